Context: an optimization exercise on an open-source flow, tuned for small area and a short achievable clock period. The choices shown serve that exercise and are no tape-out recipe. At most, simulation tests tie the RTL to the original design; equivalence was not proved. The runs stand in the order in which they began. Some may have run side by side, so a run need not build on the results above it, and the first need not be the original design. Not every run is shown, and edits may drop behaviour that the tests do not exercise. Only the layout flow was run in runs 1, 4, 6 to 11, 13 and 15; the RTL was not checked for function there. No activity file was given, so power comes from the tool's default toggle rates.

===== design/flow/run.sh =====
#!/bin/bash
# synth_recipe.tcl (not shown) runs the flow's synth.tcl, then flattens the netlist and writes it again
# the make line also repeats each setting of config.mk as NAME=value (left out here)
make -C /OpenROAD-flow-scripts/flow DESIGN_CONFIG=/design/flow/config.mk WORK_HOME=/design/flow/orfs CLKGATE_MAP_FILE= SYNTH_SCRIPT=/design/flow/synth_recipe.tcl finish

===== design/flow/config.mk =====
export PLATFORM = sky130hd
export DESIGN_NAME = rob_top
export DESIGN_NICKNAME = rob_top
export VERILOG_FILES = /design/flow/design.v
export SDC_FILE = /design/flow/constraint.sdc
export NUM_CORES = 4
export LEC_CHECK = 0
export CAP_MARGIN = 20
export CORE_MARGIN = 2
export CORE_UTILIZATION = 40
export SLEW_MARGIN = 20

===== design/flow/constraint.sdc =====
create_clock -name core_clock -period 5.5 [get_ports {clk}]
set_input_delay 1.1000 -clock core_clock [delete_from_list [all_inputs] [get_ports {clk}]]
set_output_delay 1.1000 -clock core_clock [all_outputs]
set_load 0.01 [all_outputs]

===== design/flow/design.v =====
`timescale 1ns/100ps
`default_nettype none
module dispatch_alloc (
	input wire clk,
	input wire rst_n,
	input wire pipe_flush,
	input wire [2-1:0] disp_valid,
	input wire [2*53-1:0] disp_pkt,
	output logic [2-1:0] disp_ready,
	output logic [2*(4+1)-1:0] resp_tag,
	input wire [4:0] head_tag,
	input wire misp_pending,
	output logic [2-1:0] alloc_wr_en,
	output logic [2*4-1:0] alloc_wr_idx,
	output logic [2*56-1:0] alloc_wr_entry
);
	logic [4:0] tail_q;  
	logic [4:0] used_cnt;
	logic [4:0] free_cnt;
	logic [2-1:0] accept;
	logic [$clog2(2+1)-1:0] acc_cnt;
	logic [4:0] tag_k;
	logic [53-1:0] pkt_k;
	logic [1:0] exc_k;
	assign used_cnt = tail_q - head_tag;  
	assign free_cnt = (4+1)'(16) - used_cnt;
	always_comb begin
		acc_cnt = '0;
		for (int k = 0; k < 2; k++) begin
			pkt_k = disp_pkt[k*53 +: 53];
			disp_ready[k] = !misp_pending && !pipe_flush && (free_cnt > (4+1)'(k));
			accept[k] = disp_valid[k] && disp_ready[k];
			tag_k = tail_q + (4+1)'(k);
			resp_tag[k*(4+1) +: (4+1)] = tag_k;
			acc_cnt = acc_cnt + ($bits(acc_cnt))'(accept[k]);
			if (pkt_k[0]) begin
				exc_k = 2'd2;
			end else if (pkt_k[1]) begin
				exc_k = 2'd1;
			end else begin
				exc_k = 2'd0;
			end
			alloc_wr_en[k] = accept[k];
			alloc_wr_idx[k*4 +: 4] = tag_k[4-1:0];
			alloc_wr_entry[k*56 +: 56] = {1'b1, pkt_k[2] || (exc_k != 2'd0),
				pkt_k[3], 1'b0, 1'b0, exc_k, pkt_k[53-1:4]};
		end
	end
	always_ff @(posedge clk or negedge rst_n) begin
		if (!rst_n) begin
			tail_q <= '0;
		end else if (pipe_flush) begin
			tail_q <= '0;
		end else begin
			tail_q <= tail_q + (4+1)'(acc_cnt);
		end
	end
endmodule
`default_nettype wire
`timescale 1ns/100ps
`default_nettype none
module rob_slot #(
	parameter int unsigned slot_idx = 0
) (
	input wire clk,
	input wire rst_n,
	input wire pipe_flush,
	input wire [2-1:0] alloc_wr_en,
	input wire [2*4-1:0] alloc_wr_idx,
	input wire [2*56-1:0] alloc_wr_entry,
	input wire [2-1:0] wb_valid,
	input wire [2*(4+1)-1:0] wb_tag,
	input wire wb_br_misp,
	input wire wb_br_dir,
	input wire [2-1:0] ret_clr_en,
	input wire [4-1:0] ret_head_idx,
	input wire ret_flush,
	output logic [56-1:0] state
);
	localparam logic [4-1:0] my_idx = 4'(slot_idx);
	logic [2-1:0] alloc_hit;
	logic [2-1:0] clr_hit;
	logic [2-1:0] wb_hit;
	logic [56-1:0] alloc_entry;
	logic valid_q, complete_q, branch_q, dir_q, misp_q;
	logic [1:0] exc_q;
	logic [49-1:0] payload_q;
	always_comb begin
		alloc_entry = alloc_wr_entry[0 +: 56];
		for (int k = 0; k < 2; k++) begin
			alloc_hit[k] = alloc_wr_en[k] && (alloc_wr_idx[k*4 +: 4] == my_idx);
			clr_hit[k] = ret_clr_en[k] && (4'(ret_head_idx + 4'(k)) == my_idx);
			if (alloc_hit[k]) begin
				alloc_entry = alloc_wr_entry[k*56 +: 56];
			end
		end
		for (int p = 0; p < 2; p++) begin
			wb_hit[p] = wb_valid[p] && (wb_tag[p*(4+1) +: 4] == my_idx);
		end
	end
	always_ff @(posedge clk or negedge rst_n) begin
		if (!rst_n) begin
			valid_q <= 1'b0;
			complete_q <= 1'b0;
			branch_q <= 1'b0;
			dir_q <= 1'b0;
			misp_q <= 1'b0;
			exc_q <= 2'd0;
		end else if (pipe_flush) begin
			valid_q <= 1'b0;
			complete_q <= 1'b0;
		end else if (|alloc_hit) begin
			valid_q <= alloc_entry[55];
			complete_q <= alloc_entry[54];
			branch_q <= alloc_entry[53];
			dir_q <= alloc_entry[52];
			misp_q <= alloc_entry[51];
			exc_q <= alloc_entry[49 +: 2];
		end else begin
			if (valid_q && !complete_q && |wb_hit) begin
				complete_q <= 1'b1;
				if (wb_hit[0]) begin  
					misp_q <= wb_br_misp;
					dir_q <= wb_br_dir;
				end
			end
			if (|clr_hit || ret_flush) begin
				valid_q <= 1'b0;
			end
		end
	end
	always_ff @(posedge clk) begin
		if (|alloc_hit) begin
			payload_q <= alloc_entry[49-1:0];
		end
	end
	assign state = {valid_q, complete_q, branch_q, dir_q, misp_q, exc_q, payload_q};
endmodule
`default_nettype wire
`timescale 1ns/100ps
`default_nettype none
module retire_unit (
	input wire clk,
	input wire rst_n,
	input wire pipe_flush,
	input wire [16*56-1:0] slots,
	input wire [2-1:0] wb_valid,
	input wire [2*(4+1)-1:0] wb_tag,
	input wire wb_br_misp,
	input wire [32-1:0] wb_redirect_pc,
	output logic [2-1:0] ret_clr_en,
	output logic [4-1:0] ret_head_idx,
	output logic ret_flush,
	output logic [2-1:0] ret_valid,
	output logic [2*91-1:0] ret_pkt,
	output logic [4:0] head_tag,
	output logic misp_pending
);
	logic [4:0] head_q;
	logic [4-1:0] head_idx;
	logic [56-1:0] ent [2];
	logic [2-1:0] ret_en;
	logic [2-1:0] cut;
	logic [$clog2(2+1)-1:0] ret_cnt;
	logic misp_q;
	logic [4:0] misp_tag_q;
	logic [32-1:0] redirect_q;
	logic [4:0] new_dist;
	logic [4:0] old_dist;
	logic misp_wb;
	assign head_idx = head_q[4-1:0];
	always_comb begin
		for (int k = 0; k < 2; k++) begin
			ent[k] = slots[4'(head_idx + 4'(k))*56 +: 56];
			cut[k] = ent[k][51] || (ent[k][49 +: 2] != 2'd0);
		end
	end
	assign ret_en[0] = ent[0][55] && ent[0][54];
	assign ret_en[1] = ret_en[0] && !cut[0] && ent[1][55] && ent[1][54] &&
		!(ent[0][53] && ent[1][53]);
	always_comb begin
		ret_cnt = '0;
		for (int k = 0; k < 2; k++) begin
			ret_cnt = ret_cnt + ($bits(ret_cnt))'(ret_en[k]);
			ret_pkt[k*91 +: 91] = {ent[k][49-1:0], head_q + (4+1)'(k),
				ent[k][53], ent[k][52], ent[k][51], ent[k][49 +: 2],
				redirect_q};
		end
	end
	assign ret_valid = ret_en;
	assign ret_clr_en = ret_en;
	assign ret_head_idx = head_idx;
	assign ret_flush = |(ret_en & cut);
	assign head_tag = head_q;
	assign misp_pending = misp_q;
	always_ff @(posedge clk or negedge rst_n) begin
		if (!rst_n) begin
			head_q <= '0;
		end else if (pipe_flush) begin
			head_q <= '0;
		end else begin
			head_q <= head_q + (4+1)'(ret_cnt);
		end
	end
	assign misp_wb = wb_valid[0] && wb_br_misp;
	assign new_dist = wb_tag[0 +: 4+1] - head_q;
	assign old_dist = misp_tag_q - head_q;
	always_ff @(posedge clk or negedge rst_n) begin
		if (!rst_n) begin
			misp_q <= 1'b0;
			misp_tag_q <= '0;
			redirect_q <= '0;
		end else if (pipe_flush) begin
			misp_q <= 1'b0;
			misp_tag_q <= '0;
			redirect_q <= '0;
		end else if (misp_wb && (!misp_q || new_dist < old_dist)) begin
			misp_q <= 1'b1;
			misp_tag_q <= wb_tag[0 +: 4+1];
			redirect_q <= wb_redirect_pc;
		end
	end
endmodule
`default_nettype wire
`timescale 1ns/100ps
`default_nettype none
module rob_top (
	input wire clk,
	input wire rst_n,
	input wire pipe_flush,
	input wire [1:0] disp_valid,
	input wire [105:0] disp_pkt,  
	output wire [1:0] disp_ready,
	output wire [9:0] resp_tag,  
	input wire [1:0] wb_valid,
	input wire [9:0] wb_tag,  
	input wire wb_br_misp,
	input wire wb_br_dir,
	input wire [31:0] wb_redirect_pc,
	output wire [1:0] ret_valid,
	output wire [181:0] ret_pkt  
);
	logic [2-1:0] alloc_wr_en;
	logic [2*4-1:0] alloc_wr_idx;
	logic [2*56-1:0] alloc_wr_entry;
	logic [2-1:0] ret_clr_en;
	logic [4-1:0] ret_head_idx;
	logic ret_flush;
	logic [16*56-1:0] slot_state;
	logic [4:0] head_tag;
	logic misp_pending;
	dispatch_alloc u_alloc (
		.clk (clk),
		.rst_n (rst_n),
		.pipe_flush (pipe_flush),
		.disp_valid (disp_valid),
		.disp_pkt (disp_pkt),
		.disp_ready (disp_ready),
		.resp_tag (resp_tag),
		.head_tag (head_tag),
		.misp_pending (misp_pending),
		.alloc_wr_en (alloc_wr_en),
		.alloc_wr_idx (alloc_wr_idx),
		.alloc_wr_entry (alloc_wr_entry)
	);
	for (genvar i = 0; i < 16; i++) begin : g_slot
		rob_slot #(
			.slot_idx (i)
		) u_slot (
			.clk (clk),
			.rst_n (rst_n),
			.pipe_flush (pipe_flush),
			.alloc_wr_en (alloc_wr_en),
			.alloc_wr_idx (alloc_wr_idx),
			.alloc_wr_entry (alloc_wr_entry),
			.wb_valid (wb_valid),
			.wb_tag (wb_tag),
			.wb_br_misp (wb_br_misp),
			.wb_br_dir (wb_br_dir),
			.ret_clr_en (ret_clr_en),
			.ret_head_idx (ret_head_idx),
			.ret_flush (ret_flush),
			.state (slot_state[i*56 +: 56])
		);
	end
	retire_unit u_retire (
		.clk (clk),
		.rst_n (rst_n),
		.pipe_flush (pipe_flush),
		.slots (slot_state),
		.wb_valid (wb_valid),
		.wb_tag (wb_tag),
		.wb_br_misp (wb_br_misp),
		.wb_redirect_pc (wb_redirect_pc),
		.ret_clr_en (ret_clr_en),
		.ret_head_idx (ret_head_idx),
		.ret_flush (ret_flush),
		.ret_valid (ret_valid),
		.ret_pkt (ret_pkt),
		.head_tag (head_tag),
		.misp_pending (misp_pending)
	);
endmodule
`default_nettype wire

==> results.toml, run 1 <==
[die]
row_count = 136
ios = 353
die_area_sq_um = 141600
initial_core_util = 0.4034
core_sq_um = 137500
die_width_microns = 376.4
die_h_microns = 376.4

[synth]
synth-warning-count = 19
synthCells = 3402
postSynthAreaPerCell_sq_um = 16.30
async_reset_ff_frac = 0.1695
synth_edf_count = 784
syn_nets = 3595
synth_ff_type = "edfxtp_1"
ys_seq_elements = 944
ys_types = 72
syn_area_sq_um = 55460
synth-seq-area-share = 0.4967

[worst_setup_path]
cp.required_ns = 4.40
crit_path_end_kind = "output pin"
reg2reg_slack_ns = 0.63
arrival_ns = 4.24
worst-setup-path-type = "reg -> out"
timing.rr.end = "g_slot[12].u_slot.payload_q[32]$_DFFE_PP_"
critPathMaxStageDelay_ns = 0.60
start_kind = "register"
critPathBufInv = 4
critPathCapture = "ret_pkt[150]"
worstPathCellList = "inv_1, ha_4, buf_12, buf_4, mux4_2, mux4_2, clkdlybuf4s50_1"
cp_max_fo = 50
critical_path.startpoint = "u_retire.head_q[1]$_DFF_PN0_"
critPathMostFrequentCell = "mux4_2"
cp_num_cells = 7
reg2reg_depth = 14
cpLargestDelayFamily = "buffers and inverters"
slowest_stage = "dfrtp_4"
r2r-start = "u_retire.head_q[0]$_DFF_PN0_"

[timing]
setup_viol = 0
fin_skew_ns = 0.02799
relSlewSlack = 0.2873
setup_tns_ns = 0
fmax_mhz = 187.4
post-route-period-util = 0.9702
hold_viol_final = 0
slew_violations = 0
min_period_ns = 5.336
grt_setup_unrepaired = "false"
worst_slew_pin_slew_ns = 1.069

[route]
ant_nets = 0
wirelength_microns = 179600
post-route-drc-count = 0
via_per_inst = 6.249
firstDrtPassIters = 5
first_iter_violations = 3287
routedWlPerCell_microns = 32.87
vias = 34138

[clocking]
h-tree-depth = 3
cts-root-buf = "clkbuf_16"
insertion_delay_ns = 0.74
cts_buffers = 109
clockBufferDepth = 3
holdBufCountCts = 0
cts_tree = "built"
clkSinkCount = 944
clk_pin_slew_worst_paths_ns = 0.06

[final_layout]
n_fill_cell = 11984
layout.nets = 3762
layout-drive-gt1-share = 0.4507
final_core_util = 0.4680
postLayoutCellArea_sq_um = 64350
final_common_cell = "mux2_2"
syn_to_final_growth_pct = 16.02
final_cell_mix = "mux2_2, edfxtp_1, mux4_2, clkdlybuf4s50_1, dfrtp_1"

[placed_design]
place_area_sq_um = 60710
gp_congestion = 0.8839
dpl.hpwl_microns = 103600
numPortBuffers = 351

[pwr]
worst_ir_drop_vdd_v = 0.0002490
total_power_uw = 19900
p_leak_uw = 0.02120
power_density_nw_per_um2 = 309.3

[global_route]
antenna_found_initial = 20
grt_pass1_vias = 35205
grt_start_max_net_pins = 126
track_usage = 0.2524
grt_pass1_wl_microns = 258100
grt-ovfl-total = 0

[job]
cap_viol_max_count = 0

[run_status]
status = "finished clean"

[min_path]
worstHoldPathType = "in -> async"
where the power goes:
| group | total [uW] | switching, uW | internal, uW | leakage [uW] |
|---|---|---|---|---|
| Clock | 7310 | 3130 | 4180 | 0.00172 |
| Sequential | 8230 | 163 | 8060 | 0.00926 |
| Combinational | 4370 | 2110 | 2260 | 0.0102 |
| Total | 19900 | 5400 | 14500 | 0.0212 |
worst min path at each step:
stage,endpoint,slack [ns],cells past startpoint
finish,u_alloc.tail_q[4]$_DFF_PN0_,0.34,1
global route,u_alloc.tail_q[4]$_DFF_PN0_,0.36,1
CTS,u_alloc.tail_q[2]$_DFF_PN0_,0.32,1
detailed placement,g_slot[13].u_slot.branch_q$_DFFE_PN0P_,0.48,2
global placement,g_slot[13].u_slot.branch_q$_DFFE_PN0P_,0.48,2
floorplan,g_slot[11].u_slot.branch_q$_DFFE_PN0P_,0.46,2
Yosys cell counts (21+ instances only):
library cell	count	area (sq um)
mux2_2	790	8896
edfxtp_1	784	23540
mux4_2	531	11960
clkbuf_1	242	908.4
dfrtp_1	160	4004
nor2_1	127	476.7
mux2i_1	108	1081
nand2_1	88	330.3
buf_2	87	435.4
a21oi_1	53	265.3
o21ai_0	38	190.2
buf_4	32	240.2
inv_1	32	120.1
ha_1	31	387.9
nand3_1	27	135.1
buf_1	21	78.83
sequential cells by signal, indices dropped and copies added, names as in the netlist:
signal,count
g_slot.u_slot.branch_q,16
g_slot.u_slot.complete_q,16
g_slot.u_slot.dir_q,16
g_slot.u_slot.exc_q,32
g_slot.u_slot.misp_q,16
g_slot.u_slot.payload_q,784
g_slot.u_slot.valid_q,16
u_alloc.tail_q,5
u_retire.head_q,5
u_retire.misp_q,1
u_retire.misp_tag_q,5
u_retire.redirect_q,32
cell type report:
cell class	count	area, sq um	area share
inverters	34	155.1	0.002411
clock buffers	132	2855	0.04437
multi-input cells	2026	26090	0.4055
clock inverters	73	685.7	0.01066
flip-flops and latches	944	27560	0.4283
well taps	1794	2245	0.03488
repair buffers	454	4742	0.07370
diodes	6	15.01	0.0002333
logic make-up after synthesis:
| kind of cell | synth area share |
|---|---|
| flip-flops | 0.4967 |
| AND/OR/NAND/NOR | 0.02872 |
| XOR/XNOR | 0.004264 |
| multiplexers | 0.4024 |
| buffers and inverters | 0.03621 |
| AO/OA/AOI/OAI | 0.02297 |
| adder cells (fa/ha/maj) | 0.008798 |
layer usage:
metal	share of wire	up-vias	GRT usage
met5	0.00067	-	0
li1	-	14180	-
met3	0.061	315	0.04482
met2	0.51	1271	0.4355
met1	0.40	18354	0.3247
met4	0.030	18	0.07479
timing repair:
action,CTS,global route
endpoints found under the setup margin,27,21
gates resized for setup,3,4
gates cloned,0,0
pin swaps,1,0
setup buffers,3,0
through the flow:
stage	cells	worst slack (ns)	hold WS, ns
floorplan	3402	0.1134	0.4584
global placement	5249	0.6558	0.4760
detailed placement	5249	0.6552	0.4846
CTS	5457	0.003071	0.3185
global route	5462	0.006379	0.3564
finish	5463	0.1637	0.3442
==> run 2: changes to the inputs <==
==> design/flow/design.v (replaced) <==
`timescale 1ns/100ps
`default_nettype none
module rob_top (
	input wire clk,
	input wire rst_n,
	input wire pipe_flush,
	input wire [1:0] disp_valid,
	input wire [105:0] disp_pkt,
	output wire [1:0] disp_ready,
	output wire [9:0] resp_tag,
	input wire [1:0] wb_valid,
	input wire [9:0] wb_tag,
	input wire wb_br_misp,
	input wire wb_br_dir,
	input wire [31:0] wb_redirect_pc,
	output wire [1:0] ret_valid,
	output wire [181:0] ret_pkt
);
	localparam int PW = 49;  
	logic [4:0] head_q, tail_q;
	logic [15:0] v_q;     
	logic [15:0] c_q;     
	logic [15:0] br_q;    
	logic [15:0] dir_q;   
	logic [15:0] mis_q;   
	logic [15:0] ex1_q;   
	logic [15:0] ex0_q;   
	logic [16*PW-1:0] pay_q;
	logic mp_q;
	logic [4:0] mp_tag_q;
	logic [31:0] mp_pc_q;
	logic [4:0] used;
	logic rdy0, rdy1, acc0, acc1;
	assign used = tail_q - head_q;
	assign rdy0 = !mp_q && !pipe_flush && !used[4];
	assign rdy1 = !mp_q && !pipe_flush && !used[4] && (used[3:0] != 4'hf);
	assign acc0 = disp_valid[0] && rdy0;
	assign acc1 = disp_valid[1] && rdy1;
	assign disp_ready = {rdy1, rdy0};
	assign resp_tag = {tail_q + 5'd1, tail_q};
	logic [52:0] wr_e, wr_o;
	assign wr_e = tail_q[0] ? disp_pkt[105:53] : disp_pkt[52:0];
	assign wr_o = tail_q[0] ? disp_pkt[52:0] : disp_pkt[105:53];
	logic [2:0] eidx, oidx;
	assign oidx = head_q[3:1];
	assign eidx = head_q[3:1] + {2'b00, head_q[0]};
	logic [7:0] esel, osel;
	always_comb begin
		for (int j = 0; j < 8; j++) begin
			esel[j] = (eidx == 3'(j));
			osel[j] = (oidx == 3'(j));
		end
	end
	localparam int RDW = PW + 7;
	logic [RDW-1:0] rd_e, rd_o;
	always_comb begin
		rd_e = '0;
		rd_o = '0;
		for (int j = 0; j < 8; j++) begin
			rd_e = rd_e | ({RDW{esel[j]}} & {pay_q[(2*j)*PW +: PW], br_q[2*j], dir_q[2*j],
				mis_q[2*j], ex1_q[2*j], ex0_q[2*j], v_q[2*j], c_q[2*j]});
			rd_o = rd_o | ({RDW{osel[j]}} & {pay_q[(2*j+1)*PW +: PW], br_q[2*j+1], dir_q[2*j+1],
				mis_q[2*j+1], ex1_q[2*j+1], ex0_q[2*j+1], v_q[2*j+1], c_q[2*j+1]});
		end
	end
	logic [RDW-1:0] rd0, rd1;
	assign rd0 = head_q[0] ? rd_o : rd_e;
	assign rd1 = head_q[0] ? rd_e : rd_o;
	logic cut0, cut1, ret0, ret1, rflush;
	assign cut0 = rd0[4] | rd0[3] | rd0[2];
	assign cut1 = rd1[4] | rd1[3] | rd1[2];
	assign ret0 = rd0[1] & rd0[0];
	assign ret1 = ret0 & !cut0 & rd1[1] & rd1[0] & !(rd0[6] & rd1[6]);
	assign rflush = (ret0 & cut0) | (ret1 & cut1);
	assign ret_valid = {ret1, ret0};
	logic [31:0] redir;
	assign redir = mp_pc_q & {32{mp_q}};
	assign ret_pkt[90:0] = {rd0[RDW-1:7], head_q, rd0[6:2], redir};
	assign ret_pkt[181:91] = {rd1[RDW-1:7], head_q + 5'd1, rd1[6:2], redir};
	always_ff @(posedge clk or negedge rst_n) begin
		if (!rst_n) begin
			head_q <= '0;
			tail_q <= '0;
		end else if (pipe_flush) begin
			head_q <= '0;
			tail_q <= '0;
		end else begin
			head_q <= head_q + {4'd0, ret0} + {4'd0, ret1};
			tail_q <= tail_q + {4'd0, acc0} + {4'd0, acc1};
		end
	end
	logic [4:0] new_dist, old_dist;
	logic mp_upd;
	assign new_dist = wb_tag[4:0] - head_q;
	assign old_dist = mp_tag_q - head_q;
	assign mp_upd = wb_valid[0] && wb_br_misp && (!mp_q || new_dist < old_dist);
	always_ff @(posedge clk or negedge rst_n) begin
		if (!rst_n) begin
			mp_q <= 1'b0;
		end else if (pipe_flush) begin
			mp_q <= 1'b0;
		end else if (mp_upd) begin
			mp_q <= 1'b1;
		end
	end
	always_ff @(posedge clk) begin
		if (mp_upd) begin
			mp_tag_q <= wb_tag[4:0];
			mp_pc_q <= wb_redirect_pc;
		end
	end
	logic [15:0] wb0_hit, wb1_hit;
	always_comb begin
		for (int i = 0; i < 16; i++) begin
			wb0_hit[i] = wb_valid[0] && (wb_tag[3:0] == 4'(i));
			wb1_hit[i] = wb_valid[1] && (wb_tag[8:5] == 4'(i));
		end
	end
	for (genvar i = 0; i < 16; i++) begin : g_slot
		localparam logic [3:0] IDX = 4'(i);
		localparam logic [3:0] IDXM1 = 4'(i - 1);
		wire [52:0] wr = (i % 2 == 0) ? wr_e : wr_o;
		wire alloc = (acc0 && tail_q[3:0] == IDX) || (acc1 && tail_q[3:0] == IDXM1);
		wire clr = (ret0 && head_q[3:0] == IDX) || (ret1 && head_q[3:0] == IDXM1);
		always_ff @(posedge clk or negedge rst_n) begin
			if (!rst_n) begin
				v_q[i] <= 1'b0;
			end else if (pipe_flush) begin
				v_q[i] <= 1'b0;
			end else if (alloc) begin
				v_q[i] <= 1'b1;
			end else if (clr || rflush) begin
				v_q[i] <= 1'b0;
			end
		end
		always_ff @(posedge clk) begin
			if (!v_q[i]) begin
				pay_q[i*PW +: PW] <= wr[52:4];
				br_q[i] <= wr[3];
				ex1_q[i] <= wr[0];
				ex0_q[i] <= wr[1] & !wr[0];
				c_q[i] <= wr[2] | wr[1] | wr[0];
				dir_q[i] <= 1'b0;
				mis_q[i] <= 1'b0;
			end else begin
				if (wb0_hit[i] || wb1_hit[i]) begin
					c_q[i] <= 1'b1;
				end
				if (wb0_hit[i]) begin
					dir_q[i] <= wb_br_dir;
					mis_q[i] <= wb_br_misp;
				end
			end
		end
	end
endmodule
`default_nettype wire
==> results.toml, run 2 <==
[synth]
synth_common_cells = "edfxtp_1, mux2i_1, a22oi_1"
ys_top_cells_by_area = "edfxtp_1, mux2i_1, mux2_2"
postSynthAreaPerCell_sq_um = 16.20
yosys.area_share.adder = 0.01157
synth-warning-count = 1
ys_types = 68
synth_comb_area_leader = "compound AO/OA/AOI/OAI gates"
synthSimpleGateAreaFrac = 0.04951
yosys.area.top_type = "edfxtp_1"
synthMuxAreaShare = 0.09439
netlist.area_leader.share = 0.6829
ys_seq_elements = 944
synthCells = 2403
syn_nets = 2593
async_reset_ff_frac = 0.02860
synth_xor_area_frac = 0.006012
syn_area_sq_um = 38920
synth_ff_type = "edfxtp_1"
synth_compound_area_frac = 0.09725
yosysMostFrequentCell = "edfxtp_1"
synth_edf_count = 885
synth-seq-area-share = 0.7167

[global_route]
grt_start_max_net_pins = 59
track_usage = 0.2442
grt_pass1_vias = 24090
grt-ovfl-total = 0
antenna_found_initial = 14
grt_pass1_wl_microns = 174000

[min_path]
worstHoldStart = "mis_q[0]$_SDFFE_PN0P_"
worstHoldPathType = "reg -> reg"

[final_layout]
layout.nets = 2986
largest_reg_flops = 784
n_fill_cell = 8025
layout-drive-gt1-share = 0.1618
top_regs = "pay_q: 784 flops, mp_pc_q: 32 flops"
largest-register = "pay_q"
final_cell_mix = "edfxtp_1, clkdlybuf4s50_1, mux2i_1, a22oi_1, mux2_2"
seqCellArea_sq_um = 27910
final_common_cell = "edfxtp_1"
multi_input_area_sq_um = 10250
syn_to_final_growth_pct = 22.16

[pwr]
comb_power_share = 0.295
worst_ir_drop_vdd_v = 0.0004167
intPower_uw = 16510
clkPwrFrac = 0.273
p_leak_uw = 0.01686
power_density_nw_per_um2 = 497.6
netSwitchingFraction = 0.3019
p_seq_frac = 0.432
p_switching_uw = 7141

[placed_design]
numPortBuffers = 351
gp_congestion = 0.9087
dpl.hpwl_microns = 81560
pre_cts_ws_ns = 0.3501

[worst_setup_path]
cp_max_fo = 26
critPathMaxStageDelay_ns = 0.50
start_kind = "register"
crit_path_end_kind = "output pin"
arrival_ns = 4.26
worst-setup-path-type = "reg -> out"
cp.required_ns = 4.40
slowest_stage = "dfrtp_4"
r2r-start = "head_q[0]$_DFF_PN0_"
critical_path.startpoint = "head_q[0]$_DFF_PN0_"
critPathMostFrequentCell = "buf_4"
worstPathCellList = "ha_1, ha_2, xnor2_4, buf_4, nor2_2, buf_4, a22o_1, a221oi_1, and3_1, mux2i_1, buf_4, clkdlybuf4s50_1"

[timing]
final.setup.worst_slack_ns = 0.1370
post-route-period-util = 0.9751
slew_violations = 0
setup_tns_ns = 0
fmax_mhz = 186.5
min_period_ns = 5.363
relSlewSlack = 0.3104
grt_setup_unrepaired = "false"
worst_slew_pin_slew_ns = 1.034
setup_viol = 0
fin_skew_ns = 0.02977
hold_viol_final = 0

[route]
routedWlPerCell_microns = 29.72
first_iter_violations = 2987
via_per_inst = 5.907
firstDrtPassIters = 8
post-route-drc-count = 0
ant_nets = 0
vias = 24549
wirelength_microns = 123500

[die]
row_count = 114
ios = 353
core_sq_um = 96570
die_h_microns = 315.9
die_width_microns = 315.9
initial_core_util = 0.4030
die_area_sq_um = 99810

[clocking]
cts-root-buf = "clkbuf_16"
clk_pin_slew_worst_paths_ns = 0.06
h-tree-depth = 3
insertion_delay_ns = 0.66
clockBufferDepth = 3
cts_buffers = 97
clkSinkCount = 944
cts_tree = "built"

[run_status]
status = "finished clean"

[job]
cap_viol_max_count = 0
-- run 2: cell types whose count changed in the layout (fill, tap and decap cells not counted), moves of 75 or more --
| cell | change |
|---|---|
| a22o_1 | +75 |
| a22oi_1 | +133 |
| mux2_2 | -680 |
| edfxtp_1 | +101 |
| and3_1 | +77 |
| dfrtp_1 | -135 |
| mux4_2 | -502 |
| a221oi_1 | +82 |
-- run 2: cell families after synthesis --
family          after synthesis
xor+xnor                     25
buf+inv                     204
simple gates                376
flops                       944
compound gates              504
mux                         317
fa+ha+maj                    33
-- run 2: area by class of cell --
| class | instances | share of cell area |
|---|---|---|
| repair buffers | 464 | 0.09503 |
| diodes | 6 | 0.0003158 |
| clock inverters | 51 | 0.01034 |
| clock buffers | 126 | 0.05553 |
| multi-input cells | 1255 | 0.2155 |
| inverters | 34 | 0.002711 |
| flip-flops and latches | 944 | 0.5870 |
| well taps | 1276 | 0.03358 |
-- run 2: what timing repair did --
action | 4_1_cts | 5_1_grt
resized for setup | 10 | 11
pin swaps | 3 | 4
setup buffers | 2 | 10
hold buffers | 0 | 0
endpoints found under the hold margin | 0 | 0
endpoints found under the setup margin | 44 | 18
-- run 2: critical path, delay by kind of cell (launching register included) --
| family | cells | cell delay [ns] |
|---|---|---|
| AO/OA/AOI/OAI | 2 | 0.53 |
| XOR/XNOR | 1 | 0.35 |
| adder cells (fa/ha/maj) | 2 | 0.48 |
| buffers and inverters | 4 | 1.15 |
| flip-flops | 1 | 0.50 |
| multiplexers | 1 | 0.12 |
| AND/OR/NAND/NOR | 2 | 0.43 |
-- run 2: power by group through the flow --
| stage | clock network [uW] | logic, uW | registers, uW |
|---|---|---|---|
| 2_1_floorplan | 0 | 3240 | 10200 |
| 5_1_grt | 6820 | 7330 | 10300 |
| 4_1_cts | 6540 | 6920 | 10200 |
| 6_report | 6450 | 6990 | 10200 |
| 3_5_place_dp | 0 | 6840 | 10400 |
| 3_3_place_gp | 0 | 6790 | 10200 |
-- run 2: final timing paths --
| path | to | slack (ns) | cells past startpoint |
|---|---|---|---|
| worst max-delay path | ret_pkt[70] | 0.14 | 12 |
| worst min-delay path | mis_q[0]$_SDFFE_PN0P_ | 0.47 | 2 |
| worst max register to register | head_q[4]$_DFF_PN0_ | 1.65 | 15 |
| worst min register to register | mis_q[0]$_SDFFE_PN0P_ | 0.47 | 2 |
| max in group asynchronous | head_q[0]$_DFF_PN0_ | 4.34 | 2 |
| min in group asynchronous | tail_q[2]$_DFF_PN0_ | 0.83 | 2 |
-- run 2: through the flow --
| stage | area, sq um | hold slack (ns) | cells | total power (uW) | util |
|---|---|---|---|---|---|
| detailed placement | 44200 | 0.4565 | 3961 | 17190 | 0.4577 |
| global route | 47540 | 0.4797 | 4154 | 24490 | 0.4923 |
| CTS | 47400 | 0.4691 | 4140 | 23670 | 0.4909 |
| global placement | 44200 | 0.4594 | 3961 | 17030 | 0.4577 |
| finish | 47540 | 0.4702 | 4156 | 23660 | 0.4923 |
| floorplan | 38920 | 0.4357 | 2403 | 13440 | - |
-- run 2: layer usage --
metal / share of wire / up-vias / track usage
li1: - / 10402 / -
met1: 0.42 / 12546 / 0.3445
met2: 0.44 / 1390 / 0.3770
met3: 0.10 / 197 / 0.05700
met4: 0.030 / 14 / 0.07411
met5: 0.00074 / - / 0
==> run 3: changes to the inputs <==
--- a/design/flow/config.mk
+++ b/design/flow/config.mk
@@ -9,3 +9,4 @@
 export CORE_MARGIN = 2
 export CORE_UTILIZATION = 40
+export SETUP_SLACK_MARGIN = 3.0
 export SLEW_MARGIN = 20
==> results.toml, run 3 <==
[run_status]
status = "finished clean"

[synth]
netlist.area_leader.share = 0.6829
synthCells = 2403
yosysMostFrequentCell = "edfxtp_1"
yosys.area.top_type = "edfxtp_1"
syn_area_sq_um = 38920
ys_seq_elements = 944
synth_common_cells = "edfxtp_1, mux2i_1, a22oi_1"
syn_nets = 2593
async_reset_ff_frac = 0.02860
postSynthAreaPerCell_sq_um = 16.20
synth_edf_count = 885
ys_types = 68
synth-seq-area-share = 0.7167
synth_ff_type = "edfxtp_1"
synth-warning-count = 1
ys_top_cells_by_area = "edfxtp_1, mux2i_1, mux2_2"

[timing]
fin_skew_ns = 0.03370
slew_violations = 0
relSlewSlack = 0.1797
setup_tns_ns = 0
setup_viol = 0
grt_setup_unrepaired = "true"
post-route-period-util = 0.8392
fmax_mhz = 216.7
worst_slew_pin_slew_ns = 1.227
min_period_ns = 4.616
hold_viol_final = 0

[worst_setup_path]
worstPathCellList = "buf_6, inv_6, ha_4, buf_6, mux4_2, a221oi_4, nand4bb_1, mux2i_2, nand2_2, inv_4, buf_6"
critPathMaxStageDelay_ns = 0.53
crit_path_end_kind = "output pin"
cp_max_fo = 5
reg2reg_slack_ns = 1.90
arrival_ns = 3.52
slowest_stage = "mux4_2"
cp.required_ns = 4.40
cpLargestDelayFamily = "multiplexers"
critPathMostFrequentCell = "buf_6"
start_kind = "register"
worst-setup-path-type = "reg -> out"
critPathBufInv = 5

[route]
post-route-drc-count = 0
ant_nets = 0
via_per_inst = 6.031
first_iter_violations = 3489
wirelength_microns = 139900
routedWlPerCell_microns = 31.65
firstDrtPassIters = 6
vias = 26662

[global_route]
grt-ovfl-total = 0
grt_start_max_net_pins = 65
antenna_found_initial = 15
grt_pass1_vias = 24871
track_usage = 0.2596
grt_pass1_wl_microns = 183300

[pwr]
power_density_nw_per_um2 = 477.7
worst_ir_drop_vdd_v = 0.0004367
p_leak_uw = 0.01946

[final_layout]
final_core_util = 0.5453
largest_reg_flops = 784
largest-register = "pay_q"
final_common_cell = "edfxtp_1"
syn_to_final_growth_pct = 35.29
top_regs = "pay_q: 784 flops, mp_pc_q: 32 flops"
final_cell_mix = "edfxtp_1, buf_4, clkdlybuf4s50_1, buf_6, a22oi_1"
layout-drive-gt1-share = 0.3777
layout.nets = 3248

[clocking]
h-tree-depth = 3
clkSinkCount = 944
cts-root-buf = "clkbuf_16"
holdBufCountCts = 0
clk_pin_slew_worst_paths_ns = 0.07
cts_tree = "built"
cts_buffers = 99
insertion_delay_ns = 0.68
clockBufferDepth = 3

[die]
die_width_microns = 315.9
ios = 353
core_sq_um = 96570
die_h_microns = 315.9
row_count = 114
initial_core_util = 0.4030
die_area_sq_um = 99810

[min_path]
worstHoldPathType = "reg -> reg"

[placed_design]
dpl.hpwl_microns = 77880
numPortBuffers = 351
gp_congestion = 0.8998

[job]
cap_viol_max_count = 0
-- run 3: cell counts after synthesis --
No cell type changed its count.
-- run 3: per-layer routing --
layer,vias to the layer above,wire length (microns),global-route usage
met5,-,194,0
met3,287,16290,0.07235
met4,20,4269,0.06387
met2,1795,62550,0.3960
li1,10940,-,-
met1,13620,56610,0.3687
-- run 3: cell families (layout without fill, tap and decap cells) --
family / Yosys count / after routing / synth area share
AO/OA/AOI/OAI: 504 / 504 / 0.09726
XOR/XNOR: 25 / 25 / 0.006012
adder cells (fa/ha/maj): 33 / 33 / 0.01157
buffers and inverters: 204 / 934 / 0.02456
flip-flops: 944 / 944 / 0.7167
multiplexers: 317 / 317 / 0.09439
other: 0 / 8 / 0
AND/OR/NAND/NOR: 376 / 380 / 0.04951
-- run 3: tightest hold or removal path, delay by kind of cell, from the launching register on --
family             cells  cell delay, ns
DFF                    1            0.31
and+or+nand+nor        1            0.05
AOI/OAI and AO/OA      1            0.05
-- run 3: repair_timing --
action | 4_1_cts | 5_1_grt
endpoints found under the setup margin | 775 | 789
gates cloned | 23 | 23
pin swaps | 83 | 105
gates resized for setup | 614 | 640
setup buffers | 140 | 112
-- run 3: path summary, 6_finish.rpt --
kind,startpoint,endpoint,cells after the start
min in group asynchronous,rst_n,head_q[4]$_DFF_PN0_,2
hold reg to reg,mis_q[0]$_SDFFE_PN0P_,mis_q[0]$_SDFFE_PN0P_,2
hold / removal,mis_q[0]$_SDFFE_PN0P_,mis_q[0]$_SDFFE_PN0P_,2
setup reg to reg,head_q[0]$_DFF_PN0_,head_q[4]$_DFF_PN0_,16
max in group asynchronous,rst_n,tail_q[0]$_DFF_PN0_,2
setup / recovery,head_q[0]$_DFF_PN0_,ret_valid[1],11
-- run 3: area by class of cell --
| type | count | area (sq um) |
|---|---|---|
| well taps | 1276 | 1597 |
| multi-input cells | 1259 | 12040 |
| repair buffers | 720 | 7841 |
| diodes | 8 | 20.02 |
| fillers | 7525 | 43910 |
| flip-flops and latches | 944 | 27920 |
| clock inverters | 51 | 412.9 |
| clock buffers | 129 | 2664 |
| inverters | 34 | 156.4 |
-- run 3: report_power, final --
group	leakage (uW)	internal (uW)	switching, uW
clock	0.00149	3570	2790
combinational	0.00808	3850	4660
sequential	0.00989	9790	490
total	0.0195	17200	7940
-- run 3: metrics by stage --
step,hold slack [ns],instance area (sq um),worst slack (ns),total power (uW),cells
CTS,0.4634,50400,0.9456,24200,4278
detailed placement,0.4552,44400,0.3078,17210,3935
finish,0.4568,52650,0.8843,25150,4421
global placement,0.4592,44400,0.3889,17060,3935
global route,0.4882,52640,0.8381,25940,4415
floorplan,0.4357,39560,1.318,13900,2403
==> run 4: changes to the inputs <==
==> design/flow/design.v (replaced) <==
`timescale 1ns/100ps
`default_nettype none
module rob_top (
	input wire clk,
	input wire rst_n,
	input wire pipe_flush,
	input wire [1:0] disp_valid,
	input wire [105:0] disp_pkt,
	output wire [1:0] disp_ready,
	output wire [9:0] resp_tag,
	input wire [1:0] wb_valid,
	input wire [9:0] wb_tag,
	input wire wb_br_misp,
	input wire wb_br_dir,
	input wire [31:0] wb_redirect_pc,
	output wire [1:0] ret_valid,
	output wire [181:0] ret_pkt
);
	localparam int PW = 49;  
	localparam int SW = PW + 7;
	localparam int S_V = 0;
	localparam int S_C = 1;
	localparam int S_EX0 = 2;
	localparam int S_EX1 = 3;
	localparam int S_MIS = 4;
	localparam int S_DIR = 5;
	localparam int S_BR = 6;
	localparam int S_PAY = 7;
	logic [4:0] h_q, h1_q, t_q, t1_q;
	logic [4:0] cnt_q;  
	logic rdy0_q, rdy1_q;  
	logic rv0_q, rv1_q;  
	logic [7:0] es_q, os_q;  
	logic [15:0] v_q;     
	logic [15:0] c_q;     
	logic [15:0] br_q;    
	logic [15:0] dir_q;   
	logic [15:0] mis_q;   
	logic [15:0] ex1_q;   
	logic [15:0] ex0_q;   
	logic [16*PW-1:0] pay_q;
	logic [SW-1:2] l0_q, l1_q;  
	logic mp_q;
	logic [4:0] mp_tag_q;
	logic [31:0] mp_pc_q;
	logic [31:0] redir;
	assign redir = mp_pc_q & {32{mp_q}};
	assign disp_ready = {rdy1_q, rdy0_q} & {2{!pipe_flush}};
	assign resp_tag = {t1_q, t_q};
	assign ret_valid = {rv1_q, rv0_q};
	assign ret_pkt[90:0] = {l0_q[SW-1:S_PAY], h_q, l0_q[S_BR], l0_q[S_DIR], l0_q[S_MIS],
		l0_q[S_EX1], l0_q[S_EX0], redir};
	assign ret_pkt[181:91] = {l1_q[SW-1:S_PAY], h1_q, l1_q[S_BR], l1_q[S_DIR], l1_q[S_MIS],
		l1_q[S_EX1], l1_q[S_EX0], redir};
	logic acc0, acc1;
	assign acc0 = disp_valid[0] && rdy0_q && !pipe_flush;
	assign acc1 = disp_valid[1] && rdy1_q && !pipe_flush;
	function automatic logic [SW-1:0] wr_image(input logic [52:0] p);
		wr_image = {p[52:4], p[3], 1'b0, 1'b0, p[0], p[1] & !p[0], p[2] | p[1] | p[0], 1'b0};
	endfunction
	logic [SW-1:0] wi0, wi1;
	assign wi0 = wr_image(disp_pkt[52:0]);
	assign wi1 = wr_image(disp_pkt[105:53]);
	logic [SW-1:0] wr_e, wr_o;
	assign wr_e = t_q[0] ? wi1 : wi0;
	assign wr_o = t_q[0] ? wi0 : wi1;
	logic cut0, cut1, rflush;
	assign cut0 = l0_q[S_MIS] | l0_q[S_EX1] | l0_q[S_EX0];
	assign cut1 = l1_q[S_MIS] | l1_q[S_EX1] | l1_q[S_EX0];
	assign rflush = (rv0_q & cut0) | (rv1_q & cut1);
	logic [4:0] new_dist, old_dist;
	logic mp_upd;
	assign new_dist = wb_tag[4:0] - h_q;
	assign old_dist = mp_tag_q - h_q;
	assign mp_upd = wb_valid[0] && wb_br_misp && (!mp_q || new_dist < old_dist);
	always_ff @(posedge clk) begin
		if (mp_upd) begin
			mp_tag_q <= wb_tag[4:0];
			mp_pc_q <= wb_redirect_pc;
		end
	end
	logic [SW-1:0] img [16];
	for (genvar i = 0; i < 16; i++) begin : g_slot
		localparam logic [3:0] IDX = 4'(i);
		wire [SW-1:0] wr = (i % 2 == 0) ? wr_e : wr_o;
		wire alloc = (acc0 && t_q[3:0] == IDX) || (acc1 && t1_q[3:0] == IDX);
		wire clr = (rv0_q && h_q[3:0] == IDX) || (rv1_q && h1_q[3:0] == IDX);
		wire wb0 = wb_valid[0] && wb_tag[3:0] == IDX;
		wire wb1 = wb_valid[1] && wb_tag[8:5] == IDX;
		always_ff @(posedge clk or negedge rst_n) begin
			if (!rst_n) begin
				v_q[i] <= 1'b0;
			end else if (pipe_flush) begin
				v_q[i] <= 1'b0;
			end else if (alloc) begin
				v_q[i] <= 1'b1;
			end else if (clr || rflush) begin
				v_q[i] <= 1'b0;
			end
		end
		always_ff @(posedge clk) begin
			if (!v_q[i]) begin
				pay_q[i*PW +: PW] <= wr[SW-1:S_PAY];
				br_q[i] <= wr[S_BR];
				ex1_q[i] <= wr[S_EX1];
				ex0_q[i] <= wr[S_EX0];
				c_q[i] <= wr[S_C];
				dir_q[i] <= 1'b0;
				mis_q[i] <= 1'b0;
			end else begin
				if (wb0 || wb1) begin
					c_q[i] <= 1'b1;
				end
				if (wb0) begin
					dir_q[i] <= wb_br_dir;
					mis_q[i] <= wb_br_misp;
				end
			end
		end
		assign img[i] = {pay_q[i*PW +: PW], br_q[i], dir_q[i], mis_q[i], ex1_q[i], ex0_q[i],
			c_q[i], v_q[i]};
	end
	logic [1:0] rcnt;
	logic [4:0] h_n;
	logic eadv, oadv, hp;
	logic [7:0] esel, osel;
	assign rcnt = {rv1_q, rv0_q & !rv1_q};
	assign h_n = h_q + {3'd0, rcnt};
	assign eadv = rv1_q | (rv0_q & !h_q[0]);
	assign oadv = rv1_q | (rv0_q & h_q[0]);
	assign esel = eadv ? {es_q[6:0], es_q[7]} : es_q;
	assign osel = oadv ? {os_q[6:0], os_q[7]} : os_q;
	assign hp = h_n[0];
	logic [SW-1:0] rd_e, rd_o, cur0, cur1;
	always_comb begin
		rd_e = '0;
		rd_o = '0;
		for (int j = 0; j < 8; j++) begin
			rd_e = rd_e | ({SW{esel[j]}} & img[2*j]);
			rd_o = rd_o | ({SW{osel[j]}} & img[2*j+1]);
		end
	end
	assign cur0 = hp ? rd_o : rd_e;
	assign cur1 = hp ? rd_e : rd_o;
	logic [SW-1:0] bus0, bus1;
	assign bus0 = (hp ^ t_q[0]) ? wi1 : wi0;
	assign bus1 = (hp ^ t_q[0]) ? wi0 : wi1;
	logic at0, at1, ws0, ws1, al0, al1;
	assign at0 = cnt_q == {3'd0, rcnt};
	assign at1 = cnt_q == {3'd0, rcnt} + 5'd1;
	assign ws0 = at0;
	assign ws1 = at0 | at1;
	assign al0 = acc0 & at0;
	assign al1 = (acc1 & at0) | (acc0 & at1);
	logic [3:0] hk0, hk1;
	logic wb0_0, wb1_0, wb0_1, wb1_1;
	assign hk0 = h_n[3:0];
	assign hk1 = h_n[3:0] + 4'd1;
	assign wb0_0 = wb_valid[0] && wb_tag[3:0] == hk0;
	assign wb1_0 = wb_valid[1] && wb_tag[8:5] == hk0;
	assign wb0_1 = wb_valid[0] && wb_tag[3:0] == hk1;
	assign wb1_1 = wb_valid[1] && wb_tag[8:5] == hk1;
	function automatic logic [SW-1:0] next_image(input logic [SW-1:0] cur, input logic [SW-1:0] bus,
			input logic ws, input logic alloc, input logic wb0, input logic wb1, input logic kill,
			input logic cutall, input logic bdir, input logic bmis);
		logic [SW-1:0] n;
		if (ws) begin
			n = bus;
		end else begin
			n = cur;
			n[S_C] = cur[S_C] | wb0 | wb1;
			if (wb0) begin
				n[S_DIR] = bdir;
				n[S_MIS] = bmis;
			end
		end
		n[S_V] = !kill && (alloc || (cur[S_V] && !cutall));
		next_image = n;
	endfunction
	logic [SW-1:0] l0_n, l1_n;
	logic rv0_n, rv1_n;
	assign l0_n = next_image(cur0, bus0, ws0, al0, wb0_0, wb1_0, pipe_flush, rflush, wb_br_dir,
		wb_br_misp);
	assign l1_n = next_image(cur1, bus1, ws1, al1, wb0_1, wb1_1, pipe_flush, rflush, wb_br_dir,
		wb_br_misp);
	assign rv0_n = l0_n[S_V] & l0_n[S_C];
	assign rv1_n = rv0_n & !(l0_n[S_MIS] | l0_n[S_EX1] | l0_n[S_EX0]) & l1_n[S_V] & l1_n[S_C] &
		!(l0_n[S_BR] & l1_n[S_BR]);
	always_ff @(posedge clk) begin
		l0_q <= l0_n[SW-1:2];
		l1_q <= l1_n[SW-1:2];
	end
	logic [4:0] cnt_n;
	logic mp_n;
	assign cnt_n = cnt_q + {4'd0, acc0} + {4'd0, acc1} - {3'd0, rcnt};
	assign mp_n = mp_q | mp_upd;
	always_ff @(posedge clk or negedge rst_n) begin
		if (!rst_n) begin
			h_q <= 5'd0;
			h1_q <= 5'd1;
			t_q <= 5'd0;
			t1_q <= 5'd1;
			cnt_q <= 5'd0;
			rdy0_q <= 1'b1;
			rdy1_q <= 1'b1;
			rv0_q <= 1'b0;
			rv1_q <= 1'b0;
			es_q <= 8'b1;
			os_q <= 8'b1;
			mp_q <= 1'b0;
		end else if (pipe_flush) begin
			h_q <= 5'd0;
			h1_q <= 5'd1;
			t_q <= 5'd0;
			t1_q <= 5'd1;
			cnt_q <= 5'd0;
			rdy0_q <= 1'b1;
			rdy1_q <= 1'b1;
			rv0_q <= 1'b0;
			rv1_q <= 1'b0;
			es_q <= 8'b1;
			os_q <= 8'b1;
			mp_q <= 1'b0;
		end else begin
			h_q <= h_n;
			h1_q <= h1_q + {3'd0, rcnt};
			t_q <= t_q + {4'd0, acc0} + {4'd0, acc1};
			t1_q <= t1_q + {4'd0, acc0} + {4'd0, acc1};
			cnt_q <= cnt_n;
			rdy0_q <= !mp_n && cnt_n != 5'd16;
			rdy1_q <= !mp_n && cnt_n < 5'd15;
			rv0_q <= rv0_n;
			rv1_q <= rv1_n;
			es_q <= esel;
			os_q <= osel;
			mp_q <= mp_n;
		end
	end
endmodule
`default_nettype wire
--- a/design/flow/config.mk
+++ b/design/flow/config.mk
@@ -9,4 +9,4 @@
 export CORE_MARGIN = 2
 export CORE_UTILIZATION = 40
-export SETUP_SLACK_MARGIN = 3.0
+export SETUP_SLACK_MARGIN = 2.5
 export SLEW_MARGIN = 20
==> results.toml, run 4 <==
[run_status]
status = "finished clean"

[synth]
synth_xor_area_frac = 0.008004
ys_seq_elements = 1087
ys_top_cells_by_area = "edfxtp_1, a22oi_1, dfxtp_1"
yosys.area_share.adder = 0.01058
syn_nets = 3428
yosys.area.top_type = "edfxtp_1"
synth_ff_type = "edfxtp_1"
synthCells = 3238
synth-warning-count = 2
syn_area_sq_um = 44710
ys_types = 72
async_reset_ff_frac = 0.05704
synthSimpleGateAreaFrac = 0.08242
synth_compound_area_frac = 0.1280
synth_edf_count = 885
synthMuxAreaShare = 0.05082
synth_common_cells = "edfxtp_1, a22oi_1, nand2_1"
yosysMostFrequentCell = "edfxtp_1"
synth-seq-area-share = 0.6920
postSynthAreaPerCell_sq_um = 13.81
netlist.area_leader.share = 0.5944
synth_comb_area_leader = "compound AO/OA/AOI/OAI gates"

[die]
die_width_microns = 338.3
core_sq_um = 110800
ios = 353
die_h_microns = 338.3
die_area_sq_um = 114500
initial_core_util = 0.4034
row_count = 122

[placed_design]
gp_congestion = 0.9043
numPortBuffers = 351
dpl.hpwl_microns = 88390

[pwr]
worst_ir_drop_vdd_v = 0.0003942
power_density_nw_per_um2 = 551.8
p_seq_frac = 0.405
comb_power_share = 0.346
clkPwrFrac = 0.249
p_leak_uw = 0.02023
p_switching_uw = 10760
intPower_uw = 19430
netSwitchingFraction = 0.3564

[timing]
setup_tns_ns = 0
worst_slew_pin_slew_ns = 1.143
setup_viol = 0
grt_setup_unrepaired = "true"
hold-worst-slack_ns = 0.3902
relSlewSlack = 0.2353
hold_viol_final = 0
fin_skew_ns = 0.04085
fmax_mhz = 320.6
post-route-period-util = 0.5672
slew_violations = 0
min_period_ns = 3.120

[global_route]
grt_pass1_vias = 29296
track_usage = 0.2560
grt-ovfl-total = 0
grt_start_max_net_pins = 108
grt_pass1_wl_microns = 214300
antenna_found_initial = 7

[route]
post-route-drc-count = 0
firstDrtPassIters = 11
first_iter_violations = 3949
routedWlPerCell_microns = 29.88
vias = 31472
ant_nets = 0
via_per_inst = 6.053
wirelength_microns = 155300

[worst_setup_path]
worst-setup-path-type = "reg -> reg"
arrival_ns = 3.52
crit_path_end_kind = "register"
cp_max_fo = 9
cp.required_ns = 5.91
start_kind = "register"

[job]
cap_viol_max_count = 0

[clocking]
clockBufferDepth = 3
holdBufCountCts = 0
clk_pin_slew_worst_paths_ns = 0.06
cts_tree = "built"
cts_buffers = 111
insertion_delay_ns = 0.73
cts-root-buf = "clkbuf_16"
clkSinkCount = 1087
h-tree-depth = 3

[final_layout]
n_fill_cell = 9556
layout.nets = 3798
largest-register = "pay_q"
layout-drive-gt1-share = 0.1487
largest_reg_flops = 784
final_common_cell = "edfxtp_1"
syn_to_final_growth_pct = 22.37
final_core_util = 0.4937
top_regs = "pay_q: 784 flops, l0_q: 54 flops, l1_q: 54 flops"
final_cell_mix = "edfxtp_1, a22oi_1, nand2_1, clkdlybuf4s50_1, dfxtp_1"

[min_path]
worstHoldPathType = "in -> async"
run 4: changes by cell type after synthesis, sizes merged, moves of 46 or more:
cell / before / now
a221oi: 85 / 36
a22o: 75 / 29
a22oi: 143 / 409
and3: 82 / 19
clkbuf: 96 / 149
dfxtp: 32 / 140
mux2i: 178 / 80
nand2: 94 / 343
nand3: 14 / 60
nand4: 0 / 62
o211ai: 0 / 49
o21ai: 40 / 116
run 4: metrics by stage:
| step | instance area, sq um | power (uW) | instances | setup WS, ns |
|---|---|---|---|---|
| floorplan | 44820 | 17370 | 3238 | 2.102 |
| global placement | 49740 | 21690 | 4896 | 1.039 |
| detailed placement | 49740 | 21750 | 4896 | 1.002 |
| CTS | 53880 | 29580 | 5136 | 2.296 |
| global route | 54700 | 31320 | 5194 | 2.320 |
| finish | 54710 | 30190 | 5199 | 2.380 |
run 4: what timing repair did:
| item | in CTS | in global routing |
|---|---|---|
| gates cloned | 8 | 11 |
| gates resized for setup | 134 | 56 |
| pin swaps | 6 | 20 |
| setup endpoints to repair | 274 | 117 |
| setup buffers | 21 | 47 |
run 4: cells by family (layout without fill, tap and decap cells):
logic type                 count (synthesis)  in the layout
AOI/OAI and AO/OA                        804            804
xor gates and xnor gates                  40             41
adders and majority gates                 33             33
buffers and inverters                    292            744
DFF                                     1087           1087
muxes                                    210            219
other                                      0              5
and+or+nand+nor                          772            778
run 4: path summary, 6_finish.rpt:
path	depth (start not counted)	slack, ns	startpoint	end
worst max-delay path	13	2.38	h_q[0]$_DFF_PN0_	mp_pc_q[25]$_DFFE_PP_
worst min-delay path	1	0.39	rst_n	h1_q[2]$_DFF_PN0_
worst max register to register	13	2.38	h_q[0]$_DFF_PN0_	mp_pc_q[25]$_DFFE_PP_
worst min register to register	2	0.47	dir_q[0]$_SDFFE_PN0P_	dir_q[0]$_SDFFE_PN0P_
max in group asynchronous	2	4.02	rst_n	h_q[0]$_DFF_PN0_
min in group core_clock	2	0.47	dir_q[0]$_SDFFE_PN0P_	dir_q[0]$_SDFFE_PN0P_
run 4: worst max-delay path: stages, from the launching register on:
cell and delay (ns):
dfrtp_4 0.55, buf_12 0.15, buf_6 0.09, ha_4 0.12, inv_4 0.03, fa_2 0.58
ha_4 0.20, a21o_1 0.15, a21o_1 0.17, a21oi_1 0.12, nor2b_1 0.07, o21ai_2 0.14
and3_4 0.27, clkbuf_16 0.18
run 4: layout make-up:
type	count	area, sq um	share of cell area
flip-flops and latches	1087	30970	0.5660
multi-input cells	1875	13240	0.2420
repair buffers	478	4742	0.08668
clock buffers	149	3073	0.05617
well taps	1488	1862	0.03403
clock inverters	62	564.3	0.01031
inverters	55	247.7	0.004528
diodes	5	12.51	0.0002287
run 4: per-layer routing:
layer | vias to the layer above | track usage | wire length (microns)
met5 | - | 0 | 46
li1 | 13276 | - | -
met1 | 15748 | 0.3747 | 65330
met3 | 304 | 0.06216 | 18680
met2 | 2136 | 0.3790 | 66510
met4 | 8 | 0.07111 | 4784
run 4: power groups by stage:
stage | sequential [uW] | combinational, uW | clock [uW]
floorplan | 12300 | 5110 | 0
detailed placement | 12400 | 9360 | 0
global route | 12400 | 11000 | 7890
CTS | 12200 | 9770 | 7580
global placement | 12400 | 9320 | 0
finish | 12200 | 10400 | 7510
==> run 5: changes to the inputs <==
--- a/design/flow/design.v
+++ b/design/flow/design.v
@@ -33,10 +33,9 @@
 	logic [7:0] es_q, os_q;  
 	logic [15:0] v_q;     
-	logic [15:0] c_q;     
 	logic [15:0] br_q;    
 	logic [15:0] dir_q;   
 	logic [15:0] mis_q;   
-	logic [15:0] ex1_q;   
-	logic [15:0] ex0_q;   
+	logic [15:0] st1_q;
+	logic [15:0] st0_q;
 	logic [16*PW-1:0] pay_q;
 	logic [SW-1:2] l0_q, l1_q;  
@@ -69,9 +68,8 @@
 	assign cut1 = l1_q[S_MIS] | l1_q[S_EX1] | l1_q[S_EX0];
 	assign rflush = (rv0_q & cut0) | (rv1_q & cut1);
-	logic [4:0] new_dist, old_dist;
+	logic [4:0] age_diff;
 	logic mp_upd;
-	assign new_dist = wb_tag[4:0] - h_q;
-	assign old_dist = mp_tag_q - h_q;
-	assign mp_upd = wb_valid[0] && wb_br_misp && (!mp_q || new_dist < old_dist);
+	assign age_diff = wb_tag[4:0] - mp_tag_q;
+	assign mp_upd = wb_valid[0] && wb_br_misp && (!mp_q || age_diff[4]);
 	always_ff @(posedge clk) begin
 		if (mp_upd) begin
@@ -103,12 +101,11 @@
 				pay_q[i*PW +: PW] <= wr[SW-1:S_PAY];
 				br_q[i] <= wr[S_BR];
-				ex1_q[i] <= wr[S_EX1];
-				ex0_q[i] <= wr[S_EX0];
-				c_q[i] <= wr[S_C];
+				st1_q[i] <= wr[S_EX1] | wr[S_EX0];
+				st0_q[i] <= wr[S_EX1] | (wr[S_C] & !wr[S_EX0]);
 				dir_q[i] <= 1'b0;
 				mis_q[i] <= 1'b0;
 			end else begin
 				if (wb0 || wb1) begin
-					c_q[i] <= 1'b1;
+					st0_q[i] <= 1'b1;
 				end
 				if (wb0) begin
@@ -118,6 +115,6 @@
 			end
 		end
-		assign img[i] = {pay_q[i*PW +: PW], br_q[i], dir_q[i], mis_q[i], ex1_q[i], ex0_q[i],
-			c_q[i], v_q[i]};
+		assign img[i] = {pay_q[i*PW +: PW], br_q[i], dir_q[i], mis_q[i], st1_q[i], st0_q[i],
+			1'b0, v_q[i]};
 	end
 	logic [1:0] rcnt;
@@ -132,5 +129,5 @@
 	assign osel = oadv ? {os_q[6:0], os_q[7]} : os_q;
 	assign hp = h_n[0];
-	logic [SW-1:0] rd_e, rd_o, cur0, cur1;
+	logic [SW-1:0] rd_e, rd_o, raw0, raw1, cur0, cur1;
 	always_comb begin
 		rd_e = '0;
@@ -141,9 +138,17 @@
 		end
 	end
-	assign cur0 = hp ? rd_o : rd_e;
-	assign cur1 = hp ? rd_e : rd_o;
+	assign raw0 = hp ? rd_o : rd_e;
+	assign raw1 = hp ? rd_e : rd_o;
+	function automatic logic [SW-1:0] decode_st(input logic [SW-1:0] raw);
+		logic [SW-1:0] d;
+		d = raw;
+		d[S_EX1] = raw[S_EX1] & raw[S_EX0];
+		d[S_EX0] = raw[S_EX1] & !raw[S_EX0];
+		d[S_C] = raw[S_EX1] | raw[S_EX0];
+		decode_st = d;
+	endfunction
+	assign cur0 = decode_st(raw0);
+	assign cur1 = decode_st(raw1);
 	logic [SW-1:0] bus0, bus1;
-	assign bus0 = (hp ^ t_q[0]) ? wi1 : wi0;
-	assign bus1 = (hp ^ t_q[0]) ? wi0 : wi1;
 	logic at0, at1, ws0, ws1, al0, al1;
 	assign at0 = cnt_q == {3'd0, rcnt};
@@ -153,4 +158,6 @@
 	assign al0 = acc0 & at0;
 	assign al1 = (acc1 & at0) | (acc0 & at1);
+	assign bus0 = wi0;
+	assign bus1 = at0 ? wi1 : wi0;
 	logic [3:0] hk0, hk1;
 	logic wb0_0, wb1_0, wb0_1, wb1_1;
==> results.toml, run 5 <==
[die]
die_area_sq_um = 110200
row_count = 120
die_h_microns = 331.9
die_width_microns = 331.9
ios = 353
core_sq_um = 106900
initial_core_util = 0.4023

[synth]
syn_nets = 3072
synth_compound_area_frac = 0.1346
ys_seq_elements = 1071
synth_xor_area_frac = 0.006692
yosys.area_share.adder = 0.007448
postSynthAreaPerCell_sq_um = 14.87
async_reset_ff_frac = 0.05789
synth_edf_count = 869
syn_area_sq_um = 43000
synthSimpleGateAreaFrac = 0.05732
synthCells = 2893
synth_ff_type = "edfxtp_1"
ys_top_cells_by_area = "edfxtp_1, dfxtp_1, a22oi_1"
synth-warning-count = 2
netlist.area_leader.share = 0.6068
ys_types = 77
synth_common_cells = "edfxtp_1, a22oi_1, dfxtp_1"
synth-seq-area-share = 0.7082
yosys.area.top_type = "edfxtp_1"
synth_comb_area_leader = "compound AO/OA/AOI/OAI gates"
synthMuxAreaShare = 0.05761
yosysMostFrequentCell = "edfxtp_1"

[worst_setup_path]
worst-setup-path-type = "reg -> reg"
cp_max_fo = 21
start_kind = "register"
crit_path_end_kind = "register"
arrival_ns = 3.66
r2r-start = "rv0_q$_DFF_PN0_"
cp.required_ns = 6.11
critical_path.startpoint = "rv0_q$_DFF_PN0_"

[job]
cap_viol_max_count = 0

[timing]
hold_viol_final = 0
setup_viol = 0
worst_slew_pin_slew_ns = 1.060
post-route-period-util = 0.5554
fin_skew_ns = 0.03237
min_period_ns = 3.055
relSlewSlack = 0.2935
slew_violations = 0
grt_setup_unrepaired = "true"
fmax_mhz = 327.4
setup_tns_ns = 0

[global_route]
grt_start_max_net_pins = 76
antenna_found_initial = 18
grt-ovfl-total = 0
grt_pass1_vias = 27425
track_usage = 0.2438
grt_pass1_wl_microns = 196600

[final_layout]
n_fill_cell = 9103
largest_reg_flops = 784
layout-drive-gt1-share = 0.1659
final_cell_mix = "edfxtp_1, a22oi_1, clkdlybuf4s50_1, dfxtp_1, mux2_2"
final_common_cell = "edfxtp_1"
layout.nets = 3437
largest-register = "pay_q"
syn_to_final_growth_pct = 21.99
top_regs = "pay_q: 784 flops, l0_q: 54 flops, l1_q: 54 flops"

[pwr]
worst_ir_drop_vdd_v = 0.0003582
p_leak_uw = 0.01922
total_power_uw = 28380
power_density_nw_per_um2 = 540.9
p_seq_frac = 0.423
clkPwrFrac = 0.255
comb_power_share = 0.321
netSwitchingFraction = 0.3328
intPower_uw = 18930
p_switching_uw = 9444

[placed_design]
numPortBuffers = 351
dpl.hpwl_microns = 80260
gp_congestion = 0.8935

[route]
vias = 28520
via_per_inst = 5.993
post-route-drc-count = 0
routedWlPerCell_microns = 29.54
wirelength_microns = 140600
firstDrtPassIters = 6
ant_nets = 0
first_iter_violations = 3341

[clocking]
cts-root-buf = "clkbuf_16"
clockBufferDepth = 3
clk_pin_slew_worst_paths_ns = 0.06
cts_buffers = 106
insertion_delay_ns = 0.70
cts_tree = "built"
clkSinkCount = 1071
h-tree-depth = 3

[min_path]
worstHoldPathType = "reg -> reg"
worstHoldStart = "dir_q[0]$_SDFFE_PN0P_"

[run_status]
status = "finished clean"
## run 5: cell families (layout without fill, tap and decap cells)
logic type | count (synthesis) | in the layout
AOI/OAI and AO/OA | 796 | 796
xor gates and xnor gates | 32 | 32
adders and majority gates | 22 | 22
buffers and inverters | 261 | 709
DFF | 1071 | 1071
muxes | 227 | 235
other | 0 | 5
and+or+nand+nor | 484 | 486
## run 5: area by class of cell
class / instances / area, sq um / area share
flip-flops and latches: 1071 / 30470 / 0.5809
multi-input cells: 1571 / 12030 / 0.2293
repair buffers: 463 / 4522 / 0.08620
clock buffers: 160 / 3133 / 0.05972
well taps: 1403 / 1755 / 0.03346
clock inverters: 41 / 362.8 / 0.006917
inverters: 45 / 172.7 / 0.003291
diodes: 5 / 12.51 / 0.0002385
## run 5: path summary, 6_finish.rpt
check	end	slack (ns)	cells after the start
worst max-delay path	rv1_q$_DFF_PN0_	2.45	9
worst min-delay path	dir_q[0]$_SDFFE_PN0P_	0.48	2
worst max register to register	rv1_q$_DFF_PN0_	2.45	9
worst min register to register	dir_q[0]$_SDFFE_PN0P_	0.48	2
max in group asynchronous	t_q[0]$_DFF_PN0_	3.98	2
min in group asynchronous	h1_q[2]$_DFF_PN0_	0.50	1
## run 5: power by group through the flow
stage | sequential (uW) | clock [uW] | combinational, uW
2_1_floorplan | 12000 | 0 | 4780
3_3_place_gp | 12200 | 0 | 8280
3_5_place_dp | 12200 | 0 | 8350
4_1_cts | 12000 | 7310 | 8660
5_1_grt | 12200 | 7620 | 9650
6_report | 12000 | 7240 | 9120
## run 5: timing repair
item,in CTS,in global routing
resized for setup,118,67
hold buffers,0,0
setup buffers,35,29
pin swaps,14,29
cloned,5,5
setup endpoints to repair,216,86
## run 5: metal layers
| layer | up-vias | track usage | routed length (microns) |
|---|---|---|---|
| li1 | 12218 | - | - |
| met1 | 14357 | 0.3444 | 58690 |
| met2 | 1661 | 0.3805 | 62670 |
| met3 | 258 | 0.06019 | 15460 |
| met4 | 26 | 0.05561 | 3616 |
| met5 | - | 0 | 159 |
## run 5: worst max-delay path, stage by stage (launching register included)
cell and delay, ns:
dfrtp_2 0.49, inv_2 0.17, o21ai_4 0.32, mux2_8 0.45, buf_4 0.27, a22oi_1 0.22, nand3_1 0.24, o311a_1 0.43
o2bb2a_4 0.20, and4b_1 0.19
## run 5: metrics by stage
stage | instance area (sq um) | setup slack (ns) | cells | hold WS, ns | utilization
after floorplan | 43140 | 2.380 | 2893 | 0.4342 | -
after global placement | 47790 | 1.648 | 4479 | 0.4600 | 0.4471
after detailed placement | 47790 | 1.631 | 4479 | 0.4637 | 0.4471
after CTS | 51830 | 2.348 | 4720 | 0.4743 | 0.4848
after global routing | 52460 | 2.402 | 4757 | 0.4962 | 0.4907
final | 52460 | 2.445 | 4759 | 0.4751 | 0.4907
==> run 6: changes to the inputs <==
--- a/design/flow/design.v
+++ b/design/flow/design.v
@@ -31,5 +31,7 @@
 	logic rdy0_q, rdy1_q;  
 	logic rv0_q, rv1_q;  
-	logic [7:0] es_q, os_q;  
+	logic [7:0] er_q, or_q;  
+	logic [7:0] pe_q, po_q;  
+	logic hp_q;  
 	logic [15:0] v_q;     
 	logic [15:0] br_q;    
@@ -39,10 +41,11 @@
 	logic [15:0] st0_q;
 	logic [16*PW-1:0] pay_q;
-	logic [SW-1:2] l0_q, l1_q;  
+	logic [SW-1:0] l0_q, l1_q;  
+	logic [S_BR:0] c2_q, c3_q;  
 	logic mp_q;
 	logic [4:0] mp_tag_q;
 	logic [31:0] mp_pc_q;
 	logic [31:0] redir;
-	assign redir = mp_pc_q & {32{mp_q}};
+	assign redir = mp_pc_q;
 	assign disp_ready = {rdy1_q, rdy0_q} & {2{!pipe_flush}};
 	assign resp_tag = {t1_q, t_q};
@@ -65,7 +68,9 @@
 	assign wr_o = t_q[0] ? wi0 : wi1;
 	logic cut0, cut1, rflush;
+	logic [1:0] rcnt;
 	assign cut0 = l0_q[S_MIS] | l0_q[S_EX1] | l0_q[S_EX0];
 	assign cut1 = l1_q[S_MIS] | l1_q[S_EX1] | l1_q[S_EX0];
 	assign rflush = (rv0_q & cut0) | (rv1_q & cut1);
+	assign rcnt = {rv1_q, rv0_q & !rv1_q};
 	logic [4:0] age_diff;
 	logic mp_upd;
@@ -75,5 +80,9 @@
 		if (mp_upd) begin
 			mp_tag_q <= wb_tag[4:0];
-			mp_pc_q <= wb_redirect_pc;
+		end
+	end
+	always_ff @(posedge clk) begin
+		if (mp_upd || !mp_q) begin
+			mp_pc_q <= wb_redirect_pc & {32{mp_upd}};
 		end
 	end
@@ -118,26 +127,4 @@
 			1'b0, v_q[i]};
 	end
-	logic [1:0] rcnt;
-	logic [4:0] h_n;
-	logic eadv, oadv, hp;
-	logic [7:0] esel, osel;
-	assign rcnt = {rv1_q, rv0_q & !rv1_q};
-	assign h_n = h_q + {3'd0, rcnt};
-	assign eadv = rv1_q | (rv0_q & !h_q[0]);
-	assign oadv = rv1_q | (rv0_q & h_q[0]);
-	assign esel = eadv ? {es_q[6:0], es_q[7]} : es_q;
-	assign osel = oadv ? {os_q[6:0], os_q[7]} : os_q;
-	assign hp = h_n[0];
-	logic [SW-1:0] rd_e, rd_o, raw0, raw1, cur0, cur1;
-	always_comb begin
-		rd_e = '0;
-		rd_o = '0;
-		for (int j = 0; j < 8; j++) begin
-			rd_e = rd_e | ({SW{esel[j]}} & img[2*j]);
-			rd_o = rd_o | ({SW{osel[j]}} & img[2*j+1]);
-		end
-	end
-	assign raw0 = hp ? rd_o : rd_e;
-	assign raw1 = hp ? rd_e : rd_o;
 	function automatic logic [SW-1:0] decode_st(input logic [SW-1:0] raw);
 		logic [SW-1:0] d;
@@ -148,24 +135,4 @@
 		decode_st = d;
 	endfunction
-	assign cur0 = decode_st(raw0);
-	assign cur1 = decode_st(raw1);
-	logic [SW-1:0] bus0, bus1;
-	logic at0, at1, ws0, ws1, al0, al1;
-	assign at0 = cnt_q == {3'd0, rcnt};
-	assign at1 = cnt_q == {3'd0, rcnt} + 5'd1;
-	assign ws0 = at0;
-	assign ws1 = at0 | at1;
-	assign al0 = acc0 & at0;
-	assign al1 = (acc1 & at0) | (acc0 & at1);
-	assign bus0 = wi0;
-	assign bus1 = at0 ? wi1 : wi0;
-	logic [3:0] hk0, hk1;
-	logic wb0_0, wb1_0, wb0_1, wb1_1;
-	assign hk0 = h_n[3:0];
-	assign hk1 = h_n[3:0] + 4'd1;
-	assign wb0_0 = wb_valid[0] && wb_tag[3:0] == hk0;
-	assign wb1_0 = wb_valid[1] && wb_tag[8:5] == hk0;
-	assign wb0_1 = wb_valid[0] && wb_tag[3:0] == hk1;
-	assign wb1_1 = wb_valid[1] && wb_tag[8:5] == hk1;
 	function automatic logic [SW-1:0] next_image(input logic [SW-1:0] cur, input logic [SW-1:0] bus,
 			input logic ws, input logic alloc, input logic wb0, input logic wb1, input logic kill,
@@ -185,21 +152,132 @@
 		next_image = n;
 	endfunction
-	logic [SW-1:0] l0_n, l1_n;
+	logic [5:0] w0k, w1k, alk, hit0k, hit1k;
+	always_comb begin
+		for (int k = 0; k < 6; k++) begin
+			logic [3:0] hs;
+			w0k[k] = cnt_q == 5'(k);
+			w1k[k] = (k > 0) && cnt_q == 5'(k - 1);
+			alk[k] = (acc0 & w0k[k]) | (acc1 & w1k[k]);
+			hs = h_q[3:0] + 4'(k);
+			hit0k[k] = wb_valid[0] && wb_tag[3:0] == hs;
+			hit1k[k] = wb_valid[1] && wb_tag[8:5] == hs;
+		end
+	end
+	logic [SW-1:0] rd_e, rd_o, cur0, cur1, l0_n, l1_n;
+	always_comb begin
+		rd_e = '0;
+		rd_o = '0;
+		for (int j = 0; j < 8; j++) begin
+			rd_e = rd_e | ({SW{pe_q[j]}} & img[2*j]);
+			rd_o = rd_o | ({SW{po_q[j]}} & img[2*j+1]);
+		end
+	end
+	assign cur0 = decode_st(hp_q ? rd_o : rd_e);
+	assign cur1 = decode_st(hp_q ? rd_e : rd_o);
+	logic ws0, ws1, al0, al1, dh0, dh1;
+	always_comb begin
+		case (rcnt)
+			2'd1: begin
+				ws0 = w0k[1] | w1k[1];
+				ws1 = w0k[2] | w1k[2];
+				dh0 = hit0k[1];
+				dh1 = hit0k[2];
+			end
+			2'd2: begin
+				ws0 = w0k[2] | w1k[2];
+				ws1 = w0k[3] | w1k[3];
+				dh0 = hit0k[2];
+				dh1 = hit0k[3];
+			end
+			default: begin
+				ws0 = w0k[0] | w1k[0];
+				ws1 = w0k[1] | w1k[1];
+				dh0 = hit0k[0];
+				dh1 = hit0k[1];
+			end
+		endcase
+	end
+	assign al0 = 1'b0;  
+	assign al1 = 1'b0;
+	assign l0_n = next_image(cur0, wi0, ws0, al0, dh0, 1'b0, pipe_flush, rflush, wb_br_dir,
+		wb_br_misp);
+	assign l1_n = next_image(cur1, (cnt_q == {3'd0, rcnt}) ? wi1 : wi0, ws1, al1, dh1, 1'b0,
+		pipe_flush, rflush, wb_br_dir, wb_br_misp);
+	logic [7:0] er2, or2;
+	logic [SW-1:0] fe, fo;
+	logic [SW-1:0] fk [6];
+	assign er2 = {er_q[5:0], er_q[7:6]};
+	assign or2 = {or_q[5:0], or_q[7:6]};
+	always_comb begin
+		fe = '0;
+		fo = '0;
+		for (int j = 0; j < 8; j++) begin
+			fe = fe | ({SW{er2[j]}} & img[2*j]);
+			fo = fo | ({SW{or2[j]}} & img[2*j+1]);
+		end
+	end
+	assign fk[0] = {{PW{1'b0}}, l0_q[S_BR:S_V]};
+	assign fk[1] = {{PW{1'b0}}, l1_q[S_BR:S_V]};
+	assign fk[2] = {{PW{1'b0}}, c2_q};
+	assign fk[3] = {{PW{1'b0}}, c3_q};
+	assign fk[4] = decode_st(h_q[0] ? fo : fe);
+	assign fk[5] = decode_st(h_q[0] ? fe : fo);
+	logic [SW-1:0] nf [6];
+	always_comb begin
+		for (int k = 0; k < 6; k++) begin
+			nf[k] = next_image(fk[k], w0k[k] ? wi0 : wi1, w0k[k] | w1k[k], alk[k], hit0k[k],
+				hit1k[k], pipe_flush, rflush, wb_br_dir, wb_br_misp);
+		end
+	end
+	logic [SW-1:0] g0_n, g1_n, g2_n, g3_n;
+	always_comb begin
+		case (rcnt)
+			2'd1: begin
+				g0_n = nf[1];
+				g1_n = nf[2];
+				g2_n = nf[3];
+				g3_n = nf[4];
+			end
+			2'd2: begin
+				g0_n = nf[2];
+				g1_n = nf[3];
+				g2_n = nf[4];
+				g3_n = nf[5];
+			end
+			default: begin
+				g0_n = nf[0];
+				g1_n = nf[1];
+				g2_n = nf[2];
+				g3_n = nf[3];
+			end
+		endcase
+	end
 	logic rv0_n, rv1_n;
-	assign l0_n = next_image(cur0, bus0, ws0, al0, wb0_0, wb1_0, pipe_flush, rflush, wb_br_dir,
-		wb_br_misp);
-	assign l1_n = next_image(cur1, bus1, ws1, al1, wb0_1, wb1_1, pipe_flush, rflush, wb_br_dir,
-		wb_br_misp);
-	assign rv0_n = l0_n[S_V] & l0_n[S_C];
-	assign rv1_n = rv0_n & !(l0_n[S_MIS] | l0_n[S_EX1] | l0_n[S_EX0]) & l1_n[S_V] & l1_n[S_C] &
-		!(l0_n[S_BR] & l1_n[S_BR]);
+	assign rv0_n = g0_n[S_V] & g0_n[S_C];
+	assign rv1_n = rv0_n & !(g0_n[S_MIS] | g0_n[S_EX1] | g0_n[S_EX0]) & g1_n[S_V] & g1_n[S_C] &
+		!(g0_n[S_BR] & g1_n[S_BR]);
 	always_ff @(posedge clk) begin
-		l0_q <= l0_n[SW-1:2];
-		l1_q <= l1_n[SW-1:2];
-	end
-	logic [4:0] cnt_n;
+		l0_q[SW-1:S_DIR] <= l0_n[SW-1:S_DIR];
+		l1_q[SW-1:S_DIR] <= l1_n[SW-1:S_DIR];
+		l0_q[S_BR] <= g0_n[S_BR];
+		l1_q[S_BR] <= g1_n[S_BR];
+		l0_q[S_MIS:S_C] <= g0_n[S_MIS:S_C];
+		l1_q[S_MIS:S_C] <= g1_n[S_MIS:S_C];
+		c2_q[S_BR:S_C] <= g2_n[S_BR:S_C];
+		c3_q[S_BR:S_C] <= g3_n[S_BR:S_C];
+	end
+	logic [4:0] h_n, cnt_n;
 	logic mp_n;
+	logic eadv, oadv, eadv_n, oadv_n;
+	logic [7:0] er_n, or_n;
+	assign h_n = h_q + {3'd0, rcnt};
 	assign cnt_n = cnt_q + {4'd0, acc0} + {4'd0, acc1} - {3'd0, rcnt};
 	assign mp_n = mp_q | mp_upd;
+	assign eadv = rv1_q | (rv0_q & !h_q[0]);
+	assign oadv = rv1_q | (rv0_q & h_q[0]);
+	assign er_n = eadv ? {er_q[6:0], er_q[7]} : er_q;
+	assign or_n = oadv ? {or_q[6:0], or_q[7]} : or_q;
+	assign eadv_n = rv1_n | (rv0_n & !h_n[0]);
+	assign oadv_n = rv1_n | (rv0_n & h_n[0]);
 	always_ff @(posedge clk or negedge rst_n) begin
 		if (!rst_n) begin
@@ -213,7 +291,14 @@
 			rv0_q <= 1'b0;
 			rv1_q <= 1'b0;
-			es_q <= 8'b1;
-			os_q <= 8'b1;
+			er_q <= 8'b1;
+			or_q <= 8'b1;
+			pe_q <= 8'b1;
+			po_q <= 8'b1;
+			hp_q <= 1'b0;
 			mp_q <= 1'b0;
+			l0_q[S_V] <= 1'b0;
+			l1_q[S_V] <= 1'b0;
+			c2_q[S_V] <= 1'b0;
+			c3_q[S_V] <= 1'b0;
 		end else if (pipe_flush) begin
 			h_q <= 5'd0;
@@ -226,7 +311,14 @@
 			rv0_q <= 1'b0;
 			rv1_q <= 1'b0;
-			es_q <= 8'b1;
-			os_q <= 8'b1;
+			er_q <= 8'b1;
+			or_q <= 8'b1;
+			pe_q <= 8'b1;
+			po_q <= 8'b1;
+			hp_q <= 1'b0;
 			mp_q <= 1'b0;
+			l0_q[S_V] <= 1'b0;
+			l1_q[S_V] <= 1'b0;
+			c2_q[S_V] <= 1'b0;
+			c3_q[S_V] <= 1'b0;
 		end else begin
 			h_q <= h_n;
@@ -239,7 +331,14 @@
 			rv0_q <= rv0_n;
 			rv1_q <= rv1_n;
-			es_q <= esel;
-			os_q <= osel;
+			er_q <= er_n;
+			or_q <= or_n;
+			pe_q <= eadv_n ? {er_n[6:0], er_n[7]} : er_n;
+			po_q <= oadv_n ? {or_n[6:0], or_n[7]} : or_n;
+			hp_q <= h_n[0] ^ (rv0_n & !rv1_n);
 			mp_q <= mp_n;
+			l0_q[S_V] <= g0_n[S_V];
+			l1_q[S_V] <= g1_n[S_V];
+			c2_q[S_V] <= g2_n[S_V];
+			c3_q[S_V] <= g3_n[S_V];
 		end
 	end
==> design/flow/flow/run.sh (new file) <==
#!/bin/bash
# The standard layout (standard.sh), with plain buf_1 cells as the port buffers instead of the
# buffer_ports default. Make's output goes to standard_flow.log; each ORFS step keeps its own
# log under orfs/logs/.
set -euo pipefail
export BUFFER_PORTS_ARGS="-buffer_cell sky130_fd_sc_hd__buf_1"
bash standard.sh finish > standard_flow.log 2>&1
==> design/flow/standard.sh (new file) <==
#!/bin/bash
# synth_recipe.tcl (not shown) runs the flow's synth.tcl, then flattens the netlist and writes it again
# the make line also repeats each setting of config.mk as NAME=value (left out here)
make -C /OpenROAD-flow-scripts/flow DESIGN_CONFIG=/design/flow/config.mk WORK_HOME=/design/flow/orfs CLKGATE_MAP_FILE= SYNTH_SCRIPT=/design/flow/synth_recipe.tcl "${@:-finish}"
--- a/design/flow/config.mk
+++ b/design/flow/config.mk
@@ -9,4 +9,7 @@
 export CORE_MARGIN = 2
 export CORE_UTILIZATION = 40
-export SETUP_SLACK_MARGIN = 2.5
+export CTS_BUF_LIST = sky130_fd_sc_hd__clkbuf_16
+export CTS_CLUSTER_DIAMETER = 60
+export CTS_CLUSTER_SIZE = 20
+export SETUP_SLACK_MARGIN = 2.9
 export SLEW_MARGIN = 20
removed: design/flow/run.sh
==> results.toml, run 6 <==
[timing]
slew_violations = 0
fmax_mhz = 310.2
post-route-period-util = 0.5861
hold-worst-slack_ns = 0.4648
relSlewSlack = 0.2531
min_period_ns = 3.224
setup_tns_ns = 0
fin_skew_ns = 0.03676
final.setup.worst_slack_ns = 2.276
worst_slew_pin_slew_ns = 1.120
hold_viol_final = 0
grt_setup_unrepaired = "true"
setup_viol = 0

[route]
firstDrtPassIters = 5
first_iter_violations = 3177
via_per_inst = 5.946
post-route-drc-count = 0
wirelength_microns = 142000
routedWlPerCell_microns = 27.42
ant_nets = 0
vias = 30787

[worst_setup_path]
timing.rr.end = "pe_q[2]$_DFF_PN0_"
crit_path_end_kind = "register"
worst-setup-path-type = "reg -> reg"
cp_max_fo = 6
arrival_ns = 3.79
critical_path.startpoint = "h_q[1]$_DFF_PN0_"
reg2reg_depth = 12
cp.required_ns = 6.06
r2r-start = "h_q[1]$_DFF_PN0_"
start_kind = "register"
critPathCapture = "pe_q[2]$_DFF_PN0_"
reg2reg_slack_ns = 2.28

[final_layout]
top_regs = "pay_q: 784 flops, l0_q: 56 flops, l1_q: 56 flops"
final_cell_mix = "edfxtp_1, a22oi_1, buf_1, mux2i_1, nand2_1"
largest-register = "pay_q"
final_common_cell = "edfxtp_1"
layout.nets = 3773
layout-drive-gt1-share = 0.1581
syn_to_final_growth_pct = 15.93
largest_reg_flops = 784
final_cells = 5178

[run_status]
status = "finished clean"

[global_route]
track_usage = 0.2332
grt-ovfl-total = 0
grt_pass1_wl_microns = 202700
grt_pass1_vias = 29641
antenna_found_initial = 8
grt_start_max_net_pins = 100

[synth]
synth-warning-count = 4
yosys.area.top_type = "edfxtp_1"
ys_top_cells_by_area = "edfxtp_1, a22oi_1, dfxtp_1"
netlist.area_leader.share = 0.5689
ys_types = 101
synth-seq-area-share = 0.6807
synth_ff_type = "edfxtp_1"
async_reset_ff_frac = 0.07518
syn_area_sq_um = 45870
yosysMostFrequentCell = "edfxtp_1"
synth_common_cells = "edfxtp_1, a22oi_1, mux2i_1"
synthCells = 3281
synth_edf_count = 869
ys_seq_elements = 1104
postSynthAreaPerCell_sq_um = 13.98
syn_nets = 3471

[pwr]
power_density_nw_per_um2 = 518.6
worst_ir_drop_vdd_v = 0.0003889
p_leak_uw = 0.01875

[clocking]
holdBufCountCts = 0
clockBufferDepth = 3
cts_tree = "built"
cts-root-buf = "clkbuf_16"
cts_buffers = 95
clkSinkCount = 1104
insertion_delay_ns = 0.70
clk_pin_slew_worst_paths_ns = 0.07
h-tree-depth = 3

[placed_design]
dp_cells = 4930
pre_cts_ws_ns = 1.190
gp_congestion = 0.8863
dpl.hpwl_microns = 81150
numPortBuffers = 351

[die]
die_h_microns = 342.6
initial_core_util = 0.4023
ios = 353
row_count = 124
die_area_sq_um = 117400
core_sq_um = 114000
die_width_microns = 342.6

[min_path]
worstHoldPathType = "reg -> reg"

[job]
cap_viol_max_count = 0
## run 6: worst max-delay path: stages (launching register included)
cell and delay [ns]:
dfrtp_1 0.35, buf_8 0.13, clkinvlp_4 0.13, ha_4 0.25, xnor2_1 0.12, or4_4 0.57
o22ai_4 0.18, o32a_4 0.20, o211a_4 0.22, nand2_8 0.09, and3_1 0.17, o41a_1 0.40
a221o_1 0.26
## run 6: timing repair
action | CTS | global route
endpoints found under the setup margin | 497 | 159
gates cloned | 4 | 2
pin swaps | 34 | 21
setup buffers | 41 | 21
resized for setup | 92 | 65
## run 6: how the worst min path moves through the flow
stage / startpoint / to / slack [ns] / depth (start not counted)
3_3_place_gp: dir_q[0]$_SDFFE_PN0P_ / dir_q[0]$_SDFFE_PN0P_ / 0.45 / 2
2_1_floorplan: dir_q[0]$_SDFFE_PN0P_ / dir_q[0]$_SDFFE_PN0P_ / 0.44 / 2
3_5_place_dp: dir_q[0]$_SDFFE_PN0P_ / dir_q[0]$_SDFFE_PN0P_ / 0.45 / 2
6_report: dir_q[0]$_SDFFE_PN0P_ / dir_q[0]$_SDFFE_PN0P_ / 0.46 / 2
5_1_grt: mis_q[0]$_SDFFE_PN0P_ / mis_q[0]$_SDFFE_PN0P_ / 0.49 / 2
4_1_cts: dir_q[0]$_SDFFE_PN0P_ / dir_q[0]$_SDFFE_PN0P_ / 0.47 / 2
## run 6: stage by stage
| stage | cell area [sq um] | util | total power (uW) |
|---|---|---|---|
| 2_1_floorplan | 46040 | - | 16970 |
| 3_3_place_gp | 48440 | 0.4248 | 19460 |
| 3_5_place_dp | 48440 | 0.4248 | 19550 |
| 4_1_cts | 52640 | 0.4617 | 27170 |
| 5_1_grt | 53170 | 0.4663 | 28730 |
| 6_report | 53180 | 0.4664 | 27580 |
## run 6: cell families (layout without fill, tap and decap cells)
group           count (synthesis)  after routing  synth area share
simple gates                  657            660           0.07315
other cells                     0              3                 0
flops                        1104           1104            0.6807
buf+inv                       313            691           0.03175
xor+xnor                       47             47           0.01004
fa+ha+maj                      33             33          0.009983
compound gates                842            843            0.1293
mux                           285            285           0.06511
## run 6: power breakdown
part / switching, uW / internal [uW]
Combinational: 5000 / 2890
Sequential: 954 / 11500
Clock: 3400 / 3820
Total: 9360 / 18200
## run 6: routing by layer
metal | share of wire | GRT usage
met2 | 0.45 | 0.3583
met3 | 0.092 | 0.03962
met4 | 0.024 | 0.06067
met5 | 0.00020 | 0
met1 | 0.43 | 0.3427
## run 6: area by class of cell
cell class	instances	area [sq um]
Sequential cell	1104	31300
Multi-Input combinational cell	1868	13920
Antenna cell	3	7.507
Tap cell	1512	1892
Fill cell	10136	60850
Timing Repair Buffer	467	2509
Clock inverter	79	919.6
Clock buffer	98	2452
Inverter	47	188.9
==> run 7: changes to the inputs <==
--- a/design/flow/config.mk
+++ b/design/flow/config.mk
@@ -9,7 +9,7 @@
 export CORE_MARGIN = 2
 export CORE_UTILIZATION = 40
-export CTS_BUF_LIST = sky130_fd_sc_hd__clkbuf_16
-export CTS_CLUSTER_DIAMETER = 60
-export CTS_CLUSTER_SIZE = 20
+export CTS_BUF_LIST = sky130_fd_sc_hd__clkbuf_8
+export CTS_CLUSTER_DIAMETER = 50
+export CTS_CLUSTER_SIZE = 12
 export SETUP_SLACK_MARGIN = 2.9
 export SLEW_MARGIN = 20
==> results.toml, run 7 <==
[worst_setup_path]
cp_max_fo = 6
slowest_stage = "or4_4"
critPathCapture = "pe_q[2]$_DFF_PN0_"
worst-setup-path-type = "reg -> reg"
timing.rr.end = "pe_q[2]$_DFF_PN0_"
worstPathCellList = "buf_8, clkinvlp_4, ha_4, xnor2_1, or4_4, o22ai_4, o32a_4, o211a_4, nand2_8, and3_1, o41a_1, a221o_1"
crit_path_end_kind = "register"
start_kind = "register"
reg2reg_slack_ns = 2.27
critical_path.startpoint = "h_q[1]$_DFF_PN0_"
cp.required_ns = 6.18
critPathMaxStageDelay_ns = 0.58
arrival_ns = 3.91
reg2reg_depth = 12
r2r-start = "h_q[1]$_DFF_PN0_"

[placed_design]
dpl.hpwl_microns = 81150
dp_cells = 4930
pre_cts_ws_ns = 1.190
gp_congestion = 0.8863
numPortBuffers = 351

[clocking]
cts-root-buf = "clkbuf_8"
insertion_delay_ns = 0.83
h-tree-depth = 3
clkSinkCount = 1104
cts_tree = "built"
cts_buffers = 121
clk_pin_slew_worst_paths_ns = 0.07
clockBufferDepth = 3
holdBufCountCts = 0

[synth]
syn_nets = 3471
ys_seq_elements = 1104
synthCells = 3281
netlist.area_leader.share = 0.5689
yosysMostFrequentCell = "edfxtp_1"
synth_ff_type = "edfxtp_1"
synth_edf_count = 869
postSynthAreaPerCell_sq_um = 13.98
synth-warning-count = 4
yosys.area.top_type = "edfxtp_1"
ys_top_cells_by_area = "edfxtp_1, a22oi_1, dfxtp_1"
ys_types = 101
synth_common_cells = "edfxtp_1, a22oi_1, mux2i_1"
synth-seq-area-share = 0.6807
async_reset_ff_frac = 0.07518
syn_area_sq_um = 45870

[route]
firstDrtPassIters = 5
vias = 30847
routedWlPerCell_microns = 27.02
wirelength_microns = 141800
ant_nets = 0
via_per_inst = 5.877
post-route-drc-count = 0
first_iter_violations = 3452

[timing]
fmax_mhz = 309.8
post-route-period-util = 0.5869
final.setup.worst_slack_ns = 2.272
setup_tns_ns = 0
slew_violations = 0
min_period_ns = 3.228
setup_viol = 0
relSlewSlack = 0.2370
worst_slew_pin_slew_ns = 1.145
hold_viol_final = 0
grt_setup_unrepaired = "true"
fin_skew_ns = 0.04468

[pwr]
worst_ir_drop_vdd_v = 0.0003955
power_density_nw_per_um2 = 498.1
p_leak_uw = 0.01872

[min_path]
worstHoldPathType = "in -> async"

[run_status]
status = "finished clean"

[die]
row_count = 124
die_width_microns = 342.6
core_sq_um = 114000
initial_core_util = 0.4023
die_h_microns = 342.6
ios = 353
die_area_sq_um = 117400

[global_route]
track_usage = 0.2348
grt_pass1_wl_microns = 202800
grt_start_max_net_pins = 100
grt_pass1_vias = 29783
grt-ovfl-total = 0
antenna_found_initial = 10

[job]
cap_viol_max_count = 0

[final_layout]
final_cells = 5249
syn_to_final_growth_pct = 14.57
top_regs = "pay_q: 784 flops, l0_q: 56 flops, l1_q: 56 flops"
final_cell_mix = "edfxtp_1, a22oi_1, buf_1, mux2i_1, nand2_1"
largest-register = "pay_q"
layout.nets = 3813
layout-drive-gt1-share = 0.1640
largest_reg_flops = 784
final_common_cell = "edfxtp_1"
-- run 7: repair_timing --
item                                    4_1_cts  5_1_grt
pin swaps                                    26       30
resized for setup                            93       83
setup buffers                                46       28
cloned                                        4        4
endpoints found under the setup margin      498      383
-- run 7: worst min-delay path by stage --
stage,from,endpoint,cells past startpoint
after floorplan,dir_q[0]$_SDFFE_PN0P_,dir_q[0]$_SDFFE_PN0P_,2
after global placement,dir_q[0]$_SDFFE_PN0P_,dir_q[0]$_SDFFE_PN0P_,2
after detailed placement,dir_q[0]$_SDFFE_PN0P_,dir_q[0]$_SDFFE_PN0P_,2
after CTS,rst_n,v_q[5]$_DFFE_PN0P_,1
after global routing,rst_n,v_q[7]$_DFFE_PN0P_,1
final,rst_n,t1_q[3]$_DFF_PN0_,1
-- run 7: worst max-delay path: cells and delay by family, from the launching register on --
| family | cells | cell delay, ns |
|---|---|---|
| AOI/OAI and AO/OA | 5 | 1.26 |
| xor gates and xnor gates | 1 | 0.12 |
| and+or+nand+nor | 3 | 0.86 |
| adders and majority gates | 1 | 0.25 |
| DFF | 1 | 0.36 |
| buffers and inverters | 2 | 0.24 |
-- run 7: where the power goes --
group	total, uW	internal [uW]	switching, uW
Sequential	12400	11500	940
Combinational	7870	2940	4930
Clock	5850	2750	3100
-- run 7: cell families after synthesis --
| logic type | synth area share |
|---|---|
| flops | 0.6807 |
| buf+inv | 0.03175 |
| mux | 0.06511 |
| fa+ha+maj | 0.009983 |
| xor+xnor | 0.01004 |
| compound gates | 0.1293 |
| simple gates | 0.07315 |
-- run 7: final cells by class --
type                            count  area, sq um
Antenna cell                        5        12.51
Clock buffer                      132         1817
Clock inverter                    100        799.5
Fill cell                       10209        61480
Inverter                           47        188.9
Multi-Input combinational cell   1868        13840
Sequential cell                  1104        31320
Tap cell                         1512         1892
Timing Repair Buffer              481         2689
-- run 7: layer usage --
metal,track usage,routed length [microns],vias up
met2,0.3614,63770,1461
met1,0.3333,61080,15670
met3,0.05391,13200,234
li1,-,-,13474
met5,0,57,-
met4,0.06579,3737,8
-- run 7: through the flow --
stage	hold slack (ns)	utilization	total power [uW]	cell area (sq um)
2_1_floorplan	0.4366	-	16970	46040
4_1_cts	0.3770	0.4549	25870	51870
3_5_place_dp	0.4545	0.4248	19550	48440
6_report	0.4193	0.4609	26180	52560
5_1_grt	0.4455	0.4608	27340	52550
3_3_place_gp	0.4480	0.4248	19460	48440
==> run 8: changes to the inputs <==
--- a/design/flow/design.v
+++ b/design/flow/design.v
@@ -28,4 +28,5 @@
 	localparam int S_PAY = 7;
 	logic [4:0] h_q, h1_q, t_q, t1_q;
+	logic [15:0] hx_q;  
 	logic [4:0] cnt_q;  
 	logic rdy0_q, rdy1_q;  
@@ -159,5 +160,5 @@
 			w1k[k] = (k > 0) && cnt_q == 5'(k - 1);
 			alk[k] = (acc0 & w0k[k]) | (acc1 & w1k[k]);
-			hs = h_q[3:0] + 4'(k);
+			hs = (k == 0) ? h_q[3:0] : (k == 1) ? h1_q[3:0] : hx_q[4*(k-2) +: 4];
 			hit0k[k] = wb_valid[0] && wb_tag[3:0] == hs;
 			hit1k[k] = wb_valid[1] && wb_tag[8:5] == hs;
@@ -284,4 +285,5 @@
 			h_q <= 5'd0;
 			h1_q <= 5'd1;
+			hx_q <= {4'd5, 4'd4, 4'd3, 4'd2};
 			t_q <= 5'd0;
 			t1_q <= 5'd1;
@@ -304,4 +306,5 @@
 			h_q <= 5'd0;
 			h1_q <= 5'd1;
+			hx_q <= {4'd5, 4'd4, 4'd3, 4'd2};
 			t_q <= 5'd0;
 			t1_q <= 5'd1;
@@ -324,4 +327,5 @@
 			h_q <= h_n;
 			h1_q <= h1_q + {3'd0, rcnt};
+			for (int k = 0; k < 4; k++) hx_q[4*k +: 4] <= hx_q[4*k +: 4] + {2'd0, rcnt};
 			t_q <= t_q + {4'd0, acc0} + {4'd0, acc1};
 			t1_q <= t1_q + {4'd0, acc0} + {4'd0, acc1};
--- a/design/flow/config.mk
+++ b/design/flow/config.mk
@@ -12,4 +12,4 @@
 export CTS_CLUSTER_DIAMETER = 50
 export CTS_CLUSTER_SIZE = 12
-export SETUP_SLACK_MARGIN = 2.9
+export SETUP_SLACK_MARGIN = 2.8
 export SLEW_MARGIN = 20
==> results.toml, run 8 <==
[synth]
synth_common_cells = "edfxtp_1, a22oi_1, mux2i_1"
syn_area_sq_um = 46310
syn_nets = 3485
synth-warning-count = 4
synth_edf_count = 869
netlist.area_leader.share = 0.5635
synth-seq-area-share = 0.6831
ys_top_cells_by_area = "edfxtp_1, a22oi_1, dfxtp_1"
async_reset_ff_frac = 0.08839
yosysMostFrequentCell = "edfxtp_1"
synthCells = 3296
yosys.area.top_type = "edfxtp_1"
ys_types = 79
synth_ff_type = "edfxtp_1"
postSynthAreaPerCell_sq_um = 14.05
ys_seq_elements = 1120

[timing]
fmax_mhz = 355.2
relSlewSlack = 0.2338
grt_setup_unrepaired = "true"
fin_skew_ns = 0.03598
setup_tns_ns = 0
post-route-period-util = 0.5119
hold_viol_final = 0
min_period_ns = 2.815
hold-worst-slack_ns = 0.2630
setup_viol = 0
worst_slew_pin_slew_ns = 1.149
slew_violations = 0

[route]
post-route-drc-count = 0
first_iter_violations = 3525
routedWlPerCell_microns = 27.50
wirelength_microns = 145200
ant_nets = 0
firstDrtPassIters = 5
via_per_inst = 5.954
vias = 31437

[global_route]
grt-ovfl-total = 0
grt_pass1_vias = 30451
grt_start_max_net_pins = 100
track_usage = 0.2402
grt_pass1_wl_microns = 208300
antenna_found_initial = 13

[pwr]
worst_ir_drop_vdd_v = 0.0008877
power_density_nw_per_um2 = 505.2
p_leak_uw = 0.01921

[die]
die_width_microns = 344.3
core_sq_um = 114700
row_count = 124
die_h_microns = 344.3
ios = 353
die_area_sq_um = 118500
initial_core_util = 0.4039

[clocking]
h-tree-depth = 4
clockBufferDepth = 3
clk_pin_slew_worst_paths_ns = 0.08
cts_buffers = 130
insertion_delay_ns = 0.85
cts_tree = "built"
clkSinkCount = 1120
cts-root-buf = "clkbuf_8"

[min_path]
worstHoldPathType = "in -> async"

[placed_design]
dpl.hpwl_microns = 85140
gp_congestion = 0.8733
numPortBuffers = 351

[worst_setup_path]
arrival_ns = 1.72
start_kind = "register"
critPathMostFrequentCell = "buf_6"
crit_path_end_kind = "output pin"
worstPathCellList = "buf_6, buf_12, buf_6"
cp.required_ns = 4.40
worst-setup-path-type = "reg -> out"
slowest_stage = "dfrtp_2"
cp_max_fo = 4
critPathMaxStageDelay_ns = 0.49

[final_layout]
largest-register = "pay_q"
final_cell_mix = "edfxtp_1, a22oi_1, buf_1, mux2i_1, nor2_1"
top_regs = "pay_q: 784 flops, l0_q: 56 flops, l1_q: 56 flops"
largest_reg_flops = 784
final_common_cell = "edfxtp_1"
layout.nets = 3857
layout-drive-gt1-share = 0.1618
syn_to_final_growth_pct = 14.51

[job]
cap_viol_max_count = 0

[run_status]
status = "finished clean"
-- run 8: worst max-delay path: cells and delay by family (launching register included) --
| family | cells | cell delay [ns] |
|---|---|---|
| flops | 1 | 0.49 |
| buf+inv | 3 | 0.38 |
-- run 8: final cells by class --
class / count / area, sq um
fillers: 10207 / 61620
flip-flops and latches: 1120 / 31700
multi-input cells: 1868 / 13710
repair buffers: 498 / 2836
clock buffers: 142 / 1954
well taps: 1512 / 1892
clock inverters: 87 / 701.9
inverters: 49 / 226.5
repair inverters: 1 / 8.758
diodes: 3 / 7.507
-- run 8: what timing repair did --
item	in CTS	in global routing
gates cloned	6	4
resized for setup	90	52
setup buffers	63	13
pin swaps	12	15
hold buffers	0	0
setup endpoints to repair	436	80
-- run 8: cells by family (layout without fill, tap and decap cells) --
| family | Yosys count | count (layout) | share of synthesized area |
|---|---|---|---|
| XOR/XNOR | 68 | 68 | 0.01286 |
| AND/OR/NAND/NOR | 651 | 652 | 0.07276 |
| multiplexers | 323 | 323 | 0.07287 |
| AO/OA/AOI/OAI | 791 | 793 | 0.1182 |
| buffers and inverters | 311 | 777 | 0.03012 |
| adder cells (fa/ha/maj) | 32 | 32 | 0.01010 |
| other | 0 | 3 | 0 |
| flip-flops | 1120 | 1120 | 0.6831 |
-- run 8: metrics by stage --
step / utilization / std cells / setup WS, ns / power (uW) / cell area, sq um
floorplan: - / 3296 / 2.246 / 17180 / 46490
global placement: 0.4272 / 4962 / 1.187 / 19730 / 48990
detailed placement: 0.4272 / 4962 / 1.145 / 19830 / 48990
CTS: 0.4591 / 5260 / 2.675 / 26580 / 52640
global route: 0.4625 / 5278 / 2.594 / 27970 / 53030
finish: 0.4625 / 5280 / 2.685 / 26790 / 53030
-- run 8: final timing paths --
check	startpoint	to	slack (ns)	depth (start not counted)
setup reg to reg	l0_q[4]$_DFF_P_	pe_q[0]$_DFF_PN1_	2.70	10
setup / recovery	rv0_q$_DFF_PN0_	ret_valid[0]	2.68	3
hold / removal	rst_n	h_q[1]$_DFF_PN0_	0.26	1
min in group core_clock	dir_q[0]$_SDFFE_PN0P_	dir_q[0]$_SDFFE_PN0P_	0.48	2
hold reg to reg	dir_q[0]$_SDFFE_PN0P_	dir_q[0]$_SDFFE_PN0P_	0.48	2
max in group asynchronous	rst_n	pe_q[5]$_DFF_PN0_	4.26	2
-- run 8: power breakdown --
part	leakage, uW	total [uW]	switching, uW	internal, uW
registers	0.0117	12600	925	11600
logic	0.00604	8250	5180	3080
clock network	0.00146	5980	3190	2790
total	0.0192	26800	9290	17500
-- run 8: per-layer routing --
metal,up-vias,wire length [microns],GRT usage
met5,-,90,0
met4,12,3317,0.06712
met3,235,13580,0.04762
met2,1635,63870,0.3591
met1,16021,64320,0.3555
li1,13534,-,-
==> run 9: changes to the inputs <==
--- a/design/flow/config.mk
+++ b/design/flow/config.mk
@@ -12,4 +12,4 @@
 export CTS_CLUSTER_DIAMETER = 50
 export CTS_CLUSTER_SIZE = 12
-export SETUP_SLACK_MARGIN = 2.8
+export SETUP_SLACK_MARGIN = 2.95
 export SLEW_MARGIN = 20
==> results.toml, run 9 <==
[run_status]
status = "finished clean"

[timing]
min_period_ns = 2.885
worst_slew_pin_slew_ns = 1.121
setup_viol = 0
hold_viol_final = 0
fmax_mhz = 346.6
relSlewSlack = 0.2524
slew_violations = 0
fin_skew_ns = 0.06236
final.setup.worst_slack_ns = 2.615
setup_tns_ns = 0
grt_setup_unrepaired = "true"
post-route-period-util = 0.5245

[global_route]
grt-ovfl-total = 0
track_usage = 0.2429
antenna_found_initial = 16
grt_pass1_wl_microns = 210800
grt_pass1_vias = 30314
grt_start_max_net_pins = 100

[clocking]
insertion_delay_ns = 0.85
h-tree-depth = 3
clkSinkCount = 1120
holdBufCountCts = 0
cts_buffers = 121
clk_pin_slew_worst_paths_ns = 0.08
cts_tree = "built"
cts-root-buf = "clkbuf_8"
clockBufferDepth = 3

[final_layout]
largest-register = "pay_q"
top_regs = "pay_q: 784 flops, l0_q: 56 flops, l1_q: 56 flops"
largest_reg_flops = 784
syn_to_final_growth_pct = 15.94
final_cells = 5321
final_common_cell = "edfxtp_1"
layout.nets = 3886
layout-drive-gt1-share = 0.1798
final_cell_mix = "edfxtp_1, a22oi_1, buf_1, mux2i_1, nor2_1"

[worst_setup_path]
worst-setup-path-type = "reg -> reg"
critPathBufInv = 4
critPathMostFrequentCell = "buf_4"
cpLargestDelayFamily = "simple AND/OR/NAND/NOR gates"
arrival_ns = 3.63
crit_path_end_kind = "register"
worstPathCellList = "inv_2, ha_4, nor4b_4, buf_6, buf_4, mux2i_1, o32ai_1, a21o_1, a211oi_4, buf_4, and4b_4, a211oi_1, nor4_1"
cp_max_fo = 5
slowest_stage = "dfrtp_1"
critPathMaxStageDelay_ns = 0.42
cp.required_ns = 6.25
start_kind = "register"

[synth]
ys_types = 79
synth-seq-area-share = 0.6831
synthCells = 3296
netlist.area_leader.share = 0.5635
synth-warning-count = 4
syn_nets = 3485
yosys.area.top_type = "edfxtp_1"
async_reset_ff_frac = 0.08839
synth_ff_type = "edfxtp_1"
synth_common_cells = "edfxtp_1, a22oi_1, mux2i_1"
ys_top_cells_by_area = "edfxtp_1, a22oi_1, dfxtp_1"
yosysMostFrequentCell = "edfxtp_1"
synth_edf_count = 869
ys_seq_elements = 1120
postSynthAreaPerCell_sq_um = 14.05
syn_area_sq_um = 46310

[pwr]
worst_ir_drop_vdd_v = 0.0005451
power_density_nw_per_um2 = 503.3
total_power_uw = 27030
p_leak_uw = 0.01969

[min_path]
worstHoldPathType = "in -> async"

[die]
row_count = 124
core_sq_um = 114700
die_h_microns = 344.3
die_area_sq_um = 118500
die_width_microns = 344.3
initial_core_util = 0.4039
ios = 353

[route]
post-route-drc-count = 0
wirelength_microns = 147000
first_iter_violations = 3462
via_per_inst = 5.950
firstDrtPassIters = 6
ant_nets = 0
vias = 31662
routedWlPerCell_microns = 27.62

[placed_design]
dp_cells = 4954
dpl.hpwl_microns = 85900
numPortBuffers = 351
gp_congestion = 0.8777
pre_cts_ws_ns = 1.128

[job]
cap_viol_max_count = 0
[run 9: cell counts after synthesis]
Identical to the previous run, type by type.
[run 9: what timing repair did]
action,CTS,global route
gates cloned,14,0
resized for setup,200,39
setup buffers,95,23
pin swaps,21,31
setup endpoints to repair,700,119
[run 9: worst paths after layout]
| kind | end | depth (start not counted) | slack, ns | from |
|---|---|---|---|---|
| max | pe_q[0]$_DFF_PN1_ | 13 | 2.62 | cnt_q[3]$_DFF_PN0_ |
| min | h_q[2]$_DFF_PN0_ | 1 | 0.12 | rst_n |
| max reg2reg | pe_q[0]$_DFF_PN1_ | 13 | 2.62 | cnt_q[3]$_DFF_PN0_ |
| min reg2reg | mis_q[0]$_SDFFE_PN0P_ | 2 | 0.47 | mis_q[0]$_SDFFE_PN0P_ |
| max in group asynchronous | po_q[4]$_DFF_PN0_ | 2 | 4.19 | rst_n |
| min in group core_clock | mis_q[0]$_SDFFE_PN0P_ | 2 | 0.47 | mis_q[0]$_SDFFE_PN0P_ |
[run 9: cells by family (layout without fill, tap and decap cells)]
family,Yosys count,count (layout),share of synthesized area
flops,1120,1120,0.6831
compound gates,791,794,0.1182
simple gates,651,652,0.07276
mux,323,323,0.07287
buf+inv,311,816,0.03012
xor+xnor,68,68,0.01286
fa+ha+maj,32,32,0.01010
other cells,0,4,0
[run 9: power breakdown]
part	leakage [uW]	total, uW	switching, uW	internal, uW
logic	0.00649	8640	5310	3320
clock network	0.00151	5820	3150	2670
registers	0.0117	12600	916	11700
[run 9: cell type report]
| type | instances | area [sq um] |
|---|---|---|
| fillers | 10217 | 60960 |
| flip-flops and latches | 1120 | 31730 |
| multi-input cells | 1869 | 13780 |
| repair buffers | 535 | 3458 |
| well taps | 1512 | 1892 |
| clock buffers | 129 | 1775 |
| clock inverters | 102 | 803.3 |
| inverters | 49 | 239.0 |
| diodes | 4 | 10.01 |
| repair inverters | 1 | 6.256 |
[run 9: metrics by stage]
step	util	hold WS [ns]	instance area [sq um]
6_report	0.4683	0.1249	53690
5_1_grt	0.4683	0.09610	53690
4_1_cts	0.4651	0.06728	53320
3_5_place_dp	0.4269	0.4613	48940
3_3_place_gp	0.4268	0.4608	48930
2_1_floorplan	-	0.4366	46510
[run 9: worst reg2reg max path: cells and delay by family (launching register included)]
family	cells	cell delay, ns
flops	1	0.42
simple gates	3	0.81
buf+inv	4	0.52
mux	1	0.24
fa+ha+maj	1	0.16
compound gates	4	0.67
[run 9: per-layer routing]
| layer | up-vias | share of wire | track usage |
|---|---|---|---|
| li1 | 13637 | - | - |
| met1 | 16011 | 0.44 | 0.3570 |
| met2 | 1728 | 0.44 | 0.3630 |
| met3 | 270 | 0.099 | 0.05175 |
| met4 | 16 | 0.027 | 0.06966 |
| met5 | - | 0.00075 | 0 |
==> run 10: changes to the inputs <==
==> design/flow/design.v (replaced) <==
`timescale 1ns/100ps
`default_nettype none
module rob_top (
	input wire clk,
	input wire rst_n,
	input wire pipe_flush,
	input wire [1:0] disp_valid,
	input wire [105:0] disp_pkt,
	output wire [1:0] disp_ready,
	output wire [9:0] resp_tag,
	input wire [1:0] wb_valid,
	input wire [9:0] wb_tag,
	input wire wb_br_misp,
	input wire wb_br_dir,
	input wire [31:0] wb_redirect_pc,
	output wire [1:0] ret_valid,
	output wire [181:0] ret_pkt
);
	localparam int PW = 49;  
	localparam int SW = PW + 7;
	localparam int S_V = 0;
	localparam int S_C = 1;
	localparam int S_EX0 = 2;
	localparam int S_EX1 = 3;
	localparam int S_MIS = 4;
	localparam int S_DIR = 5;
	localparam int S_BR = 6;
	localparam int S_PAY = 7;
	logic [4:0] h_q, h1_q, t_q, t1_q;
	logic [4:0] cnt_q;  
	logic rdy0_q, rdy1_q;  
	logic rv0_q, rv1_q;  
	logic [7:0] es_q, os_q;  
	logic [15:0] v_q;     
	logic [15:0] br_q;    
	logic [15:0] dir_q;   
	logic [15:0] mis_q;   
	logic [15:0] st1_q;
	logic [15:0] st0_q;
	logic [16*PW-1:0] pay_q;
	logic [SW-1:0] l0_q, l1_q;  
	logic mp_q;
	logic [4:0] mp_tag_q;
	logic [31:0] mp_pc_q;
	logic [31:0] redir;
	assign redir = mp_pc_q & {32{mp_q}};
	assign disp_ready = {rdy1_q, rdy0_q} & {2{!pipe_flush}};
	assign resp_tag = {t1_q, t_q};
	assign ret_valid = {rv1_q, rv0_q};
	assign ret_pkt[90:0] = {l0_q[SW-1:S_PAY], h_q, l0_q[S_BR], l0_q[S_DIR], l0_q[S_MIS],
		l0_q[S_EX1], l0_q[S_EX0], redir};
	assign ret_pkt[181:91] = {l1_q[SW-1:S_PAY], h1_q, l1_q[S_BR], l1_q[S_DIR], l1_q[S_MIS],
		l1_q[S_EX1], l1_q[S_EX0], redir};
	logic acc0, acc1;
	assign acc0 = disp_valid[0] && rdy0_q && !pipe_flush;
	assign acc1 = disp_valid[1] && rdy1_q && !pipe_flush;
	function automatic logic [SW-1:0] wr_image(input logic [52:0] p);
		wr_image = {p[52:4], p[3], 1'b0, 1'b0, p[0], p[1] & !p[0], p[2] | p[1] | p[0], 1'b0};
	endfunction
	logic [SW-1:0] wi0, wi1;
	assign wi0 = wr_image(disp_pkt[52:0]);
	assign wi1 = wr_image(disp_pkt[105:53]);
	logic [SW-1:0] wr_e, wr_o;
	assign wr_e = t_q[0] ? wi1 : wi0;
	assign wr_o = t_q[0] ? wi0 : wi1;
	logic cut0, cut1, rflush;
	assign cut0 = l0_q[S_MIS] | l0_q[S_EX1] | l0_q[S_EX0];
	assign cut1 = l1_q[S_MIS] | l1_q[S_EX1] | l1_q[S_EX0];
	assign rflush = (rv0_q & cut0) | (rv1_q & cut1);
	logic [4:0] age_diff;
	logic mp_upd;
	assign age_diff = wb_tag[4:0] - mp_tag_q;
	assign mp_upd = wb_valid[0] && wb_br_misp && (!mp_q || age_diff[4]);
	always_ff @(posedge clk) begin
		if (mp_upd) begin
			mp_tag_q <= wb_tag[4:0];
			mp_pc_q <= wb_redirect_pc;
		end
	end
	logic [SW-1:0] img [16];
	for (genvar i = 0; i < 16; i++) begin : g_slot
		localparam logic [3:0] IDX = 4'(i);
		wire [SW-1:0] wr = (i % 2 == 0) ? wr_e : wr_o;
		wire alloc = (acc0 && t_q[3:0] == IDX) || (acc1 && t1_q[3:0] == IDX);
		wire clr = (rv0_q && h_q[3:0] == IDX) || (rv1_q && h1_q[3:0] == IDX);
		wire wb0 = wb_valid[0] && wb_tag[3:0] == IDX;
		wire wb1 = wb_valid[1] && wb_tag[8:5] == IDX;
		always_ff @(posedge clk or negedge rst_n) begin
			if (!rst_n) begin
				v_q[i] <= 1'b0;
			end else if (pipe_flush) begin
				v_q[i] <= 1'b0;
			end else if (alloc) begin
				v_q[i] <= 1'b1;
			end else if (clr || rflush) begin
				v_q[i] <= 1'b0;
			end
		end
		always_ff @(posedge clk) begin
			if (!v_q[i]) begin
				pay_q[i*PW +: PW] <= wr[SW-1:S_PAY];
				br_q[i] <= wr[S_BR];
				st1_q[i] <= wr[S_EX1] | wr[S_EX0];
				st0_q[i] <= wr[S_EX1] | (wr[S_C] & !wr[S_EX0]);
				dir_q[i] <= 1'b0;
				mis_q[i] <= 1'b0;
			end else begin
				if (wb0 || wb1) begin
					st0_q[i] <= 1'b1;
				end
				if (wb0) begin
					dir_q[i] <= wb_br_dir;
					mis_q[i] <= wb_br_misp;
				end
			end
		end
		assign img[i] = {pay_q[i*PW +: PW], br_q[i], dir_q[i], mis_q[i], st1_q[i], st0_q[i],
			1'b0, v_q[i]};
	end
	logic [1:0] rcnt;
	logic [4:0] h_n;
	logic eadv, oadv, hp;
	logic [7:0] esel, osel;
	assign rcnt = {rv1_q, rv0_q & !rv1_q};
	assign h_n = h_q + {3'd0, rcnt};
	assign eadv = rv1_q | (rv0_q & !h_q[0]);
	assign oadv = rv1_q | (rv0_q & h_q[0]);
	assign esel = eadv ? {es_q[6:0], es_q[7]} : es_q;
	assign osel = oadv ? {os_q[6:0], os_q[7]} : os_q;
	assign hp = h_n[0];
	logic [SW-1:0] rd_e, rd_o, raw0, raw1, cur0, cur1;
	always_comb begin
		rd_e = '0;
		rd_o = '0;
		for (int j = 0; j < 8; j++) begin
			rd_e = rd_e | ({SW{esel[j]}} & img[2*j]);
			rd_o = rd_o | ({SW{osel[j]}} & img[2*j+1]);
		end
	end
	assign raw0 = hp ? rd_o : rd_e;
	assign raw1 = hp ? rd_e : rd_o;
	function automatic logic [SW-1:0] decode_st(input logic [SW-1:0] raw);
		logic [SW-1:0] d;
		d = raw;
		d[S_EX1] = raw[S_EX1] & raw[S_EX0];
		d[S_EX0] = raw[S_EX1] & !raw[S_EX0];
		d[S_C] = raw[S_EX1] | raw[S_EX0];
		decode_st = d;
	endfunction
	assign cur0 = decode_st(raw0);
	assign cur1 = decode_st(raw1);
	logic [SW-1:0] bus0, bus1;
	logic at0, at1, ws0, ws1, al0, al1;
	assign at0 = cnt_q == {3'd0, rcnt};
	assign at1 = cnt_q == {3'd0, rcnt} + 5'd1;
	assign ws0 = at0;
	assign ws1 = at0 | at1;
	assign al0 = acc0 & at0;
	assign al1 = (acc1 & at0) | (acc0 & at1);
	assign bus0 = wi0;
	assign bus1 = at0 ? wi1 : wi0;
	logic [3:0] hk0, hk1;
	logic wb0_0, wb1_0, wb0_1, wb1_1;
	assign hk0 = h_n[3:0];
	assign hk1 = h_n[3:0] + 4'd1;
	assign wb0_0 = wb_valid[0] && wb_tag[3:0] == hk0;
	assign wb1_0 = wb_valid[1] && wb_tag[8:5] == hk0;
	assign wb0_1 = wb_valid[0] && wb_tag[3:0] == hk1;
	assign wb1_1 = wb_valid[1] && wb_tag[8:5] == hk1;
	function automatic logic [SW-1:0] next_image(input logic [SW-1:0] cur, input logic [SW-1:0] bus,
			input logic ws, input logic alloc, input logic wb0, input logic wb1, input logic kill,
			input logic cutall, input logic bdir, input logic bmis);
		logic [SW-1:0] n;
		if (ws) begin
			n = bus;
		end else begin
			n = cur;
			n[S_C] = cur[S_C] | wb0 | wb1;
			if (wb0) begin
				n[S_DIR] = bdir;
				n[S_MIS] = bmis;
			end
		end
		n[S_V] = !kill && (alloc || (cur[S_V] && !cutall));
		next_image = n;
	endfunction
	logic [SW-1:0] l0_n, l1_n;
	assign l0_n = next_image(cur0, bus0, ws0, al0, wb0_0, wb1_0, pipe_flush, rflush, wb_br_dir,
		wb_br_misp);
	assign l1_n = next_image(cur1, bus1, ws1, al1, wb0_1, wb1_1, pipe_flush, rflush, wb_br_dir,
		wb_br_misp);
	logic [7:0] es2, os2;
	logic [SW-1:0] fe, fo, f2raw, f3raw;
	logic [SW-1:0] fk [4];
	assign es2 = {es_q[6:0], es_q[7]};
	assign os2 = {os_q[6:0], os_q[7]};
	always_comb begin
		fe = '0;
		fo = '0;
		for (int j = 0; j < 8; j++) begin
			fe = fe | ({SW{es2[j]}} & img[2*j]);
			fo = fo | ({SW{os2[j]}} & img[2*j+1]);
		end
	end
	assign f2raw = h_q[0] ? fo : fe;
	assign f3raw = h_q[0] ? fe : fo;
	assign fk[0] = {{PW{1'b0}}, l0_q[S_BR:S_V]};
	assign fk[1] = {{PW{1'b0}}, l1_q[S_BR:S_V]};
	assign fk[2] = decode_st(f2raw);
	assign fk[3] = decode_st(f3raw);
	logic [SW-1:0] nf [4];
	always_comb begin
		for (int k = 0; k < 4; k++) begin
			logic w0, w1, ws, al, hit0, hit1;
			logic [3:0] hs;
			w0 = cnt_q == 5'(k);
			w1 = (k > 0) && cnt_q == 5'(k - 1);
			ws = w0 | w1;
			al = (acc0 & w0) | (acc1 & w1);
			hs = h_q[3:0] + 4'(k);
			hit0 = wb_valid[0] && wb_tag[3:0] == hs;
			hit1 = wb_valid[1] && wb_tag[8:5] == hs;
			nf[k] = next_image(fk[k], w0 ? wi0 : wi1, ws, al, hit0, hit1, pipe_flush, rflush,
				wb_br_dir, wb_br_misp);
		end
	end
	logic [SW-1:0] g0_n, g1_n;
	logic rv0_n, rv1_n;
	always_comb begin
		if (rv1_q) begin
			g0_n = nf[2];
			g1_n = nf[3];
		end else if (rv0_q) begin
			g0_n = nf[1];
			g1_n = nf[2];
		end else begin
			g0_n = nf[0];
			g1_n = nf[1];
		end
	end
	assign rv0_n = g0_n[S_V] & g0_n[S_C];
	assign rv1_n = rv0_n & !(g0_n[S_MIS] | g0_n[S_EX1] | g0_n[S_EX0]) & g1_n[S_V] & g1_n[S_C] &
		!(g0_n[S_BR] & g1_n[S_BR]);
	always_ff @(posedge clk) begin
		l0_q[SW-1:S_DIR] <= l0_n[SW-1:S_DIR];
		l1_q[SW-1:S_DIR] <= l1_n[SW-1:S_DIR];
		l0_q[S_MIS:S_C] <= g0_n[S_MIS:S_C];
		l1_q[S_MIS:S_C] <= g1_n[S_MIS:S_C];
		l0_q[S_BR] <= g0_n[S_BR];
		l1_q[S_BR] <= g1_n[S_BR];
	end
	logic [4:0] cnt_n;
	logic mp_n;
	assign cnt_n = cnt_q + {4'd0, acc0} + {4'd0, acc1} - {3'd0, rcnt};
	assign mp_n = mp_q | mp_upd;
	always_ff @(posedge clk or negedge rst_n) begin
		if (!rst_n) begin
			h_q <= 5'd0;
			h1_q <= 5'd1;
			t_q <= 5'd0;
			t1_q <= 5'd1;
			cnt_q <= 5'd0;
			rdy0_q <= 1'b1;
			rdy1_q <= 1'b1;
			rv0_q <= 1'b0;
			rv1_q <= 1'b0;
			es_q <= 8'b1;
			os_q <= 8'b1;
			mp_q <= 1'b0;
			l0_q[S_V] <= 1'b0;
			l1_q[S_V] <= 1'b0;
		end else if (pipe_flush) begin
			h_q <= 5'd0;
			h1_q <= 5'd1;
			t_q <= 5'd0;
			t1_q <= 5'd1;
			cnt_q <= 5'd0;
			rdy0_q <= 1'b1;
			rdy1_q <= 1'b1;
			rv0_q <= 1'b0;
			rv1_q <= 1'b0;
			es_q <= 8'b1;
			os_q <= 8'b1;
			mp_q <= 1'b0;
			l0_q[S_V] <= 1'b0;
			l1_q[S_V] <= 1'b0;
		end else begin
			h_q <= h_n;
			h1_q <= h1_q + {3'd0, rcnt};
			t_q <= t_q + {4'd0, acc0} + {4'd0, acc1};
			t1_q <= t1_q + {4'd0, acc0} + {4'd0, acc1};
			cnt_q <= cnt_n;
			rdy0_q <= !mp_n && cnt_n != 5'd16;
			rdy1_q <= !mp_n && cnt_n < 5'd15;
			rv0_q <= rv0_n;
			rv1_q <= rv1_n;
			es_q <= esel;
			os_q <= osel;
			mp_q <= mp_n;
			l0_q[S_V] <= g0_n[S_V];
			l1_q[S_V] <= g1_n[S_V];
		end
	end
endmodule
`default_nettype wire
==> design/flow/flow/run.sh (replaced) <==
#!/bin/bash
# The standard layout (standard.sh) with two changes: plain buf_1 cells as the port buffers
# instead of the buffer_ports default, and a clock tree of clkbuf_8 cells under a clkbuf_16
# root with no dummy loads. Make's output goes to standard_flow.log; each ORFS step keeps its
# own log under orfs/logs/.
set -euo pipefail
export BUFFER_PORTS_ARGS="-buffer_cell sky130_fd_sc_hd__buf_1"
export CTS_ARGS="-sink_clustering_enable -repair_clock_nets -dont_use_dummy_load -root_buf sky130_fd_sc_hd__clkbuf_16 -buf_list sky130_fd_sc_hd__clkbuf_8 -sink_clustering_size 12 -sink_clustering_max_diameter 50"
bash standard.sh finish > standard_flow.log 2>&1
--- a/design/flow/config.mk
+++ b/design/flow/config.mk
@@ -9,7 +9,4 @@
 export CORE_MARGIN = 2
 export CORE_UTILIZATION = 40
-export CTS_BUF_LIST = sky130_fd_sc_hd__clkbuf_8
-export CTS_CLUSTER_DIAMETER = 50
-export CTS_CLUSTER_SIZE = 12
-export SETUP_SLACK_MARGIN = 2.95
+export SETUP_SLACK_MARGIN = 2.7
 export SLEW_MARGIN = 20
==> results.toml, run 10 <==
[run_status]
status = "finished clean"

[clocking]
cts-root-buf = "clkbuf_16"
clk_pin_slew_worst_paths_ns = 0.08
insertion_delay_ns = 0.67
cts_buffers = 113
holdBufCountCts = 0
clockBufferDepth = 3
clkSinkCount = 1075
cts_tree = "built"
h-tree-depth = 3

[route]
wirelength_microns = 144500
via_per_inst = 5.903
routedWlPerCell_microns = 29.41
vias = 29008
first_iter_violations = 3049
ant_nets = 0
firstDrtPassIters = 6
post-route-drc-count = 0

[synth]
synth_edf_count = 869
ys_types = 86
async_reset_ff_frac = 0.05953
postSynthAreaPerCell_sq_um = 14.57
yosys.area.top_type = "edfxtp_1"
synth_common_cells = "edfxtp_1, a22oi_1, mux2_2"
synth-seq-area-share = 0.6884
yosysMostFrequentCell = "edfxtp_1"
netlist.area_leader.share = 0.5881
syn_nets = 3232
ys_seq_elements = 1075
synth_ff_type = "edfxtp_1"
ys_top_cells_by_area = "edfxtp_1, dfxtp_1, a22oi_1"
synthCells = 3046
synth-warning-count = 4
syn_area_sq_um = 44370

[final_layout]
layout-drive-gt1-share = 0.1647
syn_to_final_growth_pct = 13.30
postLayoutCellArea_sq_um = 50280
final_cell_mix = "edfxtp_1, buf_1, a22oi_1, mux2_2, dfxtp_1"
n_fill_cell = 9894
largest_reg_flops = 784
final_common_cell = "edfxtp_1"
top_regs = "pay_q: 784 flops, l0_q: 56 flops, l1_q: 56 flops"
final_core_util = 0.4555
largest-register = "pay_q"
layout.nets = 3606

[die]
die_h_microns = 337.1
core_sq_um = 110400
die_area_sq_um = 113600
initial_core_util = 0.4021
row_count = 122
ios = 353
die_width_microns = 337.1

[timing]
fmax_mhz = 355.1
setup_viol = 0
grt_setup_unrepaired = "true"
min_period_ns = 2.816
setup_tns_ns = 0
worst_slew_pin_slew_ns = 1.114
relSlewSlack = 0.2574
post-route-period-util = 0.5120
fin_skew_ns = 0.05290
hold_viol_final = 0
slew_violations = 0

[pwr]
p_leak_uw = 0.01775
worst_ir_drop_vdd_v = 0.0003860
power_density_nw_per_um2 = 511.0

[min_path]
worstHoldPathType = "reg -> reg"

[worst_setup_path]
start_kind = "register"
arrival_ns = 3.32
worstPathCellList = "buf_12, a21oi_4, buf_12, mux2_4, buf_12, a22o_1, a221oi_1, nand3_1, mux2i_1, a21oi_1"
worst-setup-path-type = "reg -> reg"
critPathMaxStageDelay_ns = 0.54
cpLargestDelayFamily = "compound AO/OA/AOI/OAI gates"
cp_max_fo = 35
crit_path_end_kind = "register"
cp.required_ns = 6.00
critPathMostFrequentCell = "buf_12"
critPathBufInv = 3
slowest_stage = "dfrtp_4"

[placed_design]
numPortBuffers = 351
gp_congestion = 0.8634
dpl.hpwl_microns = 85030
place_area_sq_um = 47080

[global_route]
grt_start_max_net_pins = 71
grt-ovfl-total = 0
track_usage = 0.2452
grt_pass1_wl_microns = 199500
grt_pass1_vias = 27332
antenna_found_initial = 21

[job]
cap_viol_max_count = 0
==> run 10: cell types whose count changed after synthesis, moves of 38 or more <==
cell | before | now
a22o_1 | 1 | 39
clkbuf_1 | 162 | 87
o21ai_1 | 2 | 49
mux2i_1 | 213 | 124
buf_2 | 20 | 64
mux2_2 | 106 | 162
a22oi_1 | 452 | 315
nand4_1 | 118 | 41
a21boi_0 | 2 | 83
nand3_1 | 54 | 100
==> run 10: power by group <==
group          switching [uW]  total [uW]  internal, uW  leakage [uW]
logic                    5700        9020          3320       0.00576
registers                 819       12100         11300        0.0111
clock network            2620        4590          1970      0.000859
total                    9140       25700         16600        0.0178
==> run 10: worst paths after layout <==
path	cells past startpoint	endpoint	slack (ns)	startpoint
max	10	l0_q[19]$_DFF_P_	2.68	rv1_q$_DFF_PN0_
min	2	dir_q[0]$_SDFFE_PN0P_	0.47	dir_q[0]$_SDFFE_PN0P_
max reg2reg	10	l0_q[19]$_DFF_P_	2.68	rv1_q$_DFF_PN0_
min reg2reg	2	dir_q[0]$_SDFFE_PN0P_	0.47	dir_q[0]$_SDFFE_PN0P_
max in group asynchronous	2	t_q[0]$_DFF_PN0_	4.17	rst_n
min in group asynchronous	2	t_q[3]$_DFF_PN0_	0.64	rst_n
==> run 10: cells by family after synthesis <==
logic type / Yosys count / synth area share
AOI/OAI and AO/OA: 808 / 0.1326
xor gates and xnor gates: 48 / 0.009643
adders and majority gates: 29 / 0.009192
buffers and inverters: 259 / 0.02862
DFF: 1075 / 0.6884
muxes: 288 / 0.06959
and+or+nand+nor: 539 / 0.06201
==> run 10: area by class of cell <==
| class | instances | area [sq um] | share of cell area |
|---|---|---|---|
| clock buffers | 113 | 1657 | 0.03295 |
| repair inverters | 1 | 8.758 | 0.0001742 |
| well taps | 1488 | 1862 | 0.03703 |
| multi-input cells | 1719 | 13300 | 0.2645 |
| inverters | 39 | 178.9 | 0.003559 |
| diodes | 8 | 20.02 | 0.0003982 |
| repair buffers | 471 | 2684 | 0.05338 |
| flip-flops and latches | 1075 | 30570 | 0.6080 |
==> run 10: stage by stage <==
stage                     hold WS [ns]  total power [uW]  instances  worst slack [ns]
after floorplan                 0.4366             17170       3046             2.516
after global placement          0.4492             20070       4724             1.252
after detailed placement        0.4595             20180       4724             1.225
after CTS                       0.4667             25310       4876             2.634
after global routing            0.4910             26790       4910             2.621
final                           0.4680             25690       4914             2.684
==> run 10: per-layer routing <==
layer,vias to the layer above,track usage,share of wire
met1,14678,0.3519,0.43
met2,1456,0.3668,0.43
li1,12568,-,-
met3,286,0.05602,0.098
met5,-,0,0.00089
met4,20,0.08074,0.034
==> run 10: worst min-delay path: cells and delay by family, from the launching register on <==
kind / cells / cell delay (ns)
compound gates: 1 / 0.06
flops: 1 / 0.31
simple gates: 1 / 0.05
==> run 10: what timing repair did <==
action                                 CTS  global route
gates cloned                             8             4
pin swaps                               18            31
resized for setup                      100            85
setup buffers                           31            26
endpoints found under the hold margin    0             0
setup endpoints to repair              218           121
==> run 11: changes to the inputs <==
==> design/flow/design.v (replaced) <==
`timescale 1ns/100ps
`default_nettype none
module rob_top (
	input wire clk,
	input wire rst_n,
	input wire pipe_flush,
	input wire [1:0] disp_valid,
	input wire [105:0] disp_pkt,
	output wire [1:0] disp_ready,
	output wire [9:0] resp_tag,
	input wire [1:0] wb_valid,
	input wire [9:0] wb_tag,
	input wire wb_br_misp,
	input wire wb_br_dir,
	input wire [31:0] wb_redirect_pc,
	output wire [1:0] ret_valid,
	output wire [181:0] ret_pkt
);
	localparam int PW = 49;  
	localparam int SW = PW + 7;
	localparam int S_V = 0;
	localparam int S_C = 1;
	localparam int S_EX0 = 2;
	localparam int S_EX1 = 3;
	localparam int S_MIS = 4;
	localparam int S_DIR = 5;
	localparam int S_BR = 6;
	localparam int S_PAY = 7;
	logic [4:0] h_q, h1_q, t_q, t1_q;
	logic [15:0] hx_q;  
	logic [4:0] ho_q, h1o_q, to_q, t1o_q;
	logic rvo0_q, rvo1_q;
	logic [4:0] cnt_q;  
	logic [5:0] cq_q;  
	logic rdy0_q, rdy1_q;  
	logic rv0_q, rv1_q;  
	logic [7:0] er_q, or_q;  
	logic [7:0] pe_q, po_q;  
	logic hp_q;  
	logic [15:0] v_q;     
	logic [15:0] br_q;    
	logic [15:0] dir_q;   
	logic [15:0] mis_q;   
	logic [15:0] st1_q;
	logic [15:0] st0_q;
	logic [16*PW-1:0] pay_q;
	logic [SW-1:0] l0_q, l1_q;  
	logic [S_BR:0] c2_q, c3_q;  
	logic mp_q;
	logic [4:0] mp_tag_q;
	logic [31:0] mp_pc_q;
	logic [31:0] redir;
	assign redir = mp_pc_q;
	assign disp_ready = {rdy1_q, rdy0_q} & {2{!pipe_flush}};
	assign resp_tag = {t1o_q, to_q};
	assign ret_valid = {rvo1_q, rvo0_q};
	assign ret_pkt[90:0] = {l0_q[SW-1:S_PAY], ho_q, l0_q[S_BR], l0_q[S_DIR], l0_q[S_MIS],
		l0_q[S_EX1], l0_q[S_EX0], redir};
	assign ret_pkt[181:91] = {l1_q[SW-1:S_PAY], h1o_q, l1_q[S_BR], l1_q[S_DIR], l1_q[S_MIS],
		l1_q[S_EX1], l1_q[S_EX0], redir};
	logic acc0, acc1;
	assign acc0 = disp_valid[0] && rdy0_q && !pipe_flush;
	assign acc1 = disp_valid[1] && rdy1_q && !pipe_flush;
	function automatic logic [SW-1:0] wr_image(input logic [52:0] p);
		wr_image = {p[52:4], p[3], 1'b0, 1'b0, p[0], p[1] & !p[0], p[2] | p[1] | p[0], 1'b0};
	endfunction
	logic [SW-1:0] wi0, wi1;
	assign wi0 = wr_image(disp_pkt[52:0]);
	assign wi1 = wr_image(disp_pkt[105:53]);
	logic [SW-1:0] wr_e, wr_o;
	assign wr_e = t_q[0] ? wi1 : wi0;
	assign wr_o = t_q[0] ? wi0 : wi1;
	logic cut0, cut1, rflush;
	logic [1:0] rcnt;
	assign cut0 = l0_q[S_MIS] | l0_q[S_EX1] | l0_q[S_EX0];
	assign cut1 = l1_q[S_MIS] | l1_q[S_EX1] | l1_q[S_EX0];
	assign rflush = (rv0_q & cut0) | (rv1_q & cut1);
	assign rcnt = {rv1_q, rv0_q & !rv1_q};
	logic [4:0] age_diff;
	logic mp_upd;
	assign age_diff = wb_tag[4:0] - mp_tag_q;
	assign mp_upd = wb_valid[0] && wb_br_misp && (!mp_q || age_diff[4]);
	always_ff @(posedge clk) begin
		if (mp_upd) begin
			mp_tag_q <= wb_tag[4:0];
		end
	end
	always_ff @(posedge clk) begin
		if (mp_upd || !mp_q) begin
			mp_pc_q <= wb_redirect_pc & {32{mp_upd}};
		end
	end
	logic [SW-1:0] img [16];
	for (genvar i = 0; i < 16; i++) begin : g_slot
		localparam logic [3:0] IDX = 4'(i);
		wire [SW-1:0] wr = (i % 2 == 0) ? wr_e : wr_o;
		wire alloc = (acc0 && t_q[3:0] == IDX) || (acc1 && t1_q[3:0] == IDX);
		wire clr = (rv0_q && h_q[3:0] == IDX) || (rv1_q && h1_q[3:0] == IDX);
		wire wb0 = wb_valid[0] && wb_tag[3:0] == IDX;
		wire wb1 = wb_valid[1] && wb_tag[8:5] == IDX;
		always_ff @(posedge clk or negedge rst_n) begin
			if (!rst_n) begin
				v_q[i] <= 1'b0;
			end else if (pipe_flush) begin
				v_q[i] <= 1'b0;
			end else if (alloc) begin
				v_q[i] <= 1'b1;
			end else if (clr || rflush) begin
				v_q[i] <= 1'b0;
			end
		end
		always_ff @(posedge clk) begin
			if (!v_q[i]) begin
				pay_q[i*PW +: PW] <= wr[SW-1:S_PAY];
				br_q[i] <= wr[S_BR];
				st1_q[i] <= wr[S_EX1] | wr[S_EX0];
				st0_q[i] <= wr[S_EX1] | (wr[S_C] & !wr[S_EX0]);
				dir_q[i] <= 1'b0;
				mis_q[i] <= 1'b0;
			end else begin
				if (wb0 || wb1) begin
					st0_q[i] <= 1'b1;
				end
				if (wb0) begin
					dir_q[i] <= wb_br_dir;
					mis_q[i] <= wb_br_misp;
				end
			end
		end
		assign img[i] = {pay_q[i*PW +: PW], br_q[i], dir_q[i], mis_q[i], st1_q[i], st0_q[i],
			1'b0, v_q[i]};
	end
	function automatic logic [SW-1:0] decode_st(input logic [SW-1:0] raw);
		logic [SW-1:0] d;
		d = raw;
		d[S_EX1] = raw[S_EX1] & raw[S_EX0];
		d[S_EX0] = raw[S_EX1] & !raw[S_EX0];
		d[S_C] = raw[S_EX1] | raw[S_EX0];
		decode_st = d;
	endfunction
	function automatic logic [SW-1:0] next_image(input logic [SW-1:0] cur, input logic [SW-1:0] bus,
			input logic ws, input logic alloc, input logic wb0, input logic wb1, input logic kill,
			input logic cutall, input logic bdir, input logic bmis);
		logic [SW-1:0] n;
		if (ws) begin
			n = bus;
		end else begin
			n = cur;
			n[S_C] = cur[S_C] | wb0 | wb1;
			if (wb0) begin
				n[S_DIR] = bdir;
				n[S_MIS] = bmis;
			end
		end
		n[S_V] = !kill && (alloc || (cur[S_V] && !cutall));
		next_image = n;
	endfunction
	logic [5:0] w0k, w1k, alk, hit0k, hit1k;
	always_comb begin
		for (int k = 0; k < 6; k++) begin
			logic [3:0] hs;
			w0k[k] = cq_q[k];
			w1k[k] = (k > 0) && cq_q[(k > 0) ? k - 1 : 0];
			alk[k] = (acc0 & w0k[k]) | (acc1 & w1k[k]);
			hs = (k == 0) ? h_q[3:0] : (k == 1) ? h1_q[3:0] : hx_q[4*(k-2) +: 4];
			hit0k[k] = wb_valid[0] && wb_tag[3:0] == hs;
			hit1k[k] = wb_valid[1] && wb_tag[8:5] == hs;
		end
	end
	logic [SW-1:0] rd_e, rd_o, cur0, cur1, l0_n, l1_n;
	always_comb begin
		rd_e = '0;
		rd_o = '0;
		for (int j = 0; j < 8; j++) begin
			rd_e = rd_e | ({SW{pe_q[j]}} & img[2*j]);
			rd_o = rd_o | ({SW{po_q[j]}} & img[2*j+1]);
		end
	end
	assign cur0 = decode_st(hp_q ? rd_o : rd_e);
	assign cur1 = decode_st(hp_q ? rd_e : rd_o);
	logic ws0, ws1, al0, al1, dh0, dh1;
	always_comb begin
		case (rcnt)
			2'd1: begin
				ws0 = w0k[1] | w1k[1];
				ws1 = w0k[2] | w1k[2];
				dh0 = hit0k[1];
				dh1 = hit0k[2];
			end
			2'd2: begin
				ws0 = w0k[2] | w1k[2];
				ws1 = w0k[3] | w1k[3];
				dh0 = hit0k[2];
				dh1 = hit0k[3];
			end
			default: begin
				ws0 = w0k[0] | w1k[0];
				ws1 = w0k[1] | w1k[1];
				dh0 = hit0k[0];
				dh1 = hit0k[1];
			end
		endcase
	end
	assign al0 = 1'b0;  
	assign al1 = 1'b0;
	assign l0_n = next_image(cur0, wi0, ws0, al0, dh0, 1'b0, pipe_flush, rflush, wb_br_dir,
		wb_br_misp);
	assign l1_n = next_image(cur1, (rcnt == 2'd2 ? cq_q[2] : rcnt == 2'd1 ? cq_q[1] : cq_q[0]) ? wi1 : wi0, ws1, al1, dh1, 1'b0,
		pipe_flush, rflush, wb_br_dir, wb_br_misp);
	logic [7:0] er2, or2;
	logic [SW-1:0] fe, fo;
	logic [SW-1:0] fk [6];
	assign er2 = {er_q[5:0], er_q[7:6]};
	assign or2 = {or_q[5:0], or_q[7:6]};
	always_comb begin
		fe = '0;
		fo = '0;
		for (int j = 0; j < 8; j++) begin
			fe = fe | ({SW{er2[j]}} & img[2*j]);
			fo = fo | ({SW{or2[j]}} & img[2*j+1]);
		end
	end
	assign fk[0] = {{PW{1'b0}}, l0_q[S_BR:S_V]};
	assign fk[1] = {{PW{1'b0}}, l1_q[S_BR:S_V]};
	assign fk[2] = {{PW{1'b0}}, c2_q};
	assign fk[3] = {{PW{1'b0}}, c3_q};
	assign fk[4] = decode_st(h_q[0] ? fo : fe);
	assign fk[5] = decode_st(h_q[0] ? fe : fo);
	logic [SW-1:0] nf [6];
	always_comb begin
		for (int k = 0; k < 6; k++) begin
			nf[k] = next_image(fk[k], w0k[k] ? wi0 : wi1, w0k[k] | w1k[k], alk[k], hit0k[k],
				hit1k[k], pipe_flush, rflush, wb_br_dir, wb_br_misp);
		end
	end
	logic [SW-1:0] g0_n, g1_n, g2_n, g3_n;
	always_comb begin
		case (rcnt)
			2'd1: begin
				g0_n = nf[1];
				g1_n = nf[2];
				g2_n = nf[3];
				g3_n = nf[4];
			end
			2'd2: begin
				g0_n = nf[2];
				g1_n = nf[3];
				g2_n = nf[4];
				g3_n = nf[5];
			end
			default: begin
				g0_n = nf[0];
				g1_n = nf[1];
				g2_n = nf[2];
				g3_n = nf[3];
			end
		endcase
	end
	logic [5:0] rdyk, pairk;
	logic rvo0_n, rvo1_n;
	always_comb begin
		for (int k = 0; k < 6; k++) begin
			rdyk[k] = nf[k][S_V] & nf[k][S_C];
		end
		for (int k = 0; k < 5; k++) begin
			pairk[k] = rdyk[k] & rdyk[k+1] & !(nf[k][S_MIS] | nf[k][S_EX1] | nf[k][S_EX0]) &
				!(nf[k][S_BR] & nf[k+1][S_BR]);
		end
		case (rcnt)
			2'd1: begin
				rvo0_n = rdyk[1];
				rvo1_n = pairk[1];
			end
			2'd2: begin
				rvo0_n = rdyk[2];
				rvo1_n = pairk[2];
			end
			default: begin
				rvo0_n = rdyk[0];
				rvo1_n = pairk[0];
			end
		endcase
	end
	logic rv0_n, rv1_n;
	assign rv0_n = g0_n[S_V] & g0_n[S_C];
	assign rv1_n = rv0_n & !(g0_n[S_MIS] | g0_n[S_EX1] | g0_n[S_EX0]) & g1_n[S_V] & g1_n[S_C] &
		!(g0_n[S_BR] & g1_n[S_BR]);
	always_ff @(posedge clk) begin
		l0_q[SW-1:S_DIR] <= l0_n[SW-1:S_DIR];
		l1_q[SW-1:S_DIR] <= l1_n[SW-1:S_DIR];
		l0_q[S_BR] <= g0_n[S_BR];
		l1_q[S_BR] <= g1_n[S_BR];
		l0_q[S_MIS:S_C] <= g0_n[S_MIS:S_C];
		l1_q[S_MIS:S_C] <= g1_n[S_MIS:S_C];
		c2_q[S_BR:S_C] <= g2_n[S_BR:S_C];
		c3_q[S_BR:S_C] <= g3_n[S_BR:S_C];
	end
	logic [4:0] h_n, cnt_n;
	logic mp_n;
	logic eadv, oadv, eadv_n, oadv_n;
	logic [7:0] er_n, or_n;
	assign h_n = h_q + {3'd0, rcnt};
	assign cnt_n = cnt_q + {4'd0, acc0} + {4'd0, acc1} - {3'd0, rcnt};
	assign mp_n = mp_q | mp_upd;
	assign eadv = rv1_q | (rv0_q & !h_q[0]);
	assign oadv = rv1_q | (rv0_q & h_q[0]);
	assign er_n = eadv ? {er_q[6:0], er_q[7]} : er_q;
	assign or_n = oadv ? {or_q[6:0], or_q[7]} : or_q;
	assign eadv_n = rv1_n | (rv0_n & !h_n[0]);
	assign oadv_n = rv1_n | (rv0_n & h_n[0]);
	always_ff @(posedge clk or negedge rst_n) begin
		if (!rst_n) begin
			h_q <= 5'd0;
			h1_q <= 5'd1;
			hx_q <= {4'd5, 4'd4, 4'd3, 4'd2};
			t_q <= 5'd0;
			t1_q <= 5'd1;
			cnt_q <= 5'd0;
			cq_q <= 6'b1;
			rvo1_q <= 1'b0;
			rvo0_q <= 1'b0;
			t1o_q <= 5'd1;
			to_q <= 5'd0;
			h1o_q <= 5'd1;
			ho_q <= 5'd0;
			rdy0_q <= 1'b1;
			rdy1_q <= 1'b1;
			rv0_q <= 1'b0;
			rv1_q <= 1'b0;
			er_q <= 8'b1;
			or_q <= 8'b1;
			pe_q <= 8'b1;
			po_q <= 8'b1;
			hp_q <= 1'b0;
			mp_q <= 1'b0;
			l0_q[S_V] <= 1'b0;
			l1_q[S_V] <= 1'b0;
			c2_q[S_V] <= 1'b0;
			c3_q[S_V] <= 1'b0;
		end else if (pipe_flush) begin
			h_q <= 5'd0;
			h1_q <= 5'd1;
			hx_q <= {4'd5, 4'd4, 4'd3, 4'd2};
			t_q <= 5'd0;
			t1_q <= 5'd1;
			cnt_q <= 5'd0;
			cq_q <= 6'b1;
			rvo1_q <= 1'b0;
			rvo0_q <= 1'b0;
			t1o_q <= 5'd1;
			to_q <= 5'd0;
			h1o_q <= 5'd1;
			ho_q <= 5'd0;
			rdy0_q <= 1'b1;
			rdy1_q <= 1'b1;
			rv0_q <= 1'b0;
			rv1_q <= 1'b0;
			er_q <= 8'b1;
			or_q <= 8'b1;
			pe_q <= 8'b1;
			po_q <= 8'b1;
			hp_q <= 1'b0;
			mp_q <= 1'b0;
			l0_q[S_V] <= 1'b0;
			l1_q[S_V] <= 1'b0;
			c2_q[S_V] <= 1'b0;
			c3_q[S_V] <= 1'b0;
		end else begin
			h_q <= h_n;
			h1_q <= h1_q + {3'd0, rcnt};
			for (int k = 0; k < 4; k++) hx_q[4*k +: 4] <= hx_q[4*k +: 4] + {2'd0, rcnt};
			t_q <= t_q + {4'd0, acc0} + {4'd0, acc1};
			t1_q <= t1_q + {4'd0, acc0} + {4'd0, acc1};
			cnt_q <= cnt_n;
			for (int k = 0; k < 6; k++) cq_q[k] <= cnt_n == 5'(k);
			ho_q <= ho_q + {3'd0, rcnt};
			h1o_q <= h1o_q + {3'd0, rcnt};
			to_q <= to_q + {4'd0, acc0} + {4'd0, acc1};
			t1o_q <= t1o_q + {4'd0, acc0} + {4'd0, acc1};
			rvo0_q <= rvo0_n;
			rvo1_q <= rvo1_n;
			rdy0_q <= !mp_n && cnt_n != 5'd16;
			rdy1_q <= !mp_n && cnt_n < 5'd15;
			rv0_q <= rv0_n;
			rv1_q <= rv1_n;
			er_q <= er_n;
			or_q <= or_n;
			pe_q <= eadv_n ? {er_n[6:0], er_n[7]} : er_n;
			po_q <= oadv_n ? {or_n[6:0], or_n[7]} : or_n;
			hp_q <= h_n[0] ^ (rv0_n & !rv1_n);
			mp_q <= mp_n;
			l0_q[S_V] <= g0_n[S_V];
			l1_q[S_V] <= g1_n[S_V];
			c2_q[S_V] <= g2_n[S_V];
			c3_q[S_V] <= g3_n[S_V];
		end
	end
endmodule
`default_nettype wire
--- a/design/flow/config.mk
+++ b/design/flow/config.mk
@@ -9,4 +9,4 @@
 export CORE_MARGIN = 2
 export CORE_UTILIZATION = 40
-export SETUP_SLACK_MARGIN = 2.7
+export SETUP_SLACK_MARGIN = 2.9
 export SLEW_MARGIN = 20
==> results.toml, run 11 <==
[synth]
syn_area_sq_um = 46770
async_reset_ff_frac = 0.1075
yosysMostFrequentCell = "edfxtp_1"
ys_seq_elements = 1144
postSynthAreaPerCell_sq_um = 14.16
synth_edf_count = 869
synthCells = 3303
yosys.area.top_type = "edfxtp_1"
ys_types = 72
syn_nets = 3502
synth_common_cells = "edfxtp_1, a22oi_1, nand2_1"
synth_ff_type = "edfxtp_1"
synth-seq-area-share = 0.6892
netlist.area_leader.share = 0.5579
synth-warning-count = 4
ys_top_cells_by_area = "edfxtp_1, a22oi_1, dfxtp_1"

[placed_design]
gp_congestion = 0.8429
numPortBuffers = 351
dpl.hpwl_microns = 85250

[global_route]
track_usage = 0.2342
antenna_found_initial = 12
grt_pass1_wl_microns = 206000
grt_start_max_net_pins = 100
grt-ovfl-total = 0
grt_pass1_vias = 30006

[die]
die_width_microns = 346.0
row_count = 125
die_area_sq_um = 119700
die_h_microns = 346.0
initial_core_util = 0.4030
ios = 353
core_sq_um = 116000

[pwr]
worst_ir_drop_vdd_v = 0.0003818
p_leak_uw = 0.01880
power_density_nw_per_um2 = 472.8

[min_path]
worstHoldPathType = "reg -> reg"
worstHoldStart = "dir_q[15]$_SDFFE_PN0P_"

[job]
cap_viol_max_count = 0

[timing]
hold_viol_final = 0
worst_slew_pin_slew_ns = 1.109
fin_skew_ns = 0.09261
setup_viol = 0
grt_setup_unrepaired = "true"
min_period_ns = 3.256
post-route-period-util = 0.5920
relSlewSlack = 0.2609
fmax_mhz = 307.1
setup_tns_ns = 0
hold-worst-slack_ns = 0.4753
slew_violations = 0

[route]
wirelength_microns = 144800
ant_nets = 0
vias = 30695
firstDrtPassIters = 7
via_per_inst = 5.918
routedWlPerCell_microns = 27.91
post-route-drc-count = 0
first_iter_violations = 3225

[clocking]
clkSinkCount = 1144
cts-root-buf = "clkbuf_16"
holdBufCountCts = 0
clockBufferDepth = 3
cts_tree = "built"
clk_pin_slew_worst_paths_ns = 0.07
cts_buffers = 130
insertion_delay_ns = 0.72
h-tree-depth = 4

[worst_setup_path]
r2r-start = "rdy0_q$_DFF_PN1_"
start_kind = "input pin"
arrival_ns = 3.80
crit_path_end_kind = "register"
worst-setup-path-type = "in -> reg"
critical_path.startpoint = "pipe_flush"
cp.required_ns = 6.04
cp_max_fo = 7

[final_layout]
layout-drive-gt1-share = 0.1418
syn_to_final_growth_pct = 12.39
final_common_cell = "edfxtp_1"
n_fill_cell = 10374
top_regs = "pay_q: 784 flops, l0_q: 56 flops, l1_q: 56 flops"
largest_reg_flops = 784
final_cell_mix = "edfxtp_1, a22oi_1, buf_1, nand2_1, mux2i_1"
layout.nets = 3860
largest-register = "pay_q"

[run_status]
status = "finished clean"
==> run 11: cell types whose count changed after synthesis, sizes merged, moves of 34 or more <==
cell	before	now
a2111oi	34	0
a21boi	103	2
a221oi	44	8
a22o	39	1
a22oi	315	451
buf	132	96
clkbuf	88	157
dfrtp	58	106
mux2	164	118
mux2i	124	194
nand2	107	211
nand3	100	30
nand4	41	95
o21ai	80	124
==> run 11: through the flow <==
step / area [sq um] / cells / util / setup slack (ns) / power (uW)
final: 52570 / 5187 / 0.4530 / 2.244 / 24850
after global routing: 52560 / 5183 / 0.4529 / 2.245 / 25960
after CTS: 52100 / 5157 / 0.4489 / 2.298 / 24630
after detailed placement: 49670 / 4989 / 0.4280 / 0.9465 / 19380
after global placement: 49670 / 4989 / 0.4280 / 0.9807 / 19260
after floorplan: 47150 / 3303 / - / 1.816 / 16840
==> run 11: area by class of cell <==
cell class	instances	area, sq um	area share
Sequential cell	1144	32290	0.6143
Timing Repair Buffer	477	2635	0.05013
Clock buffer	130	1800	0.03425
Inverter	54	226.5	0.004308
Multi-Input combinational cell	1854	13700	0.2605
Tap cell	1524	1907	0.03627
Antenna cell	4	10.01	0.0001904
==> run 11: repair_timing <==
action | CTS | global route
gates resized for setup | 68 | 50
pin swaps | 22 | 19
cloned | 4 | 3
setup buffers | 34 | 23
setup endpoints to repair | 684 | 130
==> run 11: worst paths after layout <==
check	to	slack, ns	depth (start not counted)
min in group asynchronous	po_q[7]$_DFF_PN0_	0.57	1
setup reg to reg	pe_q[1]$_DFF_PN0_	2.38	10
setup / recovery	pe_q[1]$_DFF_PN0_	2.24	11
hold / removal	dir_q[15]$_SDFFE_PN0P_	0.48	2
hold reg to reg	dir_q[15]$_SDFFE_PN0P_	0.48	2
max in group asynchronous	cq_q[2]$_DFF_PN0_	3.60	2
==> run 11: routing by layer <==
layer / global-route usage / wire length [microns] / part of all wire
met2: 0.3512 / 63750 / 0.44
met5: 0 / 96 / 0.00066
met3: 0.06005 / 14460 / 0.10
met1: 0.3343 / 62770 / 0.43
met4: 0.07049 / 3685 / 0.025
==> run 11: worst max-delay path, stage by stage <==
cell      delay (ns)
buf_8           0.10
and3b_4         0.33
buf_4           0.14
buf_6           0.09
a222oi_1        0.12
a2111o_1        0.40
a211o_1         0.37
or4_4           0.51
a21oi_4         0.18
buf_12          0.16
mux2_4          0.30
==> run 11: power by group <==
part           switching [uW]  total [uW]  leakage [uW]  internal [uW]
combinational            4420        7050       0.00581           2630
clock                    2800        4920      0.000940           2120
sequential               1060       12900        0.0120          11800
==> run 11: cells by family after synthesis <==
kind of cell	Yosys count	synth area share
fa+ha+maj	42	0.01348
simple gates	634	0.06741
buf+inv	307	0.02897
mux	312	0.07001
xor+xnor	79	0.01479
compound gates	785	0.1161
flops	1144	0.6892
==> run 12: changes to the inputs <==
==> design/flow/design.v (replaced) <==
`timescale 1ns/100ps
`default_nettype none
module rob_top (
	input wire clk,
	input wire rst_n,
	input wire pipe_flush,
	input wire [1:0] disp_valid,
	input wire [105:0] disp_pkt,
	output wire [1:0] disp_ready,
	output wire [9:0] resp_tag,
	input wire [1:0] wb_valid,
	input wire [9:0] wb_tag,
	input wire wb_br_misp,
	input wire wb_br_dir,
	input wire [31:0] wb_redirect_pc,
	output wire [1:0] ret_valid,
	output wire [181:0] ret_pkt
);
	localparam int PW = 49;  
	localparam int SW = PW + 7;
	localparam int S_V = 0;
	localparam int S_C = 1;
	localparam int S_EX0 = 2;
	localparam int S_EX1 = 3;
	localparam int S_MIS = 4;
	localparam int S_DIR = 5;
	localparam int S_BR = 6;
	localparam int S_PAY = 7;
	logic [4:0] h_q, h1_q, t_q, t1_q;
	logic [4:0] cnt_q;  
	logic rdy0_q, rdy1_q;  
	logic rv0_q, rv1_q;  
	logic [7:0] es_q, os_q;  
	logic [15:0] v_q;     
	logic [15:0] br_q;    
	logic [15:0] dir_q;   
	logic [15:0] mis_q;   
	logic [15:0] st1_q;
	logic [15:0] st0_q;
	logic [16*PW-1:0] pay_q;
	logic [SW-1:0] l0_q, l1_q;  
	logic mp_q;
	logic [4:0] mp_tag_q;
	logic [31:0] mp_pc_q;
	logic [31:0] redir;
	assign redir = mp_pc_q;
	assign disp_ready = {rdy1_q, rdy0_q} & {2{!pipe_flush}};
	assign resp_tag = {t1_q, t_q};
	assign ret_valid = {rv1_q, rv0_q};
	assign ret_pkt[90:0] = {l0_q[SW-1:S_PAY], h_q, l0_q[S_BR], l0_q[S_DIR], l0_q[S_MIS],
		l0_q[S_EX1], l0_q[S_EX0], redir};
	assign ret_pkt[181:91] = {l1_q[SW-1:S_PAY], h1_q, l1_q[S_BR], l1_q[S_DIR], l1_q[S_MIS],
		l1_q[S_EX1], l1_q[S_EX0], redir};
	logic acc0, acc1;
	assign acc0 = disp_valid[0] && rdy0_q && !pipe_flush;
	assign acc1 = disp_valid[1] && rdy1_q && !pipe_flush;
	function automatic logic [SW-1:0] wr_image(input logic [52:0] p);
		wr_image = {p[52:4], p[3], 1'b0, 1'b0, p[0], p[1] & !p[0], p[2] | p[1] | p[0], 1'b0};
	endfunction
	logic [SW-1:0] wi0, wi1;
	assign wi0 = wr_image(disp_pkt[52:0]);
	assign wi1 = wr_image(disp_pkt[105:53]);
	logic [SW-1:0] wr_e, wr_o;
	assign wr_e = t_q[0] ? wi1 : wi0;
	assign wr_o = t_q[0] ? wi0 : wi1;
	logic cut0, cut1, rflush;
	assign cut0 = l0_q[S_MIS] | l0_q[S_EX1] | l0_q[S_EX0];
	assign cut1 = l1_q[S_MIS] | l1_q[S_EX1] | l1_q[S_EX0];
	assign rflush = (rv0_q & cut0) | (rv1_q & cut1);
	logic [4:0] age_diff;
	logic mp_upd;
	assign age_diff = wb_tag[4:0] - mp_tag_q;
	assign mp_upd = wb_valid[0] && wb_br_misp && (!mp_q || age_diff[4]);
	always_ff @(posedge clk) begin
		if (mp_upd) begin
			mp_tag_q <= wb_tag[4:0];
		end
	end
	always_ff @(posedge clk) begin
		if (mp_upd || !mp_q) begin
			mp_pc_q <= wb_redirect_pc & {32{mp_upd}};
		end
	end
	logic [SW-1:0] img [16];
	for (genvar i = 0; i < 16; i++) begin : g_slot
		localparam logic [3:0] IDX = 4'(i);
		wire [SW-1:0] wr = (i % 2 == 0) ? wr_e : wr_o;
		wire alloc = (acc0 && t_q[3:0] == IDX) || (acc1 && t1_q[3:0] == IDX);
		wire clr = (rv0_q && h_q[3:0] == IDX) || (rv1_q && h1_q[3:0] == IDX);
		wire wb0 = wb_valid[0] && wb_tag[3:0] == IDX;
		wire wb1 = wb_valid[1] && wb_tag[8:5] == IDX;
		always_ff @(posedge clk or negedge rst_n) begin
			if (!rst_n) begin
				v_q[i] <= 1'b0;
			end else if (pipe_flush) begin
				v_q[i] <= 1'b0;
			end else if (alloc) begin
				v_q[i] <= 1'b1;
			end else if (clr || rflush) begin
				v_q[i] <= 1'b0;
			end
		end
		always_ff @(posedge clk) begin
			if (!v_q[i]) begin
				pay_q[i*PW +: PW] <= wr[SW-1:S_PAY];
				br_q[i] <= wr[S_BR];
				st1_q[i] <= wr[S_EX1] | wr[S_EX0];
				st0_q[i] <= wr[S_EX1] | (wr[S_C] & !wr[S_EX0]);
				dir_q[i] <= 1'b0;
				mis_q[i] <= 1'b0;
			end else begin
				if (wb0 || wb1) begin
					st0_q[i] <= 1'b1;
				end
				if (wb0) begin
					dir_q[i] <= wb_br_dir;
					mis_q[i] <= wb_br_misp;
				end
			end
		end
		assign img[i] = {pay_q[i*PW +: PW], br_q[i], dir_q[i], mis_q[i], st1_q[i], st0_q[i],
			1'b0, v_q[i]};
	end
	logic [1:0] rcnt;
	logic [4:0] h_n;
	logic eadv, oadv, hp;
	logic [7:0] esel, osel;
	assign rcnt = {rv1_q, rv0_q & !rv1_q};
	assign h_n = h_q + {3'd0, rcnt};
	assign eadv = rv1_q | (rv0_q & !h_q[0]);
	assign oadv = rv1_q | (rv0_q & h_q[0]);
	assign esel = eadv ? {es_q[6:0], es_q[7]} : es_q;
	assign osel = oadv ? {os_q[6:0], os_q[7]} : os_q;
	assign hp = h_n[0];
	logic [SW-1:0] rd_e, rd_o, raw0, raw1, cur0, cur1;
	always_comb begin
		rd_e = '0;
		rd_o = '0;
		for (int j = 0; j < 8; j++) begin
			rd_e = rd_e | ({SW{esel[j]}} & img[2*j]);
			rd_o = rd_o | ({SW{osel[j]}} & img[2*j+1]);
		end
	end
	assign raw0 = hp ? rd_o : rd_e;
	assign raw1 = hp ? rd_e : rd_o;
	function automatic logic [SW-1:0] decode_st(input logic [SW-1:0] raw);
		logic [SW-1:0] d;
		d = raw;
		d[S_EX1] = raw[S_EX1] & raw[S_EX0];
		d[S_EX0] = raw[S_EX1] & !raw[S_EX0];
		d[S_C] = raw[S_EX1] | raw[S_EX0];
		decode_st = d;
	endfunction
	assign cur0 = decode_st(raw0);
	assign cur1 = decode_st(raw1);
	logic [SW-1:0] bus0, bus1;
	logic at0, at1, ws0, ws1, al0, al1;
	assign at0 = cnt_q == {3'd0, rcnt};
	assign at1 = cnt_q == {3'd0, rcnt} + 5'd1;
	assign ws0 = at0;
	assign ws1 = at0 | at1;
	assign al0 = acc0 & at0;
	assign al1 = (acc1 & at0) | (acc0 & at1);
	assign bus0 = wi0;
	assign bus1 = at0 ? wi1 : wi0;
	logic [3:0] hk0, hk1;
	logic wb0_0, wb1_0, wb0_1, wb1_1;
	assign hk0 = h_n[3:0];
	assign hk1 = h_n[3:0] + 4'd1;
	assign wb0_0 = wb_valid[0] && wb_tag[3:0] == hk0;
	assign wb1_0 = wb_valid[1] && wb_tag[8:5] == hk0;
	assign wb0_1 = wb_valid[0] && wb_tag[3:0] == hk1;
	assign wb1_1 = wb_valid[1] && wb_tag[8:5] == hk1;
	function automatic logic [SW-1:0] next_image(input logic [SW-1:0] cur, input logic [SW-1:0] bus,
			input logic ws, input logic alloc, input logic wb0, input logic wb1, input logic kill,
			input logic cutall, input logic bdir, input logic bmis);
		logic [SW-1:0] n;
		if (ws) begin
			n = bus;
		end else begin
			n = cur;
			n[S_C] = cur[S_C] | wb0 | wb1;
			if (wb0) begin
				n[S_DIR] = bdir;
				n[S_MIS] = bmis;
			end
		end
		n[S_V] = !kill && (alloc || (cur[S_V] && !cutall));
		next_image = n;
	endfunction
	logic [SW-1:0] l0_n, l1_n;
	assign l0_n = next_image(cur0, bus0, ws0, al0, wb0_0, wb1_0, pipe_flush, rflush, wb_br_dir,
		wb_br_misp);
	assign l1_n = next_image(cur1, bus1, ws1, al1, wb0_1, wb1_1, pipe_flush, rflush, wb_br_dir,
		wb_br_misp);
	logic [7:0] es2, os2;
	logic [SW-1:0] fe, fo, f2raw, f3raw;
	logic [SW-1:0] fk [4];
	assign es2 = {es_q[6:0], es_q[7]};
	assign os2 = {os_q[6:0], os_q[7]};
	always_comb begin
		fe = '0;
		fo = '0;
		for (int j = 0; j < 8; j++) begin
			fe = fe | ({SW{es2[j]}} & img[2*j]);
			fo = fo | ({SW{os2[j]}} & img[2*j+1]);
		end
	end
	assign f2raw = h_q[0] ? fo : fe;
	assign f3raw = h_q[0] ? fe : fo;
	assign fk[0] = {{PW{1'b0}}, l0_q[S_BR:S_V]};
	assign fk[1] = {{PW{1'b0}}, l1_q[S_BR:S_V]};
	assign fk[2] = decode_st(f2raw);
	assign fk[3] = decode_st(f3raw);
	logic [SW-1:0] nf [4];
	always_comb begin
		for (int k = 0; k < 4; k++) begin
			logic w0, w1, ws, al, hit0, hit1;
			logic [3:0] hs;
			w0 = cnt_q == 5'(k);
			w1 = (k > 0) && cnt_q == 5'(k - 1);
			ws = w0 | w1;
			al = (acc0 & w0) | (acc1 & w1);
			hs = h_q[3:0] + 4'(k);
			hit0 = wb_valid[0] && wb_tag[3:0] == hs;
			hit1 = wb_valid[1] && wb_tag[8:5] == hs;
			nf[k] = next_image(fk[k], w0 ? wi0 : wi1, ws, al, hit0, hit1, pipe_flush, rflush,
				wb_br_dir, wb_br_misp);
		end
	end
	logic [SW-1:0] g0_n, g1_n;
	logic rv0_n, rv1_n;
	always_comb begin
		if (rv1_q) begin
			g0_n = nf[2];
			g1_n = nf[3];
		end else if (rv0_q) begin
			g0_n = nf[1];
			g1_n = nf[2];
		end else begin
			g0_n = nf[0];
			g1_n = nf[1];
		end
	end
	assign rv0_n = g0_n[S_V] & g0_n[S_C];
	assign rv1_n = rv0_n & !(g0_n[S_MIS] | g0_n[S_EX1] | g0_n[S_EX0]) & g1_n[S_V] & g1_n[S_C] &
		!(g0_n[S_BR] & g1_n[S_BR]);
	always_ff @(posedge clk) begin
		l0_q[SW-1:S_DIR] <= l0_n[SW-1:S_DIR];
		l1_q[SW-1:S_DIR] <= l1_n[SW-1:S_DIR];
		l0_q[S_MIS:S_C] <= g0_n[S_MIS:S_C];
		l1_q[S_MIS:S_C] <= g1_n[S_MIS:S_C];
		l0_q[S_BR] <= g0_n[S_BR];
		l1_q[S_BR] <= g1_n[S_BR];
	end
	logic [4:0] cnt_n;
	logic mp_n;
	assign cnt_n = cnt_q + {4'd0, acc0} + {4'd0, acc1} - {3'd0, rcnt};
	assign mp_n = mp_q | mp_upd;
	always_ff @(posedge clk or negedge rst_n) begin
		if (!rst_n) begin
			h_q <= 5'd0;
			h1_q <= 5'd1;
			t_q <= 5'd0;
			t1_q <= 5'd1;
			cnt_q <= 5'd0;
			rdy0_q <= 1'b1;
			rdy1_q <= 1'b1;
			rv0_q <= 1'b0;
			rv1_q <= 1'b0;
			es_q <= 8'b1;
			os_q <= 8'b1;
			mp_q <= 1'b0;
			l0_q[S_V] <= 1'b0;
			l1_q[S_V] <= 1'b0;
		end else if (pipe_flush) begin
			h_q <= 5'd0;
			h1_q <= 5'd1;
			t_q <= 5'd0;
			t1_q <= 5'd1;
			cnt_q <= 5'd0;
			rdy0_q <= 1'b1;
			rdy1_q <= 1'b1;
			rv0_q <= 1'b0;
			rv1_q <= 1'b0;
			es_q <= 8'b1;
			os_q <= 8'b1;
			mp_q <= 1'b0;
			l0_q[S_V] <= 1'b0;
			l1_q[S_V] <= 1'b0;
		end else begin
			h_q <= h_n;
			h1_q <= h1_q + {3'd0, rcnt};
			t_q <= t_q + {4'd0, acc0} + {4'd0, acc1};
			t1_q <= t1_q + {4'd0, acc0} + {4'd0, acc1};
			cnt_q <= cnt_n;
			rdy0_q <= !mp_n && cnt_n != 5'd16;
			rdy1_q <= !mp_n && cnt_n < 5'd15;
			rv0_q <= rv0_n;
			rv1_q <= rv1_n;
			es_q <= esel;
			os_q <= osel;
			mp_q <= mp_n;
			l0_q[S_V] <= g0_n[S_V];
			l1_q[S_V] <= g1_n[S_V];
		end
	end
endmodule
`default_nettype wire
--- a/design/flow/config.mk
+++ b/design/flow/config.mk
@@ -9,4 +9,4 @@
 export CORE_MARGIN = 2
 export CORE_UTILIZATION = 40
-export SETUP_SLACK_MARGIN = 2.9
+export SETUP_SLACK_MARGIN = 2.7
 export SLEW_MARGIN = 20
==> results.toml, run 12 <==
[timing]
post-route-period-util = 0.5162
slew_violations = 0
setup_tns_ns = 0
relSlewSlack = 0.2701
min_period_ns = 2.839
setup_viol = 0
fmax_mhz = 352.2
grt_setup_unrepaired = "true"
fin_skew_ns = 0.07260
worst_slew_pin_slew_ns = 1.095
hold_viol_final = 0

[worst_setup_path]
critPathMaxStageDelay_ns = 0.53
worst-setup-path-type = "reg -> reg"
cp.required_ns = 6.02
slowest_stage = "dfrtp_4"
crit_path_end_kind = "register"
cp_max_fo = 15
r2r-start = "h_q[0]$_DFF_PN0_"
arrival_ns = 3.36
worstPathCellList = "buf_8, inv_8, ha_4, xnor2_4, nand3_2, nor3_4, mux2_4, a221o_1, nand4bb_1, and4b_1"
start_kind = "register"
critical_path.startpoint = "h_q[0]$_DFF_PN0_"

[route]
wirelength_microns = 145900
ant_nets = 0
via_per_inst = 5.999
vias = 29540
routedWlPerCell_microns = 29.64
first_iter_violations = 3564
firstDrtPassIters = 6
post-route-drc-count = 0

[placed_design]
gp_congestion = 0.8703
numPortBuffers = 351
dpl.hpwl_microns = 88270

[synth]
synth_xor_area_frac = 0.009860
synth-warning-count = 4
netlist.area_leader.share = 0.5909
yosys.area_share.adder = 0.009237
ys_top_cells_by_area = "edfxtp_1, dfxtp_1, a22oi_1"
yosysMostFrequentCell = "edfxtp_1"
ys_seq_elements = 1075
yosys.area.top_type = "edfxtp_1"
syn_nets = 3231
synthCells = 3045
synthMuxAreaShare = 0.07112
syn_area_sq_um = 44160
synth-seq-area-share = 0.6918
postSynthAreaPerCell_sq_um = 14.50
ys_types = 71
synth_compound_area_frac = 0.1273
synth_ff_type = "edfxtp_1"
synth_edf_count = 869
synth_comb_area_leader = "compound AO/OA/AOI/OAI gates"
synthSimpleGateAreaFrac = 0.06120
async_reset_ff_frac = 0.05953
synth_common_cells = "edfxtp_1, a22oi_1, mux2_2"

[min_path]
worstHoldStart = "dir_q[0]$_SDFFE_PN0P_"
worstHoldPathType = "reg -> reg"

[final_layout]
final_common_cell = "edfxtp_1"
seqCellArea_sq_um = 30560
final_core_util = 0.4593
n_fill_cell = 9676
layout-drive-gt1-share = 0.1646
top_regs = "pay_q: 784 flops, l0_q: 56 flops, l1_q: 56 flops"
syn_to_final_growth_pct = 13.54
largest_reg_flops = 784
layout.nets = 3626
multi_input_area_sq_um = 13000
final_cell_mix = "edfxtp_1, a22oi_1, buf_1, mux2_2, dfxtp_1"
largest-register = "pay_q"

[pwr]
clkPwrFrac = 0.186
power_density_nw_per_um2 = 490.6
worst_ir_drop_vdd_v = 0.0002826
intPower_uw = 16050
p_seq_frac = 0.491
p_switching_uw = 8546
total_power_uw = 24600
comb_power_share = 0.324
p_leak_uw = 0.01777
netSwitchingFraction = 0.3474

[clocking]
cts_buffers = 111
insertion_delay_ns = 0.66
clk_pin_slew_worst_paths_ns = 0.07
cts-root-buf = "clkbuf_16"
clockBufferDepth = 3
h-tree-depth = 3
cts_tree = "built"
clkSinkCount = 1075

[global_route]
grt_pass1_vias = 27803
grtUsageMet1 = 0.3589
grt_start_max_net_pins = 65
grt_pass1_wl_microns = 203400
grt.busiest_layer = "met2"
use_met3 = 0.06240
track_usage = 0.2502
grt-ovfl-total = 0
met2_usage = 0.3730
antenna_found_initial = 27

[die]
die_h_microns = 336.3
ios = 353
die_area_sq_um = 113100
initial_core_util = 0.4045
die_width_microns = 336.3
core_sq_um = 109200
row_count = 121

[job]
cap_viol_max_count = 0

[run_status]
status = "finished clean"
## run 12: stage by stage
stage / instance area [sq um] / hold WS, ns / worst slack (ns) / cells
floorplan: 44240 / 0.4366 / 2.374 / 3045
global placement: 47010 / 0.4606 / 1.644 / 4728
detailed placement: 47010 / 0.4648 / 1.593 / 4728
CTS: 49630 / 0.4746 / 2.573 / 4890
global route: 50130 / 0.5022 / 2.599 / 4920
finish: 50140 / 0.4745 / 2.661 / 4924
## run 12: layout make-up
class	instances	area share
flip-flops and latches	1075	0.6096
multi-input cells	1707	0.2593
repair buffers	502	0.05787
well taps	1476	0.03684
clock buffers	111	0.03249
inverters	43	0.003469
diodes	10	0.0004991
## run 12: cell families (layout without fill, tap and decap cells)
group                    Yosys count  after routing
AND/OR/NAND/NOR                  538            539
flip-flops                      1075           1075
buffers and inverters            268            656
other                              0             10
adder cells (fa/ha/maj)           29             29
multiplexers                     293            295
XOR/XNOR                          48             48
AO/OA/AOI/OAI                    794            796
## run 12: power by group through the flow
stage,registers (uW),logic [uW],clock network (uW)
3_5_place_dp,12200,6770,0
3_3_place_gp,12200,6730,0
6_report,12100,7960,4560
2_1_floorplan,12000,4200,0
5_1_grt,12200,8420,4900
4_1_cts,12000,7640,4620
## run 12: final timing paths
check	end	slack [ns]	depth (start not counted)
worst min register to register	dir_q[0]$_SDFFE_PN0P_	0.47	2
worst min-delay path	dir_q[0]$_SDFFE_PN0P_	0.47	2
max in group asynchronous	h_q[0]$_DFF_PN0_	4.12	2
worst max-delay path	rv1_q$_DFF_PN0_	2.66	10
min in group asynchronous	os_q[6]$_DFF_PN0_	0.68	2
worst max register to register	rv1_q$_DFF_PN0_	2.66	10
## run 12: timing repair
item	CTS	global route
hold buffers	0	0
setup buffers	41	23
cloned	10	1
resized for setup	104	56
pin swaps	23	20
setup endpoints to repair	178	86
## run 12: worst max-delay path, delay by kind of cell (launching register included)
| family | cells | cell delay [ns] |
|---|---|---|
| simple gates | 4 | 0.83 |
| flops | 1 | 0.53 |
| compound gates | 1 | 0.34 |
| mux | 1 | 0.32 |
| buf+inv | 2 | 0.30 |
| fa+ha+maj | 1 | 0.23 |
| xor+xnor | 1 | 0.18 |
## run 12: routing by layer
layer	vias up	wire (microns)	part of all wire
met1	14891	62030	0.43
met2	1773	62980	0.43
met3	258	16210	0.11
li1	12588	-	-
met4	30	4514	0.031
met5	-	190	0.0013
==> run 13: changes to the inputs <==
==> design/flow/design.v (replaced) <==
`timescale 1ns/100ps
`default_nettype none
module rob_top (
	input wire clk,
	input wire rst_n,
	input wire pipe_flush,
	input wire [1:0] disp_valid,
	input wire [105:0] disp_pkt,
	output wire [1:0] disp_ready,
	output wire [9:0] resp_tag,
	input wire [1:0] wb_valid,
	input wire [9:0] wb_tag,
	input wire wb_br_misp,
	input wire wb_br_dir,
	input wire [31:0] wb_redirect_pc,
	output wire [1:0] ret_valid,
	output wire [181:0] ret_pkt
);
	localparam int PW = 49;  
	localparam int SW = PW + 7;
	localparam int S_V = 0;
	localparam int S_C = 1;
	localparam int S_EX0 = 2;
	localparam int S_EX1 = 3;
	localparam int S_MIS = 4;
	localparam int S_DIR = 5;
	localparam int S_BR = 6;
	localparam int S_PAY = 7;
	logic [4:0] h_q, h1_q, t_q, t1_q;
	logic [15:0] hx_q;  
	logic [4:0] ho_q, h1o_q, to_q, t1o_q;
	logic rvo0_q, rvo1_q;
	logic [4:0] cnt_q;  
	logic [5:0] cq_q;  
	logic rdy0_q, rdy1_q;  
	logic rv0_q, rv1_q;  
	logic [7:0] er_q, or_q;  
	logic [7:0] pe_q, po_q;  
	logic hp_q;  
	logic [15:0] v_q;     
	logic [15:0] br_q;    
	logic [15:0] dir_q;   
	logic [15:0] mis_q;   
	logic [15:0] st1_q;
	logic [15:0] st0_q;
	logic [16*PW-1:0] pay_q;
	logic [SW-1:0] l0_q, l1_q;  
	logic [S_BR:0] c2_q, c3_q;  
	logic mp_q;
	logic [4:0] mp_tag_q;
	logic [31:0] mp_pc_q;
	logic [31:0] redir;
	assign redir = mp_pc_q;
	assign disp_ready = {rdy1_q, rdy0_q} & {2{!pipe_flush}};
	assign resp_tag = {t1o_q, to_q};
	assign ret_valid = {rvo1_q, rvo0_q};
	assign ret_pkt[90:0] = {l0_q[SW-1:S_PAY], ho_q, l0_q[S_BR], l0_q[S_DIR], l0_q[S_MIS],
		l0_q[S_EX1], l0_q[S_EX0], redir};
	assign ret_pkt[181:91] = {l1_q[SW-1:S_PAY], h1o_q, l1_q[S_BR], l1_q[S_DIR], l1_q[S_MIS],
		l1_q[S_EX1], l1_q[S_EX0], redir};
	logic acc0, acc1;
	assign acc0 = disp_valid[0] && rdy0_q && !pipe_flush;
	assign acc1 = disp_valid[1] && rdy1_q && !pipe_flush;
	function automatic logic [SW-1:0] wr_image(input logic [52:0] p);
		wr_image = {p[52:4], p[3], 1'b0, 1'b0, p[0], p[1] & !p[0], p[2] | p[1] | p[0], 1'b0};
	endfunction
	logic [SW-1:0] wi0, wi1;
	assign wi0 = wr_image(disp_pkt[52:0]);
	assign wi1 = wr_image(disp_pkt[105:53]);
	logic [SW-1:0] wr_e, wr_o;
	assign wr_e = t_q[0] ? wi1 : wi0;
	assign wr_o = t_q[0] ? wi0 : wi1;
	logic cut0, cut1, rflush;
	logic [1:0] rcnt;
	assign cut0 = l0_q[S_MIS] | l0_q[S_EX1] | l0_q[S_EX0];
	assign cut1 = l1_q[S_MIS] | l1_q[S_EX1] | l1_q[S_EX0];
	assign rflush = (rv0_q & cut0) | (rv1_q & cut1);
	assign rcnt = {rv1_q, rv0_q & !rv1_q};
	logic [4:0] age_diff;
	logic mp_upd;
	assign age_diff = wb_tag[4:0] - mp_tag_q;
	assign mp_upd = wb_valid[0] && wb_br_misp && (!mp_q || age_diff[4]);
	always_ff @(posedge clk) begin
		if (mp_upd) begin
			mp_tag_q <= wb_tag[4:0];
		end
	end
	always_ff @(posedge clk) begin
		if (mp_upd || !mp_q) begin
			mp_pc_q <= wb_redirect_pc & {32{mp_upd}};
		end
	end
	logic [SW-1:0] img [16];
	for (genvar i = 0; i < 16; i++) begin : g_slot
		localparam logic [3:0] IDX = 4'(i);
		wire [SW-1:0] wr = (i % 2 == 0) ? wr_e : wr_o;
		wire alloc = (acc0 && t_q[3:0] == IDX) || (acc1 && t1_q[3:0] == IDX);
		wire clr = (rv0_q && h_q[3:0] == IDX) || (rv1_q && h1_q[3:0] == IDX);
		wire wb0 = wb_valid[0] && wb_tag[3:0] == IDX;
		wire wb1 = wb_valid[1] && wb_tag[8:5] == IDX;
		always_ff @(posedge clk or negedge rst_n) begin
			if (!rst_n) begin
				v_q[i] <= 1'b0;
			end else if (pipe_flush) begin
				v_q[i] <= 1'b0;
			end else if (alloc) begin
				v_q[i] <= 1'b1;
			end else if (clr || rflush) begin
				v_q[i] <= 1'b0;
			end
		end
		always_ff @(posedge clk) begin
			if (!v_q[i]) begin
				pay_q[i*PW +: PW] <= wr[SW-1:S_PAY];
				br_q[i] <= wr[S_BR];
				st1_q[i] <= wr[S_EX1] | wr[S_EX0];
				st0_q[i] <= wr[S_EX1] | (wr[S_C] & !wr[S_EX0]);
				dir_q[i] <= 1'b0;
				mis_q[i] <= 1'b0;
			end else begin
				if (wb0 || wb1) begin
					st0_q[i] <= 1'b1;
				end
				if (wb0) begin
					dir_q[i] <= wb_br_dir;
					mis_q[i] <= wb_br_misp;
				end
			end
		end
		assign img[i] = {pay_q[i*PW +: PW], br_q[i], dir_q[i], mis_q[i], st1_q[i], st0_q[i],
			1'b0, v_q[i]};
	end
	function automatic logic [SW-1:0] decode_st(input logic [SW-1:0] raw);
		logic [SW-1:0] d;
		d = raw;
		d[S_EX1] = raw[S_EX1] & raw[S_EX0];
		d[S_EX0] = raw[S_EX1] & !raw[S_EX0];
		d[S_C] = raw[S_EX1] | raw[S_EX0];
		decode_st = d;
	endfunction
	function automatic logic [SW-1:0] next_image(input logic [SW-1:0] cur, input logic [SW-1:0] bus,
			input logic ws, input logic alloc, input logic wb0, input logic wb1, input logic kill,
			input logic cutall, input logic bdir, input logic bmis);
		logic [SW-1:0] n;
		if (ws) begin
			n = bus;
		end else begin
			n = cur;
			n[S_C] = cur[S_C] | wb0 | wb1;
			if (wb0) begin
				n[S_DIR] = bdir;
				n[S_MIS] = bmis;
			end
		end
		n[S_V] = !kill && (alloc || (cur[S_V] && !cutall));
		next_image = n;
	endfunction
	logic [5:0] w0k, w1k, alk, hit0k, hit1k;
	always_comb begin
		for (int k = 0; k < 6; k++) begin
			logic [3:0] hs;
			w0k[k] = cq_q[k];
			w1k[k] = (k > 0) && cq_q[(k > 0) ? k - 1 : 0];
			alk[k] = (acc0 & w0k[k]) | (acc1 & w1k[k]);
			hs = (k == 0) ? h_q[3:0] : (k == 1) ? h1_q[3:0] : hx_q[4*(k-2) +: 4];
			hit0k[k] = wb_valid[0] && wb_tag[3:0] == hs;
			hit1k[k] = wb_valid[1] && wb_tag[8:5] == hs;
		end
	end
	logic [SW-1:0] rd_e, rd_o, cur0, cur1, l0_n, l1_n;
	always_comb begin
		rd_e = '0;
		rd_o = '0;
		for (int j = 0; j < 8; j++) begin
			rd_e = rd_e | ({SW{pe_q[j]}} & img[2*j]);
			rd_o = rd_o | ({SW{po_q[j]}} & img[2*j+1]);
		end
	end
	assign cur0 = decode_st(hp_q ? rd_o : rd_e);
	assign cur1 = decode_st(hp_q ? rd_e : rd_o);
	logic ws0, ws1, al0, al1, dh0, dh1;
	always_comb begin
		case (rcnt)
			2'd1: begin
				ws0 = w0k[1] | w1k[1];
				ws1 = w0k[2] | w1k[2];
				dh0 = hit0k[1];
				dh1 = hit0k[2];
			end
			2'd2: begin
				ws0 = w0k[2] | w1k[2];
				ws1 = w0k[3] | w1k[3];
				dh0 = hit0k[2];
				dh1 = hit0k[3];
			end
			default: begin
				ws0 = w0k[0] | w1k[0];
				ws1 = w0k[1] | w1k[1];
				dh0 = hit0k[0];
				dh1 = hit0k[1];
			end
		endcase
	end
	assign al0 = 1'b0;  
	assign al1 = 1'b0;
	assign l0_n = next_image(cur0, wi0, ws0, al0, dh0, 1'b0, pipe_flush, rflush, wb_br_dir,
		wb_br_misp);
	assign l1_n = next_image(cur1, (rcnt == 2'd2 ? cq_q[2] : rcnt == 2'd1 ? cq_q[1] : cq_q[0]) ? wi1 : wi0, ws1, al1, dh1, 1'b0,
		pipe_flush, rflush, wb_br_dir, wb_br_misp);
	logic [7:0] er2, or2;
	logic [SW-1:0] fe, fo;
	logic [SW-1:0] fk [6];
	assign er2 = {er_q[5:0], er_q[7:6]};
	assign or2 = {or_q[5:0], or_q[7:6]};
	always_comb begin
		fe = '0;
		fo = '0;
		for (int j = 0; j < 8; j++) begin
			fe = fe | ({SW{er2[j]}} & img[2*j]);
			fo = fo | ({SW{or2[j]}} & img[2*j+1]);
		end
	end
	assign fk[0] = {{PW{1'b0}}, l0_q[S_BR:S_V]};
	assign fk[1] = {{PW{1'b0}}, l1_q[S_BR:S_V]};
	assign fk[2] = {{PW{1'b0}}, c2_q};
	assign fk[3] = {{PW{1'b0}}, c3_q};
	assign fk[4] = decode_st(h_q[0] ? fo : fe);
	assign fk[5] = decode_st(h_q[0] ? fe : fo);
	logic [SW-1:0] nf [6];
	always_comb begin
		for (int k = 0; k < 6; k++) begin
			nf[k] = next_image(fk[k], w0k[k] ? wi0 : wi1, w0k[k] | w1k[k], alk[k], hit0k[k],
				hit1k[k], pipe_flush, rflush, wb_br_dir, wb_br_misp);
		end
	end
	logic [SW-1:0] g0_n, g1_n, g2_n, g3_n;
	always_comb begin
		case (rcnt)
			2'd1: begin
				g0_n = nf[1];
				g1_n = nf[2];
				g2_n = nf[3];
				g3_n = nf[4];
			end
			2'd2: begin
				g0_n = nf[2];
				g1_n = nf[3];
				g2_n = nf[4];
				g3_n = nf[5];
			end
			default: begin
				g0_n = nf[0];
				g1_n = nf[1];
				g2_n = nf[2];
				g3_n = nf[3];
			end
		endcase
	end
	logic [5:0] rdyk, pairk;
	logic rvo0_n, rvo1_n;
	always_comb begin
		for (int k = 0; k < 6; k++) begin
			rdyk[k] = nf[k][S_V] & nf[k][S_C];
		end
		for (int k = 0; k < 5; k++) begin
			pairk[k] = rdyk[k] & rdyk[k+1] & !(nf[k][S_MIS] | nf[k][S_EX1] | nf[k][S_EX0]) &
				!(nf[k][S_BR] & nf[k+1][S_BR]);
		end
		case (rcnt)
			2'd1: begin
				rvo0_n = rdyk[1];
				rvo1_n = pairk[1];
			end
			2'd2: begin
				rvo0_n = rdyk[2];
				rvo1_n = pairk[2];
			end
			default: begin
				rvo0_n = rdyk[0];
				rvo1_n = pairk[0];
			end
		endcase
	end
	logic rv0_n, rv1_n;
	assign rv0_n = g0_n[S_V] & g0_n[S_C];
	assign rv1_n = rv0_n & !(g0_n[S_MIS] | g0_n[S_EX1] | g0_n[S_EX0]) & g1_n[S_V] & g1_n[S_C] &
		!(g0_n[S_BR] & g1_n[S_BR]);
	always_ff @(posedge clk) begin
		l0_q[SW-1:S_DIR] <= l0_n[SW-1:S_DIR];
		l1_q[SW-1:S_DIR] <= l1_n[SW-1:S_DIR];
		l0_q[S_BR] <= g0_n[S_BR];
		l1_q[S_BR] <= g1_n[S_BR];
		l0_q[S_MIS:S_C] <= g0_n[S_MIS:S_C];
		l1_q[S_MIS:S_C] <= g1_n[S_MIS:S_C];
		c2_q[S_BR:S_C] <= g2_n[S_BR:S_C];
		c3_q[S_BR:S_C] <= g3_n[S_BR:S_C];
	end
	logic [4:0] h_n, cnt_n;
	logic mp_n;
	logic eadv, oadv, eadv_n, oadv_n;
	logic [7:0] er_n, or_n;
	assign h_n = h_q + {3'd0, rcnt};
	assign cnt_n = cnt_q + {4'd0, acc0} + {4'd0, acc1} - {3'd0, rcnt};
	logic [2:0] aoh, roh;
	logic [20:0] ceq;  
	logic [5:0] cq_n;
	logic full_n, ge15_n;
	assign aoh = {acc0 & acc1, acc0 ^ acc1, !acc0 & !acc1};
	assign roh = {rv1_q, rv0_q & !rv1_q, !rv0_q};
	always_comb begin
		for (int j = 0; j < 21; j++) begin
			ceq[j] = (j >= 2) && cnt_q == 5'(j - 2);
		end
		for (int k = 0; k < 6; k++) begin
			cq_n[k] = 1'b0;
			for (int a = 0; a < 3; a++) begin
				for (int r = 0; r < 3; r++) begin
					cq_n[k] = cq_n[k] | (aoh[a] & roh[r] & ceq[k - a + r + 2]);
				end
			end
		end
		full_n = 1'b0;
		ge15_n = 1'b0;
		for (int a = 0; a < 3; a++) begin
			for (int r = 0; r < 3; r++) begin
				full_n = full_n | (aoh[a] & roh[r] & ceq[16 - a + r + 2]);
				ge15_n = ge15_n | (aoh[a] & roh[r] & (ceq[15 - a + r + 2] | ceq[16 - a + r + 2]));
			end
		end
	end
	assign mp_n = mp_q | mp_upd;
	assign eadv = rv1_q | (rv0_q & !h_q[0]);
	assign oadv = rv1_q | (rv0_q & h_q[0]);
	assign er_n = eadv ? {er_q[6:0], er_q[7]} : er_q;
	assign or_n = oadv ? {or_q[6:0], or_q[7]} : or_q;
	assign eadv_n = rv1_n | (rv0_n & !h_n[0]);
	assign oadv_n = rv1_n | (rv0_n & h_n[0]);
	always_ff @(posedge clk or negedge rst_n) begin
		if (!rst_n) begin
			h_q <= 5'd0;
			h1_q <= 5'd1;
			hx_q <= {4'd5, 4'd4, 4'd3, 4'd2};
			t_q <= 5'd0;
			t1_q <= 5'd1;
			cnt_q <= 5'd0;
			cq_q <= 6'b1;
			rvo1_q <= 1'b0;
			rvo0_q <= 1'b0;
			t1o_q <= 5'd1;
			to_q <= 5'd0;
			h1o_q <= 5'd1;
			ho_q <= 5'd0;
			rdy0_q <= 1'b1;
			rdy1_q <= 1'b1;
			rv0_q <= 1'b0;
			rv1_q <= 1'b0;
			er_q <= 8'b1;
			or_q <= 8'b1;
			pe_q <= 8'b1;
			po_q <= 8'b1;
			hp_q <= 1'b0;
			mp_q <= 1'b0;
			l0_q[S_V] <= 1'b0;
			l1_q[S_V] <= 1'b0;
			c2_q[S_V] <= 1'b0;
			c3_q[S_V] <= 1'b0;
		end else if (pipe_flush) begin
			h_q <= 5'd0;
			h1_q <= 5'd1;
			hx_q <= {4'd5, 4'd4, 4'd3, 4'd2};
			t_q <= 5'd0;
			t1_q <= 5'd1;
			cnt_q <= 5'd0;
			cq_q <= 6'b1;
			rvo1_q <= 1'b0;
			rvo0_q <= 1'b0;
			t1o_q <= 5'd1;
			to_q <= 5'd0;
			h1o_q <= 5'd1;
			ho_q <= 5'd0;
			rdy0_q <= 1'b1;
			rdy1_q <= 1'b1;
			rv0_q <= 1'b0;
			rv1_q <= 1'b0;
			er_q <= 8'b1;
			or_q <= 8'b1;
			pe_q <= 8'b1;
			po_q <= 8'b1;
			hp_q <= 1'b0;
			mp_q <= 1'b0;
			l0_q[S_V] <= 1'b0;
			l1_q[S_V] <= 1'b0;
			c2_q[S_V] <= 1'b0;
			c3_q[S_V] <= 1'b0;
		end else begin
			h_q <= h_n;
			h1_q <= h1_q + {3'd0, rcnt};
			for (int k = 0; k < 4; k++) hx_q[4*k +: 4] <= hx_q[4*k +: 4] + {2'd0, rcnt};
			t_q <= t_q + {4'd0, acc0} + {4'd0, acc1};
			t1_q <= t1_q + {4'd0, acc0} + {4'd0, acc1};
			cnt_q <= cnt_n;
			cq_q <= cq_n;
			ho_q <= ho_q + {3'd0, rcnt};
			h1o_q <= h1o_q + {3'd0, rcnt};
			to_q <= to_q + {4'd0, acc0} + {4'd0, acc1};
			t1o_q <= t1o_q + {4'd0, acc0} + {4'd0, acc1};
			rvo0_q <= rvo0_n;
			rvo1_q <= rvo1_n;
			rdy0_q <= !mp_n && !full_n;
			rdy1_q <= !mp_n && !ge15_n;
			rv0_q <= rv0_n;
			rv1_q <= rv1_n;
			er_q <= er_n;
			or_q <= or_n;
			pe_q <= eadv_n ? {er_n[6:0], er_n[7]} : er_n;
			po_q <= oadv_n ? {or_n[6:0], or_n[7]} : or_n;
			hp_q <= h_n[0] ^ (rv0_n & !rv1_n);
			mp_q <= mp_n;
			l0_q[S_V] <= g0_n[S_V];
			l1_q[S_V] <= g1_n[S_V];
			c2_q[S_V] <= g2_n[S_V];
			c3_q[S_V] <= g3_n[S_V];
		end
	end
endmodule
`default_nettype wire
--- a/design/flow/config.mk
+++ b/design/flow/config.mk
@@ -9,4 +9,4 @@
 export CORE_MARGIN = 2
 export CORE_UTILIZATION = 40
-export SETUP_SLACK_MARGIN = 2.7
+export SETUP_SLACK_MARGIN = 2.9
 export SLEW_MARGIN = 20
==> results.toml, run 13 <==
[worst_setup_path]
reg2reg_slack_ns = 2.93
arrival_ns = 3.18
cp_max_fo = 10
cp.required_ns = 6.03
start_kind = "input pin"
crit_path_end_kind = "register"
worst-setup-path-type = "in -> reg"

[clocking]
clkSinkCount = 1144
cts_tree = "built"
clockBufferDepth = 3
cts-root-buf = "clkbuf_16"
insertion_delay_ns = 0.70
clk_pin_slew_worst_paths_ns = 0.07
h-tree-depth = 4
cts_buffers = 130

[route]
wl_met3_microns = 14220
first_iter_violations = 3262
vias = 31921
post-route-drc-count = 0
ant_nets = 0
firstDrtPassIters = 6
met2_length_microns = 66050
wirelength_microns = 146200
routedWlPerCell_microns = 27.06
dr.max_layer_used = "met5"
wl_met1_microns = 62830
via_per_inst = 5.907

[placed_design]
pre_cts_ws_ns = 1.359
gp_congestion = 0.8546
numPortBuffers = 351
place_area_sq_um = 50690
dpl.hpwl_microns = 87620

[pwr]
power_density_nw_per_um2 = 446.7
p_leak_uw = 0.01905
worst_ir_drop_vdd_v = 0.0003707

[final_layout]
final_core_util = 0.4537
final_common_cell = "edfxtp_1"
top_regs = "pay_q: 784 flops, l0_q: 56 flops, l1_q: 56 flops"
largest-register = "pay_q"
syn_to_final_growth_pct = 12.30
n_fill_cell = 10633
final_cell_mix = "edfxtp_1, a22oi_1, buf_1, mux2i_1, nand2_1"
largest_reg_flops = 784
postLayoutCellArea_sq_um = 53720
layout.nets = 4008
layout-drive-gt1-share = 0.1415

[global_route]
grt_pass1_vias = 30724
track_usage = 0.2325
grt_start_max_net_pins = 77
grt-ovfl-total = 0
grt_pass1_wl_microns = 208700
antenna_found_initial = 15

[synth]
synthCells = 3452
syn_nets = 3655
synth_common_cells = "edfxtp_1, a22oi_1, mux2i_1"
syn_area_sq_um = 47830
async_reset_ff_frac = 0.1075
synth-warning-count = 4
yosysMostFrequentCell = "edfxtp_1"
ys_seq_elements = 1144
ys_types = 84
postSynthAreaPerCell_sq_um = 13.86
synth-seq-area-share = 0.6740
synth_ff_type = "edfxtp_1"
ys_top_cells_by_area = "edfxtp_1, a22oi_1, dfxtp_1"
yosys.area.top_type = "edfxtp_1"
synth_edf_count = 869
netlist.area_leader.share = 0.5456

[timing]
slew_violations = 0
setup_viol = 0
final.setup.worst_slack_ns = 2.852
fin_skew_ns = 0.09897
worst_slew_pin_slew_ns = 1.072
min_period_ns = 2.648
hold-worst-slack_ns = 0.4718
post-route-period-util = 0.4815
relSlewSlack = 0.2851
setup_tns_ns = 0
grt_setup_unrepaired = "true"
fmax_mhz = 377.6
hold_viol_final = 0

[die]
die_area_sq_um = 122400
ios = 353
die_width_microns = 349.8
die_h_microns = 349.8
initial_core_util = 0.4040
row_count = 126
core_sq_um = 118400

[run_status]
status = "finished clean"

[min_path]
worstHoldPathType = "reg -> reg"

[job]
cap_viol_max_count = 0
==> run 13: critical path: stages <==
cell and delay [ns]:
buf_1 0.08, buf_6 0.14, xor2_1 0.19, nor4_4 0.35
mux2_4 0.34, a211oi_4 0.22, buf_6 0.16, inv_4 0.07
nor3_4 0.24, buf_12 0.16, o211ai_1 0.11
==> run 13: routing by layer <==
layer	GRT usage	vias to the layer above
met4	0.05806	22
met2	0.3596	1555
met5	0	-
li1	-	13904
met3	0.06060	224
met1	0.3263	16216
==> run 13: what timing repair did <==
item | 4_1_cts | 5_1_grt
setup buffers | 35 | 33
pin swaps | 14 | 19
endpoints found under the setup margin | 349 | 91
gates resized for setup | 74 | 39
cloned | 5 | 4
hold buffers | 0 | 0
==> run 13: cell type report <==
type / instances / area (sq um) / share of cell area
Tap cell: 1600 / 2002 / 0.03727
Antenna cell: 1 / 2.502 / 0.00004659
Timing Repair Buffer: 488 / 2715 / 0.05055
Multi-Input combinational cell: 1977 / 14630 / 0.2724
Inverter: 64 / 267.8 / 0.004985
Clock buffer: 130 / 1800 / 0.03352
Sequential cell: 1144 / 32290 / 0.6012
==> run 13: path summary, 6_finish.rpt <==
kind,start,endpoint,depth (start not counted)
max,wb_tag[1],pe_q[5]$_DFF_PN0_,11
min,mis_q[0]$_SDFFE_PN0P_,mis_q[0]$_SDFFE_PN0P_,2
max reg2reg,rv1_q$_DFF_PN0_,cnt_q[4]$_DFF_PN0_,13
min reg2reg,mis_q[0]$_SDFFE_PN0P_,mis_q[0]$_SDFFE_PN0P_,2
max in group asynchronous,rst_n,cq_q[2]$_DFF_PN0_,2
min in group asynchronous,rst_n,rvo0_q$_DFF_PN0_,1
==> run 13: kinds of logic (layout without fill, tap and decap cells) <==
family | count (synthesis) | after routing | share of synthesized area
DFF | 1144 | 1144 | 0.6740
AOI/OAI and AO/OA | 812 | 815 | 0.1192
and+or+nand+nor | 720 | 720 | 0.07719
buffers and inverters | 334 | 682 | 0.03131
muxes | 318 | 318 | 0.06961
xor gates and xnor gates | 78 | 78 | 0.01444
adders and majority gates | 46 | 46 | 0.01423
other | 0 | 1 | 0
==> run 13: through the flow <==
| step | cells | power, uW |
|---|---|---|
| 4_1_cts | 5365 | 23750 |
| 3_3_place_gp | 5195 | 18500 |
| 2_1_floorplan | 3452 | 16240 |
| 3_5_place_dp | 5195 | 18600 |
| 6_report | 5404 | 23990 |
| 5_1_grt | 5403 | 25060 |
==> run 13: where the power goes <==
part / switching, uW / total (uW) / internal (uW)
clock: 2780 / 4900 / 2120
sequential: 954 / 12300 / 11300
combinational: 4290 / 6790 / 2500
==> run 14: changes to the inputs <==
==> design/flow/design.v: back to that of run 12 <==
--- a/design/flow/flow/run.sh
+++ b/design/flow/flow/run.sh
@@ -6,4 +6,4 @@
 set -euo pipefail
 export BUFFER_PORTS_ARGS="-buffer_cell sky130_fd_sc_hd__buf_1"
-export CTS_ARGS="-sink_clustering_enable -repair_clock_nets -dont_use_dummy_load -root_buf sky130_fd_sc_hd__clkbuf_16 -buf_list sky130_fd_sc_hd__clkbuf_8 -sink_clustering_size 12 -sink_clustering_max_diameter 50"
+export CTS_ARGS="-sink_clustering_enable -repair_clock_nets -dont_use_dummy_load -root_buf sky130_fd_sc_hd__clkbuf_16 -buf_list sky130_fd_sc_hd__clkbuf_8 -sink_clustering_size 16 -sink_clustering_max_diameter 50"
 bash standard.sh finish > standard_flow.log 2>&1
--- a/design/flow/config.mk
+++ b/design/flow/config.mk
@@ -8,5 +8,5 @@
 export CAP_MARGIN = 20
 export CORE_MARGIN = 2
-export CORE_UTILIZATION = 40
-export SETUP_SLACK_MARGIN = 2.9
+export CORE_UTILIZATION = 60
+export SETUP_SLACK_MARGIN = 2.8
 export SLEW_MARGIN = 20
==> results.toml, run 14 <==
[run_status]
status = "finished clean"

[route]
first_iter_violations = 4090
post-route-drc-count = 0
wirelength_microns = 153700
ant_nets = 0
routedWlPerCell_microns = 34.15
via_per_inst = 6.910
vias = 31095
firstDrtPassIters = 6

[final_layout]
syn_to_final_growth_pct = 16.93
largest-register = "pay_q"
final_cells = 4500
top_regs = "pay_q: 784 flops, l0_q: 56 flops, l1_q: 56 flops"
seqCellArea_sq_um = 30560
layout-drive-gt1-share = 0.2167
layout.nets = 3714
final_common_cell = "edfxtp_1"
final_core_util = 0.7077
final_cell_mix = "edfxtp_1, buf_1, a22oi_1, mux2_2, dfxtp_1"
multi_input_area_sq_um = 13720
largest_reg_flops = 784
n_fill_cell = 4991

[synth]
synthCells = 3045
synth-warning-count = 4
postSynthAreaPerCell_sq_um = 14.50
ys_types = 71
syn_area_sq_um = 44160
synth-seq-area-share = 0.6918
async_reset_ff_frac = 0.05953
syn_nets = 3231
yosysMostFrequentCell = "edfxtp_1"
synth_edf_count = 869
synth_common_cells = "edfxtp_1, a22oi_1, mux2_2"
synth_ff_type = "edfxtp_1"
netlist.area_leader.share = 0.5909
ys_seq_elements = 1075
ys_top_cells_by_area = "edfxtp_1, dfxtp_1, a22oi_1"
yosys.area.top_type = "edfxtp_1"

[global_route]
grt_start_max_net_pins = 54
track_usage = 0.3884
grt-ovfl-total = 0
antenna_found_initial = 12
grt_pass1_wl_microns = 207500
grt_pass1_vias = 29648

[timing]
fmax_mhz = 354.4
grt_setup_unrepaired = "true"
setup_tns_ns = 0
worst_slew_pin_slew_ns = 1.086
hold-worst-slack_ns = 0.4698
post-route-period-util = 0.5130
hold_viol_final = 0
fin_skew_ns = 0.07115
slew_violations = 0
relSlewSlack = 0.2763
min_period_ns = 2.821
setup_viol = 0

[pwr]
p_leak_uw = 0.01869
clkPwrFrac = 0.170
p_switching_uw = 8928
worst_ir_drop_vdd_v = 0.0007906
power_density_nw_per_um2 = 493.1
p_seq_frac = 0.474
comb_power_share = 0.356
intPower_uw = 16530
netSwitchingFraction = 0.3507

[die]
row_count = 99
initial_core_util = 0.6053
die_width_microns = 275.3
die_h_microns = 275.3
ios = 353
die_area_sq_um = 75780
core_sq_um = 72960

[clocking]
insertion_delay_ns = 0.64
cts_buffers = 102
clockBufferDepth = 3
clkSinkCount = 1075
h-tree-depth = 3
clk_pin_slew_worst_paths_ns = 0.08
holdBufCountCts = 0
cts_tree = "built"
cts-root-buf = "clkbuf_16"

[worst_setup_path]
cp.required_ns = 6.02
crit_path_end_kind = "register"
slowest_stage = "dfrtp_1"
critPathMaxStageDelay_ns = 0.41
arrival_ns = 3.34
reg2reg_slack_ns = 2.68
worstPathCellList = "buf_12, clkinvlp_4, buf_4, buf_12, o211ai_1, buf_6, nand2_2, buf_4, a2111oi_4, nand3_1, buf_4, mux2i_1, a21oi_1"
cp_max_fo = 14
critPathMostFrequentCell = "buf_4"
worst-setup-path-type = "reg -> reg"
start_kind = "register"

[placed_design]
numPortBuffers = 351
gp_congestion = 0.9655
dpl.hpwl_microns = 82830
dp_cells = 4213

[job]
cap_viol_max_count = 0

[min_path]
worstHoldPathType = "reg -> reg"
## run 14: changes by cell type in the layout (fill, tap and decap cells not counted), moves of 47 or more
cell      before  now
a21boi_0       0   86
a22oi_1      458  312
mux2_2       109  157
mux2i_1      201  118
nand2_1      176  100
nor2_1       171  124
## run 14: metrics by stage
step	worst slack [ns]	total power (uW)	area, sq um
after CTS	2.680	24590	50050
after global placement	1.668	18550	46330
after detailed placement	1.660	18770	46330
after floorplan	2.374	16240	44260
after global routing	2.584	26300	51610
final	2.679	25460	51640
## run 14: layer usage
metal  GRT usage  wire length, microns  vias up
met3      0.1085                 19980      446
met5           0                    50        -
met1      0.5160                 56300    15522
met2      0.5914                 68770     2325
met4      0.1976                  8583        8
li1            -                     -    12794
## run 14: layout make-up
class / instances / area share
Multi-Input combinational cell: 1708 / 0.2656
Antenna cell: 15 / 0.0007269
Inverter: 43 / 0.003610
Timing Repair Buffer: 598 / 0.08585
Sequential cell: 1075 / 0.5918
Tap cell: 959 / 0.02324
Clock buffer: 102 / 0.02915
## run 14: timing repair
item | CTS | global route
setup buffers | 86 | 47
pin swaps | 55 | 101
endpoints found under the setup margin | 203 | 112
gates resized for setup | 222 | 190
cloned | 21 | 16
## run 14: power by group through the flow
stage	clock (uW)	sequential [uW]	combinational [uW]
floorplan	0	12000	4200
global placement	0	12100	6480
detailed placement	0	12200	6610
CTS	4330	12000	8250
global route	4640	12200	9450
finish	4330	12100	9060
## run 14: logic make-up (layout without fill, tap and decap cells)
logic type                 count (synthesis)  count (layout)  synth area share
AOI/OAI and AO/OA                        794             795            0.1273
and+or+nand+nor                          538             539           0.06120
DFF                                     1075            1075            0.6918
muxes                                    293             297           0.07112
xor gates and xnor gates                  48              48          0.009860
buffers and inverters                    268             743           0.02950
other                                      0              15                 0
adders and majority gates                 29              29          0.009237
## run 14: final timing paths
kind / start / endpoint / cells past startpoint
worst max-delay path: rv1_q$_DFF_PN0_ / l0_q[12]$_DFF_P_ / 13
worst min-delay path: dir_q[0]$_SDFFE_PN0P_ / dir_q[0]$_SDFFE_PN0P_ / 2
worst max register to register: rv1_q$_DFF_PN0_ / l0_q[12]$_DFF_P_ / 13
worst min register to register: dir_q[0]$_SDFFE_PN0P_ / dir_q[0]$_SDFFE_PN0P_ / 2
max in group asynchronous: rst_n / l1_q[0]$_DFF_PN0_ / 2
min in group asynchronous: rst_n / mp_q$_DFF_PN0_ / 1
## run 14: critical path: cells and delay by family (launching register included)
kind | cells | cell delay [ns]
buf+inv | 7 | 1.30
compound gates | 3 | 0.61
flops | 1 | 0.41
simple gates | 2 | 0.26
mux | 1 | 0.14
==> run 15: changes to the inputs <==
==> design/flow/design.v (replaced) <==
`timescale 1ns/100ps
`default_nettype none
module rob_top (
	input wire clk,
	input wire rst_n,
	input wire pipe_flush,
	input wire [1:0] disp_valid,
	input wire [105:0] disp_pkt,
	output wire [1:0] disp_ready,
	output wire [9:0] resp_tag,
	input wire [1:0] wb_valid,
	input wire [9:0] wb_tag,
	input wire wb_br_misp,
	input wire wb_br_dir,
	input wire [31:0] wb_redirect_pc,
	output wire [1:0] ret_valid,
	output wire [181:0] ret_pkt
);
	localparam int PW = 49;  
	localparam int SW = PW + 7;
	localparam int S_V = 0;
	localparam int S_C = 1;
	localparam int S_EX0 = 2;
	localparam int S_EX1 = 3;
	localparam int S_MIS = 4;
	localparam int S_DIR = 5;
	localparam int S_BR = 6;
	localparam int S_PAY = 7;
	logic [4:0] h_q, h1_q, t_q, t1_q;
	logic [15:0] hx_q;  
	logic [4:0] ho_q, h1o_q, to_q, t1o_q;
	logic rvo0_q, rvo1_q;
	logic [16:0] cq_q;  
	logic rdy0_q, rdy1_q;  
	logic rv0_q, rv1_q;  
	logic [7:0] er_q, or_q;  
	logic [7:0] pe_q, po_q;  
	logic hp_q;  
	logic [15:0] v_q;     
	logic [15:0] br_q;    
	logic [15:0] dir_q;   
	logic [15:0] mis_q;   
	logic [15:0] st1_q;
	logic [15:0] st0_q;
	logic [16*PW-1:0] pay_q;
	logic [SW-1:0] l0_q, l1_q;  
	logic [S_BR:0] c2_q, c3_q;  
	logic mp_q;
	logic [4:0] mp_tag_q;
	logic [31:0] mp_pc_q;
	logic [31:0] redir;
	assign redir = mp_pc_q;
	assign disp_ready = {rdy1_q, rdy0_q} & {2{!pipe_flush}};
	assign resp_tag = {t1o_q, to_q};
	assign ret_valid = {rvo1_q, rvo0_q};
	assign ret_pkt[90:0] = {l0_q[SW-1:S_PAY], ho_q, l0_q[S_BR], l0_q[S_DIR], l0_q[S_MIS],
		l0_q[S_EX1], l0_q[S_EX0], redir};
	assign ret_pkt[181:91] = {l1_q[SW-1:S_PAY], h1o_q, l1_q[S_BR], l1_q[S_DIR], l1_q[S_MIS],
		l1_q[S_EX1], l1_q[S_EX0], redir};
	logic acc0, acc1;
	assign acc0 = disp_valid[0] && rdy0_q && !pipe_flush;
	assign acc1 = disp_valid[1] && rdy1_q && !pipe_flush;
	function automatic logic [SW-1:0] wr_image(input logic [52:0] p);
		wr_image = {p[52:4], p[3], 1'b0, 1'b0, p[0], p[1] & !p[0], p[2] | p[1] | p[0], 1'b0};
	endfunction
	logic [SW-1:0] wi0, wi1;
	assign wi0 = wr_image(disp_pkt[52:0]);
	assign wi1 = wr_image(disp_pkt[105:53]);
	logic [SW-1:0] wr_e, wr_o;
	assign wr_e = t_q[0] ? wi1 : wi0;
	assign wr_o = t_q[0] ? wi0 : wi1;
	logic cut0, cut1, rflush;
	logic [1:0] rcnt;
	assign cut0 = l0_q[S_MIS] | l0_q[S_EX1] | l0_q[S_EX0];
	assign cut1 = l1_q[S_MIS] | l1_q[S_EX1] | l1_q[S_EX0];
	assign rflush = (rv0_q & cut0) | (rv1_q & cut1);
	assign rcnt = {rv1_q, rv0_q & !rv1_q};
	logic [4:0] age_diff;
	logic mp_upd;
	assign age_diff = wb_tag[4:0] - mp_tag_q;
	assign mp_upd = wb_valid[0] && wb_br_misp && (!mp_q || age_diff[4]);
	always_ff @(posedge clk) begin
		if (mp_upd) begin
			mp_tag_q <= wb_tag[4:0];
		end
	end
	always_ff @(posedge clk) begin
		if (mp_upd || !mp_q) begin
			mp_pc_q <= wb_redirect_pc & {32{mp_upd}};
		end
	end
	logic [SW-1:0] img [16];
	for (genvar i = 0; i < 16; i++) begin : g_slot
		localparam logic [3:0] IDX = 4'(i);
		wire [SW-1:0] wr = (i % 2 == 0) ? wr_e : wr_o;
		wire alloc = (acc0 && t_q[3:0] == IDX) || (acc1 && t1_q[3:0] == IDX);
		wire clr = (rv0_q && h_q[3:0] == IDX) || (rv1_q && h1_q[3:0] == IDX);
		wire wb0 = wb_valid[0] && wb_tag[3:0] == IDX;
		wire wb1 = wb_valid[1] && wb_tag[8:5] == IDX;
		always_ff @(posedge clk or negedge rst_n) begin
			if (!rst_n) begin
				v_q[i] <= 1'b0;
			end else if (pipe_flush) begin
				v_q[i] <= 1'b0;
			end else if (alloc) begin
				v_q[i] <= 1'b1;
			end else if (clr || rflush) begin
				v_q[i] <= 1'b0;
			end
		end
		always_ff @(posedge clk) begin
			if (!v_q[i]) begin
				pay_q[i*PW +: PW] <= wr[SW-1:S_PAY];
				br_q[i] <= wr[S_BR];
				st1_q[i] <= wr[S_EX1] | wr[S_EX0];
				st0_q[i] <= wr[S_EX1] | (wr[S_C] & !wr[S_EX0]);
				dir_q[i] <= 1'b0;
				mis_q[i] <= 1'b0;
			end else begin
				if (wb0 || wb1) begin
					st0_q[i] <= 1'b1;
				end
				if (wb0) begin
					dir_q[i] <= wb_br_dir;
					mis_q[i] <= wb_br_misp;
				end
			end
		end
		assign img[i] = {pay_q[i*PW +: PW], br_q[i], dir_q[i], mis_q[i], st1_q[i], st0_q[i],
			1'b0, v_q[i]};
	end
	function automatic logic [SW-1:0] decode_st(input logic [SW-1:0] raw);
		logic [SW-1:0] d;
		d = raw;
		d[S_EX1] = raw[S_EX1] & raw[S_EX0];
		d[S_EX0] = raw[S_EX1] & !raw[S_EX0];
		d[S_C] = raw[S_EX1] | raw[S_EX0];
		decode_st = d;
	endfunction
	function automatic logic [SW-1:0] next_image(input logic [SW-1:0] cur, input logic [SW-1:0] bus,
			input logic ws, input logic alloc, input logic wb0, input logic wb1, input logic kill,
			input logic cutall, input logic bdir, input logic bmis);
		logic [SW-1:0] n;
		if (ws) begin
			n = bus;
		end else begin
			n = cur;
			n[S_C] = cur[S_C] | wb0 | wb1;
			if (wb0) begin
				n[S_DIR] = bdir;
				n[S_MIS] = bmis;
			end
		end
		n[S_V] = !kill && (alloc || (cur[S_V] && !cutall));
		next_image = n;
	endfunction
	logic [5:0] w0k, w1k, alk, hit0k, hit1k;
	always_comb begin
		for (int k = 0; k < 6; k++) begin
			logic [3:0] hs;
			w0k[k] = cq_q[k];
			w1k[k] = (k > 0) && cq_q[(k > 0) ? k - 1 : 0];
			alk[k] = (acc0 & w0k[k]) | (acc1 & w1k[k]);
			hs = (k == 0) ? h_q[3:0] : (k == 1) ? h1_q[3:0] : hx_q[4*(k-2) +: 4];
			hit0k[k] = wb_valid[0] && wb_tag[3:0] == hs;
			hit1k[k] = wb_valid[1] && wb_tag[8:5] == hs;
		end
	end
	logic [SW-1:0] rd_e, rd_o, cur0, cur1, l0_n, l1_n;
	always_comb begin
		rd_e = '0;
		rd_o = '0;
		for (int j = 0; j < 8; j++) begin
			rd_e = rd_e | ({SW{pe_q[j]}} & img[2*j]);
			rd_o = rd_o | ({SW{po_q[j]}} & img[2*j+1]);
		end
	end
	assign cur0 = decode_st(hp_q ? rd_o : rd_e);
	assign cur1 = decode_st(hp_q ? rd_e : rd_o);
	logic ws0, ws1, al0, al1, dh0, dh1;
	always_comb begin
		case (rcnt)
			2'd1: begin
				ws0 = w0k[1] | w1k[1];
				ws1 = w0k[2] | w1k[2];
				dh0 = hit0k[1];
				dh1 = hit0k[2];
			end
			2'd2: begin
				ws0 = w0k[2] | w1k[2];
				ws1 = w0k[3] | w1k[3];
				dh0 = hit0k[2];
				dh1 = hit0k[3];
			end
			default: begin
				ws0 = w0k[0] | w1k[0];
				ws1 = w0k[1] | w1k[1];
				dh0 = hit0k[0];
				dh1 = hit0k[1];
			end
		endcase
	end
	assign al0 = 1'b0;  
	assign al1 = 1'b0;
	assign l0_n = next_image(cur0, wi0, ws0, al0, dh0, 1'b0, pipe_flush, rflush, wb_br_dir,
		wb_br_misp);
	assign l1_n = next_image(cur1, (rcnt == 2'd2 ? cq_q[2] : rcnt == 2'd1 ? cq_q[1] : cq_q[0]) ? wi1 : wi0, ws1, al1, dh1, 1'b0,
		pipe_flush, rflush, wb_br_dir, wb_br_misp);
	logic [7:0] er2, or2;
	logic [SW-1:0] fe, fo;
	logic [SW-1:0] fk [6];
	assign er2 = {er_q[5:0], er_q[7:6]};
	assign or2 = {or_q[5:0], or_q[7:6]};
	always_comb begin
		fe = '0;
		fo = '0;
		for (int j = 0; j < 8; j++) begin
			fe = fe | ({SW{er2[j]}} & img[2*j]);
			fo = fo | ({SW{or2[j]}} & img[2*j+1]);
		end
	end
	assign fk[0] = {{PW{1'b0}}, l0_q[S_BR:S_V]};
	assign fk[1] = {{PW{1'b0}}, l1_q[S_BR:S_V]};
	assign fk[2] = {{PW{1'b0}}, c2_q};
	assign fk[3] = {{PW{1'b0}}, c3_q};
	assign fk[4] = decode_st(h_q[0] ? fo : fe);
	assign fk[5] = decode_st(h_q[0] ? fe : fo);
	logic [SW-1:0] nf [6];
	always_comb begin
		for (int k = 0; k < 6; k++) begin
			nf[k] = next_image(fk[k], w0k[k] ? wi0 : wi1, w0k[k] | w1k[k], alk[k], hit0k[k],
				hit1k[k], pipe_flush, rflush, wb_br_dir, wb_br_misp);
		end
	end
	logic [SW-1:0] g0_n, g1_n, g2_n, g3_n;
	always_comb begin
		case (rcnt)
			2'd1: begin
				g0_n = nf[1];
				g1_n = nf[2];
				g2_n = nf[3];
				g3_n = nf[4];
			end
			2'd2: begin
				g0_n = nf[2];
				g1_n = nf[3];
				g2_n = nf[4];
				g3_n = nf[5];
			end
			default: begin
				g0_n = nf[0];
				g1_n = nf[1];
				g2_n = nf[2];
				g3_n = nf[3];
			end
		endcase
	end
	logic [5:0] rdyk, pairk;
	logic rvo0_n, rvo1_n;
	always_comb begin
		for (int k = 0; k < 6; k++) begin
			rdyk[k] = nf[k][S_V] & nf[k][S_C];
		end
		for (int k = 0; k < 5; k++) begin
			pairk[k] = rdyk[k] & rdyk[k+1] & !(nf[k][S_MIS] | nf[k][S_EX1] | nf[k][S_EX0]) &
				!(nf[k][S_BR] & nf[k+1][S_BR]);
		end
		case (rcnt)
			2'd1: begin
				rvo0_n = rdyk[1];
				rvo1_n = pairk[1];
			end
			2'd2: begin
				rvo0_n = rdyk[2];
				rvo1_n = pairk[2];
			end
			default: begin
				rvo0_n = rdyk[0];
				rvo1_n = pairk[0];
			end
		endcase
	end
	logic rv0_n, rv1_n;
	assign rv0_n = g0_n[S_V] & g0_n[S_C];
	assign rv1_n = rv0_n & !(g0_n[S_MIS] | g0_n[S_EX1] | g0_n[S_EX0]) & g1_n[S_V] & g1_n[S_C] &
		!(g0_n[S_BR] & g1_n[S_BR]);
	always_ff @(posedge clk) begin
		l0_q[SW-1:S_DIR] <= l0_n[SW-1:S_DIR];
		l1_q[SW-1:S_DIR] <= l1_n[SW-1:S_DIR];
		l0_q[S_BR] <= g0_n[S_BR];
		l1_q[S_BR] <= g1_n[S_BR];
		l0_q[S_MIS:S_C] <= g0_n[S_MIS:S_C];
		l1_q[S_MIS:S_C] <= g1_n[S_MIS:S_C];
		c2_q[S_BR:S_C] <= g2_n[S_BR:S_C];
		c3_q[S_BR:S_C] <= g3_n[S_BR:S_C];
	end
	logic [4:0] h_n;
	logic mp_n;
	logic eadv, oadv, eadv_n, oadv_n;
	logic [7:0] er_n, or_n;
	assign h_n = h_q + {3'd0, rcnt};
	logic [2:0] aoh, roh;
	logic [16:0] cq_n;
	logic full_n, ge15_n;
	assign aoh = {acc0 & acc1, acc0 ^ acc1, !acc0 & !acc1};
	assign roh = {rv1_q, rv0_q & !rv1_q, !rv0_q};
	always_comb begin
		for (int k = 0; k < 17; k++) begin
			cq_n[k] = 1'b0;
			for (int a = 0; a < 3; a++) begin
				for (int r = 0; r < 3; r++) begin
					if (k - a + r >= 0 && k - a + r <= 16) begin
						cq_n[k] = cq_n[k] | (aoh[a] & roh[r] & cq_q[k - a + r]);
					end
				end
			end
		end
		full_n = cq_n[16];
		ge15_n = cq_n[15] | cq_n[16];
	end
	assign mp_n = mp_q | mp_upd;
	assign eadv = rv1_q | (rv0_q & !h_q[0]);
	assign oadv = rv1_q | (rv0_q & h_q[0]);
	assign er_n = eadv ? {er_q[6:0], er_q[7]} : er_q;
	assign or_n = oadv ? {or_q[6:0], or_q[7]} : or_q;
	assign eadv_n = rv1_n | (rv0_n & !h_n[0]);
	assign oadv_n = rv1_n | (rv0_n & h_n[0]);
	always_ff @(posedge clk or negedge rst_n) begin
		if (!rst_n) begin
			h_q <= 5'd0;
			h1_q <= 5'd1;
			hx_q <= {4'd5, 4'd4, 4'd3, 4'd2};
			t_q <= 5'd0;
			t1_q <= 5'd1;
			cq_q <= 17'b1;
			rvo1_q <= 1'b0;
			rvo0_q <= 1'b0;
			t1o_q <= 5'd1;
			to_q <= 5'd0;
			h1o_q <= 5'd1;
			ho_q <= 5'd0;
			rdy0_q <= 1'b1;
			rdy1_q <= 1'b1;
			rv0_q <= 1'b0;
			rv1_q <= 1'b0;
			er_q <= 8'b1;
			or_q <= 8'b1;
			pe_q <= 8'b1;
			po_q <= 8'b1;
			hp_q <= 1'b0;
			mp_q <= 1'b0;
			l0_q[S_V] <= 1'b0;
			l1_q[S_V] <= 1'b0;
			c2_q[S_V] <= 1'b0;
			c3_q[S_V] <= 1'b0;
		end else if (pipe_flush) begin
			h_q <= 5'd0;
			h1_q <= 5'd1;
			hx_q <= {4'd5, 4'd4, 4'd3, 4'd2};
			t_q <= 5'd0;
			t1_q <= 5'd1;
			cq_q <= 17'b1;
			rvo1_q <= 1'b0;
			rvo0_q <= 1'b0;
			t1o_q <= 5'd1;
			to_q <= 5'd0;
			h1o_q <= 5'd1;
			ho_q <= 5'd0;
			rdy0_q <= 1'b1;
			rdy1_q <= 1'b1;
			rv0_q <= 1'b0;
			rv1_q <= 1'b0;
			er_q <= 8'b1;
			or_q <= 8'b1;
			pe_q <= 8'b1;
			po_q <= 8'b1;
			hp_q <= 1'b0;
			mp_q <= 1'b0;
			l0_q[S_V] <= 1'b0;
			l1_q[S_V] <= 1'b0;
			c2_q[S_V] <= 1'b0;
			c3_q[S_V] <= 1'b0;
		end else begin
			h_q <= h_n;
			h1_q <= h1_q + {3'd0, rcnt};
			for (int k = 0; k < 4; k++) hx_q[4*k +: 4] <= hx_q[4*k +: 4] + {2'd0, rcnt};
			t_q <= t_q + {4'd0, acc0} + {4'd0, acc1};
			t1_q <= t1_q + {4'd0, acc0} + {4'd0, acc1};
			cq_q <= cq_n;
			ho_q <= ho_q + {3'd0, rcnt};
			h1o_q <= h1o_q + {3'd0, rcnt};
			to_q <= to_q + {4'd0, acc0} + {4'd0, acc1};
			t1o_q <= t1o_q + {4'd0, acc0} + {4'd0, acc1};
			rvo0_q <= rvo0_n;
			rvo1_q <= rvo1_n;
			rdy0_q <= !mp_n && !full_n;
			rdy1_q <= !mp_n && !ge15_n;
			rv0_q <= rv0_n;
			rv1_q <= rv1_n;
			er_q <= er_n;
			or_q <= or_n;
			pe_q <= eadv_n ? {er_n[6:0], er_n[7]} : er_n;
			po_q <= oadv_n ? {or_n[6:0], or_n[7]} : or_n;
			hp_q <= h_n[0] ^ (rv0_n & !rv1_n);
			mp_q <= mp_n;
			l0_q[S_V] <= g0_n[S_V];
			l1_q[S_V] <= g1_n[S_V];
			c2_q[S_V] <= g2_n[S_V];
			c3_q[S_V] <= g3_n[S_V];
		end
	end
endmodule
`default_nettype wire
--- a/design/flow/flow/run.sh
+++ b/design/flow/flow/run.sh
@@ -6,4 +6,4 @@
 set -euo pipefail
 export BUFFER_PORTS_ARGS="-buffer_cell sky130_fd_sc_hd__buf_1"
-export CTS_ARGS="-sink_clustering_enable -repair_clock_nets -dont_use_dummy_load -root_buf sky130_fd_sc_hd__clkbuf_16 -buf_list sky130_fd_sc_hd__clkbuf_8 -sink_clustering_size 16 -sink_clustering_max_diameter 50"
+export CTS_ARGS="-sink_clustering_enable -repair_clock_nets -dont_use_dummy_load -root_buf sky130_fd_sc_hd__clkbuf_16 -buf_list sky130_fd_sc_hd__clkbuf_8 -sink_clustering_size 12 -sink_clustering_max_diameter 50"
 bash standard.sh finish > standard_flow.log 2>&1
--- a/design/flow/config.mk
+++ b/design/flow/config.mk
@@ -8,5 +8,5 @@
 export CAP_MARGIN = 20
 export CORE_MARGIN = 2
-export CORE_UTILIZATION = 60
-export SETUP_SLACK_MARGIN = 2.8
+export CORE_UTILIZATION = 40
+export SETUP_SLACK_MARGIN = 2.95
 export SLEW_MARGIN = 20
==> results.toml, run 15 <==
[route]
post-route-drc-count = 0
wirelength_microns = 147600
vias = 31696
first_iter_violations = 3499
routedWlPerCell_microns = 27.99
via_per_inst = 6.011
ant_nets = 0
firstDrtPassIters = 6

[worst_setup_path]
reg2reg_slack_ns = 2.73
r2r-start = "cq_q[1]$_DFF_PN0_"
cp_max_fo = 5
arrival_ns = 3.34
timing.rr.end = "pe_q[2]$_DFF_PN0_"
cp.required_ns = 6.06
start_kind = "input pin"
slowest_stage = "a31oi_4"
critPathMaxStageDelay_ns = 0.33
worst-setup-path-type = "in -> reg"
crit_path_end_kind = "register"
reg2reg_depth = 12
worstPathCellList = "clkbuf_16, and3b_2, a22o_1, a211o_1, a32o_1, o31a_1, buf_6, a31oi_4, nor2_2, a311oi_1"
critical_path.startpoint = "pipe_flush"
critPathCapture = "pe_q[2]$_DFF_PN0_"

[synth]
postSynthAreaPerCell_sq_um = 13.97
ys_types = 78
async_reset_ff_frac = 0.1122
yosys.area.top_type = "edfxtp_1"
synthCells = 3393
ys_top_cells_by_area = "edfxtp_1, a22oi_1, dfxtp_1"
syn_nets = 3587
synth_edf_count = 869
netlist.area_leader.share = 0.5503
yosysMostFrequentCell = "edfxtp_1"
synth_ff_type = "edfxtp_1"
syn_area_sq_um = 47420
synth-seq-area-share = 0.6831
synth-warning-count = 4
ys_seq_elements = 1150
synth_common_cells = "edfxtp_1, a22oi_1, nand2_1"

[die]
ios = 353
die_h_microns = 348.3
initial_core_util = 0.4026
row_count = 126
core_sq_um = 117800
die_width_microns = 348.3
die_area_sq_um = 121300

[global_route]
antenna_found_initial = 18
grt.busiest_layer = "met2"
track_usage = 0.2398
grt-ovfl-total = 0
grt_start_max_net_pins = 100
met2_usage = 0.3567
use_met3 = 0.06704
grtUsageMet1 = 0.3407
grt_pass1_wl_microns = 212200
grt_pass1_vias = 30674

[pwr]
p_leak_uw = 0.01895
worst_ir_drop_vdd_v = 0.0002761
power_density_nw_per_um2 = 444.9

[clocking]
insertion_delay_ns = 0.76
holdBufCountCts = 0
cts_tree = "built"
h-tree-depth = 4
cts_buffers = 134
clk_pin_slew_worst_paths_ns = 0.08
cts-root-buf = "clkbuf_16"
clockBufferDepth = 3
clkSinkCount = 1150

[job]
cap_viol_max_count = 0

[timing]
fmax_mhz = 360.3
relSlewSlack = 0.2697
final.setup.worst_slack_ns = 2.724
setup_tns_ns = 0
post-route-period-util = 0.5047
min_period_ns = 2.776
grt_setup_unrepaired = "true"
setup_viol = 0
slew_violations = 0
fin_skew_ns = 0.1532
hold_viol_final = 0
worst_slew_pin_slew_ns = 1.095

[run_status]
status = "finished clean"

[min_path]
worstHoldStart = "dir_q[0]$_SDFFE_PN0P_"
worstHoldPathType = "reg -> reg"

[final_layout]
final_core_util = 0.4518
top_regs = "pay_q: 784 flops, l0_q: 56 flops, l1_q: 56 flops"
largest_reg_flops = 784
layout.nets = 3928
final_cell_mix = "edfxtp_1, a22oi_1, buf_1, nand2_1, mux2i_1"
largest-register = "pay_q"
final_common_cell = "edfxtp_1"
layout-drive-gt1-share = 0.1434
syn_to_final_growth_pct = 12.22

[placed_design]
dpl.hpwl_microns = 88860
gp_congestion = 0.8746
pre_cts_ws_ns = 1.197
numPortBuffers = 351
run 15: changes by cell type in the layout (fill, tap and decap cells not counted), sizes merged, moves of 33 or more:
| cell | before | now |
|---|---|---|
| dfrtp | 58 | 112 |
| nand2 | 108 | 207 |
| nand4 | 60 | 93 |
| a22oi | 349 | 473 |
| nand3 | 88 | 44 |
| mux2i | 127 | 186 |
| buf | 574 | 470 |
| mux2 | 170 | 108 |
| a21boi | 88 | 1 |
| o21ai | 86 | 120 |
run 15: where the power goes:
part | internal (uW) | switching (uW) | leakage, uW
clock | 2180 | 2810 | 0.000969
sequential | 11000 | 1070 | 0.0121
combinational | 2410 | 4170 | 0.00585
total | 15600 | 8050 | 0.0189
run 15: cell type report:
type,instances,area (sq um)
multi-input combinational,1917,14070
tap,1536,1922
timing repair buffer,476,2669
timing repair inverter,1,5.005
sequential,1150,32440
inverter,54,240.2
fill,10563,64560
antenna,5,12.51
clock buffer,134,1856
run 15: layer usage:
| metal | wire (microns) | share of wire |
|---|---|---|
| met1 | 63470 | 0.43 |
| met5 | 155 | 0.0011 |
| met3 | 15170 | 0.10 |
| met4 | 3955 | 0.027 |
| met2 | 64830 | 0.44 |
run 15: critical path: cells and delay by family:
| family | cells | cell delay, ns |
|---|---|---|
| AOI/OAI and AO/OA | 6 | 1.56 |
| buffers and inverters | 2 | 0.28 |
| and+or+nand+nor | 2 | 0.37 |
run 15: kinds of logic (layout without fill, tap and decap cells):
kind of cell    count (synthesis)  after routing  share of synthesized area
compound gates                835            837                     0.1234
xor+xnor                       76             76                    0.01404
fa+ha+maj                      37             37                    0.01166
buf+inv                       329            665                    0.03108
flops                        1150           1150                     0.6831
mux                           294            294                    0.06526
other cells                     0              5                          0
simple gates                  672            673                    0.07151
run 15: per-stage QoR:
step	cells	cell area [sq um]	total power, uW	hold WS [ns]
global placement	5074	50170	18130	0.4470
finish	5273	53210	23670	0.4707
floorplan	3393	47700	15700	0.4366
CTS	5259	52940	23590	0.4643
detailed placement	5074	50170	18230	0.4552
global route	5269	53200	24710	0.4942
run 15: how the worst min path moves through the flow:
stage | end | slack (ns) | depth (start not counted)
global route | dir_q[0]$_SDFFE_PN0P_ | 0.49 | 2
global placement | dir_q[0]$_SDFFE_PN0P_ | 0.45 | 2
floorplan | dir_q[0]$_SDFFE_PN0P_ | 0.44 | 2
finish | dir_q[0]$_SDFFE_PN0P_ | 0.47 | 2
detailed placement | dir_q[0]$_SDFFE_PN0P_ | 0.46 | 2
CTS | dir_q[0]$_SDFFE_PN0P_ | 0.46 | 2
run 15: what timing repair did:
| item | CTS | global route |
|---|---|---|
| setup buffers | 44 | 8 |
| pin swaps | 24 | 12 |
| setup endpoints to repair | 676 | 78 |
| gates cloned | 7 | 0 |
| gates resized for setup | 117 | 31 |
| endpoints found under the hold margin | 0 | 0 |
==> run 16: changes to the inputs <==
--- a/design/flow/design.v
+++ b/design/flow/design.v
@@ -35,5 +35,5 @@
 	logic rv0_q, rv1_q;  
 	logic [7:0] er_q, or_q;  
-	logic [7:0] pe_q, po_q;  
+	logic eadv_q, oadv_q;  
 	logic hp_q;  
 	logic [15:0] v_q;     
@@ -59,6 +59,6 @@
 		l1_q[S_EX1], l1_q[S_EX0], redir};
 	logic acc0, acc1;
-	assign acc0 = disp_valid[0] && rdy0_q && !pipe_flush;
-	assign acc1 = disp_valid[1] && rdy1_q && !pipe_flush;
+	assign acc0 = disp_valid[0] && rdy0_q;
+	assign acc1 = disp_valid[1] && rdy1_q;
 	function automatic logic [SW-1:0] wr_image(input logic [52:0] p);
 		wr_image = {p[52:4], p[3], 1'b0, 1'b0, p[0], p[1] & !p[0], p[2] | p[1] | p[0], 1'b0};
@@ -167,4 +167,7 @@
 		end
 	end
+	logic [7:0] er_n, or_n;
+	assign er_n = eadv_q ? {er_q[6:0], er_q[7]} : er_q;
+	assign or_n = oadv_q ? {or_q[6:0], or_q[7]} : or_q;
 	logic [SW-1:0] rd_e, rd_o, cur0, cur1, l0_n, l1_n;
 	always_comb begin
@@ -172,6 +175,6 @@
 		rd_o = '0;
 		for (int j = 0; j < 8; j++) begin
-			rd_e = rd_e | ({SW{pe_q[j]}} & img[2*j]);
-			rd_o = rd_o | ({SW{po_q[j]}} & img[2*j+1]);
+			rd_e = rd_e | ({SW{er_n[j]}} & img[2*j]);
+			rd_o = rd_o | ({SW{or_n[j]}} & img[2*j+1]);
 		end
 	end
@@ -203,8 +206,8 @@
 	assign al0 = 1'b0;  
 	assign al1 = 1'b0;
-	assign l0_n = next_image(cur0, wi0, ws0, al0, dh0, 1'b0, pipe_flush, rflush, wb_br_dir,
+	assign l0_n = next_image(cur0, wi0, ws0, al0, dh0, 1'b0, 1'b0, rflush, wb_br_dir,
 		wb_br_misp);
 	assign l1_n = next_image(cur1, (rcnt == 2'd2 ? cq_q[2] : rcnt == 2'd1 ? cq_q[1] : cq_q[0]) ? wi1 : wi0, ws1, al1, dh1, 1'b0,
-		pipe_flush, rflush, wb_br_dir, wb_br_misp);
+		1'b0, rflush, wb_br_dir, wb_br_misp);
 	logic [7:0] er2, or2;
 	logic [SW-1:0] fe, fo;
@@ -230,5 +233,5 @@
 		for (int k = 0; k < 6; k++) begin
 			nf[k] = next_image(fk[k], w0k[k] ? wi0 : wi1, w0k[k] | w1k[k], alk[k], hit0k[k],
-				hit1k[k], pipe_flush, rflush, wb_br_dir, wb_br_misp);
+				hit1k[k], 1'b0, rflush, wb_br_dir, wb_br_misp);
 		end
 	end
@@ -297,6 +300,5 @@
 	logic [4:0] h_n;
 	logic mp_n;
-	logic eadv, oadv, eadv_n, oadv_n;
-	logic [7:0] er_n, or_n;
+	logic eadv_n, oadv_n;
 	assign h_n = h_q + {3'd0, rcnt};
 	logic [2:0] aoh, roh;
@@ -320,8 +322,4 @@
 	end
 	assign mp_n = mp_q | mp_upd;
-	assign eadv = rv1_q | (rv0_q & !h_q[0]);
-	assign oadv = rv1_q | (rv0_q & h_q[0]);
-	assign er_n = eadv ? {er_q[6:0], er_q[7]} : er_q;
-	assign or_n = oadv ? {or_q[6:0], or_q[7]} : or_q;
 	assign eadv_n = rv1_n | (rv0_n & !h_n[0]);
 	assign oadv_n = rv1_n | (rv0_n & h_n[0]);
@@ -346,6 +344,6 @@
 			er_q <= 8'b1;
 			or_q <= 8'b1;
-			pe_q <= 8'b1;
-			po_q <= 8'b1;
+			eadv_q <= 1'b0;
+			oadv_q <= 1'b0;
 			hp_q <= 1'b0;
 			mp_q <= 1'b0;
@@ -373,6 +371,6 @@
 			er_q <= 8'b1;
 			or_q <= 8'b1;
-			pe_q <= 8'b1;
-			po_q <= 8'b1;
+			eadv_q <= 1'b0;
+			oadv_q <= 1'b0;
 			hp_q <= 1'b0;
 			mp_q <= 1'b0;
@@ -400,6 +398,6 @@
 			er_q <= er_n;
 			or_q <= or_n;
-			pe_q <= eadv_n ? {er_n[6:0], er_n[7]} : er_n;
-			po_q <= oadv_n ? {or_n[6:0], or_n[7]} : or_n;
+			eadv_q <= eadv_n;
+			oadv_q <= oadv_n;
 			hp_q <= h_n[0] ^ (rv0_n & !rv1_n);
 			mp_q <= mp_n;
==> results.toml, run 16 <==
[synth]
synth-warning-count = 4
syn_nets = 3526
yosys.area.top_type = "edfxtp_1"
ys_top_cells_by_area = "edfxtp_1, dfxtp_1, a22oi_1"
synth_ff_type = "edfxtp_1"
async_reset_ff_frac = 0.1012
ys_seq_elements = 1136
synth-seq-area-share = 0.6836
synthCells = 3332
synth_common_cells = "edfxtp_1, a22oi_1, nand2_1"
yosysMostFrequentCell = "edfxtp_1"
synth_edf_count = 869
postSynthAreaPerCell_sq_um = 14.06
syn_area_sq_um = 46860
ys_types = 74
netlist.area_leader.share = 0.5568

[final_layout]
final_cell_mix = "edfxtp_1, a22oi_1, buf_1, nand2_1, dfxtp_1"
syn_to_final_growth_pct = 12.58
layout.nets = 3911
multi_input_area_sq_um = 14020
seqCellArea_sq_um = 32070
final_common_cell = "edfxtp_1"
top_regs = "pay_q: 784 flops, l0_q: 56 flops, l1_q: 56 flops"
layout-drive-gt1-share = 0.1548
largest_reg_flops = 784
n_fill_cell = 10364
largest-register = "pay_q"

[timing]
worst_slew_pin_slew_ns = 1.102
fmax_mhz = 378.3
grt_setup_unrepaired = "true"
hold_viol_final = 0
slew_violations = 0
hold-worst-slack_ns = 0.4092
setup_tns_ns = 0
relSlewSlack = 0.2642
fin_skew_ns = 0.1391
min_period_ns = 2.644
post-route-period-util = 0.4807
setup_viol = 0

[job]
cap_viol_max_count = 0

[worst_setup_path]
reg2reg_depth = 8
cp_max_fo = 25
reg2reg_slack_ns = 2.89
r2r-start = "cq_q[0]$_DFF_PN1_"
crit_path_end_kind = "output pin"
worst-setup-path-type = "in -> out"
arrival_ns = 1.54
timing.rr.end = "hp_q$_DFF_PN0_"
start_kind = "input pin"
cp.required_ns = 4.40

[global_route]
track_usage = 0.2297
grt_pass1_wl_microns = 203400
grt_pass1_vias = 29826
grt-ovfl-total = 0
antenna_found_initial = 15
grt_start_max_net_pins = 100

[route]
wirelength_microns = 146800
post-route-drc-count = 0
via_per_inst = 5.948
vias = 31174
first_iter_violations = 3503
firstDrtPassIters = 6
ant_nets = 0
routedWlPerCell_microns = 28.01

[clocking]
cts_buffers = 132
h-tree-depth = 4
cts-root-buf = "clkbuf_16"
clockBufferDepth = 3
cts_tree = "built"
clkSinkCount = 1136
holdBufCountCts = 0
insertion_delay_ns = 0.74
clk_pin_slew_worst_paths_ns = 0.08

[run_status]
status = "finished clean"

[die]
row_count = 125
initial_core_util = 0.4033
die_area_sq_um = 119900
core_sq_um = 116200
ios = 353
die_width_microns = 346.3
die_h_microns = 346.3

[placed_design]
numPortBuffers = 351
dpl.hpwl_microns = 84080
gp_congestion = 0.8723

[pwr]
power_density_nw_per_um2 = 450.2
p_leak_uw = 0.01893
worst_ir_drop_vdd_v = 0.0003216

[min_path]
worstHoldPathType = "in -> async"
## run 16: changes by cell type after synthesis, moves of 38 or more
cell,delta
a22o_1,+49
nand4_1,-44
a221oi_1,+55
mux2_2,+38
and3_1,+54
mux2i_1,-67
clkbuf_1,-48
a22oi_1,-113
## run 16: cell families after synthesis
group           count (synthesis)  synth area share
compound gates                838            0.1259
xor+xnor                       78           0.01458
fa+ha+maj                      37           0.01180
buf+inv                       291           0.02996
flops                        1136            0.6836
mux                           263           0.06013
simple gates                  689           0.07404
## run 16: final cells by class
type / count / share of cell area
timing repair buffer: 491 / 0.05177
antenna: 2 / 0.00009487
inverter: 40 / 0.003510
sequential: 1136 / 0.6080
clock buffer: 132 / 0.03465
tap: 1524 / 0.03614
multi-input combinational: 1916 / 0.2658
## run 16: what timing repair did
| item | CTS | global route |
|---|---|---|
| pin swaps | 8 | 20 |
| cloned | 1 | 12 |
| resized for setup | 74 | 95 |
| setup endpoints to repair | 768 | 135 |
| setup buffers | 19 | 48 |
## run 16: per-layer routing
| metal | up-vias | share of wire | global-route usage |
|---|---|---|---|
| met5 | - | 0.00063 | 0 |
| met4 | 16 | 0.023 | 0.05998 |
| met3 | 243 | 0.10 | 0.05758 |
| met2 | 1568 | 0.46 | 0.3679 |
| met1 | 15821 | 0.41 | 0.3117 |
| li1 | 13526 | - | - |
## run 16: how the worst max path moves through the flow
stage                          startpoint              endpoint  slack, ns  cells after the start
after global routing            wb_tag[7]        hp_q$_DFF_PN0_       2.81                      9
after floorplan              disp_pkt[53]        hp_q$_DFF_PN0_       2.50                     10
after detailed placement        wb_tag[1]  mp_pc_q[9]$_DFFE_PP_       1.63                      8
after CTS                 rv0_q$_DFF_PN0_        hp_q$_DFF_PN0_       2.80                     10
final                          pipe_flush         disp_ready[1]       2.86                      3
after global placement          wb_tag[1]  mp_pc_q[9]$_DFFE_PP_       1.65                      8
## run 16: metrics by stage
stage / worst slack, ns / util / instances / instance area [sq um] / power (uW)
finish: 2.856 / 0.4540 / 5241 / 52760 / 23750
global route: 2.805 / 0.4540 / 5240 / 52750 / 24810
CTS: 2.799 / 0.4469 / 5179 / 51940 / 23470
detailed placement: 1.627 / 0.4267 / 5027 / 49590 / 18410
global placement: 1.647 / 0.4267 / 5027 / 49590 / 18350
floorplan: 2.498 / - / 3332 / 47060 / 15930
## run 16: where the power goes
| group | switching (uW) | internal (uW) |
|---|---|---|
| Sequential | 780 | 11200 |
| Combinational | 4330 | 2440 |
| Clock | 2810 | 2150 |
## run 16: worst max-delay path, stage by stage
cell and delay (ns):
clkbuf_8 0.20, nor2b_4 0.13, buf_6 0.11
==> run 17: changes to the inputs <==
==> design/flow/design.v (replaced) <==
`timescale 1ns/100ps
`default_nettype none
module rob_top (
	input wire clk,
	input wire rst_n,
	input wire pipe_flush,
	input wire [1:0] disp_valid,
	input wire [105:0] disp_pkt,
	output wire [1:0] disp_ready,
	output wire [9:0] resp_tag,
	input wire [1:0] wb_valid,
	input wire [9:0] wb_tag,
	input wire wb_br_misp,
	input wire wb_br_dir,
	input wire [31:0] wb_redirect_pc,
	output wire [1:0] ret_valid,
	output wire [181:0] ret_pkt
);
	localparam int PW = 49;  
	localparam int SW = PW + 7;
	localparam int S_V = 0;
	localparam int S_C = 1;
	localparam int S_EX0 = 2;
	localparam int S_EX1 = 3;
	localparam int S_MIS = 4;
	localparam int S_DIR = 5;
	localparam int S_BR = 6;
	localparam int S_PAY = 7;
	logic [4:0] h_q, h1_q, t_q, t1_q;
	logic [16:0] cq_q;  
	logic eadv_q, oadv_q, hp_q;  
	logic rdy0_q, rdy1_q;  
	logic rv0_q, rv1_q;  
	logic [7:0] es_q, os_q;  
	logic [15:0] v_q;     
	logic [15:0] br_q;    
	logic [15:0] dir_q;   
	logic [15:0] mis_q;   
	logic [15:0] st1_q;
	logic [15:0] st0_q;
	logic [16*PW-1:0] pay_q;
	logic [SW-1:0] l0_q, l1_q;  
	logic mp_q;
	logic [4:0] mp_tag_q;
	logic [31:0] mp_pc_q;
	logic [31:0] redir;
	assign redir = mp_pc_q;
	assign disp_ready = {rdy1_q, rdy0_q} & {2{!pipe_flush}};
	assign resp_tag = {t1_q, t_q};
	assign ret_valid = {rv1_q, rv0_q};
	assign ret_pkt[90:0] = {l0_q[SW-1:S_PAY], h_q, l0_q[S_BR], l0_q[S_DIR], l0_q[S_MIS],
		l0_q[S_EX1], l0_q[S_EX0], redir};
	assign ret_pkt[181:91] = {l1_q[SW-1:S_PAY], h1_q, l1_q[S_BR], l1_q[S_DIR], l1_q[S_MIS],
		l1_q[S_EX1], l1_q[S_EX0], redir};
	logic acc0, acc1;
	assign acc0 = disp_valid[0] && rdy0_q;
	assign acc1 = disp_valid[1] && rdy1_q;
	function automatic logic [SW-1:0] wr_image(input logic [52:0] p);
		wr_image = {p[52:4], p[3], 1'b0, 1'b0, p[0], p[1] & !p[0], p[2] | p[1] | p[0], 1'b0};
	endfunction
	logic [SW-1:0] wi0, wi1;
	assign wi0 = wr_image(disp_pkt[52:0]);
	assign wi1 = wr_image(disp_pkt[105:53]);
	logic [SW-1:0] wr_e, wr_o;
	assign wr_e = t_q[0] ? wi1 : wi0;
	assign wr_o = t_q[0] ? wi0 : wi1;
	logic cut0, cut1, rflush;
	assign cut0 = l0_q[S_MIS] | l0_q[S_EX1] | l0_q[S_EX0];
	assign cut1 = l1_q[S_MIS] | l1_q[S_EX1] | l1_q[S_EX0];
	assign rflush = (rv0_q & cut0) | (rv1_q & cut1);
	logic [4:0] age_diff;
	logic mp_upd;
	assign age_diff = wb_tag[4:0] - mp_tag_q;
	assign mp_upd = wb_valid[0] && wb_br_misp && (!mp_q || age_diff[4]);
	always_ff @(posedge clk) begin
		if (mp_upd) begin
			mp_tag_q <= wb_tag[4:0];
		end
	end
	always_ff @(posedge clk) begin
		if (mp_upd || !mp_q) begin
			mp_pc_q <= wb_redirect_pc & {32{mp_upd}};
		end
	end
	logic [SW-1:0] img [16];
	for (genvar i = 0; i < 16; i++) begin : g_slot
		localparam logic [3:0] IDX = 4'(i);
		wire [SW-1:0] wr = (i % 2 == 0) ? wr_e : wr_o;
		wire alloc = (acc0 && t_q[3:0] == IDX) || (acc1 && t1_q[3:0] == IDX);
		wire clr = (rv0_q && h_q[3:0] == IDX) || (rv1_q && h1_q[3:0] == IDX);
		wire wb0 = wb_valid[0] && wb_tag[3:0] == IDX;
		wire wb1 = wb_valid[1] && wb_tag[8:5] == IDX;
		always_ff @(posedge clk or negedge rst_n) begin
			if (!rst_n) begin
				v_q[i] <= 1'b0;
			end else if (pipe_flush) begin
				v_q[i] <= 1'b0;
			end else if (alloc) begin
				v_q[i] <= 1'b1;
			end else if (clr || rflush) begin
				v_q[i] <= 1'b0;
			end
		end
		always_ff @(posedge clk) begin
			if (!v_q[i]) begin
				pay_q[i*PW +: PW] <= wr[SW-1:S_PAY];
				br_q[i] <= wr[S_BR];
				st1_q[i] <= wr[S_EX1] | wr[S_EX0];
				st0_q[i] <= wr[S_EX1] | (wr[S_C] & !wr[S_EX0]);
				dir_q[i] <= 1'b0;
				mis_q[i] <= 1'b0;
			end else begin
				if (wb0 || wb1) begin
					st0_q[i] <= 1'b1;
				end
				if (wb0) begin
					dir_q[i] <= wb_br_dir;
					mis_q[i] <= wb_br_misp;
				end
			end
		end
		assign img[i] = {pay_q[i*PW +: PW], br_q[i], dir_q[i], mis_q[i], st1_q[i], st0_q[i],
			1'b0, v_q[i]};
	end
	logic [1:0] rcnt;
	logic [4:0] h_n;
	logic hp;
	logic [7:0] esel, osel;
	assign rcnt = {rv1_q, rv0_q & !rv1_q};
	assign h_n = h_q + {3'd0, rcnt};
	assign esel = eadv_q ? {es_q[6:0], es_q[7]} : es_q;
	assign osel = oadv_q ? {os_q[6:0], os_q[7]} : os_q;
	assign hp = hp_q;
	logic [SW-1:0] rd_e, rd_o, raw0, raw1, cur0, cur1;
	always_comb begin
		rd_e = '0;
		rd_o = '0;
		for (int j = 0; j < 8; j++) begin
			rd_e = rd_e | ({SW{esel[j]}} & img[2*j]);
			rd_o = rd_o | ({SW{osel[j]}} & img[2*j+1]);
		end
	end
	assign raw0 = hp ? rd_o : rd_e;
	assign raw1 = hp ? rd_e : rd_o;
	function automatic logic [SW-1:0] decode_st(input logic [SW-1:0] raw);
		logic [SW-1:0] d;
		d = raw;
		d[S_EX1] = raw[S_EX1] & raw[S_EX0];
		d[S_EX0] = raw[S_EX1] & !raw[S_EX0];
		d[S_C] = raw[S_EX1] | raw[S_EX0];
		decode_st = d;
	endfunction
	assign cur0 = decode_st(raw0);
	assign cur1 = decode_st(raw1);
	logic [SW-1:0] bus0, bus1;
	logic at0, at1, ws0, ws1, al0, al1;
	assign at0 = rv1_q ? cq_q[2] : rv0_q ? cq_q[1] : cq_q[0];
	assign at1 = rv1_q ? cq_q[3] : rv0_q ? cq_q[2] : cq_q[1];
	assign ws0 = at0;
	assign ws1 = at0 | at1;
	assign al0 = acc0 & at0;
	assign al1 = (acc1 & at0) | (acc0 & at1);
	assign bus0 = wi0;
	assign bus1 = at0 ? wi1 : wi0;
	logic [3:0] hk0, hk1;
	logic wb0_0, wb1_0, wb0_1, wb1_1;
	assign hk0 = h_n[3:0];
	assign hk1 = h_n[3:0] + 4'd1;
	assign wb0_0 = wb_valid[0] && wb_tag[3:0] == hk0;
	assign wb1_0 = wb_valid[1] && wb_tag[8:5] == hk0;
	assign wb0_1 = wb_valid[0] && wb_tag[3:0] == hk1;
	assign wb1_1 = wb_valid[1] && wb_tag[8:5] == hk1;
	function automatic logic [SW-1:0] next_image(input logic [SW-1:0] cur, input logic [SW-1:0] bus,
			input logic ws, input logic alloc, input logic wb0, input logic wb1, input logic kill,
			input logic cutall, input logic bdir, input logic bmis);
		logic [SW-1:0] n;
		if (ws) begin
			n = bus;
		end else begin
			n = cur;
			n[S_C] = cur[S_C] | wb0 | wb1;
			if (wb0) begin
				n[S_DIR] = bdir;
				n[S_MIS] = bmis;
			end
		end
		n[S_V] = !kill && (alloc || (cur[S_V] && !cutall));
		next_image = n;
	endfunction
	logic [SW-1:0] l0_n, l1_n;
	assign l0_n = next_image(cur0, bus0, ws0, al0, wb0_0, wb1_0, 1'b0, rflush, wb_br_dir,
		wb_br_misp);
	assign l1_n = next_image(cur1, bus1, ws1, al1, wb0_1, wb1_1, 1'b0, rflush, wb_br_dir,
		wb_br_misp);
	logic [7:0] es2, os2;
	logic [SW-1:0] fe, fo, f2raw, f3raw;
	logic [SW-1:0] fk [4];
	assign es2 = {es_q[6:0], es_q[7]};
	assign os2 = {os_q[6:0], os_q[7]};
	always_comb begin
		fe = '0;
		fo = '0;
		for (int j = 0; j < 8; j++) begin
			fe = fe | ({SW{es2[j]}} & img[2*j]);
			fo = fo | ({SW{os2[j]}} & img[2*j+1]);
		end
	end
	assign f2raw = h_q[0] ? fo : fe;
	assign f3raw = h_q[0] ? fe : fo;
	assign fk[0] = {{PW{1'b0}}, l0_q[S_BR:S_V]};
	assign fk[1] = {{PW{1'b0}}, l1_q[S_BR:S_V]};
	assign fk[2] = decode_st(f2raw);
	assign fk[3] = decode_st(f3raw);
	logic [SW-1:0] nf [4];
	always_comb begin
		for (int k = 0; k < 4; k++) begin
			logic w0, w1, ws, al, hit0, hit1;
			logic [3:0] hs;
			w0 = cq_q[k];
			w1 = (k > 0) && cq_q[(k > 0) ? k - 1 : 0];
			ws = w0 | w1;
			al = (acc0 & w0) | (acc1 & w1);
			hs = h_q[3:0] + 4'(k);
			hit0 = wb_valid[0] && wb_tag[3:0] == hs;
			hit1 = wb_valid[1] && wb_tag[8:5] == hs;
			nf[k] = next_image(fk[k], w0 ? wi0 : wi1, ws, al, hit0, hit1, 1'b0, rflush,
				wb_br_dir, wb_br_misp);
		end
	end
	logic [SW-1:0] g0_n, g1_n;
	logic rv0_n, rv1_n;
	always_comb begin
		if (rv1_q) begin
			g0_n = nf[2];
			g1_n = nf[3];
		end else if (rv0_q) begin
			g0_n = nf[1];
			g1_n = nf[2];
		end else begin
			g0_n = nf[0];
			g1_n = nf[1];
		end
	end
	assign rv0_n = g0_n[S_V] & g0_n[S_C];
	assign rv1_n = rv0_n & !(g0_n[S_MIS] | g0_n[S_EX1] | g0_n[S_EX0]) & g1_n[S_V] & g1_n[S_C] &
		!(g0_n[S_BR] & g1_n[S_BR]);
	always_ff @(posedge clk) begin
		l0_q[SW-1:S_DIR] <= l0_n[SW-1:S_DIR];
		l1_q[SW-1:S_DIR] <= l1_n[SW-1:S_DIR];
		l0_q[S_MIS:S_C] <= g0_n[S_MIS:S_C];
		l1_q[S_MIS:S_C] <= g1_n[S_MIS:S_C];
		l0_q[S_BR] <= g0_n[S_BR];
		l1_q[S_BR] <= g1_n[S_BR];
	end
	logic [2:0] aoh, roh;
	logic [16:0] cq_n;
	assign aoh = {acc0 & acc1, acc0 ^ acc1, !acc0 & !acc1};
	assign roh = {rv1_q, rv0_q & !rv1_q, !rv0_q};
	always_comb begin
		for (int k = 0; k < 17; k++) begin
			cq_n[k] = 1'b0;
			for (int a = 0; a < 3; a++) begin
				for (int r = 0; r < 3; r++) begin
					if (k - a + r >= 0 && k - a + r <= 16) begin
						cq_n[k] = cq_n[k] | (aoh[a] & roh[r] & cq_q[k - a + r]);
					end
				end
			end
		end
	end
	logic mp_n;
	assign mp_n = mp_q | mp_upd;
	always_ff @(posedge clk or negedge rst_n) begin
		if (!rst_n) begin
			h_q <= 5'd0;
			h1_q <= 5'd1;
			t_q <= 5'd0;
			t1_q <= 5'd1;
			cq_q <= 17'b1;
			eadv_q <= 1'b0;
			oadv_q <= 1'b0;
			hp_q <= 1'b0;
			rdy0_q <= 1'b1;
			rdy1_q <= 1'b1;
			rv0_q <= 1'b0;
			rv1_q <= 1'b0;
			es_q <= 8'b1;
			os_q <= 8'b1;
			mp_q <= 1'b0;
			l0_q[S_V] <= 1'b0;
			l1_q[S_V] <= 1'b0;
		end else if (pipe_flush) begin
			h_q <= 5'd0;
			h1_q <= 5'd1;
			t_q <= 5'd0;
			t1_q <= 5'd1;
			cq_q <= 17'b1;
			eadv_q <= 1'b0;
			oadv_q <= 1'b0;
			hp_q <= 1'b0;
			rdy0_q <= 1'b1;
			rdy1_q <= 1'b1;
			rv0_q <= 1'b0;
			rv1_q <= 1'b0;
			es_q <= 8'b1;
			os_q <= 8'b1;
			mp_q <= 1'b0;
			l0_q[S_V] <= 1'b0;
			l1_q[S_V] <= 1'b0;
		end else begin
			h_q <= h_n;
			h1_q <= h1_q + {3'd0, rcnt};
			t_q <= t_q + {4'd0, acc0} + {4'd0, acc1};
			t1_q <= t1_q + {4'd0, acc0} + {4'd0, acc1};
			cq_q <= cq_n;
			rdy0_q <= !mp_n && !cq_n[16];
			rdy1_q <= !mp_n && !(cq_n[15] | cq_n[16]);
			eadv_q <= rv1_n | (rv0_n & !h_n[0]);
			oadv_q <= rv1_n | (rv0_n & h_n[0]);
			hp_q <= h_n[0] ^ (rv0_n & !rv1_n);
			rv0_q <= rv0_n;
			rv1_q <= rv1_n;
			es_q <= esel;
			os_q <= osel;
			mp_q <= mp_n;
			l0_q[S_V] <= g0_n[S_V];
			l1_q[S_V] <= g1_n[S_V];
		end
	end
endmodule
`default_nettype wire
--- a/design/flow/config.mk
+++ b/design/flow/config.mk
@@ -9,4 +9,4 @@
 export CORE_MARGIN = 2
 export CORE_UTILIZATION = 40
-export SETUP_SLACK_MARGIN = 2.95
+export SETUP_SLACK_MARGIN = 2.9
 export SLEW_MARGIN = 20
==> results.toml, run 17 <==
[global_route]
grt_start_max_net_pins = 142
grt-ovfl-total = 0
grt_pass1_wl_microns = 202200
antenna_found_initial = 16
track_usage = 0.2457
grt_pass1_vias = 28095

[synth]
netlist.area_leader.share = 0.5872
yosysMostFrequentCell = "edfxtp_1"
synthMuxAreaShare = 0.05864
synth_comb_area_leader = "compound AO/OA/AOI/OAI gates"
ys_top_cells_by_area = "edfxtp_1, dfxtp_1, a22oi_1"
ys_types = 82
synth_common_cells = "edfxtp_1, a22oi_1, nor2_1"
async_reset_ff_frac = 0.07248
synth-warning-count = 4
synthCells = 3097
synthSimpleGateAreaFrac = 0.06965
synth_edf_count = 869
ys_seq_elements = 1090
postSynthAreaPerCell_sq_um = 14.35
synth_ff_type = "edfxtp_1"
yosys.area.top_type = "edfxtp_1"
syn_area_sq_um = 44440
syn_nets = 3277
yosys.area_share.adder = 0.007151
synth_compound_area_frac = 0.1316
synth-seq-area-share = 0.6958
synth_xor_area_frac = 0.009037

[placed_design]
gp_congestion = 0.8619
numPortBuffers = 351
dp_cells = 4754
dpl.hpwl_microns = 83800

[timing]
post-route-period-util = 0.4789
fmax_mhz = 379.7
relSlewSlack = 0.2468
fin_skew_ns = 0.08130
setup_viol = 0
setup_tns_ns = 0
slew_violations = 0
min_period_ns = 2.634
grt_setup_unrepaired = "true"
hold_viol_final = 0
worst_slew_pin_slew_ns = 1.130

[final_layout]
final_common_cell = "edfxtp_1"
final_cell_mix = "edfxtp_1, buf_1, a22oi_1, nor2_1, dfxtp_1"
syn_to_final_growth_pct = 12.97
top_regs = "pay_q: 784 flops, l0_q: 56 flops, l1_q: 56 flops"
layout.nets = 3642
layout-drive-gt1-share = 0.1569
largest-register = "pay_q"
final_cells = 4958
largest_reg_flops = 784
n_fill_cell = 9919

[route]
post-route-drc-count = 0
ant_nets = 0
dr.max_layer_used = "met5"
vias = 29959
via_per_inst = 6.043
wl_met1_microns = 61150
firstDrtPassIters = 5
met2_length_microns = 62740
wirelength_microns = 143800
wl_met3_microns = 15790
routedWlPerCell_microns = 29.01
first_iter_violations = 3543

[clocking]
cts-root-buf = "clkbuf_16"
cts_tree = "built"
insertion_delay_ns = 0.70
clockBufferDepth = 3
clkSinkCount = 1090
cts_buffers = 116
clk_pin_slew_worst_paths_ns = 0.07
h-tree-depth = 3

[worst_setup_path]
cp_num_cells = 9
timing.rr.end = "l1_q[54]$_DFF_P_"
crit_path_end_kind = "register"
critical_path.startpoint = "oadv_q$_DFF_PN0_"
worst-setup-path-type = "reg -> reg"
worstPathCellList = "buf_12, mux2_8, buf_4, a22o_1, a221oi_1, and3_1, mux2i_1, nand2_1, o21ai_0"
critPathCapture = "l1_q[54]$_DFF_P_"
cpLargestDelayFamily = "multiplexers"
reg2reg_slack_ns = 2.87
slowest_stage = "mux2_8"
cp.required_ns = 6.02
cp_max_fo = 13
r2r-start = "oadv_q$_DFF_PN0_"
start_kind = "register"
reg2reg_depth = 9
critPathBufInv = 2
arrival_ns = 3.15
critPathMaxStageDelay_ns = 0.49

[run_status]
status = "finished clean"

[die]
initial_core_util = 0.4027
ios = 353
die_area_sq_um = 113800
die_width_microns = 337.3
die_h_microns = 337.3
core_sq_um = 110400
row_count = 122

[job]
cap_viol_max_count = 0

[pwr]
power_density_nw_per_um2 = 472.2
p_seq_frac = 0.487
comb_power_share = 0.314
netSwitchingFraction = 0.3457
p_switching_uw = 8196
clkPwrFrac = 0.198
p_leak_uw = 0.01760
worst_ir_drop_vdd_v = 0.0004693
intPower_uw = 15510
total_power_uw = 23710

[min_path]
worstHoldPathType = "reg -> reg"
## run 17: how the worst min path moves through the flow
stage,startpoint,slack (ns),endpoint,cells after the start
3_3_place_gp,dir_q[0]$_SDFFE_PN0P_,0.45,dir_q[0]$_SDFFE_PN0P_,2
2_1_floorplan,mis_q[0]$_SDFFE_PN0P_,0.44,mis_q[0]$_SDFFE_PN0P_,2
6_report,dir_q[0]$_SDFFE_PN0P_,0.46,dir_q[0]$_SDFFE_PN0P_,2
4_1_cts,dir_q[0]$_SDFFE_PN0P_,0.46,dir_q[0]$_SDFFE_PN0P_,2
5_1_grt,dir_q[0]$_SDFFE_PN0P_,0.49,dir_q[0]$_SDFFE_PN0P_,2
3_5_place_dp,dir_q[0]$_SDFFE_PN0P_,0.45,dir_q[0]$_SDFFE_PN0P_,2
## run 17: layout make-up
cell class                 instances  area (sq um)  share of cell area
clock buffer                     116          1698             0.03382
inverter                          45         206.4            0.004112
sequential                      1090         30970              0.6169
timing repair buffer             473          2561             0.05101
multi-input combinational       1736         12880              0.2566
tap                             1488          1862             0.03708
antenna                           10         25.02           0.0004984
## run 17: power by group through the flow
stage / Combinational [uW] / Clock [uW] / Sequential, uW
2_1_floorplan: 3980 / 0 / 11600
3_3_place_gp: 6390 / 0 / 11700
3_5_place_dp: 6420 / 0 / 11800
4_1_cts: 7010 / 4780 / 11600
5_1_grt: 7940 / 5070 / 11700
6_report: 7460 / 4700 / 11600
## run 17: worst reg2reg max path, delay by kind of cell, from the launching register on
family          cells  cell delay, ns
flops               1            0.37
mux                 2            0.69
simple gates        2            0.37
buf+inv             2            0.43
compound gates      3            0.64
## run 17: what timing repair did
action                                 in CTS  in global routing
hold buffers                                0                  0
cloned                                      7                  2
endpoints found under the hold margin       0                  0
setup buffers                              40                 29
gates resized for setup                   104                 66
pin swaps                                   8                 15
setup endpoints to repair                 627                 82
## run 17: cells by family (layout without fill, tap and decap cells)
group	after synthesis	count (layout)
flip-flops	1090	1090
AO/OA/AOI/OAI	808	809
AND/OR/NAND/NOR	614	614
buffers and inverters	278	634
multiplexers	242	248
XOR/XNOR	42	42
adder cells (fa/ha/maj)	23	23
other	0	10
## run 17: layer usage
layer,track usage,vias up
met1,0.3529,15196
met3,0.05810,253
met2,0.3697,1727
met5,0,-
met4,0.07380,16
li1,-,12767
## run 17: stage by stage
stage          hold WS [ns]  instance area [sq um]    util  worst slack, ns
2_1_floorplan        0.4366                  44620       -            2.627
3_3_place_gp         0.4493                  47100  0.4268            1.706
3_5_place_dp         0.4550                  47100  0.4268            1.700
4_1_cts              0.4647                  49670  0.4501            2.678
5_1_grt              0.4917                  50190  0.4548            2.737
6_report             0.4619                  50210  0.4549            2.866
==> run 18: changes to the inputs <==
--- a/design/flow/config.mk
+++ b/design/flow/config.mk
@@ -9,4 +9,4 @@
 export CORE_MARGIN = 2
 export CORE_UTILIZATION = 40
-export SETUP_SLACK_MARGIN = 2.9
+export SETUP_SLACK_MARGIN = 3.0
 export SLEW_MARGIN = 20
==> results.toml, run 18 <==
[clocking]
cts_buffers = 115
h-tree-depth = 3
clockBufferDepth = 3
cts_tree = "built"
holdBufCountCts = 0
clkSinkCount = 1090
clk_pin_slew_worst_paths_ns = 0.08
cts-root-buf = "clkbuf_16"
insertion_delay_ns = 0.67

[worst_setup_path]
critPathBufInv = 3
cp_max_fo = 4
r2r-start = "h_q[1]$_DFF_PN0_"
cp.required_ns = 5.98
cpLargestDelayFamily = "compound AO/OA/AOI/OAI gates"
crit_path_end_kind = "register"
reg2reg_depth = 11
worstPathCellList = "buf_12, inv_8, ha_4, xnor2_4, nor4b_4, buf_4, o311a_1, a211o_2, nand3_2, mux2i_1, o311ai_1"
reg2reg_slack_ns = 2.85
arrival_ns = 3.13
start_kind = "register"
slowest_stage = "dfrtp_2"
worst-setup-path-type = "reg -> reg"
timing.rr.end = "hp_q$_DFF_PN0_"
critPathMaxStageDelay_ns = 0.48

[synth]
yosysMostFrequentCell = "edfxtp_1"
synth_edf_count = 869
syn_nets = 3277
ys_seq_elements = 1090
synth_common_cells = "edfxtp_1, a22oi_1, nor2_1"
synth_ff_type = "edfxtp_1"
syn_area_sq_um = 44440
synth-seq-area-share = 0.6958
postSynthAreaPerCell_sq_um = 14.35
yosys.area.top_type = "edfxtp_1"
ys_types = 82
netlist.area_leader.share = 0.5872
ys_top_cells_by_area = "edfxtp_1, dfxtp_1, a22oi_1"
async_reset_ff_frac = 0.07248
synth-warning-count = 4
synthCells = 3097

[pwr]
p_leak_uw = 0.01816
power_density_nw_per_um2 = 468.2
worst_ir_drop_vdd_v = 0.0004617

[route]
ant_nets = 0
wirelength_microns = 151100
via_per_inst = 6.091
vias = 30589
first_iter_violations = 3680
routedWlPerCell_microns = 30.10
post-route-drc-count = 0
firstDrtPassIters = 10

[job]
cap_viol_max_count = 0

[timing]
fin_skew_ns = 0.07942
grt_setup_unrepaired = "true"
worst_slew_pin_slew_ns = 1.202
setup_viol = 0
post-route-period-util = 0.4811
setup_tns_ns = 0
relSlewSlack = 0.1900
fmax_mhz = 377.9
slew_violations = 0
min_period_ns = 2.646
hold_viol_final = 0

[die]
die_width_microns = 337.3
die_area_sq_um = 113800
row_count = 122
initial_core_util = 0.4027
core_sq_um = 110400
die_h_microns = 337.3
ios = 353

[global_route]
grt_pass1_vias = 28486
antenna_found_initial = 16
grt_pass1_wl_microns = 205700
grt_start_max_net_pins = 121
track_usage = 0.2520
grt-ovfl-total = 0

[final_layout]
largest_reg_flops = 784
final_common_cell = "edfxtp_1"
layout-drive-gt1-share = 0.1887
layout.nets = 3711
final_cell_mix = "edfxtp_1, buf_1, a22oi_1, nor2_1, buf_4"
largest-register = "pay_q"
top_regs = "pay_q: 784 flops, l0_q: 56 flops, l1_q: 56 flops"
final_core_util = 0.4657
syn_to_final_growth_pct = 15.66

[min_path]
whs_endpoint = "dir_q[15]$_SDFFE_PN0P_"
worstHoldStart = "dir_q[15]$_SDFFE_PN0P_"
worstHoldPathType = "reg -> reg"
holdPathStages = 2

[run_status]
status = "finished clean"

[placed_design]
gp_congestion = 0.8591
numPortBuffers = 351
dpl.hpwl_microns = 85300
[run 18: cell type report]
cell class | count | area, sq um
diodes | 5 | 12.51
clock buffers | 115 | 1684
fillers | 9768 | 58960
inverters | 45 | 203.9
multi-input cells | 1737 | 13190
flip-flops and latches | 1090 | 30980
well taps | 1488 | 1862
repair buffers | 542 | 3468
[run 18: cells by family (layout without fill, tap and decap cells)]
| family | count (synthesis) | count (layout) | share of synthesized area |
|---|---|---|---|
| AO/OA/AOI/OAI | 808 | 809 | 0.1316 |
| XOR/XNOR | 42 | 42 | 0.009037 |
| adder cells (fa/ha/maj) | 23 | 23 | 0.007151 |
| buffers and inverters | 278 | 702 | 0.02815 |
| flip-flops | 1090 | 1090 | 0.6958 |
| multiplexers | 242 | 249 | 0.05864 |
| other | 0 | 5 | 0 |
| AND/OR/NAND/NOR | 614 | 614 | 0.06965 |
[run 18: how the worst max path moves through the flow]
stage                     slack (ns)               from  cells after the start                    end
after floorplan                 2.63          wb_tag[2]                      9       eadv_q$_DFF_PN0_
final                           2.85   h_q[1]$_DFF_PN0_                     11         hp_q$_DFF_PN0_
after global placement          1.80          wb_tag[2]                      6   mp_pc_q[5]$_DFFE_PP_
after CTS                       2.88  cq_q[2]$_DFF_PN0_                      9       l1_q[42]$_DFF_P_
after global routing            2.78          wb_tag[5]                      9         hp_q$_DFF_PN0_
after detailed placement        1.79          wb_tag[2]                      6  mp_pc_q[11]$_DFFE_PP_
[run 18: tightest hold or removal path, stage by stage, from the launching register on]
cell	delay, ns
dfxtp_1	0.30
o21ai_0	0.06
a21oi_1	0.06
[run 18: per-stage QoR]
stage               total power [uW]  std cells  hold WS, ns  instance area, sq um  worst slack, ns
floorplan                      15590       3097       0.4366                 44640            2.628
global placement               18260       4761       0.4522                 47210            1.803
detailed placement             18310       4761       0.4700                 47210            1.788
CTS                            23580       4952       0.4759                 50380            2.876
global route                   24980       5019       0.4892                 51390            2.784
finish                         24060       5022       0.4777                 51400            2.854
[run 18: layer usage]
| layer | part of all wire | GRT usage |
|---|---|---|
| met2 | 0.43 | 0.3805 |
| met5 | 0.00067 | 0 |
| met4 | 0.026 | 0.06649 |
| met1 | 0.41 | 0.3566 |
| met3 | 0.13 | 0.07147 |
[run 18: timing repair]
| item | in CTS | in global routing |
|---|---|---|
| gates cloned | 6 | 10 |
| pin swaps | 26 | 39 |
| endpoints found under the setup margin | 225 | 131 |
| gates resized for setup | 171 | 95 |
| setup buffers | 70 | 54 |
[run 18: power breakdown]
part	leakage, uW	switching, uW	total [uW]	internal [uW]
Sequential	0.0113	764	11600	10800
Clock	0.000873	2650	4660	2010
Combinational	0.00594	4940	7800	2850
Total	0.0182	8360	24100	15700
==> run 19: changes to the inputs <==
--- a/design/flow/config.mk
+++ b/design/flow/config.mk
@@ -9,4 +9,4 @@
 export CORE_MARGIN = 2
 export CORE_UTILIZATION = 40
-export SETUP_SLACK_MARGIN = 3.0
+export SETUP_SLACK_MARGIN = 3.1
 export SLEW_MARGIN = 20
==> results.toml, run 19 <==
[timing]
setup_tns_ns = 0
fmax_mhz = 382.4
post-route-period-util = 0.4755
hold_viol_final = 0
grt_setup_unrepaired = "true"
final.setup.worst_slack_ns = 2.885
relSlewSlack = 0.2699
fin_skew_ns = 0.06619
hold-worst-slack_ns = 0.4700
worst_slew_pin_slew_ns = 1.095
slew_violations = 0
min_period_ns = 2.615
setup_viol = 0

[route]
vias = 30816
post-route-drc-count = 0
wirelength_microns = 153500
via_per_inst = 6.091
first_iter_violations = 3706
ant_nets = 0
firstDrtPassIters = 6
routedWlPerCell_microns = 30.35

[worst_setup_path]
start_kind = "register"
worst-setup-path-type = "reg -> reg"
arrival_ns = 3.16
timing.rr.end = "hp_q$_DFF_PN0_"
r2r-start = "es_q[6]$_DFF_PN0_"
cp.required_ns = 6.04
cp_max_fo = 6
reg2reg_slack_ns = 2.88
critical_path.startpoint = "es_q[6]$_DFF_PN0_"
reg2reg_depth = 8
crit_path_end_kind = "register"

[synth]
synth-seq-area-share = 0.6958
async_reset_ff_frac = 0.07248
ys_seq_elements = 1090
synth_ff_type = "edfxtp_1"
synth_edf_count = 869
postSynthAreaPerCell_sq_um = 14.35
ys_types = 82
yosys.area.top_type = "edfxtp_1"
synthCells = 3097
syn_area_sq_um = 44440
netlist.area_leader.share = 0.5872
yosysMostFrequentCell = "edfxtp_1"
syn_nets = 3277
ys_top_cells_by_area = "edfxtp_1, dfxtp_1, a22oi_1"
synth-warning-count = 4
synth_common_cells = "edfxtp_1, a22oi_1, nor2_1"

[placed_design]
dpl.hpwl_microns = 86560
numPortBuffers = 351
dp_cells = 4755
gp_congestion = 0.9101
pre_cts_ws_ns = 1.585

[final_layout]
syn_to_final_growth_pct = 17.67
largest-register = "pay_q"
layout.nets = 3746
final_cell_mix = "edfxtp_1, a22oi_1, buf_1, nor2_1, buf_4"
largest_reg_flops = 784
layout-drive-gt1-share = 0.2233
final_common_cell = "edfxtp_1"
top_regs = "pay_q: 784 flops, l0_q: 56 flops, l1_q: 56 flops"
final_cells = 5059

[pwr]
p_leak_uw = 0.01861
power_density_nw_per_um2 = 471.4
total_power_uw = 24650
worst_ir_drop_vdd_v = 0.0003372

[die]
initial_core_util = 0.4027
die_area_sq_um = 113800
row_count = 122
core_sq_um = 110400
die_h_microns = 337.3
die_width_microns = 337.3
ios = 353

[global_route]
use_met3 = 0.07376
grtUsageMet1 = 0.3609
antenna_found_initial = 21
grt_start_max_net_pins = 74
grt_pass1_vias = 28351
met2_usage = 0.3776
grt-ovfl-total = 0
grt_pass1_wl_microns = 206300
grt.busiest_layer = "met2"
track_usage = 0.2523

[clocking]
cts_buffers = 114
clk_pin_slew_worst_paths_ns = 0.08
clockBufferDepth = 3
clkSinkCount = 1090
holdBufCountCts = 0
h-tree-depth = 3
insertion_delay_ns = 0.67
cts-root-buf = "clkbuf_16"
cts_tree = "built"

[run_status]
status = "finished clean"

[min_path]
whs_endpoint = "dir_q[0]$_SDFFE_PN0P_"
worstHoldStart = "dir_q[0]$_SDFFE_PN0P_"
worstHoldPathType = "reg -> reg"
holdPathStages = 2

[job]
cap_viol_max_count = 0
-- run 19: repair_timing --
item	in CTS	in global routing
cloned	7	15
resized for setup	251	183
setup endpoints to repair	373	169
setup buffers	86	75
pin swaps	27	85
-- run 19: cell families (layout without fill, tap and decap cells) --
group | after synthesis | in the layout | share of synthesized area
DFF | 1090 | 1090 | 0.6958
AOI/OAI and AO/OA | 808 | 809 | 0.1316
and+or+nand+nor | 614 | 614 | 0.06965
buffers and inverters | 278 | 739 | 0.02815
muxes | 242 | 247 | 0.05864
xor gates and xnor gates | 42 | 42 | 0.009037
adders and majority gates | 23 | 23 | 0.007151
other | 0 | 7 | 0
-- run 19: worst max-delay path: stages, from the launching register on --
cell and delay [ns]:
dfrtp_4 0.52, a22o_4 0.27, o41ai_4 0.33, buf_4 0.19, a211oi_2 0.06, or4_4 0.54, o221a_2 0.16, and4_4 0.17
o311ai_2 0.28
-- run 19: metrics by stage --
step / cell area [sq um] / utilization
finish: 52300 / 0.4739
global placement: 47190 / 0.4276
floorplan: 44690 / -
detailed placement: 47190 / 0.4276
CTS: 50610 / 0.4586
global route: 52280 / 0.4737
-- run 19: report_power, final --
part | leakage, uW | switching [uW] | internal, uW
registers | 0.0113 | 792 | 10900
logic | 0.00640 | 5140 | 3230
clock network | 0.000866 | 2640 | 1990
-- run 19: layout make-up --
cell class,count,area (sq um)
timing repair buffer,580,4118
tap,1488,1862
clock buffer,114,1670
antenna,7,17.52
fill,9692,58070
inverter,45,206.4
multi-input combinational,1735,13390
sequential,1090,31030
-- run 19: per-layer routing --
layer  vias up  wire (microns)
met2      1939           67040
met3       246           19140
met4        24            3929
li1      12979               -
met5         -             159
met1     15628           63280
-- run 19: worst max-delay path by stage --
stage | endpoint | slack (ns) | cells after the start
2_1_floorplan | eadv_q$_DFF_PN0_ | 2.63 | 9
3_3_place_gp | mp_pc_q[11]$_DFFE_PP_ | 1.61 | 7
3_5_place_dp | mp_pc_q[11]$_DFFE_PP_ | 1.58 | 7
4_1_cts | hp_q$_DFF_PN0_ | 2.90 | 12
5_1_grt | hp_q$_DFF_PN0_ | 2.81 | 9
6_report | hp_q$_DFF_PN0_ | 2.88 | 8

re-timing with driven ports:
No port has a modelled driver above. Below, the same layouts with a new extraction and two added sets of constraints. Step 1 (the two cells are an assumption about what drives the block):
set clk [get_ports {clk}]
set_driving_cell -lib_cell sky130_fd_sc_hd__clkbuf_16 $clk
set_driving_cell -lib_cell sky130_fd_sc_hd__buf_2 [delete_from_list [all_inputs] $clk]
Step 2 adds t to the input delays and takes it off the output delays; t is the mean of the earliest and latest rising clock arrival at the registers after step 1. Input paths then give back, and output paths get back, about the clock's delay inside the block. a / b / c = no drivers / after step 1 / after step 2; a / b = the first two.
run | t, ns | setup WS [ns] | hold WS [ns] | worst setup path after step 2
run 1 | 0.800 | 0.164 / 0.088 / 0.630 | 0.344 / 0.307 / 0.495 | register to register
run 2 | 0.720 | 0.137 / 0.065 / 0.672 | 0.470 / 0.470 / 0.470 | input to register
run 3 | 0.736 | 0.884 / 0.815 / 1.345 | 0.457 / 0.457 / 0.457 | input to register
run 4 | 0.779 | 2.380 / 2.380 / 1.718 | 0.390 / 0.340 / 0.470 | input to register
run 5 | 0.749 | 2.445 / 2.445 / 1.927 | 0.475 / 0.464 / 0.475 | input to register
run 6 | 0.754 | 2.276 / 2.270 / 1.517 | 0.465 / 0.465 / 0.465 | input to register
run 7 | 0.882 | 2.272 / 2.272 / 1.444 | 0.419 / 0.367 / 0.466 | input to register
run 8 | 0.904 | 2.685 / 2.611 / 1.813 | 0.263 / 0.214 / 0.476 | input to register
run 9 | 0.889 | 2.615 / 2.615 / 1.824 | 0.125 / 0.078 / 0.470 | input to register
run 10 | 0.694 | 2.684 / 2.684 / 2.095 | 0.468 / 0.468 / 0.468 | input to register
run 11 | 0.738 | 2.244 / 2.279 / 1.541 | 0.475 / 0.475 / 0.475 | input to register
run 12 | 0.694 | 2.661 / 2.660 / 1.984 | 0.474 / 0.474 / 0.474 | input to register
run 13 | 0.741 | 2.852 / 2.814 / 2.073 | 0.472 / 0.472 / 0.472 | input to register
run 14 | 0.679 | 2.679 / 2.679 / 2.095 | 0.470 / 0.470 / 0.470 | input to register
run 15 | 0.752 | 2.724 / 2.734 / 1.996 | 0.471 / 0.471 / 0.471 | input to register
run 16 | 0.747 | 2.856 / 2.791 / 2.172 | 0.409 / 0.361 / 0.472 | input to register
run 17 | 0.718 | 2.866 / 2.839 / 2.204 | 0.462 / 0.462 / 0.462 | input to register
run 18 | 0.690 | 2.854 / 2.794 / 2.199 | 0.478 / 0.478 / 0.478 | input to register
run 19 | 0.710 | 2.885 / 2.885 / 2.231 | 0.470 / 0.470 / 0.470 | input to register
After both steps setup and hold are still met in every run listed. The setup slack of run 8, which loses most, moves by -0.074 ns with the drivers and by -0.872 ns with both steps.
